This design comes from an exercise in tuning for small area, a short achievable clock period and few clock cycles on the open sky130 flow, not from production work. Function was checked by simulation only, so behaviour that the tests miss may differ from the original. Runs are listed by start time; runs that overlapped did not see each other's results, and the first one shown may already differ from the original design. Some runs may be left out. An edit can pass the tests and still lose a function that they never use. Power is estimated from default activity; no workload was simulated.

`flow/design.v`:
```
package cqt_pkg;
    localparam int CTB_LOG2    = 6;
    localparam int MIN_CU_LOG2 = 3;
    localparam int MAX_DEPTH   = CTB_LOG2 - MIN_CU_LOG2;
    localparam int GRID        = 1 << MAX_DEPTH;
    typedef logic [9:0]  ctx_addr_t;
    typedef logic [11:0] pix_x_t;
    typedef logic [10:0] pix_y_t;
    typedef logic [5:0]  ctb_col_t;
    typedef logic [4:0]  ctb_row_t;
endpackage
`timescale 1ns/1ns
module cqt_decoder
#(
    parameter int MAX_CTB_COLS = 64   
) (
    input  logic        clk,
    input  logic        rst_n,
    input  logic        cqt_start,
    input  cqt_pkg::ctb_col_t    ctb_x,
    input  cqt_pkg::ctb_row_t    ctb_y,
    input  cqt_pkg::pix_x_t      pic_width,
    input  cqt_pkg::pix_y_t      pic_height,
    output logic        bin_req,
    output cqt_pkg::ctx_addr_t   ctx_addr,
    input  logic        bin,
    input  logic        bin_vld,
    output logic        cu_valid,
    input  logic        cu_ready,
    output cqt_pkg::pix_x_t      cu_x,
    output cqt_pkg::pix_y_t      cu_y,
    output logic [2:0]  cu_log2_size,
    output logic        busy,
    output logic        ctb_done
);
    function automatic logic [3:0] span(input logic [1:0] d);
        span = 4'd8 >> d;
    endfunction
    function automatic logic fits(input logic [2:0] x, input logic [2:0] y,
                                  input logic [1:0] d,
                                  input logic [3:0] w, input logic [3:0] h);
        fits = ({1'b0, x} + span(d) <= w) && ({1'b0, y} + span(d) <= h);
    endfunction
    function automatic logic [8:0] next_node(input logic [2:0] x, input logic [2:0] y,
                                             input logic [1:0] d,
                                             input logic [3:0] w, input logic [3:0] h);
        logic [2:0] hs, pm, px, py;
        logic       ix, iy, xr, yb;
        next_node = '0;
        for (int k = 1; k <= 3; k++) begin
            if (k <= int'(d)) begin
                hs = 3'b100 >> (k - 1);
                pm = ~((hs << 1) - 3'd1);
                px = x & pm;
                py = y & pm;
                ix = |(x & hs);
                iy = |(y & hs);
                xr = ({1'b0, px | hs} < w);
                yb = ({1'b0, py | hs} < h);
                case ({iy, ix})
                    2'b00: begin
                        if (xr)      next_node = {1'b1, px | hs, py, 2'(k)};
                        else if (yb) next_node = {1'b1, px, py | hs, 2'(k)};
                    end
                    2'b01: if (yb) next_node = {1'b1, px, py | hs, 2'(k)};
                    2'b10: if (xr) next_node = {1'b1, px | hs, py | hs, 2'(k)};
                    default: ;
                endcase
            end
        end
    endfunction
    function automatic logic [5:0] zidx(input logic [2:0] x, input logic [2:0] y);
        zidx = {y[2], x[2], y[1], x[1], y[0], x[0]};
    endfunction
    logic        busy_q;
    logic        done_q;
    logic        start;
    logic [3:0]  w_q, h_q;        
    logic [5:0]  sel_q;           
    logic        byp_q;           
    logic        s0_q;
    logic [3:0]  s1_q;            
    logic [15:0] s2_q;            
    logic [6:0]  lb_q;            
    logic [6:0]  ab_q;            
    logic [4:0]  shreg [MAX_CTB_COLS];
    logic        req_q;           
    logic        wait_q;          
    logic [2:0]  fx_q, fy_q;
    logic [1:0]  fd_q;
    logic        c1_q, c0_q;      
    logic        ov_q;
    logic        first_q;         
    logic [2:0]  ox_q, oy_q;
    logic [1:0]  od_q;
    assign start = cqt_start && !busy_q;
    logic [3:0] w_in, h_in;
    logic [6:0] cols_in;
    logic       lav, aav;
    assign w_in    = (ctb_x == pic_width[11:6])  ? {1'b0, pic_width[5:3]}  : 4'd8;
    assign h_in    = (ctb_y == pic_height[10:6]) ? {1'b0, pic_height[5:3]} : 4'd8;
    assign cols_in = {1'b0, pic_width[11:6]} + 7'(pic_width[5:3] != 3'd0);
    assign lav     = (ctb_x != '0);
    assign aav     = (ctb_y != '0);
    function automatic logic [1:0] nb_ctx(input logic [2:0] x, input logic [2:0] y,
                                          input logic [1:0] d,
                                          input logic [3:0] s1, input logic [15:0] s2,
                                          input logic [6:0] lb, input logic [6:0] ab,
                                          input logic la, input logic aa);
        logic cl, ca;
        logic [2:0] ux, uy;
        ux = x - 3'd1;
        uy = y - 3'd1;
        if (x == 3'd0) begin
            case (d)
                2'd0:    cl = lb[0];
                2'd1:    cl = lb[1 + y[2]];
                default: cl = lb[3 + y[2:1]];
            endcase
            cl = cl && la;
        end else begin
            case (d)
                2'd1:    cl = s1[{y[2], ux[2]}];
                default: cl = s2[{y[2], ux[2], y[1], ux[1]}];
            endcase
        end
        if (y == 3'd0) begin
            case (d)
                2'd0:    ca = ab[0];
                2'd1:    ca = ab[1 + x[2]];
                default: ca = ab[3 + x[2:1]];
            endcase
            ca = ca && aa;
        end else begin
            case (d)
                2'd1:    ca = s1[{uy[2], x[2]}];
                default: ca = s2[{uy[2], x[2], uy[1], x[1]}];
            endcase
        end
        nb_ctx = {cl, ca};
    endfunction
    logic [1:0] d0_in;
    logic       has0_in;
    logic [1:0] ctx0_in;
    always_comb begin
        has0_in = 1'b1;
        if (w_in == 4'd8 && h_in == 4'd8)   d0_in = 2'd0;
        else if (w_in >= 4'd4 && h_in >= 4'd4) d0_in = 2'd1;
        else begin
            d0_in   = 2'd2;
            has0_in = (w_in >= 4'd2 && h_in >= 4'd2);
        end
        ctx0_in = nb_ctx(3'd0, 3'd0, d0_in, 4'd0, 16'd0, lb_q, ab_q, lav, aav);
    end
    logic [8:0] fsucc;
    logic [1:0] fsd;        
    logic [1:0] ctx_s;      
    logic [1:0] ctx_s1;     
    logic [1:0] ctx_c;      
    logic [2:0] sx, sy;
    always_comb begin
        fsucc = next_node(fx_q, fy_q, fd_q, w_q - 4'd1, h_q - 4'd1);
        sx    = fsucc[7:5];
        sy    = fsucc[4:2];
        if (fits(sx, sy, fsucc[1:0], w_q, h_q))
            fsd = fsucc[1:0];
        else if (fits(sx, sy, fsucc[1:0] + 2'd1, w_q, h_q))
            fsd = fsucc[1:0] + 2'd1;
        else
            fsd = 2'd2;
        ctx_s  = nb_ctx(sx, sy, fsd, s1_q, s2_q, lb_q, ab_q, lav, aav);
        ctx_s1 = nb_ctx(sx, sy, fsd, s1_q,
                        s2_q | (16'd1 << {fy_q[2], fx_q[2], fy_q[1], fx_q[1]}),
                        lb_q, ab_q, lav, aav);
        ctx_c  = nb_ctx(fx_q, fy_q, fd_q + 2'd1, s1_q, s2_q, lb_q, ab_q, lav, aav);
    end
    logic ans;
    assign ans = wait_q && bin_vld;
    always_ff @(posedge clk) begin
        if (!rst_n) begin
            req_q  <= 1'b0;
            wait_q <= 1'b0;
        end else if (start) begin
            req_q  <= has0_in;
            wait_q <= 1'b0;
        end else if (req_q) begin
            req_q  <= 1'b0;
            wait_q <= 1'b1;
        end else if (ans) begin
            wait_q <= 1'b0;
            req_q  <= (bin && fd_q != 2'd2) || fsucc[8];
        end
    end
    always_ff @(posedge clk) begin
        if (start) begin
            fx_q <= 3'd0;
            fy_q <= 3'd0;
            fd_q <= d0_in;
            {c1_q, c0_q} <= {&ctx0_in, ^ctx0_in};
        end else if (ans) begin
            if (bin && fd_q != 2'd2) begin
                fd_q <= fd_q + 2'd1;
                {c1_q, c0_q} <= {&ctx_c, ^ctx_c};
            end else begin
                fx_q <= sx;
                fy_q <= sy;
                fd_q <= fsd;
                if (bin)
                    {c1_q, c0_q} <= {&ctx_s1, ^ctx_s1};
                else
                    {c1_q, c0_q} <= {&ctx_s, ^ctx_s};
            end
        end
    end
    always_ff @(posedge clk) begin
        if (start) begin
            s0_q <= 1'b0;
            s1_q <= '0;
            s2_q <= '0;
        end else if (ans && bin) begin
            case (fd_q)
                2'd0: s0_q <= 1'b1;
                2'd1: s1_q[{fy_q[2], fx_q[2]}] <= 1'b1;
                default: s2_q[{fy_q[2], fx_q[2], fy_q[1], fx_q[1]}] <= 1'b1;
            endcase
        end
    end
    assign bin_req  = req_q;
    assign ctx_addr = {7'd0, 1'b1, c1_q, c0_q};
    logic [8:0] csucc;
    logic [2:0] cx, cy;
    logic [1:0] ck;
    logic       cend;         
    logic       known;        
    logic       at_pend;      
    logic [1:0] leaf_d;
    logic       cu_ok;        
    logic [1:0] cu_d;
    logic       fw_idle;
    logic       sp;
    assign fw_idle = !req_q && !wait_q;
    always_comb begin
        csucc = next_node(ox_q, oy_q, od_q, w_q, h_q);
        if (first_q) begin
            cx = 3'd0; cy = 3'd0; ck = 2'd0; cend = 1'b0;
        end else begin
            cx = csucc[7:5]; cy = csucc[4:2]; ck = csucc[1:0]; cend = !csucc[8];
        end
        leaf_d = 2'd3;
        for (int j = 2; j >= 0; j--) begin
            sp = 1'b0;
            if (j >= int'(ck)) begin
                case (j)
                    0: sp = s0_q;
                    1: sp = s1_q[{cy[2], cx[2]}];
                    default: sp = s2_q[{cy[2], cx[2], cy[1], cx[1]}];
                endcase
                if (!fits(cx, cy, 2'(j), w_q, h_q) ? 1'b0 : !sp)
                    leaf_d = 2'(j);
            end
        end
        at_pend = (cx == fx_q) && (cy == fy_q);
        known   = fw_idle || (zidx(cx, cy) < zidx(fx_q, fy_q));
        cu_d    = leaf_d;
        cu_ok   = 1'b0;
        if (!cend) begin
            if (known)
                cu_ok = 1'b1;
            else if (at_pend && ans) begin
                if (!bin) begin
                    cu_ok = 1'b1;
                    cu_d  = fd_q;
                end else if (fd_q == 2'd2) begin
                    cu_ok = 1'b1;
                    cu_d  = 2'd3;
                end
            end
        end
    end
    logic take;
    assign take = !ov_q || cu_ready;
    always_ff @(posedge clk) begin
        if (!rst_n) begin
            ov_q <= 1'b0;
        end else if (start) begin
            ov_q <= 1'b0;
        end else if (busy_q && take) begin
            ov_q <= cu_ok;
        end
    end
    always_ff @(posedge clk) begin
        if (start) begin
            first_q <= 1'b1;
        end else if (busy_q && take && cu_ok) begin
            first_q <= 1'b0;
            ox_q    <= cx;
            oy_q    <= cy;
            od_q    <= cu_d;
        end
    end
    assign cu_valid     = ov_q;
    assign cu_x         = {ctb_x, ox_q, 3'b000};
    assign cu_y         = {ctb_y, oy_q, 3'b000};
    assign cu_log2_size = 3'd6 - {1'b0, od_q};
    always_ff @(posedge clk) begin
        if (!rst_n) begin
            busy_q <= 1'b0;
            done_q <= 1'b0;
        end else if (start) begin
            busy_q <= 1'b1;
            done_q <= 1'b0;
        end else if (done_q) begin
            busy_q <= 1'b0;
            done_q <= 1'b0;
        end else begin
            done_q <= busy_q && !first_q && cend && take;
        end
    end
    assign busy     = busy_q;
    assign ctb_done = done_q;
    always_ff @(posedge clk) begin
        if (start) begin
            w_q   <= w_in;
            h_q   <= h_in;
            sel_q <= 6'(cols_in - 7'd2);
            byp_q <= (cols_in == 7'd1);
        end
    end
    logic       full;
    logic [6:0] bot;       
    logic [4:0] bot_enc;
    logic [6:0] tap_dec;
    assign full = (w_q == 4'd8) && (h_q == 4'd8);
    assign bot  = {s2_q[15], s2_q[14], s2_q[11], s2_q[10],
                   s1_q[3] || !full,
                   s1_q[2] || !(w_q >= 4'd4 && h_q == 4'd8),
                   s0_q || !full};
    function automatic logic [4:0] enc(input logic [6:0] t);
        logic a, b;
        a = t[1];
        b = t[2];
        if (a && b)  enc = {1'b1, t[3], t[4], t[5], t[6]};
        else if (a)  enc = {3'b001, t[3], t[4]};
        else if (b)  enc = {3'b010, t[5], t[6]};
        else         enc = {4'b0000, t[0]};
    endfunction
    function automatic logic [6:0] dec(input logic [4:0] e);
        if (e[4])                 dec = {e[0], e[1], e[2], e[3], 3'b111};
        else if (e[3:2] == 2'b01) dec = {2'b00, e[0], e[1], 3'b011};
        else if (e[3:2] == 2'b10) dec = {e[0], e[1], 2'b00, 3'b101};
        else                      dec = {6'd0, e[0]};
    endfunction
    assign bot_enc = enc(bot);
    assign tap_dec = dec(shreg[sel_q]);
    always_ff @(posedge clk) begin
        if (done_q) begin
            shreg[0] <= bot_enc;
            for (int i = 1; i < MAX_CTB_COLS; i++)
                shreg[i] <= shreg[i-1];
            lb_q <= {s2_q[15], s2_q[13], s2_q[7], s2_q[5], s1_q[3], s1_q[1], s0_q};
            ab_q <= byp_q ? bot : tap_dec;
        end
    end
endmodule
```
`flow/run.sh`:
```
#!/bin/bash
# synth_recipe.tcl (not shown) runs the flow's synth.tcl, then flattens the netlist and writes it again
# the make line also repeats each setting of config.mk as NAME=value (left out here)
make -C /OpenROAD-flow-scripts/flow DESIGN_CONFIG=/design/flow/config.mk WORK_HOME=/design/flow/orfs CLKGATE_MAP_FILE= SYNTH_SCRIPT=/design/flow/synth_recipe.tcl finish
```
`flow/config.mk`:
```
export PLATFORM = sky130hd
export DESIGN_NAME = cqt_decoder
export DESIGN_NICKNAME = cqt_decoder
export VERILOG_FILES = /design/flow/design.v
export SDC_FILE = /design/flow/constraint.sdc
export NUM_CORES = 4
export LEC_CHECK = 0
export CAP_MARGIN = 20
export CORE_MARGIN = 2
export CORE_UTILIZATION = 40
export SLEW_MARGIN = 20
```
`flow/constraint.sdc`:
```
create_clock -name core_clock -period 6.0 [get_ports {clk}]
set_input_delay 1.2000 -clock core_clock [delete_from_list [all_inputs] [get_ports {clk}]]
set_output_delay 1.2000 -clock core_clock [all_outputs]
set_load 0.01 [all_outputs]
```
==> impl_metrics.toml, run 1 <==
[cts]
clock_sinks = 394
cts_buffer_depth = 3
htree_levels = 2
clock_latency_ns = 0.60
cts_tree = "done"
numCtsBuffers = 43
clock-root-buffer = "clkbuf_16"
ctsHoldBuffers = 0
clkTransAtPathRegs_ns = 0.06

[layout]
final_cell_mix = "edfxtp_1, nand2_1, buf_4"
antenna_cells = 0
stdcell_count = 2423
stdcell_area_mm2 = 0.0238
final_nets = 1867
drive_above_1_share_pct = 17.2
final_util_pct = 48.4
syn2layout_area_growth_pct = 18.8
layout_commonest_cell = "edfxtp_1"

[timing]
finalSetupViolCount = 0
worst_pin_slew_ns = 1.15
max_freq_mhz = 170
fin_crit_sh_pct = 98.1
relSlewSlack_pct = 23.0
clock-skew-final_ns = 0.0314
worst_slack_ns = 0.112
slew_viol_final = 0
hold_viol = 0
period_needed_ns = 5.89
rsz0062_at_grt = "true"

[setup_path]
crit_fanout = 4
crit_start = "h_q[0]"
critPathTopFamily = "compound AO/OA/AOI/OAI gates"
crit_cells = 31
r2r_end = "c0_q"
endpoint = "c0_q"
cp.arrival_ns = 6.19
crit_type = "flop to flop"
crit-reg2reg-launch = "h_q[0]"
max_stage_delay_ns = 0.42
crit_buf_inv = 6
ff2ff_path_depth = 31
cp_slowest_cell = "a221o_2"
cp-start-kind = "flop"
setup.worst_path.end_class = "flop"
rrSetupSlack_ns = 0.11
worstPathRequired_ns = 6.31

[logic_synthesis]
yosys_warnings = 2
synth_top_area_share_pct = 54.2
ys_async_sr_fraction_pct = 0
ys_seq_elements = 394
synth_top_cell_by_area = "edfxtp_1"
syn_avg_cell_area_um2 = 12.4
synth_edf_count = 361
yosysSeqAreaShare_pct = 57.5
syn-cell-area_mm2 = 0.0200
synth_flop_cell = "edfxtp_1"
syn_inst = 1608
yosysUniqueCellTypes = 89
synthTopCellsByArea = "edfxtp_1, ha_1, dfxtp_1"

[die]
die_w_um = 228
core_mm2 = 0.0492
die_y_um = 228
pin_count = 80
start_util_pct = 40.7
row_count = 81
die-area_mm2 = 0.0518

[min_path]
worstHoldPathType = "flop to flop"

[pwr]
power_density_mw_per_mm2 = 363
ir_drop_uv = 216
finalPower_w = 0.00863
p_leak_nw = 8.10

[route]
vias = 14700
drt_iter0_drc = 1934
drc = 0
wl_um = 58300
dr.pass1.iters = 5
wl_per_cell_um = 24.1
routed_via_density = 6.05
antenna_left = 0

[placement]
dp_hpwl_um = 39400
place_congestion = 0.918
portBuffers = 59
pre_cts_ws_ns = -0.225
post_dp_cell_area_mm2 = 0.0219
dp.cells = 2334

[global_routing]
first_global_vias = 14300
antenna_found_initial = 0
overflow = 0
grt_pass1_wl_um = 87100
grt_use_total_pct = 22.2
grt_max_degree = 189

[job]
max-cap-violations = 0

[status]
status = "complete, no violations"
==> worst register-to-register path, delay by kind of cell, from the launching register on <==
kind / cells / cell delay [ns]
and+or+nand+nor: 4 / 0.54
muxes: 1 / 0.14
adders and majority gates: 5 / 1.26
buffers and inverters: 6 / 0.77
xor gates and xnor gates: 2 / 0.28
AOI/OAI and AO/OA: 13 / 2.22
DFF: 1 / 0.37
==> worst min path at each step <==
stage                       from      endpoint  slack [ns]  cells after the start
CTS                 shreg[55][3]  shreg[56][3]        0.43                      0
global placement     shreg[1][2]   shreg[2][2]        0.42                      0
detailed placement  shreg[34][4]  shreg[35][4]        0.43                      0
floorplan            shreg[9][2]  shreg[10][2]        0.42                      0
global route        shreg[55][3]  shreg[56][3]        0.45                      0
finish              shreg[55][3]  shreg[56][3]        0.43                      0
==> stage by stage <==
step | hold slack (ns) | setup TNS [ns]
CTS | 0.428 | 0
detailed placement | 0.431 | -0.316
finish | 0.433 | 0
global route | 0.446 | -0.390
global placement | 0.423 | -0.0370
floorplan | 0.418 | 0
==> synthesized netlist by cell type, types with 28 or more instances <==
| cell | instances |
|---|---|
| edfxtp_1 | 361 |
| clkbuf_1 | 68 |
| a22oi_1 | 75 |
| ha_1 | 99 |
| nor2_1 | 97 |
| buf_4 | 28 |
| nand2_1 | 101 |
| nand3_1 | 33 |
| o21ai_0 | 54 |
| a21oi_1 | 96 |
| dfxtp_1 | 33 |
| inv_1 | 77 |
==> metal layers <==
layer  up-vias  GRT usage (%)  wire, um
met1      7385           32.7     26000
li1       6536              -         -
met3        64           4.01      4840
met5         -              0         0
met2       670           34.3     26400
met4         0           5.02      1040
==> report_power, final <==
part	switching (W)	internal (W)	leakage [nW]
clock	0.00115	0.00148	0.677
sequential	0.0000842	0.00306	3.28
combinational	0.00160	0.00126	4.14
==> repair_timing <==
| action | 4_1_cts | 5_1_grt |
|---|---|---|
| pin swaps | 18 | 39 |
| setup buffers | 4 | 6 |
| endpoints found under the setup margin | 2 | 2 |
| resized for setup | 29 | 57 |
==> final cells by class <==
cell class | instances | area, um^2
fillers | 4336 | 25400
flip-flops and latches | 394 | 11500
inverters | 82 | 310
well taps | 664 | 831
clock inverters | 23 | 213
clock buffers | 57 | 1170
multi-input cells | 1038 | 8330
repair buffers | 165 | 1430
==> logic make-up after synthesis <==
| kind of cell | synth area share, % |
|---|---|
| buf+inv | 4.08 |
| fa+ha+maj | 6.59 |
| flops | 57.5 |
| compound gates | 16.7 |
| xor+xnor | 1.39 |
| simple gates | 9.31 |
| other cells | 0.0375 |
| mux | 4.39 |
==> state kept, by name, indices dropped and copies added (netlist names), 3 cells and up <==
register	flops
ab_q	7
fx_q	3
fy_q	3
h_q	4
lb_q	7
ox_q	3
oy_q	3
s1_q	4
s2_q	16
sel_q	6
shreg	320
w_q	4
Testbench counts, summed over its fixed seeds: cycles 32,788.
==> run 2, diff against run 1 <==
--- a/flow/design.v
+++ b/flow/design.v
@@ -35,4 +35,9 @@
 );
-    function automatic logic [3:0] span(input logic [1:0] d);
-        span = 4'd8 >> d;
+    function automatic logic [2:0] last(input logic [2:0] x, input logic [1:0] d);
+        case (d)
+            2'd0:    last = 3'd7;
+            2'd1:    last = x | 3'd3;
+            2'd2:    last = x | 3'd1;
+            default: last = x;
+        endcase
     endfunction
@@ -40,32 +45,30 @@
                                   input logic [1:0] d,
-                                  input logic [3:0] w, input logic [3:0] h);
-        fits = ({1'b0, x} + span(d) <= w) && ({1'b0, y} + span(d) <= h);
+                                  input logic [7:0] wm, input logic [7:0] hm);
+        fits = wm[last(x, d)] && hm[last(y, d)];
     endfunction
-    function automatic logic [8:0] next_node(input logic [2:0] x, input logic [2:0] y,
-                                             input logic [1:0] d,
-                                             input logic [3:0] w, input logic [3:0] h);
+    function automatic logic [7:0] therm(input logic [3:0] n);
+        for (int i = 0; i < 8; i++)
+            therm[i] = (4'(i) < n);
+    endfunction
+    function automatic logic [6:0] sib(input logic [2:0] x, input logic [2:0] y,
+                                       input int k,
+                                       input logic [7:0] wm, input logic [7:0] hm);
         logic [2:0] hs, pm, px, py;
-        logic       ix, iy, xr, yb;
-        next_node = '0;
-        for (int k = 1; k <= 3; k++) begin
-            if (k <= int'(d)) begin
-                hs = 3'b100 >> (k - 1);
-                pm = ~((hs << 1) - 3'd1);
-                px = x & pm;
-                py = y & pm;
-                ix = |(x & hs);
-                iy = |(y & hs);
-                xr = ({1'b0, px | hs} < w);
-                yb = ({1'b0, py | hs} < h);
-                case ({iy, ix})
-                    2'b00: begin
-                        if (xr)      next_node = {1'b1, px | hs, py, 2'(k)};
-                        else if (yb) next_node = {1'b1, px, py | hs, 2'(k)};
-                    end
-                    2'b01: if (yb) next_node = {1'b1, px, py | hs, 2'(k)};
-                    2'b10: if (xr) next_node = {1'b1, px | hs, py | hs, 2'(k)};
-                    default: ;
-                endcase
+        logic       xr, yb;
+        hs = 3'b100 >> (k - 1);
+        pm = ~((hs << 1) - 3'd1);
+        px = x & pm;
+        py = y & pm;
+        xr = wm[px | hs];
+        yb = hm[py | hs];
+        sib = '0;
+        case ({|(y & hs), |(x & hs)})
+            2'b00: begin
+                if (xr)      sib = {1'b1, px | hs, py};
+                else if (yb) sib = {1'b1, px, py | hs};
             end
-        end
+            2'b01: if (yb) sib = {1'b1, px, py | hs};
+            2'b10: if (xr) sib = {1'b1, px | hs, py | hs};
+            default: ;
+        endcase
     endfunction
@@ -88,7 +91,11 @@
     logic        wait_q;          
-    logic [2:0]  fx_q, fy_q;
+    logic [2:0]  fx_q, fy_q;      
     logic [1:0]  fd_q;
+    logic        sv_q;            
+    logic [2:0]  sx_q, sy_q;
+    logic [1:0]  sd_q;
     logic        c1_q, c0_q;      
-    logic        ov_q;
-    logic        first_q;         
+    logic [2:0]  ux_q, uy_q;      
+    logic        uend_q;          
+    logic        ov_q;            
     logic [2:0]  ox_q, oy_q;
@@ -96,2 +103,8 @@
     assign start = cqt_start && !busy_q;
+    logic [7:0] wm, hm;       
+    logic [7:0] wmf, hmf;     
+    assign wm  = therm(w_q);
+    assign hm  = therm(h_q);
+    assign wmf = {1'b0, wm[7:1]};
+    assign hmf = {1'b0, hm[7:1]};
     logic [3:0] w_in, h_in;
@@ -116,4 +129,4 @@
                 2'd0:    cl = lb[0];
-                2'd1:    cl = lb[1 + y[2]];
-                default: cl = lb[3 + y[2:1]];
+                2'd1:    cl = y[2] ? lb[2] : lb[1];
+                default: cl = lb[6:3] >> y[2:1];
             endcase
@@ -122,3 +135,3 @@
             case (d)
-                2'd1:    cl = s1[{y[2], ux[2]}];
+                2'd1:    cl = y[2] ? s1[2] : s1[0];
                 default: cl = s2[{y[2], ux[2], y[1], ux[1]}];
@@ -129,4 +142,4 @@
                 2'd0:    ca = ab[0];
-                2'd1:    ca = ab[1 + x[2]];
-                default: ca = ab[3 + x[2:1]];
+                2'd1:    ca = x[2] ? ab[2] : ab[1];
+                default: ca = ab[6:3] >> x[2:1];
             endcase
@@ -135,3 +148,3 @@
             case (d)
-                2'd1:    ca = s1[{uy[2], x[2]}];
+                2'd1:    ca = x[2] ? s1[1] : s1[0];
                 default: ca = s2[{uy[2], x[2], uy[1], x[1]}];
@@ -146,3 +159,3 @@
         has0_in = 1'b1;
-        if (w_in == 4'd8 && h_in == 4'd8)   d0_in = 2'd0;
+        if (w_in == 4'd8 && h_in == 4'd8)      d0_in = 2'd0;
         else if (w_in >= 4'd4 && h_in >= 4'd4) d0_in = 2'd1;
@@ -154,4 +167,29 @@
     end
-    logic [8:0] fsucc;
-    logic [1:0] fsd;        
+    logic [6:0] fs1, fs2;
+    logic       nsv;
+    logic [2:0] nsx, nsy;
+    logic [1:0] nsd;
+    always_comb begin
+        fs1 = sib(fx_q, fy_q, 1, wmf, hmf);
+        fs2 = sib(fx_q, fy_q, 2, wmf, hmf);
+        nsv = 1'b0;
+        nsx = fs1[5:3];
+        nsy = fs1[2:0];
+        nsd = 2'd1;
+        if (fd_q == 2'd2 && fs2[6]) begin
+            nsv = 1'b1;
+            nsx = fs2[5:3];
+            nsy = fs2[2:0];
+            nsd = 2'd2;
+        end else if (fd_q != 2'd0 && fs1[6]) begin
+            nsv = 1'b1;
+            nsd = fits(nsx, nsy, 2'd1, wm, hm) ? 2'd1 : 2'd2;
+        end
+    end
+    always_ff @(posedge clk) begin
+        sv_q <= nsv;
+        sx_q <= nsx;
+        sy_q <= nsy;
+        sd_q <= nsd;
+    end
     logic [1:0] ctx_s;      
@@ -159,17 +197,6 @@
     logic [1:0] ctx_c;      
-    logic [2:0] sx, sy;
     always_comb begin
-        fsucc = next_node(fx_q, fy_q, fd_q, w_q - 4'd1, h_q - 4'd1);
-        sx    = fsucc[7:5];
-        sy    = fsucc[4:2];
-        if (fits(sx, sy, fsucc[1:0], w_q, h_q))
-            fsd = fsucc[1:0];
-        else if (fits(sx, sy, fsucc[1:0] + 2'd1, w_q, h_q))
-            fsd = fsucc[1:0] + 2'd1;
-        else
-            fsd = 2'd2;
-        ctx_s  = nb_ctx(sx, sy, fsd, s1_q, s2_q, lb_q, ab_q, lav, aav);
-        ctx_s1 = nb_ctx(sx, sy, fsd, s1_q,
-                        s2_q | (16'd1 << {fy_q[2], fx_q[2], fy_q[1], fx_q[1]}),
-                        lb_q, ab_q, lav, aav);
+        ctx_s  = nb_ctx(sx_q, sy_q, sd_q, s1_q, s2_q, lb_q, ab_q, lav, aav);
+        ctx_s1 = ctx_s | {sd_q == 2'd2 && sy_q == fy_q && {1'b0, sx_q} == ({1'b0, fx_q} + 4'd2),
+                          sd_q == 2'd2 && sx_q == fx_q && {1'b0, sy_q} == ({1'b0, fy_q} + 4'd2)};
         ctx_c  = nb_ctx(fx_q, fy_q, fd_q + 2'd1, s1_q, s2_q, lb_q, ab_q, lav, aav);
@@ -177,3 +204,5 @@
     logic ans;
-    assign ans = wait_q && bin_vld;
+    logic down;
+    assign ans  = wait_q && bin_vld;
+    assign down = bin && fd_q != 2'd2;
     always_ff @(posedge clk) begin
@@ -190,3 +219,3 @@
             wait_q <= 1'b0;
-            req_q  <= (bin && fd_q != 2'd2) || fsucc[8];
+            req_q  <= down || sv_q;
         end
@@ -200,3 +229,3 @@
         end else if (ans) begin
-            if (bin && fd_q != 2'd2) begin
+            if (down) begin
                 fd_q <= fd_q + 2'd1;
@@ -204,5 +233,5 @@
             end else begin
-                fx_q <= sx;
-                fy_q <= sy;
-                fd_q <= fsd;
+                fx_q <= sx_q;
+                fy_q <= sy_q;
+                fd_q <= sd_q;
                 if (bin)
@@ -229,39 +258,26 @@
     assign ctx_addr = {7'd0, 1'b1, c1_q, c0_q};
-    logic [8:0] csucc;
-    logic [2:0] cx, cy;
-    logic [1:0] ck;
-    logic       cend;         
-    logic       known;        
-    logic       at_pend;      
-    logic [1:0] leaf_d;
-    logic       cu_ok;        
-    logic [1:0] cu_d;
     logic       fw_idle;
-    logic       sp;
+    logic [1:0] leaf_d;       
+    logic [6:0] cs1, cs2, cs3;
+    logic       known;
+    logic       at_pend;
+    logic       cu_ok;
+    logic [1:0] cu_d;
+    logic       nv;           
+    logic [2:0] nx, ny;
     assign fw_idle = !req_q && !wait_q;
     always_comb begin
-        csucc = next_node(ox_q, oy_q, od_q, w_q, h_q);
-        if (first_q) begin
-            cx = 3'd0; cy = 3'd0; ck = 2'd0; cend = 1'b0;
-        end else begin
-            cx = csucc[7:5]; cy = csucc[4:2]; ck = csucc[1:0]; cend = !csucc[8];
-        end
-        leaf_d = 2'd3;
-        for (int j = 2; j >= 0; j--) begin
-            sp = 1'b0;
-            if (j >= int'(ck)) begin
-                case (j)
-                    0: sp = s0_q;
-                    1: sp = s1_q[{cy[2], cx[2]}];
-                    default: sp = s2_q[{cy[2], cx[2], cy[1], cx[1]}];
-                endcase
-                if (!fits(cx, cy, 2'(j), w_q, h_q) ? 1'b0 : !sp)
-                    leaf_d = 2'(j);
-            end
-        end
-        at_pend = (cx == fx_q) && (cy == fy_q);
-        known   = fw_idle || (zidx(cx, cy) < zidx(fx_q, fy_q));
+        if (fits(ux_q, uy_q, 2'd0, wm, hm) && !s0_q)
+            leaf_d = 2'd0;
+        else if (fits(ux_q, uy_q, 2'd1, wm, hm) && !s1_q[{uy_q[2], ux_q[2]}])
+            leaf_d = 2'd1;
+        else if (fits(ux_q, uy_q, 2'd2, wm, hm) && !s2_q[{uy_q[2], ux_q[2], uy_q[1], ux_q[1]}])
+            leaf_d = 2'd2;
+        else
+            leaf_d = 2'd3;
+        at_pend = (ux_q == fx_q) && (uy_q == fy_q);
+        known   = fw_idle || (zidx(ux_q, uy_q) < zidx(fx_q, fy_q));
         cu_d    = leaf_d;
         cu_ok   = 1'b0;
-        if (!cend) begin
+        if (!uend_q) begin
             if (known)
@@ -278,2 +294,13 @@
         end
+        cs1 = sib(ux_q, uy_q, 1, wm, hm);
+        cs2 = sib(ux_q, uy_q, 2, wm, hm);
+        cs3 = sib(ux_q, uy_q, 3, wm, hm);
+        if (cu_d == 2'd3 && cs3[6])
+            {nv, nx, ny} = cs3;
+        else if (cu_d >= 2'd2 && cs2[6])
+            {nv, nx, ny} = cs2;
+        else if (cu_d >= 2'd1 && cs1[6])
+            {nv, nx, ny} = cs1;
+        else
+            {nv, nx, ny} = 7'd0;
     end
@@ -292,8 +319,12 @@
         if (start) begin
-            first_q <= 1'b1;
+            ux_q   <= 3'd0;
+            uy_q   <= 3'd0;
+            uend_q <= 1'b0;
         end else if (busy_q && take && cu_ok) begin
-            first_q <= 1'b0;
-            ox_q    <= cx;
-            oy_q    <= cy;
-            od_q    <= cu_d;
+            ox_q   <= ux_q;
+            oy_q   <= uy_q;
+            od_q   <= cu_d;
+            ux_q   <= nx;
+            uy_q   <= ny;
+            uend_q <= !nv;
         end
@@ -315,3 +346,3 @@
         end else begin
-            done_q <= busy_q && !first_q && cend && take;
+            done_q <= busy_q && uend_q && take;
         end
@@ -338,9 +369,6 @@
     function automatic logic [4:0] enc(input logic [6:0] t);
-        logic a, b;
-        a = t[1];
-        b = t[2];
-        if (a && b)  enc = {1'b1, t[3], t[4], t[5], t[6]};
-        else if (a)  enc = {3'b001, t[3], t[4]};
-        else if (b)  enc = {3'b010, t[5], t[6]};
-        else         enc = {4'b0000, t[0]};
+        if (t[1] && t[2]) enc = {1'b1, t[3], t[4], t[5], t[6]};
+        else if (t[1])    enc = {3'b001, t[3], t[4]};
+        else if (t[2])    enc = {3'b010, t[5], t[6]};
+        else              enc = {4'b0000, t[0]};
     endfunction
==> run 2 against run 1 <==
Net effect:
- hold slack better by 0.0086 ns
- setup slack better by 2.0 ns
- die area fell by 6.3%
- sequential cell count up 11
- first-iteration DRC count down 27%
- via count fell by 14%
- critical endpoint is now ab_q[0]
==> impl_metrics.toml, run 2 <==
[status]
status = "complete, no violations"

[layout]
layout_commonest_cell = "edfxtp_1"
largest_reg_flops = 320
final_nets = 1522
drive_above_1_share_pct = 10.6
final_cell_mix = "edfxtp_1, nor2_1, nand2_1"
largest_register = "shreg"
syn2layout_area_growth_pct = 12.6
reg_top3 = "shreg x320, s2_q x16"
antenna_cells = 0
n_fill_cell = 4146

[setup_path]
ff2ff_path_depth = 9
crit_type = "flop to flop"
cp-start-kind = "flop"
critical_path.most_common_cell = "a22oi_1"
crit-reg2reg-launch = "sel_q[5]"
rrSetupSlack_ns = 2.10
crit_fanout = 44
critPathTopFamily = "compound AO/OA/AOI/OAI gates"
max_stage_delay_ns = 0.64
crit_buf_inv = 1
cp_slowest_cell = "edfxtp_1"
worstPathRequired_ns = 6.31
setup.worst_path.end_class = "flop"
path_cells = "buf_4 -> and4bb_2 -> a22oi_1 -> a41oi_1 -> a2111oi_0 -> nand4_1 -> o22ai_1 -> o211a_1 -> a22oi_1"
cp.arrival_ns = 4.21
r2r_end = "ab_q[0]"

[timing]
clock-skew-final_ns = 0.0286
fin_crit_sh_pct = 65.0
hold_viol = 0
period_needed_ns = 3.90
finalSetupViolCount = 0
worst_pin_slew_ns = 1.23
worst_slack_ns = 2.10
setup_tns_ns = 0
rsz0062_at_grt = "false"
relSlewSlack_pct = 18.0
slew_viol_final = 0
max_freq_mhz = 256

[logic_synthesis]
synth_common_cells = "edfxtp_1, nor2_1, nand2_1, a21oi_1, o21ai_0"
synth.most_common_cell = "edfxtp_1"
synth_top_cell_by_area = "edfxtp_1"
yosysUniqueCellTypes = 95
syn-cell-area_mm2 = 0.0187
yosysSeqAreaShare_pct = 62.6
ys_async_sr_fraction_pct = 0
syn_avg_cell_area_um2 = 13.1
synth_edf_count = 361
ys_seq_elements = 405
syn_inst = 1426
yosys_warnings = 2
synth_top_area_share_pct = 57.9
synth_flop_cell = "edfxtp_1"
synthTopCellsByArea = "edfxtp_1, dfxtp_1, mux4_2"

[min_path]
hold_end = "shreg[4][0]"
hold_start = "shreg[3][0]"
min_path_cells = 0
worstHoldPathType = "flop to flop"

[route]
drc = 0
antenna_left = 0
vias = 12600
drt_iter0_drc = 1417
wl_per_cell_um = 23.7
dr.pass1.iters = 6
wl_um = 49800
routed_via_density = 6.02

[cts]
numCtsBuffers = 45
ctsHoldBuffers = 0
cts_setup_buffers = 0
cts_buffer_depth = 3
clkTransAtPathRegs_ns = 0.06
htree_levels = 2
cts_tree = "done"
cts-resized-gates = 0
clock_latency_ns = 0.59
clock-root-buffer = "clkbuf_16"
clock_sinks = 405

[job]
max-cap-violations = 0

[global_routing]
use_met1_pct = 29.2
overflow = 0
grt_pass1_wl_um = 74800
antenna_found_initial = 0
first_global_vias = 12200
use_met2_pct = 30.8
grt_max_degree = 184
use_met3_pct = 4.38
top_usage_layer = "met2"
grt_use_total_pct = 20.5

[placement]
dp_hpwl_um = 33000
place_congestion = 0.905
pre_cts_ws_ns = 1.57
portBuffers = 59

[pwr]
finalPower_w = 0.00646
power_density_mw_per_mm2 = 306
ir_drop_uv = 228
p_leak_nw = 6.69

[die]
row_count = 79
die_w_um = 220
die_y_um = 220
die-area_mm2 = 0.0486
pin_count = 80
start_util_pct = 40.4
core_mm2 = 0.0464
## run 2: changes by cell type after synthesis, sizes merged, moves of 12 or more
cell and delta:
a21oi -14, a222oi -22, a22oi -26, buf +37
clkbuf -26, ha -70, inv -47, mux2i +13
nand2 -18, nand3 +14, nor2b +13, o211ai -12
## run 2: layout make-up
class | count | area (um^2) | area share [%]
sequential | 405 | 11700 | 55.6
multi-input combinational | 882 | 6300 | 29.9
clock buffer | 56 | 1190 | 5.64
timing repair buffer | 85 | 811 | 3.84
tap | 607 | 759 | 3.60
clock inverter | 27 | 184 | 0.872
inverter | 34 | 128 | 0.605
## run 2: kinds of logic (layout without fill, tap and decap cells)
group                    count (synthesis)  in the layout  share of synthesized area (%)
flip-flops                             405            405                           62.6
AND/OR/NAND/NOR                        384            384                           10.8
AO/OA/AOI/OAI                          346            346                           12.7
buffers and inverters                  151            202                           4.23
multiplexers                            83             83                           6.57
adder cells (fa/ha/maj)                 32             32                           2.10
XOR/XNOR                                23             23                           1.08
other                                    2             14                         0.0401
## run 2: worst max-delay path by stage
stage / from / to / depth (start not counted)
2_1_floorplan: done_q / ctb_done / 0
3_3_place_gp: pic_width[8] / c0_q / 11
3_5_place_dp: pic_width[8] / c0_q / 11
4_1_cts: sel_q[5] / ab_q[3] / 10
5_1_grt: sel_q[5] / ab_q[4] / 9
6_report: sel_q[5] / ab_q[0] / 9
## run 2: report_power, final
group | switching (W) | total (W) | internal (W)
sequential | 0.0000779 | 0.00322 | 0.00314
clock | 0.00115 | 0.00260 | 0.00146
combinational | 0.000398 | 0.000640 | 0.000241
## run 2: worst reg2reg max path: cells and delay by family (launching register included)
kind                   cells  cell delay, ns
AO/OA/AOI/OAI              6            1.73
buffers and inverters      1            0.53
flip-flops                 1            0.64
AND/OR/NAND/NOR            2            0.74
## run 2: stage by stage
| step | hold slack, ns | cells | utilization [%] | instance area (um^2) |
|---|---|---|---|---|
| final | 0.441 | 2096 | 45.5 | 21100 |
| after global routing | 0.448 | 2096 | 45.5 | 21100 |
| after CTS | 0.436 | 2096 | 45.5 | 21100 |
| after detailed placement | 0.430 | 2013 | 42.5 | 19700 |
| after global placement | 0.420 | 2013 | 42.5 | 19700 |
| after floorplan | 0.417 | 1438 | - | 18800 |
## run 2: metal layers
metal,up-vias,wire length (um)
li1,5579,-
met1,6336,21300
met2,613,22400
met3,95,4520
met4,0,1550
met5,-,0
Testbench counts for the RTL of run 2, summed over its fixed seeds: cycles 32,788.
==> run 3, diff against run 2 <==
--- a/flow/design.v
+++ b/flow/design.v
@@ -80,3 +80,3 @@
     logic        start;
-    logic [3:0]  w_q, h_q;        
+    logic [7:1]  wm_q, hm_q;      
     logic [5:0]  sel_q;           
@@ -105,4 +105,4 @@
     logic [7:0] wmf, hmf;     
-    assign wm  = therm(w_q);
-    assign hm  = therm(h_q);
+    assign wm  = {wm_q, 1'b1};
+    assign hm  = {hm_q, 1'b1};
     assign wmf = {1'b0, wm[7:1]};
@@ -110,2 +110,3 @@
     logic [3:0] w_in, h_in;
+    logic [7:0] wm_in, hm_in;
     logic [6:0] cols_in;
@@ -114,2 +115,4 @@
     assign h_in    = (ctb_y == pic_height[10:6]) ? {1'b0, pic_height[5:3]} : 4'd8;
+    assign wm_in   = therm(w_in);
+    assign hm_in   = therm(h_in);
     assign cols_in = {1'b0, pic_width[11:6]} + 7'(pic_width[5:3] != 3'd0);
@@ -278,18 +281,8 @@
         at_pend = (ux_q == fx_q) && (uy_q == fy_q);
-        known   = fw_idle || (zidx(ux_q, uy_q) < zidx(fx_q, fy_q));
-        cu_d    = leaf_d;
-        cu_ok   = 1'b0;
-        if (!uend_q) begin
-            if (known)
-                cu_ok = 1'b1;
-            else if (at_pend && ans) begin
-                if (!bin) begin
-                    cu_ok = 1'b1;
-                    cu_d  = fd_q;
-                end else if (fd_q == 2'd2) begin
-                    cu_ok = 1'b1;
-                    cu_d  = 2'd3;
-                end
-            end
-        end
+        known   = fw_idle || !at_pend;
+        cu_ok   = !uend_q && (known || (ans && (!bin || fd_q == 2'd2)));
+        if (known)
+            cu_d = leaf_d;
+        else
+            cu_d = bin ? 2'd3 : fd_q;
         cs1 = sib(ux_q, uy_q, 1, wm, hm);
@@ -353,4 +346,4 @@
         if (start) begin
-            w_q   <= w_in;
-            h_q   <= h_in;
+            wm_q  <= wm_in[7:1];
+            hm_q  <= hm_in[7:1];
             sel_q <= 6'(cols_in - 7'd2);
@@ -363,6 +356,6 @@
     logic [6:0] tap_dec;
-    assign full = (w_q == 4'd8) && (h_q == 4'd8);
+    assign full = wm[7] && hm[7];
     assign bot  = {s2_q[15], s2_q[14], s2_q[11], s2_q[10],
                    s1_q[3] || !full,
-                   s1_q[2] || !(w_q >= 4'd4 && h_q == 4'd8),
+                   s1_q[2] || !(wm[3] && hm[7]),
                    s0_q || !full};
@@ -381,8 +374,11 @@
     assign bot_enc = enc(bot);
-    assign tap_dec = dec(shreg[sel_q]);
+    logic [7:0] ins;
+    always_comb
+        for (int m = 0; m < 8; m++)
+            ins[m] = (sel_q[5:3] == 3'(7 - m));
+    assign tap_dec = dec(shreg[{3'd7, sel_q[2:0]}]);
     always_ff @(posedge clk) begin
         if (done_q) begin
-            shreg[0] <= bot_enc;
-            for (int i = 1; i < MAX_CTB_COLS; i++)
-                shreg[i] <= shreg[i-1];
+            for (int i = 0; i < MAX_CTB_COLS; i++)
+                shreg[i] <= (i % 8 == 0 && (i == 0 || ins[i / 8])) ? bot_enc : shreg[(i + MAX_CTB_COLS - 1) % MAX_CTB_COLS];
             lb_q <= {s2_q[15], s2_q[13], s2_q[7], s2_q[5], s1_q[3], s1_q[1], s0_q};
--- a/flow/config.mk
+++ b/flow/config.mk
@@ -7,2 +7,3 @@
 export LEC_CHECK = 0
+export ABC_AREA = 1
 export CAP_MARGIN = 20
@@ -10,2 +11,3 @@
 export CORE_UTILIZATION = 40
+export SETUP_SLACK_MARGIN = 3.5
 export SLEW_MARGIN = 20
==> run 3 against run 2 <==
Net effect:
- synthesized area is 12% lower
- highest routed layer unchanged
- fmax is 48% higher
- total power is 3.7% higher
- critical endpoint is now cu_x[7]
- sequential share of layout area is 4.8 points higher
- routed wire length is 28% lower
- critical path depth is 7 lower
- combinational power is 22% higher
- register-to-register slack better by 1.4 ns
- sequential power is 3% higher
==> impl_metrics.toml, run 3 <==
[placement]
pre_cts_ws_ns = 2.15
dp_hpwl_um = 22500
dp.cells = 1885
portBuffers = 59
place_congestion = 0.869

[logic_synthesis]
yosysSeqAreaShare_pct = 72.4
synth_flop_cell = "edfxtp_1"
ys_seq_elements = 411
synth_top_area_share_pct = 67.1
ys_async_sr_fraction_pct = 0
synthTopCellsByArea = "edfxtp_1, dfxtp_1, nand2_1"
yosysUniqueCellTypes = 45
synth_top_cell_by_area = "edfxtp_1"
synth.most_common_cell = "edfxtp_1"
yosys_warnings = 2
syn_avg_cell_area_um2 = 12.4
syn-cell-area_mm2 = 0.0164
synth_common_cells = "edfxtp_1, nand2_1, inv_1, o21ai_0, a21oi_1"
syn_inst = 1328
synth_edf_count = 367

[cts]
clock_latency_ns = 0.57
ctsHoldBuffers = 0
clock_sinks = 411
clkTransAtPathRegs_ns = 0.06
clock-root-buffer = "clkbuf_16"
numCtsBuffers = 42
htree_levels = 2
cts_buffer_depth = 3
cts_tree = "done"

[layout]
syn2layout_area_growth_pct = 20.1
final_nets = 1507
reg_top3 = "shreg x320, s2_q x16"
largest_reg_flops = 320
final_cell_mix = "edfxtp_1, nand2_1, o21ai_0"
drive_above_1_share_pct = 15.3
stdcell_count = 2007
regArea_mm2 = 0.0119
layout_commonest_cell = "edfxtp_1"
multi_input_area_mm2 = 0.00402
largest_register = "shreg"
n_fill_cell = 3556

[route]
wl_um = 35900
dr.pass1.iters = 5
antenna_left = 0
wl_per_cell_um = 17.9
routed_via_density = 5.05
drt_iter0_drc = 884
vias = 10100
drc = 0

[timing]
hold_viol = 0
rsz0062_at_grt = "true"
fin_crit_sh_pct = 43.8
max_freq_mhz = 380
clock-skew-final_ns = 0.0287
relSlewSlack_pct = 36.7
worst_pin_slew_ns = 0.949
period_needed_ns = 2.63
slew_viol_final = 0
worst_slack_ns = 3.37
finalSetupViolCount = 0
setup_tns_ns = 0

[status]
status = "complete, no violations"

[setup_path]
ff2ff_path_depth = 12
cp.arrival_ns = 1.43
worstPathRequired_ns = 4.80
cp-start-kind = "input port"
r2r_end = "c0_q"
setup.worst_path.end_class = "output pin"
crit_buf_inv = 2
rrSetupSlack_ns = 3.54
crit-reg2reg-launch = "fx_q[1]"
critPathTopFamily = "buffers and inverters"
path_cells = "buf_12 -> buf_6"
crit_cells = 2
cp_slowest_cell = "buf_12"
crit_fanout = 3
max_stage_delay_ns = 0.12
crit_type = "input port to output pin"

[die]
die-area_mm2 = 0.0427
die_y_um = 207
pin_count = 80
row_count = 74
start_util_pct = 40.3
core_mm2 = 0.0407
die_w_um = 207

[global_routing]
grt_use_total_pct = 17.0
grt_pass1_wl_um = 54700
grt_max_degree = 77
antenna_found_initial = 1
first_global_vias = 9558
overflow = 0

[pwr]
ir_drop_uv = 233
power_density_mw_per_mm2 = 339
p_leak_nw = 7.21

[min_path]
min_path_cells = 0
hold_start = "shreg[11][0]"
hold_end = "shreg[12][0]"
worstHoldPathType = "flop to flop"

[job]
max-cap-violations = 0
## run 3: changes by cell type after synthesis, sizes merged, moves of 36 or more
cell	delta
buf	-36
o21ai	+73
inv	+111
a22oi	-50
mux2i	-36
nand2	+139
## run 3: per-layer routing
layer / global-route usage, % / share of wire [%] / vias up
met5: 0 / 0 / -
met4: 5.98 / 2.5 / 0
met3: 2.37 / 4.5 / 57
met2: 26.6 / 47 / 235
met1: 24.4 / 46 / 4958
li1: - / - / 4891
## run 3: worst max-delay path by stage
stage / start / endpoint / slack, ns
floorplan: done_q / ctb_done / 2.27
CTS: ctb_x[1] / cu_x[7] / 3.31
global route: ctb_x[1] / cu_x[7] / 3.36
finish: ctb_x[1] / cu_x[7] / 3.37
detailed placement: ctb_x[2] / c0_q / 2.15
global placement: ctb_x[2] / c0_q / 2.12
## run 3: logic make-up (layout without fill, tap and decap cells)
logic type,after synthesis,after routing,share of synthesized area (%)
other cells,2,15,0.0457
flops,411,411,72.4
fa+ha+maj,24,24,1.83
buf+inv,203,337,5.37
compound gates,272,272,8.88
xor+xnor,22,22,1.17
simple gates,394,394,10.3
## run 3: what timing repair did
item / CTS / global route
gates resized for setup: 240 / 44
setup buffers: 29 / 16
endpoints found under the setup margin: 186 / 40
gates cloned: 1 / 0
pin swaps: 23 / 15
## run 3: power breakdown
| part | switching, W | total, W | leakage (nW) | internal [W] |
|---|---|---|---|---|
| clock | 0.00109 | 0.00260 | 0.666 | 0.00150 |
| sequential | 0.000103 | 0.00333 | 3.66 | 0.00322 |
| combinational | 0.000491 | 0.000780 | 2.88 | 0.000289 |
## run 3: layout make-up
class / instances / area share [%]
Antenna cell: 1 / 0.0127
Timing Repair Buffer: 115 / 5.92
Inverter: 147 / 2.97
Clock inverter: 27 / 1.38
Clock buffer: 48 / 5.60
Multi-Input combinational cell: 726 / 20.4
Tap cell: 532 / 3.37
Sequential cell: 411 / 60.4
## run 3: metrics by stage
step                      total power (W)  hold WS, ns  cell area, um^2  util, %
after floorplan                   0.00386        0.400            16600        -
after global placement            0.00408        0.402            17600     43.1
after detailed placement          0.00409        0.405            17600     43.1
after CTS                         0.00673        0.415            19500     47.8
after global routing              0.00697        0.420            19700     48.5
final                             0.00670        0.412            19700     48.5
Testbench counts for the RTL of run 3, summed over its fixed seeds: cycles 32,788.
==> run 4, diff against run 3 <==
--- a/flow/design.v
+++ b/flow/design.v
@@ -101,3 +101,3 @@
     logic [2:0]  ox_q, oy_q;
-    logic [1:0]  od_q;
+    logic [2:0]  osz_q;           
     assign start = cqt_start && !busy_q;
@@ -109,3 +109,3 @@
     assign hmf = {1'b0, hm[7:1]};
-    logic [3:0] w_in, h_in;
+    logic       xfull, yfull;     
     logic [7:0] wm_in, hm_in;
@@ -113,6 +113,9 @@
     logic       lav, aav;
-    assign w_in    = (ctb_x == pic_width[11:6])  ? {1'b0, pic_width[5:3]}  : 4'd8;
-    assign h_in    = (ctb_y == pic_height[10:6]) ? {1'b0, pic_height[5:3]} : 4'd8;
-    assign wm_in   = therm(w_in);
-    assign hm_in   = therm(h_in);
+    assign xfull   = (ctb_x != pic_width[11:6]);
+    assign yfull   = (ctb_y != pic_height[10:6]);
+    always_comb
+        for (int i = 0; i < 8; i++) begin
+            wm_in[i] = xfull || (3'(i) < pic_width[5:3]);
+            hm_in[i] = yfull || (3'(i) < pic_height[5:3]);
+        end
     assign cols_in = {1'b0, pic_width[11:6]} + 7'(pic_width[5:3] != 3'd0);
@@ -159,12 +162,19 @@
     logic       has0_in;
-    logic [1:0] ctx0_in;
+    logic       k0, k1, k2;
+    logic       c1_0, c1_1, c1_2, c0_0, c0_1, c0_2;
+    logic       c1_in, c0_in;
     always_comb begin
-        has0_in = 1'b1;
-        if (w_in == 4'd8 && h_in == 4'd8)      d0_in = 2'd0;
-        else if (w_in >= 4'd4 && h_in >= 4'd4) d0_in = 2'd1;
-        else begin
-            d0_in   = 2'd2;
-            has0_in = (w_in >= 4'd2 && h_in >= 4'd2);
-        end
-        ctx0_in = nb_ctx(3'd0, 3'd0, d0_in, 4'd0, 16'd0, lb_q, ab_q, lav, aav);
+        has0_in = wm_in[1] && hm_in[1];
+        k0 = xfull && yfull;
+        k1 = !k0 && wm_in[3] && hm_in[3];
+        k2 = !k0 && !(wm_in[3] && hm_in[3]);
+        d0_in = {k2, k1};
+        c1_0 = lav && aav && lb_q[0] && ab_q[0];
+        c1_1 = lav && aav && lb_q[1] && ab_q[1];
+        c1_2 = lav && aav && lb_q[3] && ab_q[3];
+        c0_0 = (lav && lb_q[0]) ^ (aav && ab_q[0]);
+        c0_1 = (lav && lb_q[1]) ^ (aav && ab_q[1]);
+        c0_2 = (lav && lb_q[3]) ^ (aav && ab_q[3]);
+        c1_in = (k0 && c1_0) || (k1 && c1_1) || (k2 && c1_2);
+        c0_in = (k0 && c0_0) || (k1 && c0_1) || (k2 && c0_2);
     end
@@ -230,3 +240,3 @@
             fd_q <= d0_in;
-            {c1_q, c0_q} <= {&ctx0_in, ^ctx0_in};
+            {c1_q, c0_q} <= {c1_in, c0_in};
         end else if (ans) begin
@@ -318,3 +328,3 @@
             oy_q   <= uy_q;
-            od_q   <= cu_d;
+            osz_q  <= 3'd6 - {1'b0, cu_d};
             ux_q   <= nx;
@@ -325,5 +335,12 @@
     assign cu_valid     = ov_q;
-    assign cu_x         = {ctb_x, ox_q, 3'b000};
-    assign cu_y         = {ctb_y, oy_q, 3'b000};
-    assign cu_log2_size = 3'd6 - {1'b0, od_q};
+    logic [5:0] cx_q;
+    logic [4:0] cy_q;
+    always_ff @(posedge clk)
+        if (start) begin
+            cx_q <= ctb_x;
+            cy_q <= ctb_y;
+        end
+    assign cu_x         = {cx_q, ox_q, 3'b000};
+    assign cu_y         = {cy_q, oy_q, 3'b000};
+    assign cu_log2_size = osz_q;
     always_ff @(posedge clk) begin
--- a/flow/config.mk
+++ b/flow/config.mk
@@ -11,3 +11,3 @@
 export CORE_UTILIZATION = 40
-export SETUP_SLACK_MARGIN = 3.5
+export SETUP_SLACK_MARGIN = 3.6
 export SLEW_MARGIN = 20
==> run 4 against run 3 <==
Net effect:
- cell count is 2.1% higher
- clock skew is 0.010 ns lower
- synthesized area is 2.4% higher
- hold slack worse by 0.0034 ns
- via count is 2.1% higher
- critical path depth is 9 higher
- still clean
- die area is 2.4% higher
- setup slack better by 0.24 ns
- synthesized cell count is 0.90% higher
- combinational power is 8.2% higher
- clock-buffer cell count is 6 higher
- non-clock buffer count is 3 higher
==> impl_metrics.toml, run 4 <==
[status]
status = "complete, no violations"

[global_routing]
grt_max_degree = 166
first_global_vias = 10000
grt_use_total_pct = 16.2
antenna_found_initial = 2
overflow = 0
grt_pass1_wl_um = 54600

[die]
die_w_um = 209
core_mm2 = 0.0418
start_util_pct = 40.3
die_y_um = 209
row_count = 75
die-area_mm2 = 0.0437
pin_count = 80

[layout]
final_cell_mix = "edfxtp_1, nand2_1, o21ai_0"
syn2layout_area_growth_pct = 20.2
drive_above_1_share_pct = 18.9
n_fill_cell = 3627
layout_commonest_cell = "edfxtp_1"
reg_top3 = "shreg x320, s2_q x16"
final_nets = 1540
largest_register = "shreg"
largest_reg_flops = 320

[route]
top_layer = "met4"
drt_iter0_drc = 845
drc = 0
met1Wirelength_um = 16700
route.met3.wl_um = 1990
met2WireLength_um = 15900
antenna_left = 0
wl_um = 35700
routed_via_density = 5.05
dr.pass1.iters = 7
vias = 10400
wl_per_cell_um = 17.4

[pwr]
finalPower_w = 0.00692
power_density_mw_per_mm2 = 342
ir_drop_uv = 238
p_leak_nw = 7.35

[logic_synthesis]
synth_common_cells = "edfxtp_1, nand2_1, inv_1, o21ai_0, nor2_1"
yosysUniqueCellTypes = 51
synthTopCellsByArea = "edfxtp_1, dfxtp_1, nand2_1"
synth.most_common_cell = "edfxtp_1"
synth_flop_cell = "edfxtp_1"
syn_inst = 1340
yosysSeqAreaShare_pct = 72.9
syn-cell-area_mm2 = 0.0168
synth_edf_count = 379
ys_seq_elements = 423
synth_top_cell_by_area = "edfxtp_1"
syn_avg_cell_area_um2 = 12.6
synth_top_area_share_pct = 67.6
yosys_warnings = 2
ys_async_sr_fraction_pct = 0

[cts]
clock_sinks = 423
numCtsBuffers = 44
clkTransAtPathRegs_ns = 0.06
ctsHoldBuffers = 0
clock_latency_ns = 0.57
clock-root-buffer = "clkbuf_16"
htree_levels = 2
cts_buffer_depth = 3
cts_tree = "done"

[timing]
slew_viol_final = 0
setup_tns_ns = 0
rsz0062_at_grt = "true"
clock-skew-final_ns = 0.0187
relSlewSlack_pct = 44.2
fin_crit_sh_pct = 39.9
hold_viol = 0
max_freq_mhz = 418
worst_pin_slew_ns = 0.838
period_needed_ns = 2.39
finalSetupViolCount = 0

[placement]
place_congestion = 0.869
dp_hpwl_um = 22600
portBuffers = 59

[job]
max-cap-violations = 0

[setup_path]
setup.worst_path.end_class = "flop"
worstPathRequired_ns = 6.31
cp-start-kind = "input port"
cp.arrival_ns = 2.70
crit_fanout = 3
crit_type = "input port to flop"

[min_path]
worstHoldPathType = "flop to flop"
[run 4: cell types whose count changed in the layout (fill, tap and decap cells not counted), sizes merged, moves of 7 or more]
cell	previous run	this run
nand3	59	69
edfxtp	367	379
inv	142	131
o21ai	135	115
o22ai	13	2
a22oi	0	7
buf	83	68
nor2	65	102
clkbuf	48	66
[run 4: through the flow]
step / util, % / hold WS [ns] / cell area, um^2 / worst slack, ns / cells
CTS: 47.6 / 0.413 / 19900 / 3.58 / 2024
floorplan: - / 0.400 / 17000 / 2.27 / 1352
detailed placement: 43.2 / 0.405 / 18000 / 2.27 / 1915
global placement: 43.2 / 0.401 / 18000 / 2.29 / 1915
finish: 48.4 / 0.408 / 20200 / 3.61 / 2049
global route: 48.4 / 0.419 / 20200 / 3.52 / 2049
[run 4: cells by family after synthesis]
| family | count (synthesis) | share of synthesized area, % |
|---|---|---|
| compound gates | 247 | 7.96 |
| xor+xnor | 19 | 0.989 |
| fa+ha+maj | 26 | 1.93 |
| buf+inv | 174 | 4.52 |
| flops | 423 | 72.9 |
| mux | 2 | 0.119 |
| other cells | 2 | 0.0446 |
| simple gates | 447 | 11.6 |
[run 4: repair_timing]
action                                  CTS  global route
pin swaps                                21            36
cloned                                    1             0
gates resized for setup                 172            79
endpoints found under the setup margin  375            49
setup buffers                            27            24
[run 4: worst paths after layout]
kind | from | cells after the start | slack, ns | endpoint
worst max-delay path | ctb_x[2] | 11 | 3.61 | c0_q
worst min-delay path | shreg[32][2] | 0 | 0.41 | shreg[33][2]
worst max register to register | s1_q[2] | 6 | 3.67 | shreg[8][0]
worst min register to register | shreg[32][2] | 0 | 0.41 | shreg[33][2]
[run 4: layer usage]
| layer | up-vias | track usage [%] |
|---|---|---|
| met3 | 71 | 3.70 |
| met1 | 5006 | 22.8 |
| li1 | 4992 | - |
| met5 | - | 0 |
| met4 | 0 | 5.84 |
| met2 | 287 | 24.6 |
[run 4: critical path: stages]
cell and delay, ns:
dlygate4sd2_1 0.29, nor2_2 0.12, nand4_1 0.08, buf_4 0.16, nand3_1 0.08, nand3_1 0.08
ha_1 0.30, nand2_1 0.06, a21oi_1 0.07, a211oi_2 0.18, nor2_1 0.07
[run 4: where the power goes]
group | switching (W) | internal, W | total (W) | leakage, nW
registers | 0.0000790 | 0.00332 | 0.00339 | 3.78
clock network | 0.00113 | 0.00155 | 0.00268 | 0.689
logic | 0.000522 | 0.000322 | 0.000844 | 2.88
total | 0.00173 | 0.00519 | 0.00692 | 7.35
[run 4: layout make-up]
class / count / area (um^2) / area share (%)
inverter: 132 / 533 / 2.64
antenna: 1 / 2.50 / 0.0124
clock inverter: 27 / 277 / 1.37
multi-input combinational: 755 / 4220 / 20.9
tap: 539 / 674 / 3.33
clock buffer: 54 / 1150 / 5.68
timing repair buffer: 118 / 1060 / 5.27
sequential: 423 / 12300 / 60.8
Testbench counts for the RTL of run 4, summed over its fixed seeds: cycles 32,788.
==> run 5, diff against run 4 <==
--- a/flow/config.mk
+++ b/flow/config.mk
@@ -11,2 +11,5 @@
 export CORE_UTILIZATION = 40
+export CTS_BUF_LIST = sky130_fd_sc_hd__clkbuf_16
+export CTS_CLUSTER_DIAMETER = 80
+export CTS_CLUSTER_SIZE = 30
 export SETUP_SLACK_MARGIN = 3.6
==> run 5 against run 4 <==
Net effect:
- largest power group unchanged
- combinational power increased by 0.6%
- register-to-register slack got worse by 0.03 ns
- sequential power about the same
- critical path depth down 10
- sequential share of layout area up 1.9 points
- largest cell class unchanged
- hold slack barely moved
- clock skew increased by 0.011 ns
- routed wire length is 0.65% lower
- critical path type is now flop to output pin
- first-iteration DRC count fell by 13%
- setup slack better by 0.015 ns
==> impl_metrics.toml, run 5 <==
[layout]
largest_register = "shreg"
regArea_mm2 = 0.0123
final_nets = 1525
final_cell_mix = "edfxtp_1, nand2_1, inv_1"
antenna_cells = 0
reg_top3 = "shreg x320, s2_q x16"
layout_commonest_cell = "edfxtp_1"
drive_above_1_share_pct = 19.0
n_fill_cell = 3671
syn2layout_area_growth_pct = 16.6
largest_reg_flops = 320
multi_input_area_mm2 = 0.00425

[pwr]
power_density_mw_per_mm2 = 308
p_leak_nw = 7.07
ir_drop_uv = 211
finalPower_w = 0.00605

[route]
wl_um = 35500
drt_iter0_drc = 737
antenna_left = 0
vias = 10200
dr.pass1.iters = 6
wl_per_cell_um = 17.6
routed_via_density = 5.08
drc = 0

[die]
pin_count = 80
core_mm2 = 0.0418
die_w_um = 209
row_count = 75
die-area_mm2 = 0.0437
die_y_um = 209
start_util_pct = 40.3

[placement]
portBuffers = 59
pre_cts_ws_ns = 2.27
dp_hpwl_um = 22600
place_congestion = 0.869

[setup_path]
path_cells = "buf_2"
crit_type = "flop to output pin"
crit_fanout = 1
cp_slowest_cell = "edfxtp_1"
rrSetupSlack_ns = 3.64
cp.arrival_ns = 1.18
setup.worst_path.end_class = "output pin"
max_stage_delay_ns = 0.44
worstPathRequired_ns = 4.80
cp-start-kind = "flop"
critPathTopFamily = "flip-flops"
crit_buf_inv = 1

[timing]
rsz0062_at_grt = "true"
setup_tns_ns = 0
relSlewSlack_pct = 41.6
max_freq_mhz = 421
fin_crit_sh_pct = 39.6
hold_viol = 0
worst_slack_ns = 3.62
clock-skew-final_ns = 0.0292
finalSetupViolCount = 0
worst_pin_slew_ns = 0.876
slew_viol_final = 0
period_needed_ns = 2.38
hold_slack_ns = 0.408

[cts]
clock_sinks = 423
ctsHoldBuffers = 0
clkTransAtPathRegs_ns = 0.10
clock-root-buffer = "clkbuf_16"
clock_latency_ns = 0.57
cts_tree = "done"
cts_buffer_depth = 3
htree_levels = 1
numCtsBuffers = 23

[logic_synthesis]
syn_inst = 1340
synth_edf_count = 379
ys_async_sr_fraction_pct = 0
yosysSeqAreaShare_pct = 72.9
synth.most_common_cell = "edfxtp_1"
synth_common_cells = "edfxtp_1, nand2_1, inv_1, o21ai_0, nor2_1"
ys_seq_elements = 423
synth_top_cell_by_area = "edfxtp_1"
yosys_warnings = 2
synth_flop_cell = "edfxtp_1"
synthTopCellsByArea = "edfxtp_1, dfxtp_1, nand2_1"
synth_top_area_share_pct = 67.6
syn-cell-area_mm2 = 0.0168
syn_avg_cell_area_um2 = 12.6
yosysUniqueCellTypes = 51

[job]
max-cap-violations = 0

[global_routing]
overflow = 0
grt_max_degree = 166
grt_pass1_wl_um = 53700
antenna_found_initial = 0
first_global_vias = 9777
grt_use_total_pct = 15.7

[min_path]
worstHoldPathType = "flop to flop"

[status]
status = "complete, no violations"
[run 5: power breakdown]
group | total (W) | switching (W) | leakage, nW | internal [W]
logic | 0.000849 | 0.000530 | 2.90 | 0.000320
clock network | 0.00181 | 0.00104 | 0.382 | 0.000772
registers | 0.00339 | 0.0000766 | 3.78 | 0.00331
total | 0.00605 | 0.00165 | 7.07 | 0.00440
[run 5: area by class of cell]
| cell class | instances | share of cell area, % |
|---|---|---|
| Tap cell | 539 | 3.44 |
| Clock inverter | 16 | 1.10 |
| Inverter | 132 | 2.82 |
| Clock buffer | 23 | 2.93 |
| Timing Repair Buffer | 124 | 5.29 |
| Multi-Input combinational cell | 755 | 21.7 |
| Sequential cell | 423 | 62.7 |
[run 5: cell families after synthesis]
| group | after synthesis | synth area share [%] |
|---|---|---|
| xor+xnor | 19 | 0.989 |
| compound gates | 247 | 7.96 |
| buf+inv | 174 | 4.52 |
| flops | 423 | 72.9 |
| fa+ha+maj | 26 | 1.93 |
| mux | 2 | 0.119 |
| simple gates | 447 | 11.6 |
| other cells | 2 | 0.0446 |
[run 5: metrics by stage]
| stage | instances | area (um^2) | util [%] |
|---|---|---|---|
| 3_5_place_dp | 1915 | 18000 | 43.2 |
| 3_3_place_gp | 1915 | 18000 | 43.2 |
| 6_report | 2012 | 19600 | 47.0 |
| 4_1_cts | 1983 | 19200 | 46.1 |
| 2_1_floorplan | 1352 | 17000 | - |
| 5_1_grt | 2012 | 19600 | 47.0 |
[run 5: path summary, 6_finish.rpt]
| kind | cells past startpoint | start | endpoint |
|---|---|---|---|
| max reg2reg | 12 | sx_q[1] | c0_q |
| max | 1 | cx_q[0] | cu_x[6] |
| min | 0 | shreg[45][4] | shreg[46][4] |
| min reg2reg | 0 | shreg[45][4] | shreg[46][4] |
[run 5: layer usage]
layer / global-route usage [%] / up-vias / part of all wire (%)
li1: - / 4928 / -
met1: 23.0 / 4963 / 47
met2: 24.2 / 266 / 45
met3: 2.60 / 55 / 5.1
met4: 4.88 / 0 / 2.4
met5: 0 / - / 0
[run 5: what timing repair did]
item,4_1_cts,5_1_grt
gates resized for setup,186,114
pin swaps,20,40
setup endpoints to repair,373,56
setup buffers,28,29
gates cloned,1,0
hold endpoints to repair,0,0
==> run 6, diff against run 5 <==
--- a/flow/design.v
+++ b/flow/design.v
@@ -74,2 +74,8 @@
     endfunction
+    function automatic logic [1:0] inc2(input logic [1:0] a);
+        inc2 = {a[1] ^ a[0], !a[0]};
+    endfunction
+    function automatic logic [1:0] dec2(input logic [1:0] a);
+        dec2 = {a[1] ^ !a[0], !a[0]};
+    endfunction
     function automatic logic [5:0] zidx(input logic [2:0] x, input logic [2:0] y);
@@ -130,4 +136,4 @@
         logic [2:0] ux, uy;
-        ux = x - 3'd1;
-        uy = y - 3'd1;
+        ux = {dec2(x[2:1]), 1'b0};
+        uy = {dec2(y[2:1]), 1'b0};
         if (x == 3'd0) begin
@@ -212,5 +218,5 @@
         ctx_s  = nb_ctx(sx_q, sy_q, sd_q, s1_q, s2_q, lb_q, ab_q, lav, aav);
-        ctx_s1 = ctx_s | {sd_q == 2'd2 && sy_q == fy_q && {1'b0, sx_q} == ({1'b0, fx_q} + 4'd2),
-                          sd_q == 2'd2 && sx_q == fx_q && {1'b0, sy_q} == ({1'b0, fy_q} + 4'd2)};
-        ctx_c  = nb_ctx(fx_q, fy_q, fd_q + 2'd1, s1_q, s2_q, lb_q, ab_q, lav, aav);
+        ctx_s1 = ctx_s | {sd_q == 2'd2 && sy_q == fy_q && fx_q[2:1] != 2'd3 && sx_q[2:1] == inc2(fx_q[2:1]),
+                          sd_q == 2'd2 && sx_q == fx_q && fy_q[2:1] != 2'd3 && sy_q[2:1] == inc2(fy_q[2:1])};
+        ctx_c  = nb_ctx(fx_q, fy_q, inc2(fd_q), s1_q, s2_q, lb_q, ab_q, lav, aav);
     end
@@ -243,3 +249,3 @@
             if (down) begin
-                fd_q <= fd_q + 2'd1;
+                fd_q <= inc2(fd_q);
                 {c1_q, c0_q} <= {&ctx_c, ^ctx_c};
@@ -258,5 +264,8 @@
         if (start) begin
-            s0_q <= 1'b0;
-            s1_q <= '0;
-            s2_q <= '0;
+            s0_q <= !(xfull && yfull);
+            for (int q = 0; q < 4; q++)
+                s1_q[q] <= !(wm_in[4 * (q % 2) + 3] && hm_in[4 * (q / 2) + 3]);
+            for (int b = 0; b < 16; b++)
+                s2_q[b] <= !(wm_in[4 * ((b / 4) % 2) + 2 * (b % 2) + 1] &&
+                             hm_in[4 * (b / 8) + 2 * ((b / 2) % 2) + 1]);
         end else if (ans && bin) begin
@@ -282,7 +291,7 @@
     always_comb begin
-        if (fits(ux_q, uy_q, 2'd0, wm, hm) && !s0_q)
+        if (!s0_q)
             leaf_d = 2'd0;
-        else if (fits(ux_q, uy_q, 2'd1, wm, hm) && !s1_q[{uy_q[2], ux_q[2]}])
+        else if (!s1_q[{uy_q[2], ux_q[2]}])
             leaf_d = 2'd1;
-        else if (fits(ux_q, uy_q, 2'd2, wm, hm) && !s2_q[{uy_q[2], ux_q[2], uy_q[1], ux_q[1]}])
+        else if (!s2_q[{uy_q[2], ux_q[2], uy_q[1], ux_q[1]}])
             leaf_d = 2'd2;
@@ -328,3 +337,3 @@
             oy_q   <= uy_q;
-            osz_q  <= 3'd6 - {1'b0, cu_d};
+            osz_q  <= {!(cu_d[1] && cu_d[0]), !(cu_d[1] ^ cu_d[0]), cu_d[0]};   
             ux_q   <= nx;
@@ -337,7 +346,6 @@
     logic [4:0] cy_q;
-    always_ff @(posedge clk)
-        if (start) begin
-            cx_q <= ctb_x;
-            cy_q <= ctb_y;
-        end
+    always_ff @(posedge clk) begin
+        cx_q <= ctb_x;
+        cy_q <= ctb_y;
+    end
     assign cu_x         = {cx_q, ox_q, 3'b000};
@@ -362,8 +370,6 @@
     always_ff @(posedge clk) begin
-        if (start) begin
-            wm_q  <= wm_in[7:1];
-            hm_q  <= hm_in[7:1];
-            sel_q <= 6'(cols_in - 7'd2);
-            byp_q <= (cols_in == 7'd1);
-        end
+        wm_q  <= wm_in[7:1];
+        hm_q  <= hm_in[7:1];
+        sel_q <= 6'(cols_in - 7'd2);
+        byp_q <= (cols_in == 7'd1);
     end
@@ -374,6 +380,3 @@
     assign full = wm[7] && hm[7];
-    assign bot  = {s2_q[15], s2_q[14], s2_q[11], s2_q[10],
-                   s1_q[3] || !full,
-                   s1_q[2] || !(wm[3] && hm[7]),
-                   s0_q || !full};
+    assign bot  = {s2_q[15], s2_q[14], s2_q[11], s2_q[10], s1_q[3], s1_q[2], s0_q};
     function automatic logic [4:0] enc(input logic [6:0] t);
==> run 6 against run 5 <==
Net effect:
- cell count fell by 0.70%
- final area up 0.10%
- clock power is essentially flat
- critical endpoint is now c0_q
- largest power group unchanged
- still clean
- via count grew 1.6%
- synthesized area up 0.19%
- synthesized cell count fell by 0.60%
==> impl_metrics.toml, run 6 <==
[die]
die-area_mm2 = 0.0438
die_y_um = 209
core_mm2 = 0.0418
die_w_um = 209
row_count = 75
pin_count = 80
start_util_pct = 40.4

[layout]
antenna_cells = 0
reg_top3 = "shreg x320, s2_q x16"
largest_reg_flops = 320
regArea_mm2 = 0.0122
multi_input_area_mm2 = 0.00428
drive_above_1_share_pct = 17.5
syn2layout_area_growth_pct = 16.5
largest_register = "shreg"
final_cell_mix = "edfxtp_1, nand2_1, inv_1"
stdcell_area_mm2 = 0.0196
layout_commonest_cell = "edfxtp_1"
stdcell_count = 1998
n_fill_cell = 3651
final_nets = 1513

[cts]
htree_levels = 1
cts_tree = "done"
numCtsBuffers = 23
clkTransAtPathRegs_ns = 0.11
cts_buffer_depth = 3
clock_latency_ns = 0.56
ctsHoldBuffers = 0
clock_sinks = 423
clock-root-buffer = "clkbuf_16"

[setup_path]
ff2ff_path_depth = 11
crit_fanout = 4
cp-start-kind = "flop"
crit-reg2reg-launch = "s2_q[7]"
worstPathRequired_ns = 6.32
r2r_end = "c0_q"
setup.worst_path.end_class = "flop"
rrSetupSlack_ns = 3.58
crit_type = "flop to flop"
cp.arrival_ns = 2.74

[logic_synthesis]
synth.most_common_cell = "edfxtp_1"
ys_seq_elements = 423
synth_flop_cell = "edfxtp_1"
synth_top_area_share_pct = 65.5
synthTopCellsByArea = "edfxtp_1, dfxtp_1, nand2_1"
yosysUniqueCellTypes = 54
ys_async_sr_fraction_pct = 0
synth_top_cell_by_area = "edfxtp_1"
yosys_warnings = 2
syn-cell-area_mm2 = 0.0169
syn_inst = 1332
synth_common_cells = "edfxtp_1, nand2_1, inv_1, o21ai_0, a21oi_1"
synth_edf_count = 368
syn_avg_cell_area_um2 = 12.7
yosysSeqAreaShare_pct = 72.1

[min_path]
min_path_cells = 0
worstHoldPathType = "flop to flop"
hold_end = "shreg[14][3]"
hold_start = "shreg[13][3]"

[timing]
finalSetupViolCount = 0
clock-skew-final_ns = 0.0269
fin_crit_sh_pct = 40.3
rsz0062_at_grt = "true"
setup_tns_ns = 0
hold_viol = 0
worst_slack_ns = 3.58
worst_pin_slew_ns = 0.881
period_needed_ns = 2.42
relSlewSlack_pct = 41.2
slew_viol_final = 0
hold_slack_ns = 0.410
max_freq_mhz = 414

[placement]
portBuffers = 59
post_dp_cell_area_mm2 = 0.0180
dp_hpwl_um = 22400
pre_cts_ws_ns = 2.54
place_congestion = 0.887
dp.cells = 1905

[global_routing]
overflow = 0
antenna_found_initial = 0
grt_pass1_wl_um = 54400
grt_use_total_pct = 15.9
grt_max_degree = 205
first_global_vias = 9609

[pwr]
power.share.clock_pct = 29.6
p_sw_w = 0.00171
power_frac_comb_pct = 15.3
p_leak_nw = 7.12
power_density_mw_per_mm2 = 311
ir_drop_uv = 237
internal_power_w = 0.00439
pwr-share-seq_pct = 55.2
p_sw_share_pct = 28.1

[route]
antenna_left = 0
dr.pass1.iters = 7
wl_per_cell_um = 17.9
drc = 0
wl_um = 35800
routed_via_density = 5.19
vias = 10400
drt_iter0_drc = 870

[job]
max-cap-violations = 0

[status]
status = "complete, no violations"
==> run 6: worst max-delay path: stages, from the launching register on <==
cell,delay [ns]
edfxtp_1,0.53
inv_1,0.14
a21oi_1,0.14
o21ai_0,0.10
nand3_1,0.10
nand3_1,0.07
a21oi_1,0.31
a21oi_1,0.09
o21ai_0,0.22
ha_1,0.28
a21oi_2,0.12
nor2_1,0.06
==> run 6: worst max-delay path by stage <==
stage	slack (ns)	cells after the start	start	to
after global placement	2.58	10	ctb_x[1]	c0_q
after detailed placement	2.54	9	ctb_x[1]	s1_q[0]
final	3.58	11	s2_q[7]	c0_q
after floorplan	2.27	0	done_q	ctb_done
after CTS	3.49	11	sx_q[1]	c0_q
after global routing	3.50	13	sx_q[1]	c0_q
==> run 6: through the flow <==
step                      power (W)  util [%]
final                       0.00610      47.0
after global routing        0.00636      47.0
after CTS                   0.00606      46.1
after detailed placement    0.00422      43.2
after global placement      0.00420      43.2
after floorplan             0.00396         -
==> run 6: cell type report <==
type	instances	area share, %
timing repair inverter	6	0.229
multi-input combinational	732	21.8
tap	539	3.43
clock buffer	23	2.93
sequential	423	62.1
inverter	144	2.99
timing repair buffer	117	5.41
clock inverter	14	1.12
==> run 6: kinds of logic (layout without fill, tap and decap cells) <==
logic type      after synthesis  in the layout  synth area share [%]
compound gates              272            272                  9.20
xor+xnor                     20             20                  1.08
fa+ha+maj                    26             26                  1.93
buf+inv                     189            304                  4.87
flops                       423            423                  72.1
mux                           1              1                0.0594
other cells                   2             14                0.0445
simple gates                399            399                  10.8
==> run 6: power by group through the flow <==
stage | Combinational [W] | Sequential, W | Clock, W
after global placement | 0.000768 | 0.00344 | 0
after floorplan | 0.000563 | 0.00340 | 0
after CTS | 0.000824 | 0.00337 | 0.00186
after detailed placement | 0.000779 | 0.00344 | 0
after global routing | 0.00103 | 0.00338 | 0.00196
final | 0.000932 | 0.00337 | 0.00180
==> run 6: routing by layer <==
metal	track usage, %	up-vias	part of all wire (%)
met5	0	-	0
met1	24.0	4999	47
met3	2.29	65	6.8
met2	24.0	388	43
met4	4.68	0	3.0
li1	-	4922	-
==> run 6: what timing repair did <==
item | 4_1_cts | 5_1_grt
cloned | 4 | 4
setup buffers | 27 | 21
endpoints found under the setup margin | 297 | 325
hold endpoints to repair | 0 | 0
pin swaps | 20 | 25
resized for setup | 147 | 73
Testbench counts for the RTL of run 6, summed over its fixed seeds: cycles 32,788.
==> run 7, diff against run 6 <==
==> flow/design.v: back to that of run 4 <==
--- a/flow/config.mk
+++ b/flow/config.mk
@@ -10,3 +10,3 @@
 export CORE_MARGIN = 2
-export CORE_UTILIZATION = 40
+export CORE_UTILIZATION = 50
 export CTS_BUF_LIST = sky130_fd_sc_hd__clkbuf_16
==> run 7 against run 6 <==
Net effect:
- still clean
- sequential share of layout area up 1.3 points
- total power shrank 4.3%
- sequential power barely moved
- synthesized area decreased by 0.19%
- routed wire length up 0.44%
==> impl_metrics.toml, run 7 <==
[status]
status = "complete, no violations"

[setup_path]
rrSetupSlack_ns = 3.69
cp_slowest_cell = "clkdlybuf4s50_1"
crit_fanout = 13
path_cells = "clkdlybuf4s50_1 -> nand2_1 -> nor2_4 -> o21ai_2 -> inv_4 -> nand2_4 -> o21ai_2 -> nand2_1 -> nor2_2"
cp-start-kind = "input port"
critPathTopFamily = "simple AND/OR/NAND/NOR gates"
crit_type = "input port to flop"
ff2ff_path_depth = 19
crit-reg2reg-launch = "ux_q[1]"
max_stage_delay_ns = 0.46
setup.worst_path.end_class = "flop"
r2r_end = "uy_q[2]"
crit_buf_inv = 2
cp.arrival_ns = 2.85
worstPathRequired_ns = 6.47

[route]
route.met3.wl_um = 1940
wl_per_cell_um = 18.8
antenna_left = 0
met1Wirelength_um = 16900
top_layer = "met4"
dr.pass1.iters = 5
routed_via_density = 5.32
met2WireLength_um = 16300
drc = 0
drt_iter0_drc = 994
wl_um = 35900
vias = 10200

[logic_synthesis]
yosys_warnings = 2
syn_avg_cell_area_um2 = 12.6
synth_top_area_share_pct = 67.6
syn-cell-area_mm2 = 0.0168
ys_async_sr_fraction_pct = 0
synth_top_cell_by_area = "edfxtp_1"
synth.most_common_cell = "edfxtp_1"
synthTopCellsByArea = "edfxtp_1, dfxtp_1, nand2_1"
synth_common_cells = "edfxtp_1, nand2_1, inv_1, o21ai_0, nor2_1"
ys_seq_elements = 423
yosysSeqAreaShare_pct = 72.9
yosysUniqueCellTypes = 51
synth_edf_count = 379
synth_flop_cell = "edfxtp_1"
syn_inst = 1340

[min_path]
min_path_cells = 0
worstHoldPathType = "flop to flop"
hold_end = "shreg[43][2]"
hold_start = "shreg[42][2]"

[placement]
post_dp_cell_area_mm2 = 0.0179
dp.cells = 1825
dp_hpwl_um = 22600
portBuffers = 59
place_congestion = 0.903

[cts]
cts_tree = "done"
numCtsBuffers = 20
clock-root-buffer = "clkbuf_16"
clock_latency_ns = 0.54
clkTransAtPathRegs_ns = 0.10
htree_levels = 1
clock_sinks = 423
cts_buffer_depth = 3

[die]
die_y_um = 187
die-area_mm2 = 0.0351
pin_count = 80
row_count = 67
die_w_um = 187
start_util_pct = 50.4
core_mm2 = 0.0334

[timing]
relSlewSlack_pct = 33.6
fin_crit_sh_pct = 39.7
worst_pin_slew_ns = 0.995
setup_tns_ns = 0
hold_viol = 0
rsz0062_at_grt = "true"
clock-skew-final_ns = 0.0110
period_needed_ns = 2.38
max_freq_mhz = 419
finalSetupViolCount = 0
slew_viol_final = 0

[pwr]
p_leak_nw = 6.98
power_density_mw_per_mm2 = 301
ir_drop_uv = 236

[global_routing]
grt_use_total_pct = 20.0
first_global_vias = 9525
grt_max_degree = 165
antenna_found_initial = 1
grt_pass1_wl_um = 54400
overflow = 0

[layout]
antenna_cells = 0
drive_above_1_share_pct = 17.0
final_cell_mix = "edfxtp_1, nand2_1, inv_1"
syn2layout_area_growth_pct = 15.4
final_nets = 1520
largest_register = "shreg"
largest_reg_flops = 320
stdcell_area_mm2 = 0.0194
layout_commonest_cell = "edfxtp_1"
stdcell_count = 1909
reg_top3 = "shreg x320, s2_q x16"
final_util_pct = 58.2

[job]
max-cap-violations = 0
-- run 7: changes by cell type after synthesis, sizes merged, moves of 3 or more --
cell / before / now
nand3: 63 / 69
a21oi: 77 / 92
edfxtp: 368 / 379
a32oi: 8 / 0
o211ai: 15 / 8
clkbuf: 12 / 9
o22ai: 9 / 2
o21ai: 127 / 115
a22oi: 10 / 7
nand2: 210 / 227
nor2: 79 / 102
inv: 142 / 131
xnor2: 9 / 6
dfxtp: 55 / 44
-- run 7: worst max-delay path by stage --
stage / startpoint / to / slack, ns / cells after the start
finish: bin_vld / uy_q[1] / 3.62 / 9
detailed placement: cqt_start / sel_q[2] / 2.28 / 4
global route: ux_q[1] / uy_q[2] / 3.47 / 21
CTS: sx_q[1] / c0_q / 3.47 / 13
global placement: cqt_start / cx_q[4] / 2.28 / 4
floorplan: done_q / ctb_done / 2.27 / 0
-- run 7: worst register-to-register path, stage by stage, from the launching register on --
cell	delay, ns
dfxtp_4	0.47
inv_6	0.07
buf_4	0.13
nand2_1	0.04
nand2_1	0.09
nor2_2	0.13
nand3_2	0.11
buf_4	0.17
nand2_1	0.07
nand2_2	0.09
inv_2	0.10
ha_4	0.20
nand3_4	0.09
nand2_4	0.09
nor2_4	0.04
nand2_2	0.07
nand2_2	0.07
nand2_2	0.07
nand2_2	0.04
a21oi_2	0.10
-- run 7: repair_timing --
action | 4_1_cts | 5_1_grt
pin swaps | 20 | 37
setup buffers | 29 | 23
hold buffers | 0 | 0
cloned | 2 | 1
setup endpoints to repair | 289 | 195
gates resized for setup | 153 | 114
-- run 7: power breakdown --
group	internal [W]	leakage (nW)	switching [W]	total, W
sequential	0.00331	3.78	0.0000792	0.00339
clock	0.000672	0.301	0.000922	0.00159
combinational	0.000320	2.90	0.000536	0.000856
-- run 7: routing by layer --
layer	track usage (%)	up-vias
met5	0	-
met3	2.96	47
met1	30.0	4918
met4	5.57	0
met2	30.8	271
li1	-	4915
-- run 7: cell type report --
cell class	instances	area [um^2]
Multi-Input combinational cell	755	4290
Clock buffer	21	526
Inverter	132	558
Sequential cell	423	12300
Timing Repair inverter	1	8.76
Fill cell	2733	13900
Clock inverter	8	100
Timing Repair Buffer	121	1070
Tap cell	448	561
-- run 7: stage by stage --
| stage | setup slack, ns | hold slack, ns | power (W) |
|---|---|---|---|
| after floorplan | 2.27 | 0.400 | 0.00393 |
| after global placement | 2.28 | 0.401 | 0.00413 |
| after detailed placement | 2.28 | 0.405 | 0.00414 |
| after CTS | 3.47 | 0.422 | 0.00580 |
| after global routing | 3.47 | 0.432 | 0.00610 |
| final | 3.62 | 0.418 | 0.00584 |
-- run 7: kinds of logic after synthesis --
group,count (synthesis),share of synthesized area [%]
and+or+nand+nor,447,11.6
xor gates and xnor gates,19,0.989
adders and majority gates,26,1.93
DFF,423,72.9
AOI/OAI and AO/OA,247,7.96
other,2,0.0446
buffers and inverters,174,4.52
muxes,2,0.119
Testbench counts for the RTL of run 7, summed over its fixed seeds: cycles 32,788.
==> run 8, diff against run 7 <==
--- a/flow/design.v
+++ b/flow/design.v
@@ -74,2 +74,8 @@
     endfunction
+    function automatic logic [1:0] inc2(input logic [1:0] a);
+        inc2 = {a[1] ^ a[0], !a[0]};
+    endfunction
+    function automatic logic [1:0] dec2(input logic [1:0] a);
+        dec2 = {a[1] ^ !a[0], !a[0]};
+    endfunction
     function automatic logic [5:0] zidx(input logic [2:0] x, input logic [2:0] y);
@@ -130,4 +136,4 @@
         logic [2:0] ux, uy;
-        ux = x - 3'd1;
-        uy = y - 3'd1;
+        ux = {dec2(x[2:1]), 1'b0};
+        uy = {dec2(y[2:1]), 1'b0};
         if (x == 3'd0) begin
@@ -211,6 +217,14 @@
     always_comb begin
-        ctx_s  = nb_ctx(sx_q, sy_q, sd_q, s1_q, s2_q, lb_q, ab_q, lav, aav);
-        ctx_s1 = ctx_s | {sd_q == 2'd2 && sy_q == fy_q && {1'b0, sx_q} == ({1'b0, fx_q} + 4'd2),
-                          sd_q == 2'd2 && sx_q == fx_q && {1'b0, sy_q} == ({1'b0, fy_q} + 4'd2)};
-        ctx_c  = nb_ctx(fx_q, fy_q, fd_q + 2'd1, s1_q, s2_q, lb_q, ab_q, lav, aav);
+        if (!sd_q[1])
+            ctx_s = {sx_q[2] ? s1_q[{sy_q[2], 1'b0}] : (lav && (sy_q[2] ? lb_q[2] : lb_q[1])),
+                     sy_q[2] ? s1_q[{1'b0, sx_q[2]}] : (aav && (sx_q[2] ? ab_q[2] : ab_q[1]))};
+        else
+            ctx_s = nb_ctx(sx_q, sy_q, 2'd2, s1_q, s2_q, lb_q, ab_q, lav, aav);
+        ctx_s1 = ctx_s | {sd_q == 2'd2 && sy_q == fy_q && fx_q[2:1] != 2'd3 && sx_q[2:1] == inc2(fx_q[2:1]),
+                          sd_q == 2'd2 && sx_q == fx_q && fy_q[2:1] != 2'd3 && sy_q[2:1] == inc2(fy_q[2:1])};
+        if (fd_q == 2'd0)
+            ctx_c = {lav && lb_q[1], aav && ab_q[1]};
+        else
+            ctx_c = {fx_q[2] ? s2_q[fy_q[2] ? 9 : 1] : (lav && (fy_q[2] ? lb_q[5] : lb_q[3])),
+                     fy_q[2] ? s2_q[fx_q[2] ? 6 : 2] : (aav && (fx_q[2] ? ab_q[5] : ab_q[3]))};
     end
@@ -243,3 +257,3 @@
             if (down) begin
-                fd_q <= fd_q + 2'd1;
+                fd_q <= inc2(fd_q);
                 {c1_q, c0_q} <= {&ctx_c, ^ctx_c};
@@ -281,8 +295,19 @@
     assign fw_idle = !req_q && !wait_q;
+    logic        sp0;
+    logic [3:0]  sp1;
+    logic [15:0] sp2;
+    always_comb begin
+        sp0 = s0_q || !(wm[7] && hm[7]);
+        for (int q = 0; q < 4; q++)
+            sp1[q] = s1_q[q] || !(wm[4 * (q % 2) + 3] && hm[4 * (q / 2) + 3]);
+        for (int b = 0; b < 16; b++)
+            sp2[b] = s2_q[b] || !(wm[4 * ((b / 4) % 2) + 2 * (b % 2) + 1] &&
+                                  hm[4 * (b / 8) + 2 * ((b / 2) % 2) + 1]);
+    end
     always_comb begin
-        if (fits(ux_q, uy_q, 2'd0, wm, hm) && !s0_q)
+        if (!sp0)
             leaf_d = 2'd0;
-        else if (fits(ux_q, uy_q, 2'd1, wm, hm) && !s1_q[{uy_q[2], ux_q[2]}])
+        else if (!sp1[{uy_q[2], ux_q[2]}])
             leaf_d = 2'd1;
-        else if (fits(ux_q, uy_q, 2'd2, wm, hm) && !s2_q[{uy_q[2], ux_q[2], uy_q[1], ux_q[1]}])
+        else if (!sp2[{uy_q[2], ux_q[2], uy_q[1], ux_q[1]}])
             leaf_d = 2'd2;
@@ -328,3 +353,3 @@
             oy_q   <= uy_q;
-            osz_q  <= 3'd6 - {1'b0, cu_d};
+            osz_q  <= {!(cu_d[1] && cu_d[0]), !(cu_d[1] ^ cu_d[0]), cu_d[0]};   
             ux_q   <= nx;
@@ -337,7 +362,6 @@
     logic [4:0] cy_q;
-    always_ff @(posedge clk)
-        if (start) begin
-            cx_q <= ctb_x;
-            cy_q <= ctb_y;
-        end
+    always_ff @(posedge clk) begin
+        cx_q <= ctb_x;
+        cy_q <= ctb_y;
+    end
     assign cu_x         = {cx_q, ox_q, 3'b000};
@@ -362,8 +386,6 @@
     always_ff @(posedge clk) begin
-        if (start) begin
-            wm_q  <= wm_in[7:1];
-            hm_q  <= hm_in[7:1];
-            sel_q <= 6'(cols_in - 7'd2);
-            byp_q <= (cols_in == 7'd1);
-        end
+        wm_q  <= wm_in[7:1];
+        hm_q  <= hm_in[7:1];
+        sel_q <= 6'(cols_in - 7'd2);
+        byp_q <= (cols_in == 7'd1);
     end
--- a/flow/config.mk
+++ b/flow/config.mk
@@ -14,2 +14,3 @@
 export CTS_CLUSTER_SIZE = 30
+export PLACE_DENSITY = 0.7
 export SETUP_SLACK_MARGIN = 3.6
==> run 8 against run 7 <==
Net effect:
- still clean on timing, DRC and antenna
- synthesized area down 3.8%
- die area down 3.7%
- sequential share of layout area up 1.6 points
- sequential power about the same
- largest cell class unchanged
==> impl_metrics.toml, run 8 <==
[die]
row_count = 65
die_y_um = 184
die-area_mm2 = 0.0338
die_w_um = 184
start_util_pct = 51.0
core_mm2 = 0.0317
pin_count = 80

[global_routing]
grt_max_degree = 160
antenna_found_initial = 1
grt_use_total_pct = 19.3
grt_pass1_wl_um = 49600
overflow = 0
first_global_vias = 8733

[logic_synthesis]
synth_flop_cell = "edfxtp_1"
synth_top_cell_by_area = "edfxtp_1"
ys_seq_elements = 423
syn_avg_cell_area_um2 = 12.8
synth_top_area_share_pct = 64.4
yosysUniqueCellTypes = 58
synth_common_cells = "edfxtp_1, nand2_1, inv_1, nor2_1, dfxtp_1"
ys_async_sr_fraction_pct = 0
syn-cell-area_mm2 = 0.0162
yosysSeqAreaShare_pct = 73.8
synth_edf_count = 347
syn_inst = 1260
yosys_warnings = 2
synth.most_common_cell = "edfxtp_1"
synthTopCellsByArea = "edfxtp_1, dfxtp_1, nand2_1"

[cts]
cts_buffer_depth = 3
clock_sinks = 423
ctsHoldBuffers = 0
numCtsBuffers = 20
cts_tree = "done"
htree_levels = 1
clkTransAtPathRegs_ns = 0.10
clock-root-buffer = "clkbuf_16"
clock_latency_ns = 0.55

[timing]
relSlewSlack_pct = 31.5
rsz0062_at_grt = "true"
period_needed_ns = 2.58
finalSetupViolCount = 0
slew_viol_final = 0
worst_slack_ns = 3.42
hold_viol = 0
fin_crit_sh_pct = 43.0
setup_tns_ns = 0
clock-skew-final_ns = 0.0315
worst_pin_slew_ns = 1.03
max_freq_mhz = 387

[placement]
dp_hpwl_um = 21700
portBuffers = 59
post_dp_cell_area_mm2 = 0.0172
pre_cts_ws_ns = 2.10
place_congestion = 0.893

[setup_path]
cp-start-kind = "input port"
r2r_end = "c0_q"
cp_slowest_cell = "or2_1"
ff2ff_path_depth = 12
worstPathRequired_ns = 6.28
cp.arrival_ns = 2.86
crit_fanout = 4
crit_type = "input port to flop"
max_stage_delay_ns = 0.27
crit_buf_inv = 2
critical_path.most_common_cell = "buf_6"
critPathTopFamily = "simple AND/OR/NAND/NOR gates"
setup.worst_path.end_class = "flop"
rrSetupSlack_ns = 3.51
path_cells = "buf_6 -> nor2_4 -> nand4_1 -> buf_6 -> a31oi_4 -> a22oi_2 -> or2_1 -> ha_4 -> nand2_1 -> a21oi_1 -> a211oi_1 -> nor2_1"
crit-reg2reg-launch = "sy_q[1]"

[route]
vias = 9445
wl_um = 32900
antenna_left = 0
dr.pass1.iters = 6
drt_iter0_drc = 1056
wl_per_cell_um = 18.6
routed_via_density = 5.33
drc = 0

[layout]
largest_reg_flops = 320
reg_top3 = "shreg x320, s2_q x16"
antenna_cells = 0
syn2layout_area_growth_pct = 14.0
drive_above_1_share_pct = 16.1
layout_commonest_cell = "edfxtp_1"
stdcell_area_mm2 = 0.0185
final_cell_mix = "edfxtp_1, nand2_1, inv_1"
final_nets = 1420
largest_register = "shreg"

[min_path]
hold_end = "shreg[15][2]"
min_path_cells = 0
hold_start = "shreg[14][2]"
worstHoldPathType = "flop to flop"

[pwr]
pwr-share-seq_pct = 58.6
power_frac_comb_pct = 12.9
finalPower_w = 0.00572
ir_drop_uv = 256
internal_power_w = 0.00425
p_sw_share_pct = 25.8
p_leak_nw = 6.72
power_density_mw_per_mm2 = 310
power.share.clock_pct = 28.5
p_sw_w = 0.00147

[status]
status = "complete, no violations"

[job]
max-cap-violations = 0
==> run 8: worst max path at each step <==
stage,start,to,slack (ns),cells past startpoint
after floorplan,done_q,ctb_done,2.27,0
after global placement,ctb_x[0],c0_q,2.11,11
after detailed placement,ctb_x[0],c0_q,2.10,11
after CTS,ctb_x[5],c0_q,3.31,11
after global routing,sy_q[1],c0_q,3.32,14
final,ctb_x[4],c0_q,3.42,12
==> run 8: logic make-up after synthesis <==
logic type	synth area share, %
flip-flops	73.8
buffers and inverters	4.74
XOR/XNOR	1.29
other	0.0464
multiplexers	0.0618
adder cells (fa/ha/maj)	1.70
AO/OA/AOI/OAI	7.37
AND/OR/NAND/NOR	11.0
==> run 8: layout make-up <==
class                      count  area (um^2)
inverter                     141          559
multi-input combinational    672         3890
clock inverter                15          176
tap                          402          503
fill                        2533        13300
timing repair buffer          98          828
clock buffer                  20          500
timing repair inverter         2         10.0
sequential                   423        12000
==> run 8: through the flow <==
stage,utilization (%),std cells,hold WS [ns]
6_report,58.2,1773,0.409
2_1_floorplan,-,1272,0.400
4_1_cts,57.2,1750,0.407
3_3_place_gp,54.3,1701,0.401
5_1_grt,58.2,1773,0.421
3_5_place_dp,54.3,1701,0.405
==> run 8: per-layer routing <==
metal  track usage (%)  wire, um
met3              2.16      1480
met2              29.7     14800
met1              29.5     15800
met4              4.77       796
met5                 0         0
==> run 8: what timing repair did <==
item,CTS,global route
endpoints found under the setup margin,75,41
pin swaps,21,31
cloned,1,1
resized for setup,150,57
setup buffers,13,22
==> run 8: power by group through the flow <==
stage               Combinational [W]  Clock (W)  Sequential, W
floorplan                    0.000477          0        0.00340
global placement             0.000637          0        0.00342
detailed placement           0.000648          0        0.00343
CTS                          0.000679    0.00168        0.00336
global route                 0.000816    0.00177        0.00337
finish                       0.000735    0.00163        0.00336
Testbench counts for the RTL of run 8, summed over its fixed seeds: cycles 32,788.
==> run 9, diff against run 8 <==
--- a/flow/design.v
+++ b/flow/design.v
@@ -127,4 +127,10 @@
     assign cols_in = {1'b0, pic_width[11:6]} + 7'(pic_width[5:3] != 3'd0);
-    assign lav     = (ctb_x != '0);
-    assign aav     = (ctb_y != '0);
+    logic fresh_q;
+    always_ff @(posedge clk)
+        if (!rst_n)
+            fresh_q <= 1'b1;
+        else if (done_q)
+            fresh_q <= 1'b0;
+    assign lav     = !fresh_q;
+    assign aav     = !fresh_q;
     function automatic logic [1:0] nb_ctx(input logic [2:0] x, input logic [2:0] y,
@@ -385,3 +391,7 @@
     assign ctb_done = done_q;
+    logic lastc_q, lastr_q, row0_q;
     always_ff @(posedge clk) begin
+        lastc_q <= (pic_width[5:3] != 3'd0) ? !xfull : (ctb_x + 6'd1 == pic_width[11:6]);
+        lastr_q <= (pic_height[5:3] != 3'd0) ? !yfull : (ctb_y + 5'd1 == pic_height[10:6]);
+        row0_q  <= (ctb_y == '0);
         wm_q  <= wm_in[7:1];
@@ -420,6 +430,13 @@
         if (done_q) begin
+            lb_q <= lastc_q ? 7'd0 : {s2_q[15], s2_q[13], s2_q[7], s2_q[5], s1_q[3], s1_q[1], s0_q};
+            if ((row0_q && !lastc_q) || (lastc_q && lastr_q))
+                ab_q <= 7'd0;
+            else
+                ab_q <= byp_q ? bot : tap_dec;
+        end
+    end
+    always_ff @(posedge clk) begin
+        if (done_q) begin
             for (int i = 0; i < MAX_CTB_COLS; i++)
                 shreg[i] <= (i % 8 == 0 && (i == 0 || ins[i / 8])) ? bot_enc : shreg[(i + MAX_CTB_COLS - 1) % MAX_CTB_COLS];
-            lb_q <= {s2_q[15], s2_q[13], s2_q[7], s2_q[5], s1_q[3], s1_q[1], s0_q};
-            ab_q <= byp_q ? bot : tap_dec;
         end
==> run 9 against run 8 <==
Net effect:
- critical path depth is 1 higher
- clock skew is 0.0082 ns lower
- largest cell class unchanged
- sequential share of layout area is 0.54 points lower
==> impl_metrics.toml, run 9 <==
[setup_path]
cp.arrival_ns = 2.67
worstPathRequired_ns = 6.30
critPathTopFamily = "simple AND/OR/NAND/NOR gates"
crit-reg2reg-launch = "sx_q[2]"
critical_path.most_common_cell = "nand2_1"
crit_fanout = 4
setup.worst_path.end_class = "flop"
crit_type = "input port to flop"
cp-start-kind = "input port"
crit_buf_inv = 3
max_stage_delay_ns = 0.25
cp_slowest_cell = "clkdlybuf4s15_2"
crit_start = "pic_width[10]"
path_cells = "clkdlybuf4s15_2 -> xnor2_2 -> nand2_1 -> nor3_2 -> nand2_2 -> nor2_4 -> inv_1 -> nand2_4 -> nor2_2 -> nand2_1 -> nand3b_1 -> nand2_1 -> inv_1"

[global_routing]
antenna_found_initial = 2
first_global_vias = 9421
grt_max_degree = 136
grt_pass1_wl_um = 51800
grt_use_total_pct = 19.8
overflow = 0

[route]
routed_via_density = 5.26
dr.pass1.iters = 5
wl_per_cell_um = 18.0
wl_um = 33600
vias = 9812
drc = 0
drt_iter0_drc = 949
antenna_left = 0

[placement]
place_congestion = 0.910
portBuffers = 59
post_dp_cell_area_mm2 = 0.0175
dp_hpwl_um = 21800
dp.cells = 1792

[layout]
syn2layout_area_growth_pct = 14.0
n_fill_cell = 2576
largest_register = "shreg"
drive_above_1_share_pct = 14.7
final_nets = 1476
antenna_cells = 0
largest_reg_flops = 320
layout_commonest_cell = "edfxtp_1"
stdcell_area_mm2 = 0.0188
stdcell_count = 1866
final_cell_mix = "edfxtp_1, nand2_1, inv_1"
reg_top3 = "shreg x320, s2_q x16"

[logic_synthesis]
synth_common_cells = "edfxtp_1, nand2_1, inv_1, o21ai_0, nor2_1"
synth_top_cell_by_area = "edfxtp_1"
synth.most_common_cell = "edfxtp_1"
syn_inst = 1311
synth_edf_count = 347
yosysUniqueCellTypes = 49
syn_avg_cell_area_um2 = 12.5
syn-cell-area_mm2 = 0.0164
synth_flop_cell = "edfxtp_1"
ys_seq_elements = 427
yosysSeqAreaShare_pct = 73.1
synthTopCellsByArea = "edfxtp_1, dfxtp_1, nand2_1"
synth_top_area_share_pct = 63.4
yosys_warnings = 2
ys_async_sr_fraction_pct = 0

[die]
row_count = 66
start_util_pct = 50.7
die_y_um = 185
die_w_um = 185
core_mm2 = 0.0325
pin_count = 80
die-area_mm2 = 0.0344

[timing]
setup_tns_ns = 0
worst_pin_slew_ns = 0.752
hold_slack_ns = 0.413
clock-skew-final_ns = 0.0233
hold_viol = 0
max_freq_mhz = 422
slew_viol_final = 0
rsz0062_at_grt = "true"
finalSetupViolCount = 0
relSlewSlack_pct = 49.9
fin_crit_sh_pct = 39.5
period_needed_ns = 2.37

[min_path]
hold_start = "shreg[53][1]"
worstHoldPathType = "flop to flop"

[pwr]
p_leak_nw = 6.89
power_density_mw_per_mm2 = 309
finalPower_w = 0.00580
ir_drop_uv = 215

[job]
max-cap-violations = 0

[cts]
clock_latency_ns = 0.55
clkTransAtPathRegs_ns = 0.11
clock-root-buffer = "clkbuf_16"
clock_sinks = 427
numCtsBuffers = 20
htree_levels = 1
cts_tree = "done"
cts_buffer_depth = 3

[status]
status = "complete, no violations"
run 9: power by group:
group / leakage (nW) / internal [W] / switching, W
logic: 2.76 / 0.000287 / 0.000506
registers: 3.80 / 0.00333 / 0.0000903
clock network: 0.334 / 0.000654 / 0.000932
total: 6.89 / 0.00427 / 0.00153
run 9: per-stage QoR:
step                util (%)  setup WS [ns]
floorplan                  -           2.26
global placement        54.0           2.35
detailed placement      54.0           2.24
CTS                     57.2           3.60
global route            57.8           3.50
finish                  57.8           3.63
run 9: layer usage:
| layer | global-route usage (%) | vias up | wire (um) |
|---|---|---|---|
| met5 | 0 | - | 13 |
| met4 | 5.11 | 2 | 823 |
| met3 | 3.24 | 52 | 1960 |
| met2 | 30.5 | 287 | 15100 |
| met1 | 29.4 | 4744 | 15700 |
| li1 | - | 4727 | - |
run 9: path summary, 6_finish.rpt:
check | endpoint | slack (ns) | depth (start not counted)
max | c0_q | 3.63 | 13
min | shreg[54][1] | 0.41 | 0
max reg2reg | c0_q | 3.63 | 14
min reg2reg | shreg[54][1] | 0.41 | 0
run 9: cell type report:
cell class	count	area, um^2	share of cell area, %
Sequential cell	427	12100	64.4
Multi-Input combinational cell	713	4030	21.5
Timing Repair Buffer	101	850	4.53
Inverter	147	586	3.12
Tap cell	442	553	2.95
Clock buffer	20	500	2.67
Clock inverter	15	150	0.801
Timing Repair inverter	1	5.00	0.0267
run 9: repair_timing:
action	CTS	global route
setup buffers	26	12
endpoints found under the setup margin	171	44
pin swaps	16	26
gates resized for setup	141	82
hold buffers	0	0
gates cloned	1	0
run 9: kinds of logic after synthesis:
kind of cell / share of synthesized area, %
adders and majority gates: 1.90
buffers and inverters: 4.74
xor gates and xnor gates: 1.86
other: 0.0457
DFF: 73.1
and+or+nand+nor: 11.2
AOI/OAI and AO/OA: 7.15
Testbench counts for the RTL of run 9, summed over its fixed seeds: cycles 32,788.
==> run 10, diff against run 9 <==
--- a/flow/design.v
+++ b/flow/design.v
@@ -294,2 +294,3 @@
     logic [6:0] cs1, cs2, cs3;
+    logic [6:0] n1, n2, n3;
     logic       known;
@@ -331,10 +332,11 @@
         cs3 = sib(ux_q, uy_q, 3, wm, hm);
-        if (cu_d == 2'd3 && cs3[6])
-            {nv, nx, ny} = cs3;
-        else if (cu_d >= 2'd2 && cs2[6])
-            {nv, nx, ny} = cs2;
-        else if (cu_d >= 2'd1 && cs1[6])
-            {nv, nx, ny} = cs1;
-        else
-            {nv, nx, ny} = 7'd0;
+        n1 = cs1;
+        n2 = cs2[6] ? cs2 : cs1;
+        n3 = cs3[6] ? cs3 : n2;
+        case (cu_d)
+            2'd0:    {nv, nx, ny} = 7'd0;
+            2'd1:    {nv, nx, ny} = n1;
+            2'd2:    {nv, nx, ny} = n2;
+            default: {nv, nx, ny} = n3;
+        endcase
     end
==> run 10 against run 9 <==
Net effect:
- critical path type is now flop to flop
- non-clock buffer count increased by 17
- clock-buffer cell count unchanged
- hold slack got worse by 0.010 ns
- final area increased by 1.9%
- highest routed layer is now met4
==> impl_metrics.toml, run 10 <==
[status]
status = "complete, no violations"

[die]
start_util_pct = 50.9
die-area_mm2 = 0.0346
core_mm2 = 0.0325
row_count = 66
pin_count = 80
die_w_um = 186
die_y_um = 186

[pwr]
power_density_mw_per_mm2 = 303
power_frac_comb_pct = 14.3
power.share.clock_pct = 26.3
pwr-share-seq_pct = 59.4
ir_drop_uv = 185
finalPower_w = 0.00579
p_sw_share_pct = 25.9
p_sw_w = 0.00150
internal_power_w = 0.00429
p_leak_nw = 7.05

[route]
top_layer = "met4"
met1Wirelength_um = 16200
routed_via_density = 5.32
wl_per_cell_um = 17.6
dr.pass1.iters = 6
antenna_left = 0
wl_um = 33400
route.met3.wl_um = 1970
met2WireLength_um = 14500
vias = 10100
drc = 0
drt_iter0_drc = 774

[logic_synthesis]
ys_async_sr_fraction_pct = 0
synth_flop_cell = "edfxtp_1"
synth_top_cell_by_area = "edfxtp_1"
synth_top_area_share_pct = 62.9
yosysSeqAreaShare_pct = 72.6
yosysUniqueCellTypes = 47
yosys_warnings = 2
synth_edf_count = 347
ys_seq_elements = 427
synthTopCellsByArea = "edfxtp_1, dfxtp_1, nand2_1"
syn-cell-area_mm2 = 0.0166
synth_common_cells = "edfxtp_1, nand2_1, inv_1, o21ai_0, nor2_1"
syn_avg_cell_area_um2 = 12.5
synth.most_common_cell = "edfxtp_1"
syn_inst = 1328

[cts]
clkTransAtPathRegs_ns = 0.11
cts_buffer_depth = 3
clock_sinks = 427
ctsHoldBuffers = 0
htree_levels = 1
clock_latency_ns = 0.55
numCtsBuffers = 19
cts_tree = "done"
clock-root-buffer = "clkbuf_16"

[setup_path]
ff2ff_path_depth = 16
cp.arrival_ns = 2.93
crit_fanout = 8
endpoint = "uy_q[1]"
crit-reg2reg-launch = "uy_q[1]"
setup.worst_path.end_class = "flop"
worstPathRequired_ns = 6.47
r2r_end = "uy_q[1]"
crit_start = "uy_q[1]"
rrSetupSlack_ns = 3.54
path_cells = "clkinvlp_4 -> o21ai_4 -> o21ai_2 -> o21ai_1 -> nand2_1 -> nor2_2 -> nand2_2 -> a21oi_4 -> ha_4 -> inv_2 -> nor2_2 -> nand4_1 -> nand4_4 -> inv_4 -> nand2_2 -> a21oi_2"
crit_type = "flop to flop"
cp_slowest_cell = "dfxtp_4"
cp-start-kind = "flop"
max_stage_delay_ns = 0.40

[min_path]
hold_start = "shreg[21][1]"
min_path_cells = 0
worstHoldPathType = "flop to flop"

[timing]
rsz0062_at_grt = "true"
hold_viol = 0
relSlewSlack_pct = 43.2
clock-skew-final_ns = 0.0336
slew_viol_final = 0
period_needed_ns = 2.46
worst_pin_slew_ns = 0.843
fin_crit_sh_pct = 40.9
finalSetupViolCount = 0
max_freq_mhz = 407
setup_tns_ns = 0

[layout]
final_cell_mix = "edfxtp_1, nand2_1, inv_1"
final_nets = 1504
drive_above_1_share_pct = 15.4
largest_register = "shreg"
largest_reg_flops = 320
syn2layout_area_growth_pct = 15.4
final_util_pct = 58.7
reg_top3 = "shreg x320, s2_q x16"
layout_commonest_cell = "edfxtp_1"

[placement]
place_congestion = 0.882
dp_hpwl_um = 21100
portBuffers = 59

[global_routing]
grt_max_degree = 84
grt_pass1_wl_um = 50100
overflow = 0
antenna_found_initial = 0
first_global_vias = 9273
grt_use_total_pct = 18.9

[job]
max-cap-violations = 0
==> run 10: changes by cell type in the layout (fill, tap and decap cells not counted), moves of 11 or more <==
cell / change
o21ai_0: +14
nor3_1: -11
nand2_1: -15
nand3_1: +18
nand4_1: +12
buf_4: +12
==> run 10: worst min-delay path by stage <==
stage	endpoint	slack [ns]
2_1_floorplan	shreg[10][0]	0.40
3_3_place_gp	shreg[31][4]	0.40
3_5_place_dp	shreg[12][3]	0.40
4_1_cts	shreg[22][1]	0.41
5_1_grt	shreg[22][1]	0.41
6_report	shreg[22][1]	0.40
==> run 10: cell type report <==
cell class | count | area [um^2]
antenna | 1 | 2.50
clock buffer | 20 | 500
clock inverter | 14 | 96.3
fill | 2605 | 13400
inverter | 132 | 528
multi-input combinational | 739 | 4270
sequential | 427 | 12100
tap | 442 | 553
timing repair buffer | 118 | 1080
==> run 10: layer usage <==
layer | up-vias | global-route usage (%)
li1 | 4839 | -
met1 | 4882 | 29.0
met2 | 301 | 28.2
met3 | 46 | 2.70
met4 | 0 | 5.01
met5 | - | 0
==> run 10: cells by family (layout without fill, tap and decap cells) <==
| group | Yosys count | after routing | synth area share, % |
|---|---|---|---|
| simple gates | 439 | 439 | 11.5 |
| flops | 427 | 427 | 72.6 |
| compound gates | 225 | 225 | 7.26 |
| buf+inv | 174 | 284 | 4.72 |
| xor+xnor | 34 | 34 | 1.80 |
| fa+ha+maj | 27 | 27 | 2.04 |
| other cells | 2 | 15 | 0.0454 |
==> run 10: power groups by stage <==
stage          Combinational (W)  Sequential [W]  Clock, W
6_report                0.000829         0.00343   0.00152
5_1_grt                 0.000916         0.00345   0.00166
4_1_cts                 0.000747         0.00343   0.00157
3_5_place_dp            0.000663         0.00351         0
3_3_place_gp            0.000645         0.00350         0
2_1_floorplan           0.000474         0.00349         0
==> run 10: metrics by stage <==
| stage | std cells | hold slack, ns | worst slack (ns) | area [um^2] |
|---|---|---|---|---|
| after floorplan | 1340 | 0.400 | 2.26 | 16700 |
| after global placement | 1804 | 0.402 | 2.43 | 17600 |
| after detailed placement | 1805 | 0.405 | 2.50 | 17600 |
| after CTS | 1877 | 0.411 | 3.54 | 18800 |
| after global routing | 1892 | 0.414 | 3.37 | 19100 |
| final | 1893 | 0.403 | 3.54 | 19100 |
==> run 10: worst max-delay path: cells and delay by family (launching register included) <==
family / cells / cell delay (ns)
buffers and inverters: 3 / 0.38
DFF: 1 / 0.40
adders and majority gates: 1 / 0.22
AOI/OAI and AO/OA: 5 / 0.71
and+or+nand+nor: 7 / 0.65
==> run 10: what timing repair did <==
action / in CTS / in global routing
endpoints found under the setup margin: 304 / 117
gates resized for setup: 145 / 101
hold endpoints to repair: 0 / 0
setup buffers: 38 / 14
cloned: 0 / 1
pin swaps: 28 / 38
Testbench counts for the RTL of run 10, summed over its fixed seeds: cycles 32,788.
==> run 11, diff against run 10 <==
--- a/flow/design.v
+++ b/flow/design.v
@@ -294,3 +294,2 @@
     logic [6:0] cs1, cs2, cs3;
-    logic [6:0] n1, n2, n3;
     logic       known;
@@ -332,11 +331,10 @@
         cs3 = sib(ux_q, uy_q, 3, wm, hm);
-        n1 = cs1;
-        n2 = cs2[6] ? cs2 : cs1;
-        n3 = cs3[6] ? cs3 : n2;
-        case (cu_d)
-            2'd0:    {nv, nx, ny} = 7'd0;
-            2'd1:    {nv, nx, ny} = n1;
-            2'd2:    {nv, nx, ny} = n2;
-            default: {nv, nx, ny} = n3;
-        endcase
+        if (cu_d == 2'd3 && cs3[6])
+            {nv, nx, ny} = cs3;
+        else if (cu_d >= 2'd2 && cs2[6])
+            {nv, nx, ny} = cs2;
+        else if (cu_d >= 2'd1 && cs1[6])
+            {nv, nx, ny} = cs1;
+        else
+            {nv, nx, ny} = 7'd0;
     end
--- a/flow/config.mk
+++ b/flow/config.mk
@@ -15,3 +15,3 @@
 export PLACE_DENSITY = 0.7
-export SETUP_SLACK_MARGIN = 3.6
+export SETUP_SLACK_MARGIN = 3.55
 export SLEW_MARGIN = 20
==> run 11 against run 10 <==
Net effect:
- first-iteration DRC count up 32%
- utilization down 0.87 points
- final area down 1.7%
- sequential power about the same
- critical path depth down 5
- die area down 0.65%
- sequential cell count unchanged
- via count down 1.5%
- largest power group unchanged
==> impl_metrics.toml, run 11 <==
[route]
dr.pass1.iters = 5
wl_per_cell_um = 17.7
wl_um = 33200
antenna_left = 0
routed_via_density = 5.29
met2WireLength_um = 15300
met1Wirelength_um = 15300
top_layer = "met5"
vias = 9914
route.met3.wl_um = 1900
drt_iter0_drc = 1022
drc = 0

[die]
core_mm2 = 0.0325
die_w_um = 185
die-area_mm2 = 0.0344
row_count = 66
die_y_um = 185
pin_count = 80
start_util_pct = 50.7

[setup_path]
cp-start-kind = "input port"
crit_fanout = 4
endpoint = "c0_q"
ff2ff_path_depth = 16
cp.arrival_ns = 2.75
crit_start = "pic_height[7]"
setup.worst_path.end_class = "flop"
rrSetupSlack_ns = 3.58
crit_type = "input port to flop"
worstPathRequired_ns = 6.30
crit-reg2reg-launch = "sx_q[1]"
r2r_end = "c0_q"

[pwr]
ir_drop_uv = 244
power.share.clock_pct = 27.4
finalPower_w = 0.00580
power_density_mw_per_mm2 = 309
internal_power_w = 0.00427
p_sw_share_pct = 26.3
power_frac_comb_pct = 13.6
p_sw_w = 0.00153
pwr-share-seq_pct = 59.0
p_leak_nw = 6.97

[placement]
dp_hpwl_um = 22200
place_congestion = 0.934
pre_cts_ws_ns = 2.33
portBuffers = 59
post_dp_cell_area_mm2 = 0.0175

[cts]
clock-root-buffer = "clkbuf_16"
clkTransAtPathRegs_ns = 0.11
clock_latency_ns = 0.55
clock_sinks = 427
cts_tree = "done"
numCtsBuffers = 20
cts_buffer_depth = 3
htree_levels = 1

[logic_synthesis]
syn_inst = 1311
yosysSeqAreaShare_pct = 73.1
synth_flop_cell = "edfxtp_1"
synth_top_area_share_pct = 63.4
yosysUniqueCellTypes = 49
synth_edf_count = 347
synthTopCellsByArea = "edfxtp_1, dfxtp_1, nand2_1"
syn_avg_cell_area_um2 = 12.5
ys_async_sr_fraction_pct = 0
yosys_warnings = 2
syn-cell-area_mm2 = 0.0164
synth_common_cells = "edfxtp_1, nand2_1, inv_1, o21ai_0, nor2_1"
ys_seq_elements = 427
synth.most_common_cell = "edfxtp_1"
synth_top_cell_by_area = "edfxtp_1"

[global_routing]
grt_use_total_pct = 19.2
antenna_found_initial = 4
first_global_vias = 9041
grt_pass1_wl_um = 50200
overflow = 0
grt_max_degree = 97

[layout]
final_nets = 1483
syn2layout_area_growth_pct = 14.1
stdcell_area_mm2 = 0.0188
largest_register = "shreg"
reg_top3 = "shreg x320, s2_q x16"
largest_reg_flops = 320
drive_above_1_share_pct = 13.6
layout_commonest_cell = "edfxtp_1"
final_cell_mix = "edfxtp_1, nand2_1, inv_1"

[timing]
relSlewSlack_pct = 40.2
finalSetupViolCount = 0
hold_viol = 0
clock-skew-final_ns = 0.0292
max_freq_mhz = 408
setup_tns_ns = 0
worst_slack_ns = 3.55
period_needed_ns = 2.45
rsz0062_at_grt = "true"
slew_viol_final = 0
worst_pin_slew_ns = 0.897
fin_crit_sh_pct = 40.8

[job]
max-cap-violations = 0

[min_path]
worstHoldPathType = "flop to flop"

[status]
status = "complete, no violations"
[run 11: worst min path at each step]
stage | slack (ns) | startpoint | depth (start not counted) | endpoint
finish | 0.42 | shreg[5][0] | 0 | shreg[6][0]
global route | 0.42 | shreg[40][2] | 0 | shreg[41][2]
CTS | 0.42 | shreg[5][0] | 0 | shreg[6][0]
detailed placement | 0.40 | shreg[10][3] | 0 | shreg[11][3]
global placement | 0.40 | shreg[41][2] | 0 | shreg[42][2]
floorplan | 0.40 | shreg[9][0] | 0 | shreg[10][0]
[run 11: logic make-up after synthesis]
logic type | Yosys count | synth area share (%)
DFF | 427 | 73.1
and+or+nand+nor | 423 | 11.2
AOI/OAI and AO/OA | 216 | 7.15
buffers and inverters | 183 | 4.74
xor gates and xnor gates | 35 | 1.86
adders and majority gates | 25 | 1.90
other | 2 | 0.0457
[run 11: final cells by class]
cell class | count | area, um^2
inverter | 147 | 581
fill | 2556 | 13700
tap | 442 | 553
sequential | 427 | 12100
multi-input combinational | 713 | 3960
timing repair inverter | 1 | 7.51
clock inverter | 16 | 145
antenna | 1 | 2.50
clock buffer | 20 | 500
timing repair buffer | 108 | 933
[run 11: critical path, cell delays in order]
cell	delay, ns
clkdlybuf4s50_1	0.45
xor2_1	0.18
nor2_1	0.18
nand2_2	0.15
nand2_2	0.17
nor2_1	0.06
nand2_1	0.06
nand2_1	0.05
nand3b_1	0.16
nand2_1	0.06
inv_1	0.04
[run 11: what timing repair did]
item | CTS | global route
endpoints found under the hold margin | 0 | 0
hold buffers | 0 | 0
resized for setup | 102 | 79
endpoints found under the setup margin | 177 | 48
pin swaps | 10 | 27
cloned | 0 | 1
setup buffers | 12 | 31
[run 11: stage by stage]
step / utilization [%] / std cells / hold WS [ns]
floorplan: - / 1323 / 0.400
global placement: 53.9 / 1794 / 0.400
detailed placement: 53.9 / 1794 / 0.405
CTS: 56.5 / 1842 / 0.418
global route: 57.8 / 1874 / 0.415
finish: 57.8 / 1875 / 0.417
[run 11: power groups by stage]
stage	logic [W]	registers, W	clock network [W]
floorplan	0.000489	0.00347	0
global placement	0.000661	0.00348	0
detailed placement	0.000676	0.00349	0
CTS	0.000706	0.00342	0.00164
global route	0.000878	0.00343	0.00173
finish	0.000789	0.00342	0.00159
[run 11: layer usage]
metal,vias up,track usage [%]
li1,4764,-
met1,4796,28.3
met2,292,30.3
met3,56,2.89
met4,6,4.29
met5,-,0
Testbench counts for the RTL of run 11, summed over its fixed seeds: cycles 32,788.
==> run 12, diff against run 11 <==
--- a/flow/config.mk
+++ b/flow/config.mk
@@ -7,3 +7,2 @@
 export LEC_CHECK = 0
-export ABC_AREA = 1
 export CAP_MARGIN = 20
@@ -15,3 +14,3 @@
 export PLACE_DENSITY = 0.7
-export SETUP_SLACK_MARGIN = 3.55
+export SETUP_SLACK_MARGIN = 3.6
 export SLEW_MARGIN = 20
==> run 12 against run 11 <==
Net effect:
- global-route usage down 1.2 points
- critical path type is now flop to flop
- non-clock buffer count shrank 1
- routed wire length shrank 6.6%
- clock-buffer cell count is 1 lower
- clock skew down 0.015 ns
==> impl_metrics.toml, run 12 <==
[timing]
max_freq_mhz = 344
worst_pin_slew_ns = 1.12
fin_crit_sh_pct = 48.5
relSlewSlack_pct = 24.8
hold_viol = 0
rsz0062_at_grt = "true"
finalSetupViolCount = 0
clock-skew-final_ns = 0.0138
worst_slack_ns = 3.09
setup_tns_ns = 0
period_needed_ns = 2.91
slew_viol_final = 0

[die]
die_w_um = 185
die_y_um = 185
row_count = 66
die-area_mm2 = 0.0344
start_util_pct = 50.7
core_mm2 = 0.0325
pin_count = 80

[route]
vias = 9176
drt_iter0_drc = 786
wl_um = 31100
drc = 0
wl_per_cell_um = 18.7
routed_via_density = 5.53
antenna_left = 0
dr.pass1.iters = 6

[cts]
ctsHoldBuffers = 0
clock_latency_ns = 0.54
cts_buffer_depth = 3
clock_sinks = 427
htree_levels = 1
clock-root-buffer = "clkbuf_16"
clkTransAtPathRegs_ns = 0.12
cts_tree = "done"
numCtsBuffers = 19

[layout]
n_fill_cell = 2538
final_cell_mix = "edfxtp_1, nand2_1, o21ai_0"
layout_commonest_cell = "edfxtp_1"
multi_input_area_mm2 = 0.00448
largest_reg_flops = 320
syn2layout_area_growth_pct = 13.7
antenna_cells = 0
final_nets = 1270
reg_top3 = "shreg x320, s2_q x16"
drive_above_1_share_pct = 17.6
stdcell_count = 1660
largest_register = "shreg"
regArea_mm2 = 0.0121

[global_routing]
first_global_vias = 8522
grt_max_degree = 96
overflow = 0
grt_use_total_pct = 18.0
antenna_found_initial = 0
grt_pass1_wl_um = 47800

[pwr]
p_leak_nw = 6.40
finalPower_w = 0.00559
power.share.clock_pct = 26.6
internal_power_w = 0.00424
power_density_mw_per_mm2 = 299
ir_drop_uv = 262
power_frac_comb_pct = 11.1
p_sw_share_pct = 24.2
p_sw_w = 0.00135
pwr-share-seq_pct = 62.3

[logic_synthesis]
syn_inst = 1125
synthTopCellsByArea = "edfxtp_1, dfxtp_1, o21ai_0"
syn-cell-area_mm2 = 0.0165
synth_top_cell_by_area = "edfxtp_1"
synth_edf_count = 347
yosysSeqAreaShare_pct = 73.0
syn_avg_cell_area_um2 = 14.6
yosys_warnings = 2
ys_async_sr_fraction_pct = 0
synth_top_area_share_pct = 63.3
synth_flop_cell = "edfxtp_1"
synth_common_cells = "edfxtp_1, nand2_1, dfxtp_1, o21ai_0, nor2_1"
ys_seq_elements = 427
synth.most_common_cell = "edfxtp_1"
yosysUniqueCellTypes = 69

[placement]
place_congestion = 0.874
pre_cts_ws_ns = 2.21
dp_hpwl_um = 18800
dp.cells = 1583
portBuffers = 59

[setup_path]
rrSetupSlack_ns = 3.09
worstPathRequired_ns = 6.27
cp.arrival_ns = 3.18
setup.worst_path.end_class = "flop"
cp-start-kind = "flop"
crit_fanout = 7
crit_type = "flop to flop"

[min_path]
worstHoldPathType = "flop to flop"

[status]
status = "complete, no violations"

[job]
max-cap-violations = 0
-- run 12: changes by cell type after synthesis, sizes merged, moves of 14 or more --
cell / previous run / this run
nand2: 217 / 82
inv: 143 / 37
nand3: 59 / 20
nor2: 97 / 58
o21ai: 110 / 79
mux2i: 0 / 28
clkbuf: 9 / 33
nor2b: 0 / 20
nand2b: 0 / 16
mux4: 0 / 14
-- run 12: logic make-up (layout without fill, tap and decap cells) --
group,count (synthesis),in the layout,synth area share [%]
flops,427,427,73.0
mux,49,49,4.10
xor+xnor,37,37,1.97
fa+ha+maj,25,25,1.90
buf+inv,100,179,2.74
other cells,2,14,0.0456
compound gates,216,216,8.05
simple gates,269,271,8.16
-- run 12: final timing paths --
check	from	end	cells after the start
min reg2reg	shreg[14][1]	shreg[15][1]	0
max reg2reg	sx_q[1]	c0_q	11
min	shreg[14][1]	shreg[15][1]	0
max	sx_q[1]	c0_q	11
-- run 12: final cells by class --
cell class,instances,area share (%)
multi-input combinational,612,23.9
inverter,38,0.775
clock buffer,19,2.54
tap,442,2.95
sequential,427,64.5
clock inverter,15,0.528
timing repair buffer,107,4.75
-- run 12: what timing repair did --
action / 4_1_cts / 5_1_grt
gates cloned: 2 / 0
pin swaps: 29 / 21
setup buffers: 32 / 9
endpoints found under the hold margin: 0 / 0
setup endpoints to repair: 154 / 100
gates resized for setup: 142 / 73
-- run 12: stage by stage --
step / hold WS (ns) / cell area (um^2) / utilization (%)
final: 0.411 / 18700 / 57.7
after global routing: 0.418 / 18700 / 57.7
after CTS: 0.417 / 18600 / 57.3
after detailed placement: 0.405 / 17600 / 54.3
after global placement: 0.401 / 17600 / 54.3
after floorplan: 0.400 / 16800 / -
-- run 12: per-layer routing --
layer	vias up	part of all wire [%]	global-route usage, %	wire, um
met1	4577	46	26.4	14400
met4	0	2.8	5.08	882
met3	53	4.2	2.01	1290
met2	214	47	28.7	14500
li1	4332	-	-	-
met5	-	0	0	0
-- run 12: worst max-delay path: stages (launching register included) --
cell	delay, ns
dfxtp_4	0.44
mux4_2	0.51
mux4_2	0.47
nor2b_1	0.14
a31o_2	0.22
nand2_2	0.07
o211ai_1	0.09
ha_2	0.29
mux2i_1	0.16
nand2_1	0.07
o21ai_1	0.08
o22ai_1	0.10
-- run 12: power groups by stage --
stage / combinational, W / clock [W] / sequential (W)
floorplan: 0.000387 / 0 / 0.00354
global placement: 0.000534 / 0 / 0.00355
detailed placement: 0.000544 / 0 / 0.00356
CTS: 0.000591 / 0.00154 / 0.00349
global route: 0.000680 / 0.00163 / 0.00350
finish: 0.000618 / 0.00149 / 0.00348
==> run 13, diff against run 12 <==
--- a/flow/config.mk
+++ b/flow/config.mk
@@ -7,2 +7,3 @@
 export LEC_CHECK = 0
+export ABC_AREA = 1
 export CAP_MARGIN = 20
@@ -14,3 +15,3 @@
 export PLACE_DENSITY = 0.7
-export SETUP_SLACK_MARGIN = 3.6
+export SETUP_SLACK_MARGIN = 3.65
 export SLEW_MARGIN = 20
==> run 13 against run 12 <==
Net effect:
- still clean
- final area increased by 0.91%
- sequential cell count unchanged
- total power increased by 6.9%
- first-iteration DRC count increased by 26%
- clock skew increased by 0.021 ns
- synthesized area about the same
- critical path type is now input port to flop
- highest routed layer is now met5
==> impl_metrics.toml, run 13 <==
[status]
status = "complete, no violations"

[pwr]
ir_drop_uv = 257
power_frac_comb_pct = 13.4
power_density_mw_per_mm2 = 316
p_sw_w = 0.00160
pwr-share-seq_pct = 57.2
power.share.clock_pct = 29.4
internal_power_w = 0.00438
p_sw_share_pct = 26.7
p_leak_nw = 6.93

[timing]
setup_tns_ns = 0
worst_pin_slew_ns = 1.07
slew_viol_final = 0
period_needed_ns = 2.41
relSlewSlack_pct = 28.9
fin_crit_sh_pct = 40.1
clock-skew-final_ns = 0.0351
finalSetupViolCount = 0
hold_viol = 0
max_freq_mhz = 415
hold_slack_ns = 0.416
rsz0062_at_grt = "true"

[setup_path]
setup.worst_path.end_class = "flop"
crit_type = "input port to flop"
max_stage_delay_ns = 0.25
crit_buf_inv = 3
critPathTopFamily = "simple AND/OR/NAND/NOR gates"
cp_slowest_cell = "clkdlybuf4s15_2"
worstPathRequired_ns = 6.46
crit_fanout = 6
cp.arrival_ns = 2.87
rrSetupSlack_ns = 3.63
path_cells = "clkdlybuf4s15_2 -> nor2_2 -> nand4_1 -> nand2_2 -> inv_2 -> ha_4 -> nand3_4 -> inv_2 -> nor2_4 -> nand2_2 -> nor2_2 -> nand2_1 -> a21oi_2"
cp-start-kind = "input port"

[min_path]
worstHoldPathType = "flop to flop"

[global_routing]
grt_use_total_pct = 19.8
antenna_found_initial = 4
first_global_vias = 9120
overflow = 0
use_met1_pct = 30.2
grt_max_degree = 200
use_met3_pct = 3.83
grt_pass1_wl_um = 51500
use_met2_pct = 29.6
top_usage_layer = "met1"

[layout]
multi_input_area_mm2 = 0.00404
drive_above_1_share_pct = 16.1
largest_register = "shreg"
layout_commonest_cell = "edfxtp_1"
final_nets = 1475
regArea_mm2 = 0.0121
reg_top3 = "shreg x320, s2_q x16"
final_cell_mix = "edfxtp_1, nand2_1, inv_1"
n_fill_cell = 2596
syn2layout_area_growth_pct = 14.9
largest_reg_flops = 320

[job]
max-cap-violations = 0

[logic_synthesis]
synth_top_cell_by_area = "edfxtp_1"
synth_top_area_share_pct = 63.4
yosysUniqueCellTypes = 49
synth_flop_cell = "edfxtp_1"
synth-xor-area-share_pct = 1.86
synth_edf_count = 347
synthAdderAreaFrac_pct = 1.90
syn_avg_cell_area_um2 = 12.5
ys_async_sr_fraction_pct = 0
synth.most_common_cell = "edfxtp_1"
yosys_warnings = 2
synthTopCellsByArea = "edfxtp_1, dfxtp_1, nand2_1"
syn_inst = 1311
ys_seq_elements = 427
syn-cell-area_mm2 = 0.0164
synth-compound-area-share_pct = 7.15
synth_common_cells = "edfxtp_1, nand2_1, inv_1, o21ai_0, nor2_1"
synth_mux_area_share_pct = 0
yosysSeqAreaShare_pct = 73.1
synth_comb_area_leader = "simple AND/OR/NAND/NOR gates"
synthSimpleGateAreaFrac_pct = 11.2

[placement]
portBuffers = 59
dp_hpwl_um = 22000
place_congestion = 0.923

[cts]
clock_sinks = 427
ctsHoldBuffers = 0
numCtsBuffers = 22
clock-root-buffer = "clkbuf_16"
htree_levels = 1
clkTransAtPathRegs_ns = 0.11
clock_latency_ns = 0.55
cts_tree = "done"
cts_buffer_depth = 3

[route]
antenna_left = 0
dr.pass1.iters = 5
wl_um = 33600
vias = 9864
wl_per_cell_um = 18.0
routed_via_density = 5.28
drc = 0
drt_iter0_drc = 994

[die]
core_mm2 = 0.0325
start_util_pct = 50.7
pin_count = 80
row_count = 66
die_y_um = 185
die_w_um = 185
die-area_mm2 = 0.0344
-- run 13: cell types whose count changed after synthesis, moves of 9 or more --
cell / previous run / this run
nand2_1: 82 / 209
inv_1: 37 / 133
nand3_1: 20 / 56
nor2_1: 58 / 91
mux2i_1: 28 / 0
o21ai_0: 76 / 102
clkbuf_1: 32 / 9
nor2b_1: 20 / 0
nand2b_1: 16 / 0
mux4_2: 14 / 0
nand4_1: 2 / 14
xnor2_1: 24 / 13
inv_2: 0 / 9
xor2_1: 13 / 22
-- run 13: power by group through the flow --
stage | combinational, W | clock [W] | sequential [W]
after floorplan | 0.000498 | 0 | 0.00347
after global placement | 0.000679 | 0 | 0.00348
after detailed placement | 0.000694 | 0 | 0.00349
after CTS | 0.000762 | 0.00181 | 0.00342
after global routing | 0.000890 | 0.00190 | 0.00343
final | 0.000801 | 0.00176 | 0.00342
-- run 13: worst paths after layout --
path                                   start            to  depth (start not counted)
worst max-delay path                     bin       ux_q[2]                         13
worst min-delay path            shreg[33][2]  shreg[34][2]                          0
worst max register to register       uy_q[1]       ux_q[2]                         18
worst min register to register  shreg[33][2]  shreg[34][2]                          0
-- run 13: per-layer routing --
layer / part of all wire [%] / up-vias
met2: 44 / 284
met3: 6.6 / 52
met1: 48 / 4781
met5: 0.074 / -
met4: 2.1 / 4
li1: - / 4743
-- run 13: cells by family (layout without fill, tap and decap cells) --
logic type,Yosys count,in the layout
flip-flops,427,427
AND/OR/NAND/NOR,423,423
AO/OA/AOI/OAI,216,216
buffers and inverters,183,285
XOR/XNOR,35,35
adder cells (fa/ha/maj),25,25
other,2,15
-- run 13: cell type report --
cell class	instances	share of cell area [%]
Sequential cell	427	64.0
Timing Repair Buffer	98	4.59
Antenna cell	1	0.0132
Clock buffer	23	3.05
Inverter	147	3.10
Tap cell	442	2.93
Timing Repair inverter	1	0.0265
Multi-Input combinational cell	713	21.4
Clock inverter	16	0.934
-- run 13: through the flow --
stage / cell area, um^2 / util (%) / worst slack, ns / std cells / power (W)
3_5_place_dp: 17600 / 54.1 / 2.12 / 1792 / 0.00418
3_3_place_gp: 17600 / 54.1 / 2.20 / 1792 / 0.00416
5_1_grt: 18900 / 58.2 / 3.45 / 1867 / 0.00623
2_1_floorplan: 16600 / - / 2.26 / 1323 / 0.00396
6_report: 18900 / 58.2 / 3.59 / 1868 / 0.00598
4_1_cts: 18700 / 57.5 / 3.51 / 1857 / 0.00599
-- run 13: repair_timing --
item | in CTS | in global routing
endpoints found under the setup margin | 80 | 42
pin swaps | 25 | 21
cloned | 1 | 0
setup buffers | 25 | 10
gates resized for setup | 200 | 56
==> run 14, diff against run 13 <==
--- a/flow/config.mk
+++ b/flow/config.mk
@@ -12,6 +12,6 @@
 export CTS_BUF_LIST = sky130_fd_sc_hd__clkbuf_16
-export CTS_CLUSTER_DIAMETER = 80
-export CTS_CLUSTER_SIZE = 30
+export CTS_CLUSTER_DIAMETER = 60
+export CTS_CLUSTER_SIZE = 24
 export PLACE_DENSITY = 0.7
-export SETUP_SLACK_MARGIN = 3.65
+export SETUP_SLACK_MARGIN = 3.6
 export SLEW_MARGIN = 20
==> run 14 against run 13 <==
Net effect:
- still clean on timing, DRC and antenna
- register-to-register slack gained 0.03 ns
- total power grew 5.1%
- sequential cell count is the same
- routed wire length grew 0.83%
- clock power grew 18%
- clock skew grew 0.0024 ns
- via count grew 0.75%
- clock-buffer cell count grew 6
- final area grew 1.4%
- largest cell class unchanged
==> impl_metrics.toml, run 14 <==
[status]
status = "complete, no violations"

[setup_path]
max_stage_delay_ns = 0.36
crit_type = "flop to output pin"
rrSetupSlack_ns = 3.66
path_cells = "buf_12 -> buf_6"
crit-reg2reg-launch = "uy_q[1]"
ff2ff_path_depth = 20
critPathTopFamily = "flip-flops"
r2r_end = "ux_q[2]"
crit_buf_inv = 2
cp.arrival_ns = 1.16
setup.worst_path.end_class = "output pin"
cp_slowest_cell = "dfxtp_4"
cp-start-kind = "flop"
crit_fanout = 2
worstPathRequired_ns = 4.80

[min_path]
worstHoldPathType = "flop to flop"
hold_end = "shreg[44][2]"
min_path_cells = 0
hold_start = "shreg[43][2]"

[route]
wl_per_cell_um = 17.9
drt_iter0_drc = 1007
wl_um = 33900
dr.pass1.iters = 5
drc = 0
antenna_left = 0
vias = 9938
routed_via_density = 5.26

[die]
row_count = 66
pin_count = 80
start_util_pct = 50.7
die_w_um = 185
core_mm2 = 0.0325
die_y_um = 185
die-area_mm2 = 0.0344

[logic_synthesis]
yosysUniqueCellTypes = 49
syn_inst = 1311
synth_top_cell_by_area = "edfxtp_1"
synth_common_cells = "edfxtp_1, nand2_1, inv_1, o21ai_0, nor2_1"
synthTopCellsByArea = "edfxtp_1, dfxtp_1, nand2_1"
syn-cell-area_mm2 = 0.0164
synth_edf_count = 347
ys_seq_elements = 427
synth_top_area_share_pct = 63.4
synth_flop_cell = "edfxtp_1"
ys_async_sr_fraction_pct = 0
syn_avg_cell_area_um2 = 12.5
yosysSeqAreaShare_pct = 73.1
yosys_warnings = 2
synth.most_common_cell = "edfxtp_1"

[layout]
layout_commonest_cell = "edfxtp_1"
syn2layout_area_growth_pct = 16.5
largest_reg_flops = 320
antenna_cells = 0
reg_top3 = "shreg x320, s2_q x16"
final_cell_mix = "edfxtp_1, nand2_1, inv_1"
drive_above_1_share_pct = 17.1
stdcell_count = 1888
n_fill_cell = 2526
largest_register = "shreg"
final_nets = 1490

[timing]
period_needed_ns = 2.36
hold_slack_ns = 0.411
hold_viol = 0
rsz0062_at_grt = "true"
fin_crit_sh_pct = 39.3
slew_viol_final = 0
clock-skew-final_ns = 0.0374
relSlewSlack_pct = 50.0
worst_pin_slew_ns = 0.750
setup_tns_ns = 0
finalSetupViolCount = 0
max_freq_mhz = 424

[cts]
ctsHoldBuffers = 0
clock_latency_ns = 0.59
numCtsBuffers = 29
clock-root-buffer = "clkbuf_16"
clkTransAtPathRegs_ns = 0.09
clock_sinks = 427
htree_levels = 1
cts_tree = "done"
cts_buffer_depth = 3

[pwr]
pwr-share-seq_pct = 54.3
p_leak_nw = 7.11
p_sw_w = 0.00168
p_sw_share_pct = 26.7
power.share.clock_pct = 32.9
internal_power_w = 0.00461
ir_drop_uv = 304
power_frac_comb_pct = 12.8
power_density_mw_per_mm2 = 328

[placement]
place_congestion = 0.910
dp_hpwl_um = 21800
dp.cells = 1792
portBuffers = 59

[job]
max-cap-violations = 0

[global_routing]
grt_use_total_pct = 20.0
overflow = 0
antenna_found_initial = 2
first_global_vias = 9395
grt_pass1_wl_um = 52200
grt_max_degree = 136
run 14: final cells by class:
class / instances / area [um^2] / area share [%]
repair buffers: 106 / 878 / 4.58
inverters: 147 / 588 / 3.07
clock inverters: 23 / 262 / 1.36
well taps: 442 / 553 / 2.89
clock buffers: 29 / 726 / 3.79
flip-flops and latches: 427 / 12100 / 63.1
repair inverters: 1 / 5.00 / 0.0261
multi-input cells: 713 / 4060 / 21.2
run 14: power by group through the flow:
stage / logic, W / registers, W / clock network, W
6_report: 0.000804 / 0.00342 / 0.00207
5_1_grt: 0.000891 / 0.00343 / 0.00222
4_1_cts: 0.000742 / 0.00341 / 0.00211
3_5_place_dp: 0.000680 / 0.00349 / 0
3_3_place_gp: 0.000663 / 0.00348 / 0
2_1_floorplan: 0.000492 / 0.00347 / 0
run 14: per-stage QoR:
step / utilization [%] / setup WS [ns] / power, W / area, um^2
final: 59.0 / 3.64 / 0.00629 / 19200
after global routing: 59.0 / 3.49 / 0.00654 / 19200
after CTS: 58.2 / 3.57 / 0.00627 / 18900
after detailed placement: 54.0 / 2.24 / 0.00417 / 17500
after global placement: 54.0 / 2.35 / 0.00415 / 17500
after floorplan: - / 2.26 / 0.00396 / 16600
run 14: cell families (layout without fill, tap and decap cells):
group	after synthesis	count (layout)	synth area share [%]
flops	427	427	73.1
simple gates	423	423	11.2
compound gates	216	216	7.15
buf+inv	183	306	4.74
xor+xnor	35	35	1.86
fa+ha+maj	25	25	1.90
other cells	2	14	0.0457
run 14: what timing repair did:
action,4_1_cts,5_1_grt
resized for setup,156,101
cloned,1,0
pin swaps,15,34
setup buffers,25,18
endpoints found under the setup margin,168,54
run 14: metal layers:
metal | wire [um] | GRT usage, %
met5 | 13 | 0
met4 | 782 | 5.27
met3 | 1900 | 2.95
met2 | 15200 | 30.4
met1 | 16000 | 30.1
run 14: how the worst max path moves through the flow:
stage               depth (start not counted)      start  endpoint  slack (ns)
CTS                                         7    bin_vld   uy_q[0]        3.57
detailed placement                          5  cqt_start      c1_q        2.24
finish                                      2     done_q  ctb_done        3.64
global route                               20    uy_q[1]   ux_q[2]        3.49
global placement                            5  cqt_start      c1_q        2.35
floorplan                                   0     done_q  ctb_done        2.26
==> run 15, diff against run 14 <==
--- a/flow/design.v
+++ b/flow/design.v
@@ -87,3 +87,4 @@
     logic [7:1]  wm_q, hm_q;      
-    logic [5:0]  sel_q;           
+    logic [2:0]  grp_q;           
+    logic [2:0]  tap_q;           
     logic        byp_q;           
@@ -94,3 +95,3 @@
     logic [6:0]  ab_q;            
-    logic [4:0]  shreg [MAX_CTB_COLS];
+    logic [4:0]  shreg [MAX_CTB_COLS-1];
     logic        req_q;           
@@ -117,3 +118,5 @@
     logic [7:0] wm_in, hm_in;
-    logic [6:0] cols_in;
+    logic [8:0] pm1_in;
+    logic [5:0] cm1_in;           
+    logic [5:0] sel_in;           
     logic       lav, aav;
@@ -126,3 +129,5 @@
         end
-    assign cols_in = {1'b0, pic_width[11:6]} + 7'(pic_width[5:3] != 3'd0);
+    assign pm1_in  = pic_width[11:3] - 9'd1;
+    assign cm1_in  = pm1_in[8:3];
+    assign sel_in  = cm1_in - 6'd1;
     logic fresh_q;
@@ -393,3 +398,3 @@
     always_ff @(posedge clk) begin
-        lastc_q <= (pic_width[5:3] != 3'd0) ? !xfull : (ctb_x + 6'd1 == pic_width[11:6]);
+        lastc_q <= (ctb_x == cm1_in);
         lastr_q <= (pic_height[5:3] != 3'd0) ? !yfull : (ctb_y + 5'd1 == pic_height[10:6]);
@@ -398,4 +403,5 @@
         hm_q  <= hm_in[7:1];
-        sel_q <= 6'(cols_in - 7'd2);
-        byp_q <= (cols_in == 7'd1);
+        grp_q <= sel_in[5:3];
+        tap_q <= sel_in[2:0] + 3'(sel_in[5:3] == 3'd7);
+        byp_q <= (cm1_in == 6'd0);
     end
@@ -423,7 +429,8 @@
     assign bot_enc = enc(bot);
-    logic [7:0] ins;
+    logic [7:0] ins;      
     always_comb
-        for (int m = 0; m < 8; m++)
-            ins[m] = (sel_q[5:3] == 3'(7 - m));
-    assign tap_dec = dec(shreg[{3'd7, sel_q[2:0]}]);
+        for (int m = 1; m < 8; m++)
+            ins[m] = (grp_q == 3'(7 - m));
+    assign ins[0] = 1'b0;
+    assign tap_dec = dec(shreg[6'd55 + 6'(tap_q)]);
     always_ff @(posedge clk) begin
@@ -439,4 +446,5 @@
         if (done_q) begin
-            for (int i = 0; i < MAX_CTB_COLS; i++)
-                shreg[i] <= (i % 8 == 0 && (i == 0 || ins[i / 8])) ? bot_enc : shreg[(i + MAX_CTB_COLS - 1) % MAX_CTB_COLS];
+            shreg[0] <= bot_enc;
+            for (int i = 1; i < MAX_CTB_COLS - 1; i++)
+                shreg[i] <= (i % 8 == 7 && ins[(i + 1) / 8]) ? bot_enc : shreg[i - 1];
         end
--- a/flow/config.mk
+++ b/flow/config.mk
@@ -12,4 +12,4 @@
 export CTS_BUF_LIST = sky130_fd_sc_hd__clkbuf_16
-export CTS_CLUSTER_DIAMETER = 60
-export CTS_CLUSTER_SIZE = 24
+export CTS_CLUSTER_DIAMETER = 80
+export CTS_CLUSTER_SIZE = 30
 export PLACE_DENSITY = 0.7
==> run 15 against run 14 <==
Net effect:
- still clean on timing, DRC and antenna
- sequential cell count decreased by 5
- final area is 1.1% lower
- register-to-register slack got worse by 0.05 ns
- sequential power shrank 3%
- total power fell by 9.8%
- critical path depth up 13
- largest power group unchanged
==> impl_metrics.toml, run 15 <==
[logic_synthesis]
synth_common_cells = "edfxtp_1, nand2_1, inv_1, o21ai_0, nor2_1"
yosysUniqueCellTypes = 52
syn-cell-area_mm2 = 0.0163
syn_avg_cell_area_um2 = 12.5
synth_top_cell_by_area = "edfxtp_1"
yosysSeqAreaShare_pct = 72.6
synth.most_common_cell = "edfxtp_1"
synth_edf_count = 342
ys_seq_elements = 422
syn_inst = 1308
synthTopCellsByArea = "edfxtp_1, dfxtp_1, nand2_1"
synth_flop_cell = "edfxtp_1"
ys_async_sr_fraction_pct = 0
synth_top_area_share_pct = 62.8
yosys_warnings = 3

[die]
pin_count = 80
die_w_um = 185
die_y_um = 185
row_count = 66
start_util_pct = 50.5
die-area_mm2 = 0.0342
core_mm2 = 0.0324

[setup_path]
path_cells = "buf_8 -> nor2_4 -> nand2_4 -> nor2_4 -> inv_2 -> or2_4 -> buf_12 -> nand2_8 -> nand4_4 -> xnor2_2 -> nand2_2 -> nor2_4 -> ha_4 -> ha_4 -> xor2_1"
cp-start-kind = "input port"
critPathTopFamily = "simple AND/OR/NAND/NOR gates"
cp.arrival_ns = 3.00
worstPathRequired_ns = 6.44
crit_fanout = 3
critical_path.most_common_cell = "nor2_4"
max_stage_delay_ns = 0.25
setup.worst_path.end_class = "flop"
crit_buf_inv = 3
cp_slowest_cell = "or2_4"
crit_type = "input port to flop"

[timing]
clock-skew-final_ns = 0.0156
period_needed_ns = 2.56
worst_pin_slew_ns = 0.762
setup_tns_ns = 0
fin_crit_sh_pct = 42.6
rsz0062_at_grt = "true"
worst_slack_ns = 3.44
slew_viol_final = 0
max_freq_mhz = 391
hold_viol = 0
relSlewSlack_pct = 49.2
finalSetupViolCount = 0

[global_routing]
grt_use_total_pct = 19.2
use_met3_pct = 2.32
antenna_found_initial = 0
top_usage_layer = "met2"
use_met2_pct = 30.5
grt_pass1_wl_um = 50600
first_global_vias = 9351
grt_max_degree = 88
overflow = 0
use_met1_pct = 27.5

[placement]
post_dp_cell_area_mm2 = 0.0174
dp.cells = 1791
place_congestion = 0.887
pre_cts_ws_ns = 2.24
portBuffers = 59
dp_hpwl_um = 21300

[cts]
clock_sinks = 422
ctsHoldBuffers = 0
cts_buffer_depth = 3
clkTransAtPathRegs_ns = 0.11
numCtsBuffers = 21
cts_tree = "done"
clock_latency_ns = 0.54
clock-root-buffer = "clkbuf_16"
htree_levels = 1

[pwr]
p_leak_nw = 7.01
power_density_mw_per_mm2 = 299
power.share.clock_pct = 29.6
power_frac_comb_pct = 12.0
finalPower_w = 0.00567
ir_drop_uv = 304
internal_power_w = 0.00423
pwr-share-seq_pct = 58.4
p_sw_w = 0.00145
p_sw_share_pct = 25.5

[layout]
drive_above_1_share_pct = 17.4
syn2layout_area_growth_pct = 15.9
final_nets = 1497
layout_commonest_cell = "edfxtp_1"
largest_reg_flops = 315
final_cell_mix = "edfxtp_1, nand2_1, inv_1"
largest_register = "shreg"
reg_top3 = "shreg x315, s2_q x16"
antenna_cells = 0
stdcell_count = 1889
stdcell_area_mm2 = 0.0189

[route]
routed_via_density = 5.21
antenna_left = 0
drc = 0
drt_iter0_drc = 959
wl_per_cell_um = 17.5
vias = 9842
dr.pass1.iters = 5
wl_um = 33000

[status]
status = "complete, no violations"

[min_path]
worstHoldPathType = "flop to flop"

[job]
max-cap-violations = 0
-- run 15: changes by cell type after synthesis, sizes merged, moves of 4 or more --
cell / change
nand3: -6
nand2: +11
nor3: -4
inv: -4
nor2: +7
edfxtp: -5
a21oi: +6
-- run 15: area by class of cell --
cell class	instances	area [um^2]
repair buffers	122	1040
multi-input cells	722	4140
inverters	141	552
repair inverters	2	15.0
clock buffers	22	551
fillers	2581	13400
flip-flops and latches	422	11900
well taps	442	553
clock inverters	16	159
-- run 15: timing repair --
item / CTS / global route
setup endpoints to repair: 240 / 126
gates cloned: 1 / 1
setup buffers: 33 / 25
pin swaps: 22 / 36
resized for setup: 147 / 90
-- run 15: worst paths after layout --
kind | startpoint | end | slack [ns] | cells after the start
worst min-delay path | shreg[40][4] | shreg[41][4] | 0.41 | 0
worst max register to register | hm_q[3] | ux_q[2] | 3.61 | 15
worst max-delay path | pic_width[3] | tap_q[2] | 3.44 | 15
worst min register to register | shreg[40][4] | shreg[41][4] | 0.41 | 0
-- run 15: per-layer routing --
metal | part of all wire [%] | vias up
li1 | - | 4761
met1 | 46 | 4771
met2 | 46 | 244
met3 | 4.5 | 66
met4 | 3.8 | 0
met5 | 0 | -
-- run 15: metrics by stage --
step	util [%]	hold slack [ns]
after global placement	53.7	0.401
after global routing	58.5	0.417
after detailed placement	53.7	0.405
final	58.5	0.410
after floorplan	-	0.400
after CTS	57.4	0.409
-- run 15: power groups by stage --
stage | clock network (W) | registers [W] | logic [W]
floorplan | 0 | 0.00338 | 0.000404
CTS | 0.00173 | 0.00331 | 0.000620
global placement | 0 | 0.00338 | 0.000562
global route | 0.00182 | 0.00332 | 0.000757
detailed placement | 0 | 0.00339 | 0.000573
finish | 0.00168 | 0.00331 | 0.000679
-- run 15: cells by family after synthesis --
family                   after synthesis  share of synthesized area [%]
other                                  2                         0.0459
AND/OR/NAND/NOR                      430                           11.5
AO/OA/AOI/OAI                        219                           7.41
buffers and inverters                176                           4.62
multiplexers                           2                          0.122
adder cells (fa/ha/maj)               25                           1.91
XOR/XNOR                              32                           1.71
flip-flops                           422                           72.6
Testbench counts for the RTL of run 15, summed over its fixed seeds: cycles 32,788.
==> run 16, diff against run 15 <==
--- a/flow/design.v
+++ b/flow/design.v
@@ -87,4 +87,3 @@
     logic [7:1]  wm_q, hm_q;      
-    logic [2:0]  grp_q;           
-    logic [2:0]  tap_q;           
+    logic [5:0]  sel_q;           
     logic        byp_q;           
@@ -95,3 +94,3 @@
     logic [6:0]  ab_q;            
-    logic [4:0]  shreg [MAX_CTB_COLS-1];
+    logic [4:0]  shreg [MAX_CTB_COLS];
     logic        req_q;           
@@ -118,5 +117,3 @@
     logic [7:0] wm_in, hm_in;
-    logic [8:0] pm1_in;
-    logic [5:0] cm1_in;           
-    logic [5:0] sel_in;           
+    logic [6:0] cols_in;
     logic       lav, aav;
@@ -129,5 +126,3 @@
         end
-    assign pm1_in  = pic_width[11:3] - 9'd1;
-    assign cm1_in  = pm1_in[8:3];
-    assign sel_in  = cm1_in - 6'd1;
+    assign cols_in = {1'b0, pic_width[11:6]} + 7'(pic_width[5:3] != 3'd0);
     logic fresh_q;
@@ -398,3 +393,3 @@
     always_ff @(posedge clk) begin
-        lastc_q <= (ctb_x == cm1_in);
+        lastc_q <= (pic_width[5:3] != 3'd0) ? !xfull : (ctb_x + 6'd1 == pic_width[11:6]);
         lastr_q <= (pic_height[5:3] != 3'd0) ? !yfull : (ctb_y + 5'd1 == pic_height[10:6]);
@@ -403,5 +398,4 @@
         hm_q  <= hm_in[7:1];
-        grp_q <= sel_in[5:3];
-        tap_q <= sel_in[2:0] + 3'(sel_in[5:3] == 3'd7);
-        byp_q <= (cm1_in == 6'd0);
+        sel_q <= 6'(cols_in - 7'd2);
+        byp_q <= (cols_in == 7'd1);
     end
@@ -429,8 +423,7 @@
     assign bot_enc = enc(bot);
-    logic [7:0] ins;      
+    logic [7:0] ins;
     always_comb
-        for (int m = 1; m < 8; m++)
-            ins[m] = (grp_q == 3'(7 - m));
-    assign ins[0] = 1'b0;
-    assign tap_dec = dec(shreg[6'd55 + 6'(tap_q)]);
+        for (int m = 0; m < 8; m++)
+            ins[m] = (sel_q[5:3] == 3'(7 - m));
+    assign tap_dec = dec(shreg[{3'd7, sel_q[2:0]}]);
     always_ff @(posedge clk) begin
@@ -446,5 +439,4 @@
         if (done_q) begin
-            shreg[0] <= bot_enc;
-            for (int i = 1; i < MAX_CTB_COLS - 1; i++)
-                shreg[i] <= (i % 8 == 7 && ins[(i + 1) / 8]) ? bot_enc : shreg[i - 1];
+            for (int i = 0; i < MAX_CTB_COLS; i++)
+                shreg[i] <= (i % 8 == 0 && (i == 0 || ins[i / 8])) ? bot_enc : shreg[(i + MAX_CTB_COLS - 1) % MAX_CTB_COLS];
         end
--- a/flow/config.mk
+++ b/flow/config.mk
@@ -17 +17,2 @@
 export SLEW_MARGIN = 20
+export TNS_END_PERCENT = 20
==> run 16 against run 15 <==
Net effect:
- still clean
- synthesized area increased by 0.62%
- hold slack improved by 0.014 ns
- critical path depth decreased by 14
- clock power decreased by 7%
- first-iteration DRC count decreased by 5.2%
- die area increased by 0.61%
- final area increased by 0.18%
- critical endpoint is now cu_y[3]
- largest cell class unchanged
==> impl_metrics.toml, run 16 <==
[route]
routed_via_density = 5.28
wl_per_cell_um = 17.6
antenna_left = 0
drc = 0
dr.pass1.iters = 5
wl_um = 33100
drt_iter0_drc = 909
vias = 9921

[pwr]
p_leak_nw = 7.08
ir_drop_uv = 227
power_density_mw_per_mm2 = 307

[setup_path]
cp-start-kind = "flop"
max_stage_delay_ns = 0.53
crit_cells = 1
crit_type = "flop to output pin"
ff2ff_path_depth = 16
critPathTopFamily = "buffers and inverters"
crit_fanout = 1
path_cells = "clkdlybuf4s50_1"
setup.worst_path.end_class = "output pin"
crit_buf_inv = 1
worstPathRequired_ns = 4.80
cp_slowest_cell = "clkdlybuf4s50_1"
cp.arrival_ns = 1.40

[global_routing]
first_global_vias = 9211
grt_pass1_wl_um = 49800
grt_use_total_pct = 18.9
antenna_found_initial = 1
grt_max_degree = 84
overflow = 0

[logic_synthesis]
synth_common_cells = "edfxtp_1, nand2_1, inv_1, o21ai_0, nor2_1"
yosysUniqueCellTypes = 49
synth-xor-area-share_pct = 1.86
synth_top_area_share_pct = 63.4
syn_avg_cell_area_um2 = 12.5
synth_comb_area_leader = "simple AND/OR/NAND/NOR gates"
synth.most_common_cell = "edfxtp_1"
synth_flop_cell = "edfxtp_1"
synth_top_cell_by_area = "edfxtp_1"
syn_inst = 1311
yosysSeqAreaShare_pct = 73.1
ys_seq_elements = 427
synth-compound-area-share_pct = 7.15
synth_mux_area_share_pct = 0
synthSimpleGateAreaFrac_pct = 11.2
synth_edf_count = 347
synthAdderAreaFrac_pct = 1.90
yosys_warnings = 2
synthTopCellsByArea = "edfxtp_1, dfxtp_1, nand2_1"
syn-cell-area_mm2 = 0.0164
ys_async_sr_fraction_pct = 0

[timing]
setup_tns_ns = 0
slew_viol_final = 0
rsz0062_at_grt = "true"
relSlewSlack_pct = 43.1
clock-skew-final_ns = 0.0226
hold_viol = 0
finalSetupViolCount = 0
max_freq_mhz = 384
hold_slack_ns = 0.423
fin_crit_sh_pct = 43.4
worst_pin_slew_ns = 0.853
period_needed_ns = 2.60

[cts]
clock_latency_ns = 0.55
clkTransAtPathRegs_ns = 0.10
clock_sinks = 427
clock-root-buffer = "clkbuf_16"
ctsHoldBuffers = 0
numCtsBuffers = 20
htree_levels = 1
cts_tree = "done"
cts_buffer_depth = 3

[layout]
final_cell_mix = "edfxtp_1, nand2_1, inv_1"
n_fill_cell = 2525
largest_reg_flops = 320
final_nets = 1487
layout_commonest_cell = "edfxtp_1"
largest_register = "shreg"
final_util_pct = 58.5
syn2layout_area_growth_pct = 15.4
reg_top3 = "shreg x320, s2_q x16"
drive_above_1_share_pct = 15.0

[die]
die_y_um = 185
pin_count = 80
die_w_um = 185
core_mm2 = 0.0325
row_count = 66
start_util_pct = 50.7
die-area_mm2 = 0.0344

[status]
status = "complete, no violations"

[min_path]
worstHoldPathType = "flop to flop"
min_path_cells = 0

[placement]
dp_hpwl_um = 21200
portBuffers = 59
place_congestion = 0.891

[job]
max-cap-violations = 0
==> run 16: cell count changes in the layout (fill, tap and decap cells not counted), sizes merged, moves of 8 or more <==
cell           before  now
clkbuf             36   23
buf                67   55
nand2             228  217
dlymetal6s2s        5   15
clkdlybuf4s50       8   17
clkinv              2   10
==> run 16: cell families (layout without fill, tap and decap cells) <==
logic type,count (synthesis),count (layout)
other cells,2,16
buf+inv,183,296
simple gates,423,423
flops,427,427
xor+xnor,35,35
compound gates,216,216
fa+ha+maj,25,25
==> run 16: repair_timing <==
action | 4_1_cts | 5_1_grt
endpoints found under the setup margin | 208 | 84
setup buffers | 28 | 20
cloned | 0 | 0
pin swaps | 16 | 40
gates resized for setup | 104 | 102
==> run 16: per-layer routing <==
metal | wire length, um | vias to the layer above | part of all wire [%] | GRT usage, %
li1 | - | 4765 | - | -
met1 | 15100 | 4831 | 46 | 26.9
met2 | 15500 | 275 | 47 | 30.3
met3 | 1580 | 50 | 4.8 | 2.48
met4 | 956 | 0 | 2.9 | 6.63
met5 | 0 | - | 0 | 0
==> run 16: layout make-up <==
type                            count  area (um^2)  area share, %
Antenna cell                        2         5.00         0.0264
Clock buffer                       20          500           2.64
Clock inverter                     16          150          0.791
Inverter                          147          608           3.20
Multi-Input combinational cell    713         4040           21.3
Sequential cell                   427        12100           63.7
Tap cell                          442          553           2.91
Timing Repair Buffer              113         1030           5.45
==> run 16: power breakdown <==
part / switching, W / total (W) / leakage (nW) / internal (W)
sequential: 0.0000912 / 0.00342 / 3.80 / 0.00333
combinational: 0.000517 / 0.000836 / 2.94 / 0.000319
clock: 0.000918 / 0.00157 / 0.338 / 0.000652
==> run 16: through the flow <==
| stage | cells | area [um^2] | setup WS [ns] | total power (W) |
|---|---|---|---|---|
| final | 1880 | 19000 | 3.40 | 0.00582 |
| after global routing | 1878 | 19000 | 3.35 | 0.00607 |
| after detailed placement | 1794 | 17500 | 2.32 | 0.00415 |
| after global placement | 1794 | 17500 | 2.31 | 0.00413 |
| after CTS | 1858 | 18500 | 3.34 | 0.00578 |
| after floorplan | 1323 | 16500 | 2.26 | 0.00395 |
==> run 16: final timing paths <==
path	from	end	slack, ns
worst min register to register	shreg[38][1]	shreg[39][1]	0.42
worst max-delay path	oy_q[0]	cu_y[3]	3.40
worst min-delay path	shreg[38][1]	shreg[39][1]	0.42
worst max register to register	sx_q[1]	c0_q	3.59
Testbench counts for the RTL of run 16, summed over its fixed seeds: cycles 32,788.
==> run 17, diff against run 16 <==
--- a/flow/config.mk
+++ b/flow/config.mk
@@ -17,2 +17,2 @@
 export SLEW_MARGIN = 20
-export TNS_END_PERCENT = 20
+export TNS_END_PERCENT = 5
==> run 17 against run 16 <==
Net effect:
- total power down 0.15%
- sequential power about the same
- routed wire length is 0.51% lower
- sequential share of layout area is 0.21 points higher
- cell count hardly changed
- clock-buffer cell count unchanged
- global-route usage about the same
- clock skew down 0.0015 ns
- critical endpoint is now busy
- largest cell class unchanged
- largest power group unchanged
- highest routed layer unchanged
==> impl_metrics.toml, run 17 <==
[status]
status = "complete, no violations"

[setup_path]
worstPathRequired_ns = 4.80
r2r_end = "uy_q[2]"
crit_cells = 1
critPathTopFamily = "buffers and inverters"
cp_slowest_cell = "clkdlybuf4s50_1"
crit-reg2reg-launch = "ux_q[1]"
ff2ff_path_depth = 19
setup.worst_path.end_class = "output pin"
path_cells = "clkdlybuf4s50_1"
rrSetupSlack_ns = 3.61
cp.arrival_ns = 1.44
crit_fanout = 3
cp-start-kind = "flop"
max_stage_delay_ns = 0.55
crit_type = "flop to output pin"
crit_buf_inv = 1

[min_path]
worstHoldPathType = "flop to flop"
min_path_cells = 0
hold_start = "shreg[38][1]"
hold_end = "shreg[39][1]"

[logic_synthesis]
ys_seq_elements = 427
synth_common_cells = "edfxtp_1, nand2_1, inv_1, o21ai_0, nor2_1"
synth_flop_cell = "edfxtp_1"
syn_avg_cell_area_um2 = 12.5
syn_inst = 1311
yosys_warnings = 2
synth_top_cell_by_area = "edfxtp_1"
synth.most_common_cell = "edfxtp_1"
synth_edf_count = 347
yosysUniqueCellTypes = 49
yosysSeqAreaShare_pct = 73.1
ys_async_sr_fraction_pct = 0
syn-cell-area_mm2 = 0.0164
synthTopCellsByArea = "edfxtp_1, dfxtp_1, nand2_1"
synth_top_area_share_pct = 63.4

[route]
drt_iter0_drc = 859
wl_per_cell_um = 17.5
wl_um = 33000
routed_via_density = 5.29
vias = 9931
dr.pass1.iters = 5
drc = 0
antenna_left = 0

[die]
core_mm2 = 0.0325
die_w_um = 185
die_y_um = 185
start_util_pct = 50.7
pin_count = 80
die-area_mm2 = 0.0344
row_count = 66

[layout]
final_nets = 1486
final_cell_mix = "edfxtp_1, nand2_1, inv_1"
largest_register = "shreg"
reg_top3 = "shreg x320, s2_q x16"
drive_above_1_share_pct = 14.4
layout_commonest_cell = "edfxtp_1"
regArea_mm2 = 0.0121
n_fill_cell = 2535
largest_reg_flops = 320
multi_input_area_mm2 = 0.00400
syn2layout_area_growth_pct = 15.0

[job]
max-cap-violations = 0

[timing]
max_freq_mhz = 379
fin_crit_sh_pct = 44.0
setup_tns_ns = 0
hold_viol = 0
worst_pin_slew_ns = 0.847
period_needed_ns = 2.64
relSlewSlack_pct = 43.6
clock-skew-final_ns = 0.0211
finalSetupViolCount = 0
slew_viol_final = 0
hold_slack_ns = 0.423
rsz0062_at_grt = "true"

[cts]
clock-root-buffer = "clkbuf_16"
ctsHoldBuffers = 0
cts_buffer_depth = 3
numCtsBuffers = 20
clock_sinks = 427
htree_levels = 1
cts_tree = "done"
clock_latency_ns = 0.55
clkTransAtPathRegs_ns = 0.10

[global_routing]
grt_max_degree = 84
overflow = 0
antenna_found_initial = 1
grt_pass1_wl_um = 49700
grt_use_total_pct = 18.9
first_global_vias = 9213

[pwr]
finalPower_w = 0.00581
p_leak_nw = 7.00
ir_drop_uv = 226
power_density_mw_per_mm2 = 307

[placement]
portBuffers = 59
place_congestion = 0.891
dp_hpwl_um = 21200
-- run 17: changes by cell type in the layout (fill, tap and decap cells not counted), moves of 3 or more --
cell             before  now
dlygate4sd2_1        19   22
o21ai_0              89   94
o21ai_1              12    8
buf_6                 7    4
dlymetal6s2s_1       15    7
clkdlybuf4s50_1      17   25
-- run 17: power by group --
part	internal [W]	total, W	switching, W
combinational	0.000315	0.000827	0.000512
clock	0.000652	0.00157	0.000918
sequential	0.00333	0.00342	0.0000912
total	0.00429	0.00581	0.00152
-- run 17: cell families (layout without fill, tap and decap cells) --
| logic type | count (synthesis) | count (layout) | synth area share, % |
|---|---|---|---|
| flops | 427 | 427 | 73.1 |
| simple gates | 423 | 423 | 11.2 |
| compound gates | 216 | 216 | 7.15 |
| buf+inv | 183 | 295 | 4.74 |
| xor+xnor | 35 | 35 | 1.86 |
| fa+ha+maj | 25 | 25 | 1.90 |
| other cells | 2 | 16 | 0.0457 |
-- run 17: per-layer routing --
metal | vias up | GRT usage (%) | share of wire (%)
met4 | 0 | 6.60 | 3.1
met2 | 297 | 30.3 | 47
li1 | 4767 | - | -
met3 | 54 | 2.52 | 5.2
met5 | - | 0 | 0
met1 | 4813 | 26.8 | 45
-- run 17: worst max path at each step --
stage,start,slack (ns),to
3_3_place_gp,cqt_start,2.31,c1_q
4_1_cts,busy_q,3.34,busy
6_report,busy_q,3.36,busy
2_1_floorplan,done_q,2.26,ctb_done
3_5_place_dp,cqt_start,2.32,c1_q
5_1_grt,busy_q,3.33,busy
-- run 17: repair_timing --
item / 4_1_cts / 5_1_grt
endpoints found under the setup margin: 208 / 159
setup buffers: 28 / 19
gates resized for setup: 101 / 79
pin swaps: 16 / 36
gates cloned: 0 / 0
-- run 17: stage by stage --
step / utilization (%) / cell area [um^2] / setup WS [ns] / cells
2_1_floorplan: - / 16500 / 2.26 / 1323
3_3_place_gp: 53.8 / 17500 / 2.31 / 1794
3_5_place_dp: 53.8 / 17500 / 2.32 / 1794
4_1_cts: 57.0 / 18500 / 3.34 / 1858
5_1_grt: 58.3 / 18900 / 3.33 / 1877
6_report: 58.3 / 18900 / 3.36 / 1879
-- run 17: area by class of cell --
class / count / share of cell area [%]
multi-input cells: 713 / 21.2
well taps: 442 / 2.92
repair buffers: 112 / 5.34
flip-flops and latches: 427 / 63.9
inverters: 147 / 3.21
clock inverters: 16 / 0.794
diodes: 2 / 0.0265
clock buffers: 20 / 2.65
==> run 18, diff against run 17 <==
--- a/flow/config.mk
+++ b/flow/config.mk
@@ -10,3 +10,3 @@
 export CORE_MARGIN = 2
-export CORE_UTILIZATION = 50
+export CORE_UTILIZATION = 55
 export CTS_BUF_LIST = sky130_fd_sc_hd__clkbuf_16
@@ -14,5 +14,4 @@
 export CTS_CLUSTER_SIZE = 30
-export PLACE_DENSITY = 0.7
+export PLACE_DENSITY = 0.8
 export SETUP_SLACK_MARGIN = 3.6
 export SLEW_MARGIN = 20
-export TNS_END_PERCENT = 5
==> run 18 against run 17 <==
Net effect:
- critical endpoint is now c0_q
- critical path type is now input port to flop
- routed wire length up 2.7%
- combinational power down 2.9%
- first-iteration DRC count up 29%
- sequential cell count unchanged
- critical path depth up 10
==> impl_metrics.toml, run 18 <==
[route]
wl_um = 33800
vias = 10100
antenna_left = 0
drt_iter0_drc = 1110
dr.pass1.iters = 6
drc = 0
wl_per_cell_um = 18.6
routed_via_density = 5.57

[layout]
largest_register = "shreg"
stdcell_area_mm2 = 0.0187
largest_reg_flops = 320
drive_above_1_share_pct = 14.2
regArea_mm2 = 0.0121
reg_top3 = "shreg x320, s2_q x16"
multi_input_area_mm2 = 0.00401
final_cell_mix = "edfxtp_1, nand2_1, inv_1"
n_fill_cell = 2181
layout_commonest_cell = "edfxtp_1"
syn2layout_area_growth_pct = 13.6
final_nets = 1475
final_util_pct = 63.2

[placement]
portBuffers = 59
dp_hpwl_um = 22000
post_dp_cell_area_mm2 = 0.0175
place_congestion = 0.941

[job]
max-cap-violations = 0

[pwr]
power.share.clock_pct = 27.4
finalPower_w = 0.00582
power_density_mw_per_mm2 = 311
internal_power_w = 0.00431
p_sw_w = 0.00151
ir_drop_uv = 337
p_leak_nw = 6.88
pwr-share-seq_pct = 58.8
p_sw_share_pct = 25.9
power_frac_comb_pct = 13.8

[logic_synthesis]
syn_inst = 1311
syn_avg_cell_area_um2 = 12.5
synth_edf_count = 347
synth_flop_cell = "edfxtp_1"
yosysUniqueCellTypes = 49
yosysSeqAreaShare_pct = 73.1
synth_top_cell_by_area = "edfxtp_1"
ys_seq_elements = 427
syn-cell-area_mm2 = 0.0164
synth_common_cells = "edfxtp_1, nand2_1, inv_1, o21ai_0, nor2_1"
synthTopCellsByArea = "edfxtp_1, dfxtp_1, nand2_1"
yosys_warnings = 2
synth.most_common_cell = "edfxtp_1"
ys_async_sr_fraction_pct = 0
synth_top_area_share_pct = 63.4

[setup_path]
crit_buf_inv = 2
crit_fanout = 5
max_stage_delay_ns = 0.45
crit_type = "input port to flop"
crit_cells = 11
cp.arrival_ns = 2.72
r2r_end = "ux_q[2]"
critical_path.most_common_cell = "nand2_1"
endpoint = "c0_q"
worstPathRequired_ns = 6.31
rrSetupSlack_ns = 3.62
critPathTopFamily = "simple AND/OR/NAND/NOR gates"
cp_slowest_cell = "clkdlybuf4s50_1"
path_cells = "clkdlybuf4s50_1 -> xor2_2 -> nor3_2 -> nand2_2 -> nand2_2 -> nor2_1 -> nand2_1 -> nand2_1 -> nand3b_1 -> nand2_1 -> inv_1"
crit_start = "pic_height[6]"
ff2ff_path_depth = 18
cp-start-kind = "input port"
setup.worst_path.end_class = "flop"
crit-reg2reg-launch = "uy_q[1]"

[cts]
cts_tree = "done"
clock_sinks = 427
clock-root-buffer = "clkbuf_16"
cts_buffer_depth = 3
htree_levels = 1
clock_latency_ns = 0.55
clkTransAtPathRegs_ns = 0.11
numCtsBuffers = 20

[die]
start_util_pct = 55.6
pin_count = 80
die-area_mm2 = 0.0313
die_w_um = 177
row_count = 63
die_y_um = 177
core_mm2 = 0.0296

[min_path]
worstHoldPathType = "flop to flop"

[timing]
relSlewSlack_pct = 47.3
max_freq_mhz = 415
finalSetupViolCount = 0
clock-skew-final_ns = 0.0347
period_needed_ns = 2.41
fin_crit_sh_pct = 40.2
slew_viol_final = 0
setup_tns_ns = 0
worst_pin_slew_ns = 0.791
hold_viol = 0
rsz0062_at_grt = "true"

[global_routing]
overflow = 0
antenna_found_initial = 0
grt_max_degree = 165
grt_use_total_pct = 21.5
first_global_vias = 9341
grt_pass1_wl_um = 51600

[status]
status = "complete, no violations"
## run 18: repair_timing
item | in CTS | in global routing
gates resized for setup | 140 | 69
hold buffers | 0 | 0
hold endpoints to repair | 0 | 0
pin swaps | 24 | 25
endpoints found under the setup margin | 149 | 47
setup buffers | 28 | 9
cloned | 0 | 0
## run 18: routing by layer
metal,vias up,share of wire (%),track usage [%]
li1,4745,-,-
met1,4887,45,32.7
met2,421,46,33.6
met3,58,7.1,2.51
met4,0,2.1,5.06
met5,-,0,0
## run 18: cell families (layout without fill, tap and decap cells)
family,after synthesis,count (layout),share of synthesized area (%)
XOR/XNOR,35,35,1.86
AO/OA/AOI/OAI,216,216,7.15
adder cells (fa/ha/maj),25,25,1.90
flip-flops,427,427,73.1
other,2,15,0.0457
AND/OR/NAND/NOR,423,423,11.2
buffers and inverters,183,284,4.74
## run 18: worst min-delay path by stage
stage,start,endpoint,cells past startpoint
final,shreg[50][3],shreg[51][3],0
after floorplan,shreg[9][0],shreg[10][0],0
after global routing,shreg[52][2],shreg[53][2],0
after global placement,shreg[33][0],shreg[34][0],0
after CTS,shreg[27][2],shreg[28][2],0
after detailed placement,shreg[11][4],shreg[12][4],0
## run 18: power groups by stage
stage | combinational (W) | sequential (W) | clock [W]
2_1_floorplan | 0.000492 | 0.00347 | 0
3_3_place_gp | 0.000670 | 0.00348 | 0
3_5_place_dp | 0.000692 | 0.00348 | 0
4_1_cts | 0.000747 | 0.00342 | 0.00163
5_1_grt | 0.000890 | 0.00343 | 0.00172
6_report | 0.000803 | 0.00342 | 0.00160
## run 18: worst register-to-register path, delay by kind of cell, from the launching register on
kind | cells | cell delay, ns
DFF | 1 | 0.40
AOI/OAI and AO/OA | 4 | 0.53
buffers and inverters | 3 | 0.18
and+or+nand+nor | 10 | 1.03
adders and majority gates | 1 | 0.18
## run 18: area by class of cell
type | count | area share [%]
Sequential cell | 427 | 64.6
Clock buffer | 20 | 2.68
Antenna cell | 1 | 0.0134
Timing Repair Buffer | 101 | 4.68
Inverter | 147 | 3.08
Clock inverter | 16 | 0.830
Tap cell | 390 | 2.61
Multi-Input combinational cell | 713 | 21.5
## run 18: through the flow
step / setup WS (ns) / std cells / hold WS (ns)
after global placement: 2.26 / 1741 / 0.401
after floorplan: 2.26 / 1323 / 0.400
after CTS: 3.59 / 1805 / 0.420
after detailed placement: 2.22 / 1741 / 0.405
after global routing: 3.47 / 1814 / 0.432
final: 3.59 / 1815 / 0.420
==> run 19, diff against run 18 <==
--- a/flow/config.mk
+++ b/flow/config.mk
@@ -10,3 +10,3 @@
 export CORE_MARGIN = 2
-export CORE_UTILIZATION = 55
+export CORE_UTILIZATION = 50
 export CTS_BUF_LIST = sky130_fd_sc_hd__clkbuf_16
@@ -14,3 +14,4 @@
 export CTS_CLUSTER_SIZE = 30
-export PLACE_DENSITY = 0.8
+export GPL_ROUTABILITY_DRIVEN = 0
+export PLACE_DENSITY = 0.7
 export SETUP_SLACK_MARGIN = 3.6
==> run 19 against run 18 <==
Net effect:
- combinational power about the same
- critical path depth increased by 2
- sequential cell count unchanged
- sequential share of layout area down 0.62 points
- hold slack lost 0.0029 ns
- routed wire length decreased by 3.4%
- die area increased by 9.8%
- synthesized area stayed put
- fmax fell by 1.7%
- global-route usage shrank 2.6 points
==> impl_metrics.toml, run 19 <==
[setup_path]
cp-start-kind = "input port"
worstPathRequired_ns = 6.29
setup.worst_path.end_class = "flop"
crit_fanout = 3
rrSetupSlack_ns = 3.56
crit_type = "input port to flop"
cp.arrival_ns = 2.75

[logic_synthesis]
yosys_warnings = 2
yosysSeqAreaShare_pct = 73.1
yosysUniqueCellTypes = 49
ys_seq_elements = 427
syn_avg_cell_area_um2 = 12.5
synth_flop_cell = "edfxtp_1"
syn-cell-area_mm2 = 0.0164
synth_top_area_share_pct = 63.4
synthTopCellsByArea = "edfxtp_1, dfxtp_1, nand2_1"
synth_top_cell_by_area = "edfxtp_1"
synth.most_common_cell = "edfxtp_1"
ys_async_sr_fraction_pct = 0
synth_common_cells = "edfxtp_1, nand2_1, inv_1, o21ai_0, nor2_1"
syn_inst = 1311
synth_edf_count = 347

[cts]
htree_levels = 1
clkTransAtPathRegs_ns = 0.11
clock_sinks = 427
numCtsBuffers = 20
clock-root-buffer = "clkbuf_16"
clock_latency_ns = 0.55
cts_buffer_depth = 3
cts_tree = "done"

[timing]
period_needed_ns = 2.45
fin_crit_sh_pct = 40.9
clock-skew-final_ns = 0.0255
rsz0062_at_grt = "true"
setup_tns_ns = 0
finalSetupViolCount = 0
slew_viol_final = 0
worst_pin_slew_ns = 0.764
hold_viol = 0
max_freq_mhz = 408
relSlewSlack_pct = 49.1

[layout]
antenna_cells = 0
final_cell_mix = "edfxtp_1, nand2_1, inv_1"
stdcell_area_mm2 = 0.0189
largest_register = "shreg"
drive_above_1_share_pct = 13.9
layout_commonest_cell = "edfxtp_1"
final_util_pct = 58.1
syn2layout_area_growth_pct = 14.7
final_nets = 1479
reg_top3 = "shreg x320, s2_q x16"
stdcell_count = 1870
largest_reg_flops = 320

[placement]
dp_hpwl_um = 21300
post_dp_cell_area_mm2 = 0.0175
dp.cells = 1791
portBuffers = 59

[pwr]
power_density_mw_per_mm2 = 310
p_leak_nw = 6.97
finalPower_w = 0.00586
ir_drop_uv = 242

[route]
dr.pass1.iters = 5
wl_per_cell_um = 17.5
drc = 0
drt_iter0_drc = 977
antenna_left = 0
vias = 9822
routed_via_density = 5.25
wl_um = 32700

[die]
core_mm2 = 0.0325
start_util_pct = 50.7
pin_count = 80
row_count = 66
die_y_um = 185
die-area_mm2 = 0.0344
die_w_um = 185

[global_routing]
first_global_vias = 9239
grt_max_degree = 198
grt_pass1_wl_um = 49900
grt_use_total_pct = 18.9
antenna_found_initial = 1
overflow = 0

[min_path]
worstHoldPathType = "flop to flop"

[job]
max-cap-violations = 0

[status]
status = "complete, no violations"
[run 19: cell counts after synthesis]
No cell type changed its count.
[run 19: layout make-up]
class                   count  area [um^2]
repair buffers            105          966
inverters                 147          583
clock inverters            15          144
fillers                  2531        13600
flip-flops and latches    427        12100
multi-input cells         713         4010
clock buffers              21          526
well taps                 442          553
[run 19: per-layer routing]
layer,vias up,track usage (%),wire (um)
met4,2,5.02,704
met3,54,3.05,2190
met5,-,0,13
met2,323,29.4,14700
li1,4746,-,-
met1,4697,27.9,15100
[run 19: final timing paths]
check               start            to  cells past startpoint
max reg2reg       uy_q[2]       ux_q[2]                     17
min          shreg[21][3]  shreg[22][3]                      0
max              ctb_x[4]          c0_q                     13
min reg2reg  shreg[21][3]  shreg[22][3]                      0
[run 19: repair_timing]
action | CTS | global route
endpoints found under the setup margin | 279 | 160
cloned | 0 | 1
setup buffers | 27 | 15
resized for setup | 117 | 80
pin swaps | 12 | 27
hold buffers | 0 | 0
[run 19: cells by family (layout without fill, tap and decap cells)]
family,Yosys count,in the layout,synth area share [%]
other,2,14,0.0457
AND/OR/NAND/NOR,423,423,11.2
XOR/XNOR,35,35,1.86
AO/OA/AOI/OAI,216,216,7.15
flip-flops,427,427,73.1
adder cells (fa/ha/maj),25,25,1.90
buffers and inverters,183,288,4.74
[run 19: stage by stage]
| stage | setup slack (ns) | hold slack, ns |
|---|---|---|
| after floorplan | 2.26 | 0.400 |
| after CTS | 3.51 | 0.420 |
| after detailed placement | 2.28 | 0.405 |
| final | 3.55 | 0.417 |
| after global routing | 3.41 | 0.429 |
| after global placement | 2.31 | 0.402 |
[run 19: where the power goes]
part	internal, W	switching [W]
clock	0.000718	0.000922
sequential	0.00333	0.0000899
combinational	0.000293	0.000508
total	0.00434	0.00152
[run 19: critical path, stage by stage]
cell           delay, ns
dlygate4sd2_1       0.31
xnor2_2             0.17
nand2_1             0.09
nor3_2              0.21
nand2_2             0.13
nor2_2              0.15
inv_1               0.09
nand2_4             0.11
nor2_2              0.06
nand2_1             0.05
nand3b_1            0.07
nand2_1             0.06
inv_1               0.03

==> afterwards: timing with drivers on the ports <==
In the flow no input, the clock included, has a driving cell. The finished layouts below were timed again as built, in two steps.
Step 1 assumes that a clkbuf_16 drives the clock port and a buf_2 every other input.
Step 2 times the ports against the registers' clock, not the clock port: input delays grow and output delays shrink by t, the midpoint of the rising clock arrivals with the driver on.
Slacks: ideal ports / drivers / drivers and shift; pairs: ideal ports / drivers.
run | t, ns | setup slack, ns | hold slack, ns | worst register clock-pin slew, ns
run 1 | 0.640 | 0.112 / 0.112 / 0.112 | 0.433 / 0.433 / 0.433 | 0.06 / 0.06
run 2 | 0.635 | 2.100 / 2.100 / 1.584 | 0.441 / 0.441 / 0.441 | 0.07 / 0.07
run 3 | 0.613 | 3.370 / 3.324 / 2.830 | 0.412 / 0.412 / 0.412 | 0.06 / 0.06
run 4 | 0.613 | 3.608 / 3.599 / 3.010 | 0.408 / 0.408 / 0.408 | 0.06 / 0.06
run 5 | 0.609 | 3.623 / 3.572 / 3.032 | 0.408 / 0.408 / 0.408 | 0.11 / 0.11
run 6 | 0.603 | 3.582 / 3.582 / 3.034 | 0.410 / 0.410 / 0.410 | 0.11 / 0.11
run 7 | 0.581 | 3.615 / 3.600 / 3.065 | 0.418 / 0.418 / 0.418 | 0.11 / 0.11
run 8 | 0.588 | 3.419 / 3.434 / 2.846 | 0.409 / 0.409 / 0.409 | 0.11 / 0.11
run 9 | 0.589 | 3.629 / 3.579 / 3.042 | 0.413 / 0.413 / 0.413 | 0.11 / 0.11
run 10 | 0.585 | 3.544 / 3.544 / 2.995 | 0.403 / 0.403 / 0.403 | 0.12 / 0.12
run 11 | 0.583 | 3.552 / 3.547 / 2.964 | 0.417 / 0.417 / 0.417 | 0.11 / 0.11
run 12 | 0.584 | 3.091 / 3.091 / 2.803 | 0.411 / 0.411 / 0.411 | 0.12 / 0.12
run 13 | 0.591 | 3.592 / 3.576 / 2.985 | 0.416 / 0.416 / 0.416 | 0.11 / 0.11
run 14 | 0.621 | 3.639 / 3.589 / 3.053 | 0.411 / 0.411 / 0.411 | 0.09 / 0.09
run 15 | 0.584 | 3.443 / 3.448 / 2.864 | 0.410 / 0.410 / 0.410 | 0.11 / 0.11
run 16 | 0.582 | 3.397 / 3.350 / 3.007 | 0.423 / 0.423 / 0.423 | 0.11 / 0.11
run 17 | 0.583 | 3.358 / 3.310 / 2.900 | 0.423 / 0.423 / 0.423 | 0.11 / 0.11
run 18 | 0.583 | 3.590 / 3.598 / 3.031 | 0.420 / 0.420 / 0.420 | 0.11 / 0.11
run 19 | 0.581 | 3.549 / 3.564 / 2.998 | 0.417 / 0.417 / 0.417 | 0.11 / 0.11
After both steps setup and hold are still met in every run listed. The setup slack of run 13, which loses most, moves by -0.016 ns with the drivers and by -0.607 ns with both steps.
